This design comes from an exercise in tuning for small area, a short achievable clock period and few clock cycles on the open sky130 flow, not from production work. Where RTL was checked, it was by simulation tests only, not by an equivalence proof against the original. Order is by start time. A run may have started before the one above it ended, and the first run may already hold edits. Not every run is shown, and edits may drop behaviour that the tests do not exercise. No functional check of the RTL was part of runs 3 to 5, 8 and 9. No activity file was given, so power comes from the tool's default toggle rates.

===== flow/run.sh =====
#!/bin/bash
# synth_recipe.tcl (not shown) runs the flow's synth.tcl, then flattens the netlist and writes it again
# the make line also repeats each setting of config.mk as NAME=value (left out here)
make -C /OpenROAD-flow-scripts/flow DESIGN_CONFIG=/design/flow/config.mk WORK_HOME=/design/flow/orfs CLKGATE_MAP_FILE= SYNTH_SCRIPT=/design/flow/synth_recipe.tcl finish

===== flow/config.mk =====
export PLATFORM = sky130hd
export DESIGN_NAME = height_map_smoother
export DESIGN_NICKNAME = height_map_smoother
export VERILOG_FILES = /design/flow/design.v
export SDC_FILE = /design/flow/constraint.sdc
export NUM_CORES = 4
export LEC_CHECK = 0
export CAP_MARGIN = 20
export CORE_MARGIN = 2
export CORE_UTILIZATION = 40
export SLEW_MARGIN = 20

===== flow/constraint.sdc =====
create_clock -name core_clock -period 8.0 [get_ports {clk}]
set_input_delay 1.6000 -clock core_clock [delete_from_list [all_inputs] [get_ports {clk}]]
set_output_delay 1.6000 -clock core_clock [all_outputs]
set_load 0.01 [all_outputs]

===== flow/design.v =====
package hms_pkg;
  localparam int GRID_SIZE     = 16;
  localparam int COORD_W       = $clog2(GRID_SIZE);
  localparam int ADDR_W        = $clog2(GRID_SIZE * GRID_SIZE);
  localparam int OPCODE_W      = 2;
  localparam int FIELD_COORD_W = 4;
  localparam int HEIGHT_W      = 8;
  localparam int COUNT_W       = 8;
  localparam int SUM_W         = $clog2(9 * 255 + 1);
  localparam int RECIP9        = 7282;
  localparam int RECIP_W       = 13;
  localparam int MEAN_SHIFT    = 16;
  localparam int PROD_W        = SUM_W + RECIP_W;
  localparam logic [HEIGHT_W-1:0] THRESH_RESET = HEIGHT_W'(2);
  typedef enum logic [OPCODE_W-1:0] {
    OP_WRITE  = 2'd0,
    OP_SMOOTH = 2'd1,
    OP_READ   = 2'd2
  } op_t;
  typedef enum logic [2:0] {
    ST_IDLE,
    ST_RD_DATA,
    ST_SM_READ,
    ST_SM_LAST,
    ST_SM_MUL,
    ST_SM_APPLY,
    ST_DONE
  } state_t;
  typedef struct packed {
    op_t                      opcode;
    logic [FIELD_COORD_W-1:0] cell_row;
    logic [FIELD_COORD_W-1:0] cell_col;
    logic [HEIGHT_W-1:0]      height_in;
  } cmd_t;
  typedef struct packed {
    logic [HEIGHT_W-1:0] height_out;
    logic [COUNT_W-1:0]  changed_count;
  } result_t;
  function automatic logic [ADDR_W-1:0] cell_addr(input logic [COORD_W-1:0] r,
                                                  input logic [COORD_W-1:0] c);
    cell_addr = ADDR_W'(ADDR_W'(r) * ADDR_W'(GRID_SIZE) + ADDR_W'(c));
  endfunction
endpackage
module hms_ram #(
  parameter int DATA_W = 8,
  parameter int ADDR_W = 8
) (
  input  logic              clk,
  input  logic              we,
  input  logic [ADDR_W-1:0] waddr,
  input  logic [DATA_W-1:0] wdata,
  input  logic              re,
  input  logic [ADDR_W-1:0] raddr,
  output logic [DATA_W-1:0] rdata
);
  logic [DATA_W-1:0] mem [2**ADDR_W];
  always_ff @(posedge clk) begin
    if (we) begin
      mem[waddr] <= wdata;
    end
  end
  always_ff @(posedge clk) begin
    if (re) begin
      rdata <= mem[raddr];
    end
  end
endmodule
import hms_pkg::*;
module hms_ctrl (
  input  logic                         clk,
  input  logic                         rst,
  input  logic                         cmd_valid,
  output logic                         cmd_ready,
  input  hms_pkg::cmd_t                cmd,
  input  logic [hms_pkg::HEIGHT_W-1:0] threshold,
  output logic                         res_valid,
  input  logic                         res_ready,
  output hms_pkg::result_t             res
);
  hms_pkg::state_t               state, state_next;
  logic [COORD_W-1:0]   row, col;
  logic [1:0]           dr, dc;
  logic [SUM_W-1:0]     sum;
  logic [HEIGHT_W-1:0]  centre;
  logic [PROD_W-1:0]    prod;
  logic [COUNT_W-1:0]   count, count_next;
  logic                 rd_pend, ctr_pend, rd_inrange;
  logic                 ram_we, ram_re;
  logic [ADDR_W-1:0]    ram_waddr, ram_raddr;
  logic [HEIGHT_W-1:0]  ram_wdata, rd_data;
  logic                 cmd_fire, in_grid, last_cell, smooth_en;
  logic [ADDR_W-1:0]    cmd_addr;
  logic [COORD_W-1:0]   nb_row, nb_col;
  logic [HEIGHT_W-1:0]  mean, diff, new_h;
  assign cmd_ready = (state == ST_IDLE);
  assign cmd_fire  = cmd_valid && cmd_ready;
  assign res_valid = (state == ST_DONE);
  assign in_grid  = (int'(cmd.cell_row) < GRID_SIZE) && (int'(cmd.cell_col) < GRID_SIZE);
  assign cmd_addr = hms_pkg::cell_addr(COORD_W'(cmd.cell_row), COORD_W'(cmd.cell_col));
  assign nb_row = COORD_W'(row + COORD_W'(dr) - COORD_W'(1));
  assign nb_col = COORD_W'(col + COORD_W'(dc) - COORD_W'(1));
  assign last_cell = (row == COORD_W'(GRID_SIZE - 2)) && (col == COORD_W'(GRID_SIZE - 2));
  assign mean      = prod[MEAN_SHIFT +: HEIGHT_W];
  assign diff      = (centre > mean) ? centre - mean : mean - centre;
  assign smooth_en = diff > threshold;
  assign new_h     = HEIGHT_W'((({1'b0, centre}) + ({1'b0, mean})) >> 1);
  assign count_next = (smooth_en && new_h != centre && count != '1) ?
                      COUNT_W'(count + 1'b1) : count;
  hms_ram #(
    .DATA_W (HEIGHT_W),
    .ADDR_W (ADDR_W)
  ) u_ram (
    .clk   (clk),
    .we    (ram_we),
    .waddr (ram_waddr),
    .wdata (ram_wdata),
    .re    (ram_re),
    .raddr (ram_raddr),
    .rdata (rd_data)
  );
  always_ff @(posedge clk) begin
    if (rst) begin
      state <= ST_IDLE;
    end else begin
      state <= state_next;
    end
  end
  always_comb begin
    state_next = state;
    ram_we     = 1'b0;
    ram_waddr  = hms_pkg::cell_addr(row, col);
    ram_wdata  = new_h;
    ram_re     = 1'b0;
    ram_raddr  = hms_pkg::cell_addr(nb_row, nb_col);
    unique case (state)
      ST_IDLE: begin
        ram_waddr = cmd_addr;
        ram_wdata = cmd.height_in;
        ram_raddr = cmd_addr;
        if (cmd_fire) begin
          unique case (cmd.opcode)
            OP_WRITE:  ram_we = in_grid;
            OP_READ: begin
              ram_re     = in_grid;
              state_next = ST_RD_DATA;
            end
            OP_SMOOTH: state_next = ST_SM_READ;
            default:   state_next = ST_IDLE;
          endcase
        end
      end
      ST_RD_DATA: state_next = ST_DONE;
      ST_SM_READ: begin
        ram_re = 1'b1;
        if (dr == 2'd2 && dc == 2'd2) begin
          state_next = ST_SM_LAST;
        end
      end
      ST_SM_LAST: state_next = ST_SM_MUL;
      ST_SM_MUL:  state_next = ST_SM_APPLY;
      ST_SM_APPLY: begin
        ram_we     = smooth_en;
        state_next = last_cell ? ST_DONE : ST_SM_READ;
      end
      ST_DONE: begin
        if (res_ready) begin
          state_next = ST_IDLE;
        end
      end
      default: state_next = ST_IDLE;
    endcase
  end
  always_ff @(posedge clk) begin
    if (rst) begin
      rd_pend  <= 1'b0;
      ctr_pend <= 1'b0;
    end else begin
      rd_pend  <= (state == ST_SM_READ);
      ctr_pend <= (state == ST_SM_READ) && (dr == 2'd1) && (dc == 2'd1);
    end
  end
  always_ff @(posedge clk) begin
    if (state == ST_IDLE || state == ST_SM_APPLY) begin
      sum <= '0;
    end else if (rd_pend) begin
      sum <= SUM_W'(sum + SUM_W'(rd_data));
    end
    if (ctr_pend) begin
      centre <= rd_data;
    end
    if (state == ST_SM_MUL) begin
      prod <= PROD_W'(sum * PROD_W'(RECIP9));
    end
    unique case (state)
      ST_IDLE: begin
        rd_inrange <= in_grid;
        row        <= COORD_W'(1);
        col        <= COORD_W'(1);
        dr         <= 2'd0;
        dc         <= 2'd0;
        count      <= '0;
      end
      ST_RD_DATA: begin
        res.height_out    <= rd_inrange ? rd_data : '0;
        res.changed_count <= '0;
      end
      ST_SM_READ: begin
        if (dc == 2'd2) begin
          dc <= 2'd0;
          dr <= dr + 2'd1;
        end else begin
          dc <= dc + 2'd1;
        end
      end
      ST_SM_APPLY: begin
        dr    <= 2'd0;
        dc    <= 2'd0;
        count <= count_next;
        if (col == COORD_W'(GRID_SIZE - 2)) begin
          col <= COORD_W'(1);
          row <= COORD_W'(row + 1'b1);
        end else begin
          col <= COORD_W'(col + 1'b1);
        end
        if (last_cell) begin
          res.height_out    <= '0;
          res.changed_count <= count_next;
        end
      end
      default: begin
      end
    endcase
  end
endmodule
import hms_pkg::*;
module height_map_smoother (
  input  logic        clk,
  input  logic        rst,
  input  logic        s_tvalid,
  output logic        s_tready,
  input  logic [15:0] s_tdata,    
  input  logic [1:0]  s_tuser,    
  output logic        m_tvalid,
  input  logic        m_tready,
  output logic [15:0] m_tdata,    
  input  logic        cfg_valid,
  output logic        cfg_ready,
  input  logic [7:0]  cfg_data
);
  hms_pkg::cmd_t       cmd;
  hms_pkg::result_t    res;
  logic                res_valid, res_ready;
  logic [HEIGHT_W-1:0] threshold;
  logic [HEIGHT_W-1:0] out_height;
  logic [COUNT_W-1:0]  out_count;
  assign cmd.opcode    = hms_pkg::op_t'(s_tuser);
  assign cmd.cell_row  = s_tdata[3:0];
  assign cmd.cell_col  = s_tdata[7:4];
  assign cmd.height_in = s_tdata[15:8];
  assign cfg_ready = 1'b1;
  always_ff @(posedge clk) begin
    if (rst) begin
      threshold <= THRESH_RESET;
    end else if (cfg_valid && cfg_ready) begin
      threshold <= cfg_data;
    end
  end
  hms_ctrl u_ctrl (
    .clk       (clk),
    .rst       (rst),
    .cmd_valid (s_tvalid),
    .cmd_ready (s_tready),
    .cmd       (cmd),
    .threshold (threshold),
    .res_valid (res_valid),
    .res_ready (res_ready),
    .res       (res)
  );
  assign res_ready = !m_tvalid || m_tready;
  always_ff @(posedge clk) begin
    if (rst) begin
      m_tvalid <= 1'b0;
    end else if (res_ready) begin
      m_tvalid <= res_valid;
    end
  end
  always_ff @(posedge clk) begin
    if (res_ready && res_valid) begin
      out_height <= res.height_out;
      out_count  <= res.changed_count;
    end
  end
  assign m_tdata = {out_count, out_height};
endmodule

==> results of run 1 <==
==> final cells by class <==
cell class | instances | share of cell area
Multi-Input combinational cell | 2613 | 0.216
Inverter | 119 | 0.00455
Tap cell | 2854 | 0.0364
Clock inverter | 130 | 0.0150
Sequential cell | 2150 | 0.655
Clock buffer | 267 | 0.0567
Antenna cell | 4 | 0.000102
Timing Repair Buffer | 161 | 0.0167
==> per-layer routing <==
layer	wire length (um)	up-vias	track usage
li1	-	20400	-
met1	95000	25100	0.285
met2	109000	2129	0.327
met3	19400	378	0.0400
met4	7410	6	0.0648
met5	34	-	0
==> layout by cell type, fill, tap and decap left out, types with 80 or more instances in the layout <==
| master | netlist | layout |
|---|---|---|
| nor2_1 | 348 | 340 |
| a22oi_1 | 113 | 113 |
| nand2_1 | 709 | 698 |
| and3_1 | 80 | 80 |
| a21oi_1 | 85 | 81 |
| buf_4 | 40 | 89 |
| mux4_2 | 357 | 357 |
| nand3_1 | 207 | 207 |
| inv_1 | 117 | 117 |
| ha_1 | 124 | 124 |
| clkbuf_16 | 0 | 214 |
| edfxtp_1 | 2124 | 2124 |
==> cells by family after synthesis <==
kind of cell,after synthesis,synth area share
compound gates,498,0.0381
xor+xnor,47,0.00504
fa+ha+maj,159,0.0259
buf+inv,397,0.0210
flops,2150,0.738
mux,386,0.0958
other cells,1,0.0000431
simple gates,1522,0.0758
==> metrics by stage <==
step,util,instance area [sq um],power (mW)
finish,0.453,98200,30.1
global route,0.453,98200,31.0
CTS,0.453,98200,30.2
detailed placement,0.420,91100,20.2
global placement,0.420,91100,20.2
floorplan,-,87100,17.8
==> power by group through the flow <==
stage          registers [mW]  clock network [mW]  logic, mW
3_5_place_dp             13.5                   0       6.66
2_1_floorplan            13.7                   0       4.11
6_report                 13.3                10.1       6.68
4_1_cts                  13.3                10.2       6.68
3_3_place_gp             13.5                   0       6.62
5_1_grt                  13.3                10.6       7.09
==> critical path, delay by kind of cell, from the launching register on <==
kind	cells	cell delay (ns)
compound gates	12	2.78
simple gates	4	1.24
fa+ha+maj	3	0.82
buf+inv	4	0.73
flops	1	0.46
mux	1	0.36
xor+xnor	1	0.18
==> final timing paths <==
path	to	cells past startpoint	slack, ns
max	u_ctrl.u_ram.mem[62][1]	25	1.05
min	out_height[4]	0	0.41
max reg2reg	u_ctrl.u_ram.mem[62][1]	25	1.05
min reg2reg	out_height[4]	0	0.41
==> metrics.yaml, run 1 <==
critical_path:
  criticalPathCategory: "reg2reg"
  arrival_ns: 7.44
  startpoint: "u_ctrl.centre[0]"
  crit_slowest_cell: "a2bb2oi_1"
  cpPeakStageDelay_ns: 0.80
  cp_data_required_time_ns: 8.49
  startpoint_type: "flop"
  cp_max_fo: 9
  cp-end-kind: "flop"
  r2r_start: "u_ctrl.centre[0]"
clock_tree:
  numCtsBuffers: 212
  cts_hold_buf: 0
  cts_max_path_buffers: 3
  root_buffer: "clkbuf_16"
  cts_setup_buffers: 0
  cts_tree: "built"
  post_cts_resized: 0
  cts.sinks: 2150
  clock_latency_ns: 0.86
  h-tree-depth: 4
  clk_pin_slew_worst_paths_ns: 0.06
layout:
  nets: 5447
  drive_gt1_frac: 0.153
  multi_input_area_sq_um: 21200
  largest_reg_flops: 2048
  fillers: 18400
  seq_area_sq_um: 64300
  fin_cells: 8298
  largest_register: "u_ctrl.u_ram.mem"
  areaGrowthSynthToFinish_pct: 12.8
  largestRegisters: "u_ctrl.u_ram.mem x2048, u_ctrl.res x16, u_ctrl.sum x12"
global_routing:
  grt_start_max_net_pins: 195
  grt_pass1_vias: 47100
  grt_usage: 0.205
  antenna_found_initial: 14
  grt_first_pass_wirelength_um: 334000
  overflow: 0
floorplanning:
  die_w_um: 471
  design.core.area_sq_um: 217000
  die_y_um: 471
  die_area_sq_um: 221000
  ioPinCount: 50
  start_util: 0.402
  core.rowCount: 171
pwr:
  powerDensity_nw_per_um2: 306
  p_clk_frac: 0.335
  p_int_mw: 21.1
  sw_frac_of_total: 0.300
  switchingPower_mw: 9.00
  combinationalPowerShare: 0.222
  leakagePower_nw: 31.8
  power_frac_seq: 0.443
  ir_drop_uv: 238
sta:
  slew_headroom: 0.200
  hold_ws_ns: 0.410
  hold_violations: 0
  fin_crit_sh: 0.869
  finClkSkew_ns: 0.0372
  setup_viol: 0
  max_freq_mhz: 144
  fin_ws_ns: 1.05
  maxSlewViolCount: 0
  worstMarginPinSlew_ns: 1.20
  tns_ns: 0
  fin_crit_ns: 6.95
  rsz0062_at_grt: "false"
routing:
  drtIter0Drc: 5636
  totalWireLength_um: 231000
  wl_per_cell_um: 27.8
  viasPerCell: 5.78
  dr_total_vias: 48000
  drtAntennaViolNets: 0
  drc: 0
  dr.pass1.iters: 6
min_path:
  hold_path.startpoint: "u_ctrl.res[12]"
  worstHoldPathType: "reg2reg"
placement:
  place_inst: 7895
  dp_hpwl_um: 142000
  port_buffers: 48
  gp_congestion: 0.870
  dpl_worst_slack_ns: 1.19
synth:
  yosysWarnings: 3
  syn-instance-count: 5160
  synth.area.top_cells: "edfxtp_1 73%, mux4_2 9.2%, nand2_1 3.1%"
  avgSynthCellArea_sq_um: 16.9
  yosysMostFrequentCell: "edfxtp_1"
  synth_edf_count: 2124
  synth_top_area_cell: "edfxtp_1"
  synth_common_cells: "2124 x edfxtp_1, 709 x nand2_1, 357 x mux4_2, 348 x nor2_1, 207 x nand3_1"
  syn-num-nets: 5350
  yosysTopAreaCellShare: 0.732
  synth_flop_cell: "edfxtp_1"
  ys_ff_latch: 2150
  ys_seq_area_frac: 0.738
  synth_cell_type_count: 72
  synth_area_sq_um: 87100
  ys_async_sr_fraction: 0
status:
  status: "finished clean"
flow_run:
  maxCapViolations: 0
Testbench counts, summed over its fixed seeds: cycles 45,864.
==> inputs of run 2 (changes only) <==
==> flow/design.v (replaced) <==
package hms_pkg;
  localparam int GRID_SIZE  = 16;
  localparam int NCELLS     = GRID_SIZE * GRID_SIZE;
  localparam int ADDR_W     = 8;
  localparam int HEIGHT_W   = 8;
  localparam int COUNT_W    = 8;
  localparam logic [1:0] OP_WRITE  = 2'd0;
  localparam logic [1:0] OP_SMOOTH = 2'd1;
  localparam logic [1:0] OP_READ   = 2'd2;
  localparam logic [HEIGHT_W-1:0] THRESH_RESET = HEIGHT_W'(2);
  localparam int U1_POS = 40;
  localparam int U_LAG  = 22;                  
  localparam int U2_POS = U1_POS + U_LAG;
  localparam int W_POS  = U1_POS + 17;
  localparam int R_POS  = U2_POS - 17;
endpackage
module hms_ram #(
  parameter int DATA_W = 8,
  parameter int DEPTH  = 256,
  parameter int W_POS  = 57,
  parameter int U1_POS = 40,
  parameter int U2_POS = 60
) (
  input  logic                         clk,
  input  logic [DATA_W-1:0]            w_d,    
  input  logic [DATA_W-1:0]            u1_d,   
  input  logic [DATA_W-1:0]            u2_d,   
  output logic [DEPTH-1:0][DATA_W-1:0] q
);
  always_ff @(posedge clk) begin
    for (int k = 0; k < DEPTH; k++) begin
      if (k == W_POS) begin
        q[k] <= w_d;
      end else if (k == U1_POS) begin
        q[k] <= u1_d;
      end else if (k == U2_POS) begin
        q[k] <= u2_d;
      end else begin
        q[k] <= q[(k + DEPTH - 1) % DEPTH];
      end
    end
  end
endmodule
module hms_div18 (
  input  logic [7:0] x,
  output logic [3:0] q,
  output logic [4:0] r
);
  logic [8:0] t;
  always_comb begin
    t = 9'd0;
    unique case (x)
      8'd0: t = {4'd0, 5'd0};
      8'd1: t = {4'd0, 5'd1};
      8'd2: t = {4'd0, 5'd2};
      8'd3: t = {4'd0, 5'd3};
      8'd4: t = {4'd0, 5'd4};
      8'd5: t = {4'd0, 5'd5};
      8'd6: t = {4'd0, 5'd6};
      8'd7: t = {4'd0, 5'd7};
      8'd8: t = {4'd0, 5'd8};
      8'd9: t = {4'd0, 5'd9};
      8'd10: t = {4'd0, 5'd10};
      8'd11: t = {4'd0, 5'd11};
      8'd12: t = {4'd0, 5'd12};
      8'd13: t = {4'd0, 5'd13};
      8'd14: t = {4'd0, 5'd14};
      8'd15: t = {4'd0, 5'd15};
      8'd16: t = {4'd0, 5'd16};
      8'd17: t = {4'd0, 5'd17};
      8'd18: t = {4'd1, 5'd0};
      8'd19: t = {4'd1, 5'd1};
      8'd20: t = {4'd1, 5'd2};
      8'd21: t = {4'd1, 5'd3};
      8'd22: t = {4'd1, 5'd4};
      8'd23: t = {4'd1, 5'd5};
      8'd24: t = {4'd1, 5'd6};
      8'd25: t = {4'd1, 5'd7};
      8'd26: t = {4'd1, 5'd8};
      8'd27: t = {4'd1, 5'd9};
      8'd28: t = {4'd1, 5'd10};
      8'd29: t = {4'd1, 5'd11};
      8'd30: t = {4'd1, 5'd12};
      8'd31: t = {4'd1, 5'd13};
      8'd32: t = {4'd1, 5'd14};
      8'd33: t = {4'd1, 5'd15};
      8'd34: t = {4'd1, 5'd16};
      8'd35: t = {4'd1, 5'd17};
      8'd36: t = {4'd2, 5'd0};
      8'd37: t = {4'd2, 5'd1};
      8'd38: t = {4'd2, 5'd2};
      8'd39: t = {4'd2, 5'd3};
      8'd40: t = {4'd2, 5'd4};
      8'd41: t = {4'd2, 5'd5};
      8'd42: t = {4'd2, 5'd6};
      8'd43: t = {4'd2, 5'd7};
      8'd44: t = {4'd2, 5'd8};
      8'd45: t = {4'd2, 5'd9};
      8'd46: t = {4'd2, 5'd10};
      8'd47: t = {4'd2, 5'd11};
      8'd48: t = {4'd2, 5'd12};
      8'd49: t = {4'd2, 5'd13};
      8'd50: t = {4'd2, 5'd14};
      8'd51: t = {4'd2, 5'd15};
      8'd52: t = {4'd2, 5'd16};
      8'd53: t = {4'd2, 5'd17};
      8'd54: t = {4'd3, 5'd0};
      8'd55: t = {4'd3, 5'd1};
      8'd56: t = {4'd3, 5'd2};
      8'd57: t = {4'd3, 5'd3};
      8'd58: t = {4'd3, 5'd4};
      8'd59: t = {4'd3, 5'd5};
      8'd60: t = {4'd3, 5'd6};
      8'd61: t = {4'd3, 5'd7};
      8'd62: t = {4'd3, 5'd8};
      8'd63: t = {4'd3, 5'd9};
      8'd64: t = {4'd3, 5'd10};
      8'd65: t = {4'd3, 5'd11};
      8'd66: t = {4'd3, 5'd12};
      8'd67: t = {4'd3, 5'd13};
      8'd68: t = {4'd3, 5'd14};
      8'd69: t = {4'd3, 5'd15};
      8'd70: t = {4'd3, 5'd16};
      8'd71: t = {4'd3, 5'd17};
      8'd72: t = {4'd4, 5'd0};
      8'd73: t = {4'd4, 5'd1};
      8'd74: t = {4'd4, 5'd2};
      8'd75: t = {4'd4, 5'd3};
      8'd76: t = {4'd4, 5'd4};
      8'd77: t = {4'd4, 5'd5};
      8'd78: t = {4'd4, 5'd6};
      8'd79: t = {4'd4, 5'd7};
      8'd80: t = {4'd4, 5'd8};
      8'd81: t = {4'd4, 5'd9};
      8'd82: t = {4'd4, 5'd10};
      8'd83: t = {4'd4, 5'd11};
      8'd84: t = {4'd4, 5'd12};
      8'd85: t = {4'd4, 5'd13};
      8'd86: t = {4'd4, 5'd14};
      8'd87: t = {4'd4, 5'd15};
      8'd88: t = {4'd4, 5'd16};
      8'd89: t = {4'd4, 5'd17};
      8'd90: t = {4'd5, 5'd0};
      8'd91: t = {4'd5, 5'd1};
      8'd92: t = {4'd5, 5'd2};
      8'd93: t = {4'd5, 5'd3};
      8'd94: t = {4'd5, 5'd4};
      8'd95: t = {4'd5, 5'd5};
      8'd96: t = {4'd5, 5'd6};
      8'd97: t = {4'd5, 5'd7};
      8'd98: t = {4'd5, 5'd8};
      8'd99: t = {4'd5, 5'd9};
      8'd100: t = {4'd5, 5'd10};
      8'd101: t = {4'd5, 5'd11};
      8'd102: t = {4'd5, 5'd12};
      8'd103: t = {4'd5, 5'd13};
      8'd104: t = {4'd5, 5'd14};
      8'd105: t = {4'd5, 5'd15};
      8'd106: t = {4'd5, 5'd16};
      8'd107: t = {4'd5, 5'd17};
      8'd108: t = {4'd6, 5'd0};
      8'd109: t = {4'd6, 5'd1};
      8'd110: t = {4'd6, 5'd2};
      8'd111: t = {4'd6, 5'd3};
      8'd112: t = {4'd6, 5'd4};
      8'd113: t = {4'd6, 5'd5};
      8'd114: t = {4'd6, 5'd6};
      8'd115: t = {4'd6, 5'd7};
      8'd116: t = {4'd6, 5'd8};
      8'd117: t = {4'd6, 5'd9};
      8'd118: t = {4'd6, 5'd10};
      8'd119: t = {4'd6, 5'd11};
      8'd120: t = {4'd6, 5'd12};
      8'd121: t = {4'd6, 5'd13};
      8'd122: t = {4'd6, 5'd14};
      8'd123: t = {4'd6, 5'd15};
      8'd124: t = {4'd6, 5'd16};
      8'd125: t = {4'd6, 5'd17};
      8'd126: t = {4'd7, 5'd0};
      8'd127: t = {4'd7, 5'd1};
      8'd128: t = {4'd7, 5'd2};
      8'd129: t = {4'd7, 5'd3};
      8'd130: t = {4'd7, 5'd4};
      8'd131: t = {4'd7, 5'd5};
      8'd132: t = {4'd7, 5'd6};
      8'd133: t = {4'd7, 5'd7};
      8'd134: t = {4'd7, 5'd8};
      8'd135: t = {4'd7, 5'd9};
      8'd136: t = {4'd7, 5'd10};
      8'd137: t = {4'd7, 5'd11};
      8'd138: t = {4'd7, 5'd12};
      8'd139: t = {4'd7, 5'd13};
      8'd140: t = {4'd7, 5'd14};
      8'd141: t = {4'd7, 5'd15};
      8'd142: t = {4'd7, 5'd16};
      8'd143: t = {4'd7, 5'd17};
      8'd144: t = {4'd8, 5'd0};
      8'd145: t = {4'd8, 5'd1};
      8'd146: t = {4'd8, 5'd2};
      8'd147: t = {4'd8, 5'd3};
      8'd148: t = {4'd8, 5'd4};
      8'd149: t = {4'd8, 5'd5};
      8'd150: t = {4'd8, 5'd6};
      8'd151: t = {4'd8, 5'd7};
      8'd152: t = {4'd8, 5'd8};
      8'd153: t = {4'd8, 5'd9};
      8'd154: t = {4'd8, 5'd10};
      8'd155: t = {4'd8, 5'd11};
      8'd156: t = {4'd8, 5'd12};
      8'd157: t = {4'd8, 5'd13};
      8'd158: t = {4'd8, 5'd14};
      8'd159: t = {4'd8, 5'd15};
      8'd160: t = {4'd8, 5'd16};
      8'd161: t = {4'd8, 5'd17};
      8'd162: t = {4'd9, 5'd0};
      8'd163: t = {4'd9, 5'd1};
      8'd164: t = {4'd9, 5'd2};
      8'd165: t = {4'd9, 5'd3};
      8'd166: t = {4'd9, 5'd4};
      8'd167: t = {4'd9, 5'd5};
      8'd168: t = {4'd9, 5'd6};
      8'd169: t = {4'd9, 5'd7};
      8'd170: t = {4'd9, 5'd8};
      8'd171: t = {4'd9, 5'd9};
      8'd172: t = {4'd9, 5'd10};
      8'd173: t = {4'd9, 5'd11};
      8'd174: t = {4'd9, 5'd12};
      8'd175: t = {4'd9, 5'd13};
      8'd176: t = {4'd9, 5'd14};
      8'd177: t = {4'd9, 5'd15};
      8'd178: t = {4'd9, 5'd16};
      8'd179: t = {4'd9, 5'd17};
      8'd180: t = {4'd10, 5'd0};
      8'd181: t = {4'd10, 5'd1};
      8'd182: t = {4'd10, 5'd2};
      8'd183: t = {4'd10, 5'd3};
      8'd184: t = {4'd10, 5'd4};
      8'd185: t = {4'd10, 5'd5};
      8'd186: t = {4'd10, 5'd6};
      8'd187: t = {4'd10, 5'd7};
      8'd188: t = {4'd10, 5'd8};
      8'd189: t = {4'd10, 5'd9};
      8'd190: t = {4'd10, 5'd10};
      8'd191: t = {4'd10, 5'd11};
      8'd192: t = {4'd10, 5'd12};
      8'd193: t = {4'd10, 5'd13};
      8'd194: t = {4'd10, 5'd14};
      8'd195: t = {4'd10, 5'd15};
      8'd196: t = {4'd10, 5'd16};
      8'd197: t = {4'd10, 5'd17};
      8'd198: t = {4'd11, 5'd0};
      8'd199: t = {4'd11, 5'd1};
      8'd200: t = {4'd11, 5'd2};
      8'd201: t = {4'd11, 5'd3};
      8'd202: t = {4'd11, 5'd4};
      8'd203: t = {4'd11, 5'd5};
      8'd204: t = {4'd11, 5'd6};
      8'd205: t = {4'd11, 5'd7};
      8'd206: t = {4'd11, 5'd8};
      8'd207: t = {4'd11, 5'd9};
      8'd208: t = {4'd11, 5'd10};
      8'd209: t = {4'd11, 5'd11};
      8'd210: t = {4'd11, 5'd12};
      8'd211: t = {4'd11, 5'd13};
      8'd212: t = {4'd11, 5'd14};
      8'd213: t = {4'd11, 5'd15};
      8'd214: t = {4'd11, 5'd16};
      8'd215: t = {4'd11, 5'd17};
      8'd216: t = {4'd12, 5'd0};
      8'd217: t = {4'd12, 5'd1};
      8'd218: t = {4'd12, 5'd2};
      8'd219: t = {4'd12, 5'd3};
      8'd220: t = {4'd12, 5'd4};
      8'd221: t = {4'd12, 5'd5};
      8'd222: t = {4'd12, 5'd6};
      8'd223: t = {4'd12, 5'd7};
      8'd224: t = {4'd12, 5'd8};
      8'd225: t = {4'd12, 5'd9};
      8'd226: t = {4'd12, 5'd10};
      8'd227: t = {4'd12, 5'd11};
      8'd228: t = {4'd12, 5'd12};
      8'd229: t = {4'd12, 5'd13};
      8'd230: t = {4'd12, 5'd14};
      8'd231: t = {4'd12, 5'd15};
      8'd232: t = {4'd12, 5'd16};
      8'd233: t = {4'd12, 5'd17};
      8'd234: t = {4'd13, 5'd0};
      8'd235: t = {4'd13, 5'd1};
      8'd236: t = {4'd13, 5'd2};
      8'd237: t = {4'd13, 5'd3};
      8'd238: t = {4'd13, 5'd4};
      8'd239: t = {4'd13, 5'd5};
      8'd240: t = {4'd13, 5'd6};
      8'd241: t = {4'd13, 5'd7};
      8'd242: t = {4'd13, 5'd8};
      8'd243: t = {4'd13, 5'd9};
      8'd244: t = {4'd13, 5'd10};
      8'd245: t = {4'd13, 5'd11};
      8'd246: t = {4'd13, 5'd12};
      8'd247: t = {4'd13, 5'd13};
      8'd248: t = {4'd13, 5'd14};
      8'd249: t = {4'd13, 5'd15};
      8'd250: t = {4'd13, 5'd16};
      8'd251: t = {4'd13, 5'd17};
      8'd252: t = {4'd14, 5'd0};
      8'd253: t = {4'd14, 5'd1};
      8'd254: t = {4'd14, 5'd2};
      8'd255: t = {4'd14, 5'd3};
      default: t = 9'd0;
    endcase
  end
  assign q = t[8:5];
  assign r = t[4:0];
endmodule
import hms_pkg::*;
module hms_unit (
  input  logic        clk,
  input  logic        rst,
  input  logic [7:0]  n0, n1, n2, n3, n4, n5, n6,   
  input  logic [7:0]  c4, c3, c2,                   
  input  logic [7:0]  c,                            
  input  logic [7:0]  x,                            
  input  logic [11:0] th9n,                         
  input  logic [11:0] th9p,                         
  input  logic        go,                           
  input  logic        last,                         
  input  logic        inner,                        
  output logic        act,
  output logic [7:0]  d,                            
  output logic        done,                         
  output logic [7:0]  count
);
  logic [10:0] n7;
  always_ff @(posedge clk) begin
    n7 <= 11'(n0) + 11'(n1) + 11'(n2) + 11'(n3) + 11'(n4) + 11'(n5) + 11'(n6);
  end
  logic [11:0] t;
  always_ff @(posedge clk) begin
    t <= 12'(n7) + 12'(c4) + (c4[0] ? 12'd9 : 12'd0);
  end
  logic [6:0]  tq;
  logic [4:0]  t5;
  logic [12:0] e;
  logic [21:0] tm;
  assign tm = (22'(t) << 9) - (22'(t) << 6) + (22'(t) << 3) - 22'(t) + 22'd256;
  always_ff @(posedge clk) begin
    tq <= tm[19:13];
    t5 <= t[4:0];
    e  <= 13'd4096 + (13'(c3) << 3) + 13'(c3) + (c3[0] ? 13'd9 : 13'd0) - 13'(t);
  end
  logic [7:0]  vq;
  logic [4:0]  g, vr;
  logic [8:0]  lo, hi;
  logic [13:0] lo_u, hi_u;           
  assign vr   = 5'(t5 - (5'(tq) << 4) - (5'(tq) << 1));
  assign lo_u = 14'(e) + 14'(th9n);
  assign hi_u = 14'(e) + 14'd2304 + 14'(th9p);
  always_ff @(posedge clk) begin
    vq <= 8'(c2[7:1]) + 8'(tq);
    g  <= 5'd18 - vr;
    lo <= (lo_u < 14'd6400) ? 9'd0 : (lo_u > 14'd6656) ? 9'd256 : 9'(lo_u - 14'd6400);
    hi <= (hi_u < 14'd6400) ? 9'd0 : (hi_u > 14'd6656) ? 9'd256 : 9'(hi_u - 14'd6400);
  end
  logic [3:0] xq;
  logic [4:0] xr;
  logic [7:0] nw0, nw1, nw;
  logic       cy, cond, run, upd;
  hms_div18 u_div (.x (x), .q (xq), .r (xr));
  assign nw0  = vq + 8'(xq);
  assign nw1  = vq + 8'(xq) + 8'd1;
  assign cy   = xr >= g;
  assign nw   = cy ? nw1 : nw0;
  assign cond = ({1'b0, x} < lo) || ({1'b0, x} >= hi);
  assign run  = act || go;
  assign upd  = run && inner && cond;
  assign d    = upd ? nw : c;
  logic       pu, pl, inc;
  logic [7:0] pc, cnt;
  assign inc   = pu && (x != pc);
  assign count = (inc && cnt != 8'hff) ? cnt + 8'd1 : cnt;
  always_ff @(posedge clk) begin
    pc <= c;
    pu <= upd;
    if (rst) begin
      act <= 1'b0;
      pl  <= 1'b0;
    end else begin
      act <= run && !last;
      pl  <= run && last;
    end
    cnt <= go ? 8'd0 : count;
  end
  assign done = pl;
endmodule
module hms_ctrl (
  input  logic        clk,
  input  logic        rst,
  input  logic        s_tvalid,
  output logic        s_tready,
  input  logic [15:0] s_tdata,
  input  logic [1:0]  s_tuser,
  input  logic [7:0]  threshold,
  input  logic        cfg_valid,
  output logic        m_tvalid,
  input  logic        m_tready,
  output logic [15:0] m_tdata
);
  localparam int D = NCELLS;
  logic [D-1:0][7:0] q;
  logic [7:0]        w_d, u1_d, u2_d;
  hms_ram #(
    .DATA_W (8),
    .DEPTH  (D),
    .W_POS  (W_POS),
    .U1_POS (U1_POS),
    .U2_POS (U2_POS)
  ) u_ram (
    .clk  (clk),
    .w_d  (w_d),
    .u1_d (u1_d),
    .u2_d (u2_d),
    .q    (q)
  );
  logic [7:0] cw, cr;
  logic       labeled;
  logic        c0v, c1v;
  logic [17:0] c0, c1;        
  logic        disp;
  logic        acc;
  logic [1:0]  np;
  logic [17:0] cin;
  assign acc = s_tvalid && s_tready;
  assign cin = {s_tuser, s_tdata};
  assign np  = 2'(c0v) + 2'(c1v) - 2'(disp);
  always_ff @(posedge clk) begin
    c0 <= (np == 2'd0) ? cin : (disp ? c1 : c0);
    if (np == 2'd1) c1 <= cin;
    if (rst) begin
      c0v      <= 1'b0;
      c1v      <= 1'b0;
      s_tready <= 1'b1;
    end else begin
      c0v      <= (np != 2'd0) || acc;
      c1v      <= (np == 2'd2) || (np == 2'd1 && acc);
      s_tready <= !((np == 2'd2) || (np == 2'd1 && acc));
    end
  end
  logic [1:0] op;
  logic [7:0] addr, wval;
  assign op   = c0[17:16];
  assign wval = c0[15:8];
  assign addr = {c0[3:0], c0[7:4]};    
  logic        a1, a2, done1, done2, go1, go2;
  logic [7:0]  cnt1, cnt2;
  logic        busy, res_ok;
  logic        first1, last1, inner1, first2, last2, inner2;
  logic [7:0]  cell1, cell2;
  assign cell1  = 8'(cw - 8'(U1_POS - W_POS));
  assign cell2  = 8'(cw - 8'(U2_POS - W_POS));
  assign first1 = cell1 == 8'd17;
  assign last1  = cell1 == 8'd238;
  assign inner1 = cell1[3:0] != 4'd0 && cell1[3:0] != 4'd15;
  assign first2 = cell2 == 8'd17;
  assign last2  = cell2 == 8'd238;
  assign inner2 = cell2[3:0] != 4'd0 && cell2[3:0] != 4'd15;
  logic [11:0] th9n, th9p;
  logic        cfg_d1, cfg_d2;
  always_ff @(posedge clk) begin
    th9n   <= 12'd2304 - (12'(threshold) << 3) - 12'(threshold);
    th9p   <= (12'(threshold) << 3) + 12'(threshold) + 12'd9;
    cfg_d1 <= cfg_valid;
    cfg_d2 <= cfg_d1;
  end
  assign busy = a1 || a2 || done1 || done2;
  assign go1  = c0v && op == OP_SMOOTH && !busy && first1 && res_ok && !cfg_d1 && !cfg_d2;
  assign go2  = c0v && op == OP_SMOOTH && a1 && !a2 && first2 && res_ok && !cfg_d1 && !cfg_d2;
  hms_unit u_unit1 (
    .clk (clk), .rst (rst),
    .n0 (q[U1_POS+12]), .n1 (q[U1_POS+11]), .n2 (q[U1_POS+10]), .n3 (q[U1_POS-6]),
    .n4 (q[U1_POS-20]), .n5 (q[U1_POS-21]), .n6 (q[U1_POS-22]),
    .c4 (q[U1_POS-4]), .c3 (q[U1_POS-3]), .c2 (q[U1_POS-2]), .c (q[U1_POS-1]), .x (q[U1_POS]),
    .th9n (th9n), .th9p (th9p),
    .go (go1), .last (last1), .inner (inner1),
    .act (a1), .d (u1_d), .done (done1), .count (cnt1)
  );
  hms_unit u_unit2 (
    .clk (clk), .rst (rst),
    .n0 (q[U2_POS+12]), .n1 (q[U2_POS+11]), .n2 (q[U2_POS+10]), .n3 (q[U2_POS-6]),
    .n4 (q[U2_POS-20]), .n5 (q[U2_POS-21]), .n6 (q[U2_POS-22]),
    .c4 (q[U2_POS-4]), .c3 (q[U2_POS-3]), .c2 (q[U2_POS-2]), .c (q[U2_POS-1]), .x (q[U2_POS]),
    .th9n (th9n), .th9p (th9p),
    .go (go2), .last (last2), .inner (inner2),
    .act (a2), .d (u2_d), .done (done2), .count (cnt2)
  );
  logic match_w, match_r, do_w, do_r;
  assign match_w = addr == cw;
  assign match_r = addr == cr;
  assign do_w = c0v && op == OP_WRITE && !busy && (match_w || !labeled);
  assign do_r = c0v && op == OP_READ && !busy && match_r && res_ok;
  assign disp = do_w || do_r || go1 || go2 || (c0v && op == 2'd3);
  assign w_d = do_w ? wval : q[W_POS-1];
  always_ff @(posedge clk) begin
    if (do_w && !labeled) begin
      cw <= addr + 8'd1;
      cr <= 8'(addr + 8'd1 - 8'(R_POS - W_POS + 1));
    end else begin
      cw <= cw + 8'd1;
      cr <= cr + 8'd1;
    end
    if (rst) begin
      labeled <= 1'b0;
    end else if (do_w) begin
      labeled <= 1'b1;
    end
  end
  logic [8:0] o0, o1, o2;     
  logic       o0v, o1v, o2v;
  logic [1:0] rc;
  logic       pop, push;
  logic [8:0] pin;
  logic [1:0] on;
  assign res_ok = rc != 2'd3;
  assign pop    = o0v && m_tready;
  assign push   = do_r || done1 || done2;
  assign pin    = do_r ? {1'b0, q[R_POS]} : {1'b1, done1 ? cnt1 : cnt2};
  assign on     = 2'(o0v) + 2'(o1v) + 2'(o2v) - 2'(pop);
  always_ff @(posedge clk) begin
    o0 <= (push && on == 2'd0) ? pin : (pop ? o1 : o0);
    o1 <= (push && on == 2'd1) ? pin : (pop ? o2 : o1);
    if (push && on == 2'd2) o2 <= pin;
    if (rst) begin
      o0v <= 1'b0;
      o1v <= 1'b0;
      o2v <= 1'b0;
      rc  <= 2'd0;
    end else begin
      o0v <= (on != 2'd0) || push;
      o1v <= (on >= 2'd2) || (on == 2'd1 && push);
      o2v <= (on == 2'd3) || (on == 2'd2 && push);
      rc  <= rc + 2'((do_r || go1 || go2) ? 1 : 0) - 2'(pop);
    end
  end
  assign m_tvalid = o0v;
  assign m_tdata  = o0[8] ? {o0[7:0], 8'd0} : {8'd0, o0[7:0]};
endmodule
import hms_pkg::*;
module height_map_smoother (
  input  logic        clk,
  input  logic        rst,
  input  logic        s_tvalid,
  output logic        s_tready,
  input  logic [15:0] s_tdata,    
  input  logic [1:0]  s_tuser,    
  output logic        m_tvalid,
  input  logic        m_tready,
  output logic [15:0] m_tdata,    
  input  logic        cfg_valid,
  output logic        cfg_ready,
  input  logic [7:0]  cfg_data
);
  logic [HEIGHT_W-1:0] threshold;
  assign cfg_ready = 1'b1;
  always_ff @(posedge clk) begin
    if (rst) begin
      threshold <= THRESH_RESET;
    end else if (cfg_valid) begin
      threshold <= cfg_data;
    end
  end
  hms_ctrl u_ctrl (
    .clk       (clk),
    .rst       (rst),
    .s_tvalid  (s_tvalid),
    .s_tready  (s_tready),
    .s_tdata   (s_tdata),
    .s_tuser   (s_tuser),
    .threshold (threshold),
    .cfg_valid (cfg_valid),
    .m_tvalid  (m_tvalid),
    .m_tready  (m_tready),
    .m_tdata   (m_tdata)
  );
endmodule
==> run 2 against run 1 <==
  * Still clean on timing, DRC and antenna
  * Sequential power hardly changed
  * Routed wire length decreased by 50%
  * Via count decreased by 32%
  * Count of clock-buffer cells in the layout grew 18
  * Clock power rose by 9.9%
  * Die area decreased by 23%
  * Sequential cell count is 229 higher
  * Critical path depth fell by 8
  * Area after synthesis shrank 23%
  * Fmax grew 26%
  * Synthesized cell count fell by 5.1%
  * Combinational power fell by 28%
  * Highest routed layer is now met4
==> metrics.yaml, run 2 <==
status:
  status: "finished clean"  # unchanged
synth:
  syn-instance-count: 4897  # was 5160
  ys_async_sr_fraction: 0  # unchanged
  yosysTopAreaCellShare: 0.689  # was 0.732
  synth.area.top_cells: "dfxtp_1 69%, ha_1 7.3%, fa_1 3.6%"  # was edfxtp_1 73%, mux4_2 9.2%, nand2_1 3.1%
  avgSynthCellArea_sq_um: 13.8  # was 16.9 sq um
  synth_area_sq_um: 67300  # was 87100 sq um
  synth_cell_type_count: 98  # was 72
  synth_flop_cell: "dfxtp_1"  # was edfxtp_1
  syn-num-nets: 5442  # was 5350
  ys_seq_area_frac: 0.717  # was 0.738
  yosysWarnings: 5  # was 3
  yosysMostFrequentCell: "dfxtp_1"  # was edfxtp_1
  synth_edf_count: 63  # was 2124
  synth_top_area_cell: "dfxtp_1"  # was edfxtp_1
  synth_common_cells: "2316 x dfxtp_1, 426 x inv_1, 393 x ha_1, 195 x a21oi_1, 180 x nor2_1"  # was 2124 x edfxtp_1, 709 x nand2_1, 357 x mux4_2, 348 x nor2_1, 207 x nand3_1
  ys_ff_latch: 2379  # was 2150
min_path:
  worstHoldPathType: "reg2reg"  # unchanged
  whs_endpoint: "u_ctrl.u_ram.q[902]"  # was out_height[4]
  hold_path.startpoint: "u_ctrl.u_ram.q[894]"  # was u_ctrl.res[12]
  whs_path_depth: 0  # unchanged
critical_path:
  cpPeakStageDelay_ns: 0.71  # was 0.80 ns
  path_delay_family: "compound AO/OA/AOI/OAI gates"  # unchanged
  startpoint_type: "flop"  # unchanged
  rr_endpoint: "u_ctrl.u_unit1.u_div.t[3]"  # was u_ctrl.u_ram.mem[62][1]
  path_buf_inv: 2  # was 4
  arrival_ns: 6.25  # was 7.44 ns
  r2r_start: "u_ctrl.cw[0]"  # was u_ctrl.centre[0]
  cp_data_required_time_ns: 8.75  # was 8.49 ns
  cp_max_fo: 26  # was 9
  criticalPathCategory: "reg2reg"  # unchanged
  cp-end-kind: "flop"  # unchanged
  r2r_setup_slack_ns: 2.50  # was 1.05 ns
  reg2reg_depth: 17  # was 25
  crit_path_cell_trace: "ha_1 -> and3_4 -> nand4_1 -> o311ai_1 -> o21a_1 -> o221a_1 -> buf_4 -> mux2_2 -> inv_1 -> ha_1 -> and3_1 -> a21oi_1 -> o32ai_1 -> a2111oi_1 -> a31oi_1 -> o221ai_1 -> a21oi_1"
  crit_slowest_cell: "a2111oi_1"  # was a2bb2oi_1
layout:
  mostFrequentLayoutCells: "2316 x dfxtp_1, 426 x inv_1, 393 x ha_1"  # was 2124 x edfxtp_1, 698 x nand2_1, 357 x mux4_2
  fillers: 14600  # was 18400
  layout_commonest_cell: "dfxtp_1"  # was edfxtp_1
  nets: 5652  # was 5447
  largestRegisters: "u_ctrl.u_ram.q x2048, u_ctrl.c0 x18, u_ctrl.c1 x18"  # was u_ctrl.u_ram.mem x2048, u_ctrl.res x16, u_ctrl.sum x12
  multi_input_area_sq_um: 17200  # was 21200 sq um
  seq_area_sq_um: 48300  # was 64300 sq um
  largest_register: "u_ctrl.u_ram.q"  # was u_ctrl.u_ram.mem
  areaGrowthSynthToFinish_pct: 16.5  # was 12.8%
  largest_reg_flops: 2048  # unchanged
  drive_gt1_frac: 0.0893  # was 0.153
  final_util: 0.469  # was 0.453
routing:
  viasPerCell: 4.36  # was 5.78
  dr_total_vias: 32700  # was 48000
  totalWireLength_um: 115000  # was 231000 um
  wl_per_cell_um: 15.3  # was 27.8 um
  drtAntennaViolNets: 0  # unchanged
  dr.pass1.iters: 7  # was 6
  drc: 0  # unchanged
  drtIter0Drc: 1457  # was 5636
sta:
  fin_ws_ns: 2.50  # was 1.05 ns
  slew_headroom: 0.320  # was 0.200
  hold_violations: 0  # unchanged
  setup_viol: 0  # unchanged
  tns_ns: 0  # unchanged
  hold_ws_ns: 0.247  # was 0.410 ns
  worstMarginPinSlew_ns: 1.02  # was 1.20 ns
  maxSlewViolCount: 0  # unchanged
  fin_crit_ns: 5.50  # was 6.95 ns
  finClkSkew_ns: 0.0943  # was 0.0372 ns
  max_freq_mhz: 182  # was 144 MHz
  fin_crit_sh: 0.688  # was 0.869
  rsz0062_at_grt: "false"  # unchanged
floorplanning:
  start_util: 0.403  # was 0.402
  die_area_sq_um: 172000  # was 221000 sq um
  design.core.area_sq_um: 167000  # was 217000 sq um
  ioPinCount: 50  # unchanged
  die_w_um: 414  # was 471 um
  core.rowCount: 150  # was 171
  die_y_um: 414  # was 471 um
flow_run:
  maxCapViolations: 0  # unchanged
pwr:
  leakagePower_nw: 32.8  # was 31.8 nW
  powerDensity_nw_per_um2: 370  # was 306 nW/um^2
  ir_drop_uv: 342  # was 238 uV
placement:
  gp_congestion: 0.820  # was 0.870
  dpl_worst_slack_ns: 2.51  # was 1.19 ns
  port_buffers: 48  # unchanged
  dp_hpwl_um: 76900  # was 142000 um
clock_tree:
  numCtsBuffers: 215  # was 212
  clock_latency_ns: 0.87  # was 0.86 ns
  cts_setup_buffers: 0  # unchanged
  cts.sinks: 2379  # was 2150
  h-tree-depth: 4  # unchanged
  clk_pin_slew_worst_paths_ns: 0.07  # was 0.06 ns
  cts_max_path_buffers: 3  # unchanged
  root_buffer: "clkbuf_16"  # unchanged
  cts_tree: "built"  # unchanged
  cts_hold_buf: 0  # unchanged
  post_cts_resized: 0  # unchanged
global_routing:
  grt_usage: 0.136  # was 0.205
  grt_start_max_net_pins: 32  # was 195
  antenna_found_initial: 5  # was 14
  grt_pass1_vias: 33600  # was 47100
  overflow: 0  # unchanged
  grt_first_pass_wirelength_um: 186000  # was 334000 um
-- run 2: changes by cell type after synthesis, moves of 82 or more --
cell | before | now
fa_1 | 35 | 121
mux4_2 | 357 | 1
a22oi_1 | 113 | 8
nand3_1 | 207 | 47
ha_1 | 124 | 393
xnor2_1 | 35 | 166
buf_2 | 100 | 18
edfxtp_1 | 2124 | 63
nand2_1 | 709 | 101
inv_1 | 117 | 426
a21oi_1 | 85 | 195
dfxtp_1 | 26 | 2316
nor2_1 | 348 | 180
-- run 2: metal layers --
metal / wire length, um / GRT usage
met5: 0 / 0
met4: 2890 / 0.0453
met3: 4240 / 0.0253
met2: 49300 / 0.206
met1: 58100 / 0.195
-- run 2: layout make-up --
class                           count  area share
Inverter                          434      0.0208
Multi-Input combinational cell   2015       0.219
Antenna cell                        2   0.0000638
Tap cell                         2204      0.0351
Clock inverter                    124      0.0255
Sequential cell                  2379       0.615
Clock buffer                      285      0.0773
Timing Repair Buffer               62     0.00746
-- run 2: cell families after synthesis --
group | share of synthesized area
compound gates | 0.0578
xor+xnor | 0.0318
fa+ha+maj | 0.109
buf+inv | 0.0292
flops | 0.717
mux | 0.0129
other cells | 0.0000557
simple gates | 0.0426
-- run 2: stage by stage --
step	std cells	total power, mW	area, sq um
global route	7503	30.6	78500
global placement	7094	18.1	70400
CTS	7503	29.4	78400
detailed placement	7094	18.2	70400
floorplan	4897	16.9	67300
finish	7505	29.0	78500
-- run 2: report_power, final --
| group | total [mW] | switching (mW) | internal [mW] |
|---|---|---|---|
| registers | 13.2 | 0.523 | 12.6 |
| logic | 4.78 | 2.65 | 2.13 |
| clock network | 11.1 | 4.48 | 6.61 |
| total | 29.0 | 7.66 | 21.4 |
-- run 2: worst max path at each step --
| stage | from | cells after the start | slack [ns] | end |
|---|---|---|---|---|
| 3_3_place_gp | u_ctrl.cw[0] | 17 | 2.52 | u_ctrl.u_unit1.u_div.t[3] |
| 2_1_floorplan | u_ctrl.cw[0] | 13 | 3.62 | u_ctrl.c0[0] |
| 3_5_place_dp | u_ctrl.cw[0] | 17 | 2.51 | u_ctrl.u_unit1.u_div.t[3] |
| 4_1_cts | u_ctrl.cw[0] | 17 | 2.53 | u_ctrl.u_unit1.u_div.t[3] |
| 6_report | u_ctrl.cw[0] | 17 | 2.50 | u_ctrl.u_unit1.u_div.t[3] |
| 5_1_grt | u_ctrl.cw[0] | 17 | 2.05 | u_ctrl.u_unit1.u_div.t[3] |
Testbench counts for the RTL of run 2, summed over its fixed seeds: cycles 6,072.
==> inputs of run 3 (changes only) <==
--- a/flow/design.v
+++ b/flow/design.v
@@ -318,8 +318,9 @@
   input  logic        rst,
-  input  logic [7:0]  n0, n1, n2, n3, n4, n5, n6,   
-  input  logic [7:0]  c4, c3, c2,                   
+  input  logic [7:0]  a0, a1, a2, r1,               
+  input  logic [7:0]  b0, b1, b2,                   
+  input  logic [7:0]  c4,                           
+  input  logic [7:0]  c1,                           
   input  logic [7:0]  c,                            
   input  logic [7:0]  x,                            
-  input  logic [11:0] th9n,                         
-  input  logic [11:0] th9p,                         
+  input  logic [11:0] th9,                          
   input  logic        go,                           
@@ -332,32 +333,36 @@
 );
-  logic [10:0] n7;
+  logic [9:0]  su;
+  logic [11:0] sl;
   always_ff @(posedge clk) begin
-    n7 <= 11'(n0) + 11'(n1) + 11'(n2) + 11'(n3) + 11'(n4) + 11'(n5) + 11'(n6);
+    su <= 10'(a0) + 10'(a1) + 10'(a2) + 10'(r1);
+    sl <= (12'(c4) << 3) + 12'd765 - 12'(b0) - 12'(b1) - 12'(b2);
   end
-  logic [11:0] t;
+  logic [11:0] f;
   always_ff @(posedge clk) begin
-    t <= 12'(n7) + 12'(c4) + (c4[0] ? 12'd9 : 12'd0);
+    f <= sl - 12'(su) + 12'd1035;
   end
-  logic [6:0]  tq;
-  logic [4:0]  t5;
-  logic [12:0] e;
-  logic [21:0] tm;
-  assign tm = (22'(t) << 9) - (22'(t) << 6) + (22'(t) << 3) - 22'(t) + 22'd256;
+  logic [7:0]  fq;
+  logic [4:0]  f5;
+  logic [11:0] f3;
+  logic [27:0] fm;
+  assign fm = (28'(f) << 12) - (28'(f) << 9) + (28'(f) << 6) - (28'(f) << 3) + 28'(f);
   always_ff @(posedge clk) begin
-    tq <= tm[19:13];
-    t5 <= t[4:0];
-    e  <= 13'd4096 + (13'(c3) << 3) + 13'(c3) + (c3[0] ? 13'd9 : 13'd0) - 13'(t);
+    fq <= fm[23:16];
+    f5 <= f[4:0];
+    f3 <= f;
   end
+  logic [4:0]  fr, g;
+  logic        nz;
   logic [7:0]  vq;
-  logic [4:0]  g, vr;
   logic [8:0]  lo, hi;
-  logic [13:0] lo_u, hi_u;           
-  assign vr   = 5'(t5 - (5'(tq) << 4) - (5'(tq) << 1));
-  assign lo_u = 14'(e) + 14'(th9n);
-  assign hi_u = 14'(e) + 14'd2304 + 14'(th9p);
+  logic [13:0] lo_t, hi_t;
+  assign fr   = 5'(f5 - (5'(fq) << 4) - (5'(fq) << 1));
+  assign nz   = fr != 5'd0;
+  assign lo_t = 14'(f3) - 14'(th9) - 14'd1800;
+  assign hi_t = 14'(f3) + 14'(th9) - 14'd1791;
   always_ff @(posedge clk) begin
-    vq <= 8'(c2[7:1]) + 8'(tq);
-    g  <= 5'd18 - vr;
-    lo <= (lo_u < 14'd6400) ? 9'd0 : (lo_u > 14'd6656) ? 9'd256 : 9'(lo_u - 14'd6400);
-    hi <= (hi_u < 14'd6400) ? 9'd0 : (hi_u > 14'd6656) ? 9'd256 : 9'(hi_u - 14'd6400);
+    vq <= 8'(c1 + 8'd100 - fq - 8'(nz));
+    g  <= nz ? fr : 5'd18;
+    lo <= lo_t[13] ? 9'd0 : (lo_t > 14'd256) ? 9'd256 : lo_t[8:0];
+    hi <= hi_t[13] ? 9'd0 : (hi_t > 14'd256) ? 9'd256 : hi_t[8:0];
   end
@@ -401,4 +406,4 @@
   input  logic [1:0]  s_tuser,
-  input  logic [7:0]  threshold,
   input  logic        cfg_valid,
+  input  logic [7:0]  cfg_data,
   output logic        m_tvalid,
@@ -408,2 +413,17 @@
   localparam int D = NCELLS;
+  logic        cfg_v1, cfg_v2;
+  logic [7:0]  cfg_d1;
+  logic [11:0] th9;
+  always_ff @(posedge clk) begin
+    cfg_d1 <= cfg_data;
+    if (rst) begin
+      cfg_v1 <= 1'b0;
+      cfg_v2 <= 1'b0;
+      th9    <= 12'(9 * THRESH_RESET);
+    end else begin
+      cfg_v1 <= cfg_valid;
+      cfg_v2 <= cfg_v1;
+      if (cfg_v1) th9 <= (12'(cfg_d1) << 3) + 12'(cfg_d1);
+    end
+  end
   logic [D-1:0][7:0] q;
@@ -423,8 +443,7 @@
   );
-  logic [7:0] cw, cr;
-  logic       labeled;
+  logic [7:0] cw, cr, cw_n;
+  logic       labeled, relabel;
   logic        c0v, c1v;
   logic [17:0] c0, c1;        
-  logic        disp;
-  logic        acc;
+  logic        disp, acc;
   logic [1:0]  np;
@@ -454,30 +473,25 @@
   logic [7:0]  cnt1, cnt2;
-  logic        busy, res_ok;
+  logic        busy, res_ok, cfg_hold;
   logic        first1, last1, inner1, first2, last2, inner2;
-  logic [7:0]  cell1, cell2;
-  assign cell1  = 8'(cw - 8'(U1_POS - W_POS));
-  assign cell2  = 8'(cw - 8'(U2_POS - W_POS));
-  assign first1 = cell1 == 8'd17;
-  assign last1  = cell1 == 8'd238;
-  assign inner1 = cell1[3:0] != 4'd0 && cell1[3:0] != 4'd15;
-  assign first2 = cell2 == 8'd17;
-  assign last2  = cell2 == 8'd238;
-  assign inner2 = cell2[3:0] != 4'd0 && cell2[3:0] != 4'd15;
-  logic [11:0] th9n, th9p;
-  logic        cfg_d1, cfg_d2;
+  logic [7:0]  cell1_n, cell2_n;
+  assign cell1_n = 8'(cw_n - 8'(U1_POS - W_POS));
+  assign cell2_n = 8'(cw_n - 8'(U2_POS - W_POS));
   always_ff @(posedge clk) begin
-    th9n   <= 12'd2304 - (12'(threshold) << 3) - 12'(threshold);
-    th9p   <= (12'(threshold) << 3) + 12'(threshold) + 12'd9;
-    cfg_d1 <= cfg_valid;
-    cfg_d2 <= cfg_d1;
+    first1 <= cell1_n == 8'd17;
+    last1  <= cell1_n == 8'd238;
+    inner1 <= cell1_n[3:0] != 4'd0 && cell1_n[3:0] != 4'd15;
+    first2 <= cell2_n == 8'd17;
+    last2  <= cell2_n == 8'd238;
+    inner2 <= cell2_n[3:0] != 4'd0 && cell2_n[3:0] != 4'd15;
   end
+  assign cfg_hold = cfg_v1 || cfg_v2;
   assign busy = a1 || a2 || done1 || done2;
-  assign go1  = c0v && op == OP_SMOOTH && !busy && first1 && res_ok && !cfg_d1 && !cfg_d2;
-  assign go2  = c0v && op == OP_SMOOTH && a1 && !a2 && first2 && res_ok && !cfg_d1 && !cfg_d2;
+  assign go1  = c0v && op == OP_SMOOTH && !busy && first1 && res_ok && !cfg_hold;
+  assign go2  = c0v && op == OP_SMOOTH && a1 && !a2 && first2 && res_ok && !cfg_hold;
   hms_unit u_unit1 (
     .clk (clk), .rst (rst),
-    .n0 (q[U1_POS+12]), .n1 (q[U1_POS+11]), .n2 (q[U1_POS+10]), .n3 (q[U1_POS-6]),
-    .n4 (q[U1_POS-20]), .n5 (q[U1_POS-21]), .n6 (q[U1_POS-22]),
-    .c4 (q[U1_POS-4]), .c3 (q[U1_POS-3]), .c2 (q[U1_POS-2]), .c (q[U1_POS-1]), .x (q[U1_POS]),
-    .th9n (th9n), .th9p (th9p),
+    .a0 (q[U1_POS+12]), .a1 (q[U1_POS+11]), .a2 (q[U1_POS+10]), .r1 (q[U1_POS-6]),
+    .b0 (q[U1_POS-20]), .b1 (q[U1_POS-21]), .b2 (q[U1_POS-22]),
+    .c4 (q[U1_POS-5]), .c1 (q[U1_POS-2]), .c (q[U1_POS-1]), .x (q[U1_POS]),
+    .th9 (th9),
     .go (go1), .last (last1), .inner (inner1),
@@ -487,6 +501,6 @@
     .clk (clk), .rst (rst),
-    .n0 (q[U2_POS+12]), .n1 (q[U2_POS+11]), .n2 (q[U2_POS+10]), .n3 (q[U2_POS-6]),
-    .n4 (q[U2_POS-20]), .n5 (q[U2_POS-21]), .n6 (q[U2_POS-22]),
-    .c4 (q[U2_POS-4]), .c3 (q[U2_POS-3]), .c2 (q[U2_POS-2]), .c (q[U2_POS-1]), .x (q[U2_POS]),
-    .th9n (th9n), .th9p (th9p),
+    .a0 (q[U2_POS+12]), .a1 (q[U2_POS+11]), .a2 (q[U2_POS+10]), .r1 (q[U2_POS-6]),
+    .b0 (q[U2_POS-20]), .b1 (q[U2_POS-21]), .b2 (q[U2_POS-22]),
+    .c4 (q[U2_POS-5]), .c1 (q[U2_POS-2]), .c (q[U2_POS-1]), .x (q[U2_POS]),
+    .th9 (th9),
     .go (go2), .last (last2), .inner (inner2),
@@ -497,14 +511,11 @@
   assign match_r = addr == cr;
-  assign do_w = c0v && op == OP_WRITE && !busy && (match_w || !labeled);
-  assign do_r = c0v && op == OP_READ && !busy && match_r && res_ok;
-  assign disp = do_w || do_r || go1 || go2 || (c0v && op == 2'd3);
-  assign w_d = do_w ? wval : q[W_POS-1];
+  assign do_w    = c0v && op == OP_WRITE && !busy && (match_w || !labeled);
+  assign do_r    = c0v && op == OP_READ && !busy && match_r && res_ok;
+  assign disp    = do_w || do_r || go1 || go2 || (c0v && op == 2'd3);
+  assign relabel = do_w && !labeled;
+  assign w_d  = do_w ? wval : q[W_POS-1];
+  assign cw_n = relabel ? addr + 8'd1 : cw + 8'd1;
   always_ff @(posedge clk) begin
-    if (do_w && !labeled) begin
-      cw <= addr + 8'd1;
-      cr <= 8'(addr + 8'd1 - 8'(R_POS - W_POS + 1));
-    end else begin
-      cw <= cw + 8'd1;
-      cr <= cr + 8'd1;
-    end
+    cw <= cw_n;
+    cr <= relabel ? 8'(addr + 8'd1 - 8'(R_POS - W_POS + 1)) : cr + 8'd1;
     if (rst) begin
@@ -515,17 +526,17 @@
   end
-  logic [8:0] o0, o1, o2;     
-  logic       o0v, o1v, o2v;
-  logic [1:0] rc;
-  logic       pop, push;
+  logic [8:0] o0, o1;         
+  logic       o0v, o1v;
+  logic       rc0, rc1;       
+  logic       pop, push, rsv;
   logic [8:0] pin;
   logic [1:0] on;
-  assign res_ok = rc != 2'd3;
+  assign res_ok = !rc1;
   assign pop    = o0v && m_tready;
   assign push   = do_r || done1 || done2;
+  assign rsv    = do_r || go1 || go2;
   assign pin    = do_r ? {1'b0, q[R_POS]} : {1'b1, done1 ? cnt1 : cnt2};
-  assign on     = 2'(o0v) + 2'(o1v) + 2'(o2v) - 2'(pop);
+  assign on     = 2'(o0v) + 2'(o1v) - 2'(pop);
   always_ff @(posedge clk) begin
-    o0 <= (push && on == 2'd0) ? pin : (pop ? o1 : o0);
-    o1 <= (push && on == 2'd1) ? pin : (pop ? o2 : o1);
-    if (push && on == 2'd2) o2 <= pin;
+    o0 <= (on == 2'd0) ? pin : (pop ? o1 : o0);
+    if (on == 2'd1) o1 <= pin;
     if (rst) begin
@@ -533,9 +544,14 @@
       o1v <= 1'b0;
-      o2v <= 1'b0;
-      rc  <= 2'd0;
+      rc0 <= 1'b0;
+      rc1 <= 1'b0;
     end else begin
       o0v <= (on != 2'd0) || push;
-      o1v <= (on >= 2'd2) || (on == 2'd1 && push);
-      o2v <= (on == 2'd3) || (on == 2'd2 && push);
-      rc  <= rc + 2'((do_r || go1 || go2) ? 1 : 0) - 2'(pop);
+      o1v <= (on == 2'd2) || (on == 2'd1 && push);
+      if (rsv && !pop) begin
+        rc1 <= rc0;
+        rc0 <= 1'b1;
+      end else if (pop && !rsv) begin
+        rc0 <= rc1;
+        rc1 <= 1'b0;
+      end
     end
@@ -560,11 +576,3 @@
 );
-  logic [HEIGHT_W-1:0] threshold;
   assign cfg_ready = 1'b1;
-  always_ff @(posedge clk) begin
-    if (rst) begin
-      threshold <= THRESH_RESET;
-    end else if (cfg_valid) begin
-      threshold <= cfg_data;
-    end
-  end
   hms_ctrl u_ctrl (
@@ -576,4 +584,4 @@
     .s_tuser   (s_tuser),
-    .threshold (threshold),
     .cfg_valid (cfg_valid),
+    .cfg_data  (cfg_data),
     .m_tvalid  (m_tvalid),
--- a/flow/config.mk
+++ b/flow/config.mk
@@ -9,3 +9,4 @@
 export CORE_MARGIN = 2
-export CORE_UTILIZATION = 40
+export CORE_UTILIZATION = 55
+export CTS_BUF_LIST = sky130_fd_sc_hd__clkbuf_4 sky130_fd_sc_hd__clkbuf_8
 export SLEW_MARGIN = 20
==> run 3 against run 2 <==
  * Hold slack gained 0.012 ns
  * Non-clock buffer count shrank 1
  * Sequential cell count shrank 1
  * Still clean on timing, DRC and antenna
  * Utilization grew 17 points
  * Sequential share of layout area grew 0.83 points
  * Routed wire length shrank 3.6%
==> metrics.yaml, run 3 <==
status:
  status: "finished clean"  # unchanged
layout:
  areaGrowthSynthToFinish_pct: 15.2  # was 16.5%
  mostFrequentLayoutCells: "2324 x dfxtp_1, 475 x clkbuf_8, 426 x inv_1"  # was 2316 x dfxtp_1, 426 x inv_1, 393 x ha_1
  layout_commonest_cell: "dfxtp_1"  # unchanged
  nets: 5733  # was 5652
  largest_register: "u_ctrl.u_ram.q"  # unchanged
  largest_reg_flops: 2048  # unchanged
  largestRegisters: "u_ctrl.u_ram.q x2048, u_ctrl.c0 x18, u_ctrl.c1 x18"  # unchanged
  drive_gt1_frac: 0.138  # was 0.0893
  final_util: 0.636  # was 0.469
synth:
  avgSynthCellArea_sq_um: 13.8  # about the same
  syn-instance-count: 4875  # was 4897
  syn-num-nets: 5376  # was 5442
  synth_cell_type_count: 115  # was 98
  synth_edf_count: 54  # was 63
  ys_async_sr_fraction: 0  # unchanged
  synth_top_area_cell: "dfxtp_1"  # unchanged
  ys_ff_latch: 2378  # was 2379
  synth.area.top_cells: "dfxtp_1 69%, ha_1 6.8%, fa_1 3.1%"  # was dfxtp_1 69%, ha_1 7.3%, fa_1 3.6%
  yosysWarnings: 4  # was 5
  synth_area_sq_um: 67100  # was 67300 sq um
  yosysMostFrequentCell: "dfxtp_1"  # unchanged
  synth_flop_cell: "dfxtp_1"  # unchanged
  synth_common_cells: "2324 x dfxtp_1, 426 x inv_1, 367 x ha_1, 164 x xnor2_1, 163 x a21oi_1"  # was 2316 x dfxtp_1, 426 x inv_1, 393 x ha_1, 195 x a21oi_1, 180 x nor2_1
  yosysTopAreaCellShare: 0.694  # was 0.689
  ys_seq_area_frac: 0.718  # was 0.717
critical_path:
  crit_top_cell: "inv_1"
  startpoint_type: "flop"  # unchanged
  cp-end-kind: "flop"  # unchanged
  path_delay_family: "compound AO/OA/AOI/OAI gates"  # unchanged
  criticalPathCategory: "reg2reg"  # unchanged
  cpPeakStageDelay_ns: 0.42  # was 0.71 ns
  crit_path_cell_trace: "inv_1 -> ha_1 -> nand2b_1 -> a2111oi_2 -> or3_1 -> nand2_1 -> o21ai_4 -> inv_2 -> mux2_2 -> inv_1 -> ha_1 -> inv_1 -> a211oi_1 -> o31a_1 -> mux2i_1 -> a221oi_1 -> a31o_1"  # was ha_1 -> and3_4 -> nand4_1 -> o311ai_1 -> o21a_1 -> o221a_1 -> buf_4 -> mux2_2 -> inv_1 -> ha_1 -> and3_1 -> a21oi_1 -> o32ai_1 -> a2111oi_1 -> a31oi_1 -> o221ai_1 -> a21oi_1
  cp_max_fo: 15  # was 26
  path_buf_inv: 4  # was 2
  cp_data_required_time_ns: 8.86  # was 8.75 ns
  arrival_ns: 5.35  # was 6.25 ns
  crit_slowest_cell: "mux2_2"  # was a2111oi_1
sta:
  slew_headroom: 0.309  # was 0.320
  hold_violations: 0  # unchanged
  tns_ns: 0  # unchanged
  setup_viol: 0  # unchanged
  fin_ws_ns: 3.51  # was 2.50 ns
  fin_crit_sh: 0.562  # was 0.688
  finClkSkew_ns: 0.0757  # was 0.0943 ns
  max_freq_mhz: 223  # was 182 MHz
  rsz0062_at_grt: "false"  # unchanged
  maxSlewViolCount: 0  # unchanged
  fin_crit_ns: 4.49  # was 5.50 ns
  worstMarginPinSlew_ns: 1.03  # was 1.02 ns
routing:
  wl_per_cell_um: 15.5  # was 15.3 um
  drc: 0  # unchanged
  drtIter0Drc: 1730  # was 1457
  dr_total_vias: 33300  # was 32700
  viasPerCell: 4.67  # was 4.36
  dr.pass1.iters: 6  # was 7
  totalWireLength_um: 110000  # was 115000 um
  drtAntennaViolNets: 0  # unchanged
placement:
  gp_congestion: 0.842  # was 0.820
  dpl_worst_slack_ns: 3.56  # was 2.51 ns
  port_buffers: 48  # unchanged
  dp_hpwl_um: 73300  # was 76900 um
pwr:
  ir_drop_uv: 222  # was 342 uV
  power.total_mw: 28.8  # was 29.0 mW
  leakagePower_nw: 32.4  # was 32.8 nW
  sw_frac_of_total: 0.268  # was 0.264
  combinationalPowerShare: 0.186  # was 0.165
  powerDensity_nw_per_um2: 373  # was 370 nW/um^2
  p_int_mw: 21.1  # was 21.4 mW
  p_clk_frac: 0.361  # was 0.382
  switchingPower_mw: 7.72  # was 7.66 mW
  power_frac_seq: 0.453  # about the same
floorplanning:
  core.rowCount: 128  # was 150
  die_y_um: 353  # was 414 um
  ioPinCount: 50  # unchanged
  die_w_um: 353  # was 414 um
  die_area_sq_um: 125000  # was 172000 sq um
  design.core.area_sq_um: 121000  # was 167000 sq um
  start_util: 0.552  # was 0.403
clock_tree:
  cts_hold_buf: 0  # unchanged
  cts_max_path_buffers: 4  # was 3
  clock_latency_ns: 0.97  # was 0.87 ns
  numCtsBuffers: 361  # was 215
  post_cts_resized: 0  # unchanged
  h-tree-depth: 5  # was 4
  clk_pin_slew_worst_paths_ns: 0.06  # was 0.07 ns
  cts_setup_buffers: 0  # unchanged
  cts.sinks: 2378  # was 2379
  cts_tree: "built"  # unchanged
  root_buffer: "clkbuf_8"  # was clkbuf_16
global_routing:
  overflow: 0  # unchanged
  grt_first_pass_wirelength_um: 178000  # was 186000 um
  grt_usage: 0.180  # was 0.136
  grt_start_max_net_pins: 41  # was 32
  antenna_found_initial: 7  # was 5
  grt_pass1_vias: 34000  # was 33600
min_path:
  worstHoldPathType: "reg2reg"  # unchanged
flow_run:
  maxCapViolations: 0  # unchanged
run 3: changes by cell type after synthesis, moves of 14 or more:
cell and delta:
a21oi_1 -32, nor2_1 -31, ha_1 -26, xor2_1 -24, fa_1 -18, nand2_1 +16
nand2b_1 +15, nand3_1 +15, clkbuf_1 -14
run 3: final timing paths:
check | start | endpoint | slack [ns] | cells past startpoint
worst max-delay path | u_ctrl.u_ram.q[320] | u_ctrl.u_unit1.u_div.t[2] | 3.51 | 17
worst min-delay path | u_ctrl.u_ram.q[1865] | u_ctrl.u_ram.q[1873] | 0.26 | 0
worst max register to register | u_ctrl.u_ram.q[320] | u_ctrl.u_unit1.u_div.t[2] | 3.51 | 17
worst min register to register | u_ctrl.u_ram.q[1865] | u_ctrl.u_ram.q[1873] | 0.26 | 0
run 3: power groups by stage:
| stage | clock network, mW | registers [mW] | logic [mW] |
|---|---|---|---|
| floorplan | 0 | 13.1 | 4.33 |
| global placement | 0 | 13.3 | 5.29 |
| detailed placement | 0 | 13.3 | 5.33 |
| CTS | 10.7 | 13.1 | 5.37 |
| global route | 11.3 | 13.1 | 6.11 |
| finish | 10.4 | 13.1 | 5.36 |
run 3: metrics by stage:
step | area, sq um | instances | hold WS (ns)
floorplan | 67100 | 4875 | 0.310
global placement | 69300 | 6494 | 0.310
detailed placement | 69300 | 6494 | 0.312
CTS | 77200 | 7120 | 0.253
global route | 77200 | 7123 | 0.256
finish | 77300 | 7128 | 0.259
run 3: final cells by class:
| class | count | area (sq um) |
|---|---|---|
| Fill cell | 9242 | 44100 |
| Tap cell | 1625 | 2030 |
| Multi-Input combinational cell | 1994 | 16900 |
| Inverter | 436 | 1640 |
| Clock buffer | 572 | 7270 |
| Sequential cell | 2378 | 48100 |
| Clock inverter | 54 | 636 |
| Timing Repair Buffer | 61 | 578 |
| Antenna cell | 8 | 20.0 |
run 3: worst register-to-register path, stage by stage, from the launching register on:
cell,delay (ns)
dfxtp_1,0.38
inv_1,0.14
ha_1,0.28
nand2b_1,0.15
a2111oi_2,0.35
or3_1,0.17
nand2_1,0.13
o21ai_4,0.35
inv_2,0.23
mux2_2,0.43
inv_1,0.20
ha_1,0.35
inv_1,0.14
a211oi_1,0.40
o31a_1,0.21
mux2i_1,0.07
a221oi_1,0.31
a31o_1,0.13
run 3: logic make-up (layout without fill, tap and decap cells):
group,after synthesis,in the layout,synth area share
multiplexers,84,84,0.0138
other,1,9,0.0000559
AND/OR/NAND/NOR,601,601,0.0460
XOR/XNOR,221,221,0.0295
adder cells (fa/ha/maj),472,472,0.0995
buffers and inverters,503,1123,0.0298
AO/OA/AOI/OAI,615,615,0.0635
flip-flops,2378,2378,0.718
run 3: metal layers:
metal	share of wire	up-vias	track usage	wire length [um]
li1	-	16900	-	-
met1	0.49	15600	0.253	54400
met2	0.43	596	0.266	47100
met3	0.044	243	0.0401	4900
met4	0.036	0	0.0854	3980
met5	0	-	0	0
==> inputs of run 4 (changes only) <==
--- a/flow/config.mk
+++ b/flow/config.mk
@@ -11,2 +11,3 @@
 export CTS_BUF_LIST = sky130_fd_sc_hd__clkbuf_4 sky130_fd_sc_hd__clkbuf_8
+export SETUP_SLACK_MARGIN = 4
 export SLEW_MARGIN = 20
==> run 4 against run 3 <==
  * Sequential cell count unchanged
  * Critical path depth is 3 lower
  * First-iteration DRC count grew 1.3%
  * Still clean on timing, DRC and antenna
  * Worst setup slack better by 0.58 ns
  * Combinational power up 2%
  * Via count up 0.21%
==> metrics.yaml, run 4 <==
layout:
  mostFrequentLayoutCells: "2320 x dfxtp_1, 475 x clkbuf_8, 425 x inv_1"  # was 2324 x dfxtp_1, 475 x clkbuf_8, 426 x inv_1
  largest_reg_flops: 2048  # unchanged
  fillers: 9231  # was 9242
  nets: 5740  # was 5733
  largestRegisters: "u_ctrl.u_ram.q x2048, u_ctrl.c0 x18, u_ctrl.c1 x18"  # unchanged
  layout_commonest_cell: "dfxtp_1"  # unchanged
  finish.instance_area_sq_um: 77500  # was 77300 sq um
  largest_register: "u_ctrl.u_ram.q"  # unchanged
  areaGrowthSynthToFinish_pct: 15.6  # was 15.2%
  drive_gt1_frac: 0.145  # was 0.138
routing:
  drc: 0  # unchanged
  drtIter0Drc: 1752  # was 1730
  drtAntennaViolNets: 0  # unchanged
  totalWireLength_um: 111000  # was 110000 um
  wl_per_cell_um: 15.5  # about the same
  dr.pass1.iters: 5  # was 6
  viasPerCell: 4.68  # was 4.67
  dr_total_vias: 33400  # was 33300
clock_tree:
  root_buffer: "clkbuf_8"  # unchanged
  clk_pin_slew_worst_paths_ns: 0.06  # about the same
  clock_latency_ns: 0.97  # about the same
  h-tree-depth: 5  # unchanged
  cts_tree: "built"  # unchanged
  numCtsBuffers: 361  # unchanged
  cts_max_path_buffers: 4  # unchanged
  cts_hold_buf: 0  # unchanged
  cts.sinks: 2378  # unchanged
floorplanning:
  design.core.area_sq_um: 121000  # unchanged
  core.rowCount: 128  # unchanged
  die_area_sq_um: 125000  # unchanged
  start_util: 0.552  # unchanged
  ioPinCount: 50  # unchanged
  die_y_um: 353  # unchanged
  die_w_um: 353  # unchanged
critical_path:
  criticalPathCategory: "reg2reg"  # unchanged
  cpPeakStageDelay_ns: 0.43  # was 0.42 ns
  cp_data_required_time_ns: 8.81  # was 8.86 ns
  crit_slowest_cell: "ha_1"  # was mux2_2
  cp_max_fo: 15  # unchanged
  startpoint_type: "flop"  # unchanged
  crit_path_cell_trace: "inv_1 -> ha_1 -> nand2b_1 -> a2111oi_2 -> or3_1 -> nand2_1 -> o21ai_4 -> inv_2 -> mux2_4 -> ha_1 -> mux2_2 -> a311oi_1 -> a221oi_1 -> a31o_1"  # was inv_1 -> ha_1 -> nand2b_1 -> a2111oi_2 -> or3_1 -> nand2_1 -> o21ai_4 -> inv_2 -> mux2_2 -> inv_1 -> ha_1 -> inv_1 -> a211oi_1 -> o31a_1 -> mux2i_1 -> a221oi_1 -> a31o_1
  crit_top_cell: "ha_1"  # was inv_1
  arrival_ns: 4.72  # was 5.35 ns
  cp-end-kind: "flop"  # unchanged
flow_run:
  maxCapViolations: 0  # unchanged
synth:
  synth_flop_cell: "dfxtp_1"  # unchanged
  ys_seq_area_frac: 0.718  # unchanged
  synth_edf_count: 54  # unchanged
  yosysWarnings: 4  # unchanged
  syn-num-nets: 5376  # unchanged
  synth.area.top_cells: "dfxtp_1 69%, ha_1 6.8%, fa_1 3.1%"  # unchanged
  synth_top_area_cell: "dfxtp_1"  # unchanged
  yosysMostFrequentCell: "dfxtp_1"  # unchanged
  yosysTopAreaCellShare: 0.694  # unchanged
  ys_ff_latch: 2378  # unchanged
  avgSynthCellArea_sq_um: 13.8  # unchanged
  synth_cell_type_count: 115  # unchanged
  ys_async_sr_fraction: 0  # unchanged
  synth_common_cells: "2324 x dfxtp_1, 426 x inv_1, 367 x ha_1, 164 x xnor2_1, 163 x a21oi_1"  # unchanged
  synth_area_sq_um: 67100  # unchanged
  syn-instance-count: 4875  # unchanged
placement:
  dp_hpwl_um: 73300  # unchanged
  gp_congestion: 0.842  # unchanged
  postPlaceCellArea_sq_um: 69300  # unchanged
  port_buffers: 48  # unchanged
sta:
  fin_crit_ns: 3.91  # was 4.49 ns
  setup_viol: 0  # unchanged
  tns_ns: 0  # unchanged
  worstMarginPinSlew_ns: 1.02  # was 1.03 ns
  fin_crit_sh: 0.489  # was 0.562
  slew_headroom: 0.317  # was 0.309
  max_freq_mhz: 256  # was 223 MHz
  finClkSkew_ns: 0.0758  # was 0.0757 ns
  rsz0062_at_grt: "true"  # was false
  maxSlewViolCount: 0  # unchanged
  hold_violations: 0  # unchanged
pwr:
  powerDensity_nw_per_um2: 373  # about the same
  ir_drop_uv: 222  # about the same
  leakagePower_nw: 32.4  # about the same
min_path:
  worstHoldPathType: "reg2reg"  # unchanged
global_routing:
  antenna_found_initial: 7  # unchanged
  overflow: 0  # unchanged
  grt_pass1_vias: 34000  # about the same
  grt_start_max_net_pins: 41  # unchanged
  grt_usage: 0.180  # about the same
  grt_first_pass_wirelength_um: 178000  # about the same
status:
  status: "finished clean"  # unchanged
-- run 4: cells by family (layout without fill, tap and decap cells) --
family          Yosys count  count (layout)  share of synthesized area
compound gates          615             615                     0.0635
xor+xnor                221             221                     0.0295
fa+ha+maj               472             472                     0.0995
buf+inv                 503            1130                     0.0298
flops                  2378            2378                      0.718
mux                      84              84                     0.0138
other cells               1              10                  0.0000559
simple gates            601             601                     0.0460
-- run 4: path summary, 6_finish.rpt --
path                            cells past startpoint  slack [ns]                  from                         to
worst max-delay path                               14        4.09   u_ctrl.u_ram.q[320]  u_ctrl.u_unit1.u_div.t[2]
worst min-delay path                                0        0.26  u_ctrl.u_ram.q[1865]       u_ctrl.u_ram.q[1873]
worst max register to register                     14        4.09   u_ctrl.u_ram.q[320]  u_ctrl.u_unit1.u_div.t[2]
worst min register to register                      0        0.26  u_ctrl.u_ram.q[1865]       u_ctrl.u_ram.q[1873]
-- run 4: report_power, final --
part	internal, mW	switching (mW)
sequential	12.6	0.471
combinational	2.41	3.06
clock	6.16	4.25
total	21.2	7.78
-- run 4: metrics by stage --
stage	setup slack [ns]	cells	power, mW	utilization	hold slack (ns)
after floorplan	4.15	4875	17.4	-	0.310
after detailed placement	3.56	6494	18.7	0.571	0.312
after CTS	3.90	7122	29.2	0.637	0.253
final	4.09	7136	29.0	0.639	0.260
after global placement	3.63	6494	18.6	0.571	0.310
after global routing	3.86	7130	30.6	0.639	0.256
-- run 4: area by class of cell --
type                    instances  area (sq um)  area share
diodes                          9          22.5    0.000290
flip-flops and latches       2378         48200       0.621
clock buffers                 572          7270      0.0937
inverters                     436          1650      0.0213
clock inverters                54           636     0.00820
repair buffers                 68           647     0.00834
well taps                    1625          2030      0.0262
multi-input cells            1994         17100       0.221
-- run 4: worst max-delay path, delay by kind of cell (launching register included) --
family / cells / cell delay, ns
AOI/OAI and AO/OA: 5 / 1.19
adders and majority gates: 2 / 0.71
DFF: 1 / 0.38
muxes: 2 / 0.73
and+or+nand+nor: 3 / 0.46
buffers and inverters: 2 / 0.31
-- run 4: timing repair --
| item | CTS | global route |
|---|---|---|
| pin swaps | 1 | 3 |
| gates cloned | 0 | 0 |
| setup endpoints to repair | 26 | 48 |
| setup buffers | 2 | 5 |
| gates resized for setup | 6 | 44 |
-- run 4: metal layers --
metal | share of wire | vias up | wire length [um] | global-route usage
met5 | 0 | - | 0 | 0
met2 | 0.43 | 590 | 47500 | 0.267
met4 | 0.035 | 0 | 3930 | 0.0842
met1 | 0.49 | 15600 | 54700 | 0.253
li1 | - | 16900 | - | -
met3 | 0.041 | 245 | 4540 | 0.0401
==> inputs of run 5 (changes only) <==
--- a/flow/config.mk
+++ b/flow/config.mk
@@ -10,3 +10,5 @@
 export CORE_UTILIZATION = 55
-export CTS_BUF_LIST = sky130_fd_sc_hd__clkbuf_4 sky130_fd_sc_hd__clkbuf_8
+export CTS_BUF_LIST = sky130_fd_sc_hd__clkbuf_16
+export CTS_CLUSTER_DIAMETER = 100
+export CTS_CLUSTER_SIZE = 30
 export SETUP_SLACK_MARGIN = 4
==> run 5 against run 4 <==
  * Clock skew decreased by 0.034 ns
  * Cell count decreased by 7.2%
  * Non-clock buffer count decreased by 1
  * Fmax increased by 2.4%
  * Cell area decreased by 6.9%
  * Worst setup slack improved by 0.091 ns
  * Largest cell class unchanged
  * Area after synthesis unchanged
  * First-iteration DRC count increased by 2.0%
  * Sequential share of layout area increased by 4.6 points
==> metrics.yaml, run 5 <==
status:
  status: "finished clean"  # unchanged
critical_path:
  r2r_setup_slack_ns: 4.18  # was 4.09 ns
  path_delay_family: "compound AO/OA/AOI/OAI gates"  # unchanged
  crit_top_cell: "ha_1"  # unchanged
  rr_endpoint: "u_ctrl.u_unit2.u_div.t[1]"  # was u_ctrl.u_unit1.u_div.t[2]
  criticalPathCategory: "reg2reg"  # unchanged
  endpoint: "u_ctrl.u_unit2.u_div.t[1]"  # was u_ctrl.u_unit1.u_div.t[2]
  path_buf_inv: 0  # was 2
  crit_path_cell_trace: "ha_1 -> fa_1 -> ha_1 -> nand2_1 -> nor3_2 -> a21oi_1 -> a2111oi_1 -> a31o_2 -> xnor2_1 -> a2111oi_0 -> a221oi_1 -> o21a_1"  # was inv_1 -> ha_1 -> nand2b_1 -> a2111oi_2 -> or3_1 -> nand2_1 -> o21ai_4 -> inv_2 -> mux2_4 -> ha_1 -> mux2_2 -> a311oi_1 -> a221oi_1 -> a31o_1
  cp_max_fo: 17  # was 15
  crit_slowest_cell: "fa_1"  # was ha_1
  cp_data_required_time_ns: 8.61  # was 8.81 ns
  reg2reg_depth: 12  # was 14
  arrival_ns: 4.43  # was 4.72 ns
  startpoint_type: "flop"  # unchanged
  r2r_start: "u_ctrl.u_unit2.u_div.t[5]"  # was u_ctrl.u_ram.q[320]
  startpoint: "u_ctrl.u_unit2.u_div.t[5]"  # was u_ctrl.u_ram.q[320]
  path_depth: 12  # was 14
  cp-end-kind: "flop"  # unchanged
  cpPeakStageDelay_ns: 0.63  # was 0.43 ns
floorplanning:
  die_w_um: 353  # unchanged
  core.rowCount: 128  # unchanged
  start_util: 0.552  # unchanged
  design.core.area_sq_um: 121000  # unchanged
  ioPinCount: 50  # unchanged
  die_area_sq_um: 125000  # unchanged
  die_y_um: 353  # unchanged
clock_tree:
  root_buffer: "clkbuf_16"  # was clkbuf_8
  cts_max_path_buffers: 3  # was 4
  cts_tree: "built"  # unchanged
  clock_latency_ns: 0.72  # was 0.97 ns
  cts_hold_buf: 0  # unchanged
  clk_pin_slew_worst_paths_ns: 0.10  # was 0.06 ns
  cts.sinks: 2378  # unchanged
  h-tree-depth: 3  # was 5
  numCtsBuffers: 91  # was 361
min_path:
  worstHoldPathType: "reg2reg"  # unchanged
global_routing:
  grt_first_pass_wirelength_um: 167000  # was 178000 um
  grt_usage: 0.169  # was 0.180
  grt_use_met1: 0.253  # about the same
  grt_pass1_vias: 30900  # was 34000
  antenna_found_initial: 6  # was 7
  grtUsageMet3: 0.0258  # was 0.0401
  grt_start_max_net_pins: 41  # unchanged
  overflow: 0  # unchanged
  top_usage_layer: "met2"  # unchanged
  met2_usage: 0.255  # was 0.267
placement:
  dp_hpwl_um: 73300  # unchanged
  dpl_worst_slack_ns: 3.56  # unchanged
  place_inst: 6494  # unchanged
  port_buffers: 48  # unchanged
  gp_congestion: 0.842  # unchanged
synth:
  synth_comb_area_leader: "adder cells"  # unchanged
  syn-num-nets: 5376  # unchanged
  yosysWarnings: 4  # unchanged
  yosysTopAreaCellShare: 0.694  # unchanged
  synth_flop_cell: "dfxtp_1"  # unchanged
  synth_xor_area_frac: 0.0295  # unchanged
  synth_cell_type_count: 115  # unchanged
  yosys.area_share.simple: 0.0460  # unchanged
  synth_edf_count: 54  # unchanged
  synth_area_sq_um: 67100  # unchanged
  synth_top_area_cell: "dfxtp_1"  # unchanged
  synth_compound_area_frac: 0.0635  # unchanged
  synth_common_cells: "2324 x dfxtp_1, 426 x inv_1, 367 x ha_1, 164 x xnor2_1, 163 x a21oi_1"  # unchanged
  synthAdderAreaFrac: 0.0995  # unchanged
  ys_seq_area_frac: 0.718  # unchanged
  yosysMostFrequentCell: "dfxtp_1"  # unchanged
  avgSynthCellArea_sq_um: 13.8  # unchanged
  ys_async_sr_fraction: 0  # unchanged
  ys_ff_latch: 2378  # unchanged
  muxShareOfSynthArea: 0.0138  # unchanged
  synth.area.top_cells: "dfxtp_1 69%, ha_1 6.8%, fa_1 3.1%"  # unchanged
  syn-instance-count: 4875  # unchanged
routing:
  viasPerCell: 4.74  # was 4.68
  dr.pass1.iters: 5  # unchanged
  drtIter0Drc: 1787  # was 1752
  dr_total_vias: 31400  # was 33400
  totalWireLength_um: 105000  # was 111000 um
  wl_per_cell_um: 15.9  # was 15.5 um
  drtAntennaViolNets: 0  # unchanged
  drc: 0  # unchanged
layout:
  seq_area_sq_um: 48200  # about the same
  fin_cells: 6622  # was 7136
  largest_register: "u_ctrl.u_ram.q"  # unchanged
  mostFrequentLayoutCells: "2319 x dfxtp_1, 435 x inv_1, 362 x ha_1"  # was 2320 x dfxtp_1, 475 x clkbuf_8, 425 x inv_1
  multi_input_area_sq_um: 17100  # about the same
  layout_commonest_cell: "dfxtp_1"  # unchanged
  drive_gt1_frac: 0.0559  # was 0.145
  areaGrowthSynthToFinish_pct: 7.64  # was 15.6%
  nets: 5469  # was 5740
  fillers: 9699  # was 9231
  largestRegisters: "u_ctrl.u_ram.q x2048, u_ctrl.c0 x18, u_ctrl.c1 x18"  # unchanged
  largest_reg_flops: 2048  # unchanged
sta:
  fin_crit_ns: 3.82  # was 3.91 ns
  tns_ns: 0  # unchanged
  hold_ws_ns: 0.295  # was 0.260 ns
  fin_crit_sh: 0.477  # was 0.489
  setup_viol: 0  # unchanged
  rsz0062_at_grt: "true"  # unchanged
  finClkSkew_ns: 0.0419  # was 0.0758 ns
  fin_ws_ns: 4.18  # was 4.09 ns
  hold_violations: 0  # unchanged
  maxSlewViolCount: 0  # unchanged
  worstMarginPinSlew_ns: 1.04  # was 1.02 ns
  max_freq_mhz: 262  # was 256 MHz
  slew_headroom: 0.298  # was 0.317
pwr:
  ir_drop_uv: 286  # was 222 uV
  powerDensity_nw_per_um2: 333  # was 373 nW/um^2
  leakagePower_nw: 29.5  # was 32.4 nW
flow_run:
  maxCapViolations: 0  # unchanged
run 5: cell types whose count changed in the layout (fill, tap and decap cells not counted), sizes merged:
| cell | delta |
|---|---|
| clkinv | -22 |
| inv | +15 |
| clkbuf | -480 |
| clkinvlp | -9 |
| diode | -5 |
| bufinv | -12 |
| buf | -1 |
run 5: worst min path at each step:
stage                    startpoint                   end  slack, ns  depth (start not counted)
2_1_floorplan  u_ctrl.u_ram.q[2040]     u_ctrl.u_ram.q[0]       0.31                          0
3_3_place_gp   u_ctrl.u_ram.q[1425]  u_ctrl.u_ram.q[1433]       0.31                          0
3_5_place_dp   u_ctrl.u_ram.q[1042]  u_ctrl.u_ram.q[1050]       0.31                          0
4_1_cts         u_ctrl.u_ram.q[264]   u_ctrl.u_ram.q[272]       0.29                          0
5_1_grt         u_ctrl.u_ram.q[518]   u_ctrl.u_ram.q[526]       0.31                          0
6_report        u_ctrl.u_ram.q[546]   u_ctrl.u_ram.q[554]       0.30                          0
run 5: repair_timing:
action,in CTS,in global routing
pin swaps,1,2
endpoints found under the setup margin,10,54
setup buffers,1,5
gates resized for setup,8,39
run 5: kinds of logic after synthesis:
| family | count (synthesis) |
|---|---|
| flops | 2378 |
| compound gates | 615 |
| simple gates | 601 |
| buf+inv | 503 |
| fa+ha+maj | 472 |
| xor+xnor | 221 |
| mux | 84 |
| other cells | 1 |
run 5: final cells by class:
| class | count | area share |
|---|---|---|
| Antenna cell | 4 | 0.000139 |
| Clock buffer | 92 | 0.0319 |
| Clock inverter | 26 | 0.00418 |
| Inverter | 436 | 0.0229 |
| Multi-Input combinational cell | 1994 | 0.237 |
| Sequential cell | 2378 | 0.667 |
| Tap cell | 1625 | 0.0282 |
| Timing Repair Buffer | 67 | 0.00880 |
run 5: metrics by stage:
step	utilization	area (sq um)	power [mW]
after global routing	0.595	72200	25.5
final	0.595	72200	24.0
after global placement	0.571	69300	18.6
after CTS	0.593	72000	24.2
after floorplan	-	67100	17.4
after detailed placement	0.571	69300	18.7
run 5: routing by layer:
| metal | routed length (um) | vias to the layer above |
|---|---|---|
| li1 | - | 16100 |
| met1 | 54100 | 14700 |
| met2 | 44200 | 393 |
| met3 | 3760 | 151 |
| met4 | 3250 | 0 |
| met5 | 0 | - |
run 5: power breakdown:
group	switching [mW]	leakage [nW]	internal, mW	total [mW]
registers	0.469	19.2	12.6	13.1
logic	3.04	8.99	2.41	5.45
clock network	3.36	1.29	2.17	5.54
total	6.88	29.5	17.2	24.0
run 5: worst reg2reg max path, delay by kind of cell (launching register included):
family,cells,cell delay (ns)
AND/OR/NAND/NOR,2,0.23
AO/OA/AOI/OAI,6,1.90
flip-flops,1,0.33
XOR/XNOR,1,0.18
adder cells (fa/ha/maj),3,1.08
==> inputs of run 6 (changes only) <==
==> flow/design.v (replaced) <==
package hms_pkg;
  localparam int GRID_SIZE  = 16;
  localparam int NCELLS     = GRID_SIZE * GRID_SIZE;
  localparam int ADDR_W     = 8;
  localparam int HEIGHT_W   = 8;
  localparam int COUNT_W    = 8;
  localparam logic [1:0] OP_WRITE  = 2'd0;
  localparam logic [1:0] OP_SMOOTH = 2'd1;
  localparam logic [1:0] OP_READ   = 2'd2;
  localparam logic [HEIGHT_W-1:0] THRESH_RESET = HEIGHT_W'(2);
  localparam int U1_POS = 40;
  localparam int U_LAG  = 22;                  
  localparam int U2_POS = U1_POS + U_LAG;
  localparam int W_POS  = U1_POS + 17;
  localparam int R_POS  = U2_POS - 17;
endpackage
module hms_ram #(
  parameter int DATA_W = 8,
  parameter int DEPTH  = 256,
  parameter int W_POS  = 57,
  parameter int U1_POS = 40,
  parameter int U2_POS = 60
) (
  input  logic                         clk,
  input  logic [DATA_W-1:0]            w_d,    
  input  logic [DATA_W-1:0]            u1_d,   
  input  logic [DATA_W-1:0]            u2_d,   
  output logic [DEPTH-1:0][DATA_W-1:0] q
);
  always_ff @(posedge clk) begin
    for (int k = 0; k < DEPTH; k++) begin
      if (k == W_POS) begin
        q[k] <= w_d;
      end else if (k == U1_POS) begin
        q[k] <= u1_d;
      end else if (k == U2_POS) begin
        q[k] <= u2_d;
      end else begin
        q[k] <= q[(k + DEPTH - 1) % DEPTH];
      end
    end
  end
endmodule
module hms_div18 (
  input  logic [7:0] x,
  output logic [3:0] q,
  output logic [4:0] r
);
  always_comb begin
    q = 4'd0;
    for (int k = 1; k <= 14; k++) begin
      if (x >= 8'(18 * k)) q = 4'(k);
    end
  end
  assign r = 5'(x[4:0] - (5'(q) << 4) - (5'(q) << 1));
endmodule
module hms_div9 (
  input  logic [6:0] x,
  output logic [3:0] q,
  output logic [3:0] r
);
  always_comb begin
    q = 4'd0;
    for (int k = 1; k <= 10; k++) begin
      if (x >= 7'(9 * k)) q = 4'(k);
    end
  end
  assign r = 4'(x[3:0] - (q << 3) - q);
endmodule
import hms_pkg::*;
module hms_unit (
  input  logic        clk,
  input  logic        rst,
  input  logic [7:0]  a0, a1, a2, r1,               
  input  logic [7:0]  b0, b1, b2,                   
  input  logic [7:0]  c4,                           
  input  logic [7:0]  c1,                           
  input  logic [7:0]  c,                            
  input  logic [7:0]  x,                            
  input  logic [13:0] k1n,                          
  input  logic [13:0] k2,                           
  input  logic        go,                           
  input  logic        last,                         
  input  logic        inner,                        
  output logic        act,
  output logic [7:0]  d,                            
  output logic        done,                         
  output logic [7:0]  count
);
  logic [9:0]  su;
  logic [11:0] sl;
  always_ff @(posedge clk) begin
    su <= 10'(a0) + 10'(a1) + 10'(a2) + 10'(r1);
    sl <= (12'(c4) << 3) + 12'd765 - 12'(b0) - 12'(b1) - 12'(b2);
  end
  logic [11:0] f;
  always_ff @(posedge clk) begin
    f <= sl - 12'(su) + 12'd1035;
  end
  logic [4:0]  fh, fh3;
  logic [6:0]  hl;
  logic [3:0]  hq, hr, hq3, hr3;
  logic        f03;
  logic [11:0] f3;
  assign fh = f[11:7];
  assign hl = 7'(fh) + 7'(f[6:1]);
  hms_div9 u_div9 (.x (hl), .q (hq), .r (hr));
  always_ff @(posedge clk) begin
    fh3 <= fh;
    hq3 <= hq;
    hr3 <= hr;
    f03 <= f[0];
    f3  <= f;
  end
  logic [4:0]  fr, g;
  logic        nz;
  logic [7:0]  vq;
  logic [8:0]  lo, hi;
  logic [13:0] lo_t, hi_t;
  assign fr   = {hr3, f03};
  assign nz   = fr != 5'd0;
  assign lo_t = 14'(f3) + k1n;
  assign hi_t = 14'(f3) + k2;
  always_ff @(posedge clk) begin
    vq <= 8'(c1 + 8'd100 - (8'(fh3) << 3) + 8'(fh3) - 8'(hq3) - 8'(nz));
    g  <= nz ? fr : 5'd18;
    lo <= lo_t[13] ? 9'd0 : (lo_t > 14'd256) ? 9'd256 : lo_t[8:0];
    hi <= hi_t[13] ? 9'd0 : (hi_t > 14'd256) ? 9'd256 : hi_t[8:0];
  end
  logic [3:0] xq;
  logic [4:0] xr;
  logic [7:0] nw0, nw1, nw;
  logic       cy, cond, run, upd;
  hms_div18 u_div (.x (x), .q (xq), .r (xr));
  assign nw0  = vq + 8'(xq);
  assign nw1  = vq + 8'(xq) + 8'd1;
  assign cy   = xr >= g;
  assign nw   = cy ? nw1 : nw0;
  assign cond = ({1'b0, x} < lo) || ({1'b0, x} >= hi);
  assign run  = act || go;
  assign upd  = run && inner && cond;
  assign d    = upd ? nw : c;
  logic       pu, pl, inc;
  logic [7:0] pc, cnt;
  assign inc   = pu && (x != pc);
  assign count = (inc && cnt != 8'hff) ? cnt + 8'd1 : cnt;
  always_ff @(posedge clk) begin
    pc <= c;
    pu <= upd;
    if (rst) begin
      act <= 1'b0;
      pl  <= 1'b0;
    end else begin
      act <= run && !last;
      pl  <= run && last;
    end
    cnt <= go ? 8'd0 : count;
  end
  assign done = pl;
endmodule
module hms_ctrl (
  input  logic        clk,
  input  logic        rst,
  input  logic        s_tvalid,
  output logic        s_tready,
  input  logic [15:0] s_tdata,
  input  logic [1:0]  s_tuser,
  input  logic        cfg_valid,
  input  logic [7:0]  cfg_data,
  output logic        m_tvalid,
  input  logic        m_tready,
  output logic [15:0] m_tdata
);
  localparam int D = NCELLS;
  logic        cfg_v1, cfg_v2;
  logic [7:0]  cfg_d1;
  logic [13:0] k1n, k2;
  always_ff @(posedge clk) begin
    cfg_d1 <= cfg_data;
    if (rst) begin
      cfg_v1 <= 1'b0;
      cfg_v2 <= 1'b0;
      k1n    <= 14'(-(9 * THRESH_RESET + 1800));
      k2     <= 14'(9 * THRESH_RESET - 1791);
    end else begin
      cfg_v1 <= cfg_valid;
      cfg_v2 <= cfg_v1;
      if (cfg_v1) begin
        k1n <= 14'd0 - (14'(cfg_d1) << 3) - 14'(cfg_d1) - 14'd1800;
        k2  <= (14'(cfg_d1) << 3) + 14'(cfg_d1) - 14'd1791;
      end
    end
  end
  logic [D-1:0][7:0] q;
  logic [7:0]        w_d, u1_d, u2_d;
  hms_ram #(
    .DATA_W (8),
    .DEPTH  (D),
    .W_POS  (W_POS),
    .U1_POS (U1_POS),
    .U2_POS (U2_POS)
  ) u_ram (
    .clk  (clk),
    .w_d  (w_d),
    .u1_d (u1_d),
    .u2_d (u2_d),
    .q    (q)
  );
  logic [7:0] cw, cr, cw_n, cr_n;
  logic       labeled, relabel;
  logic        c0v, c1v;
  logic [17:0] c0, c1;        
  logic        disp, acc;
  logic [1:0]  np;
  logic [17:0] cin;
  assign acc = s_tvalid && s_tready;
  assign cin = {s_tuser, s_tdata};
  assign np  = 2'(c0v) + 2'(c1v) - 2'(disp);
  logic [17:0] c0_n;
  logic        mw, mr;          
  assign c0_n = (np == 2'd0) ? cin : (disp ? c1 : c0);
  always_ff @(posedge clk) begin
    c0 <= c0_n;
    mw <= {c0_n[3:0], c0_n[7:4]} == cw_n;
    mr <= {c0_n[3:0], c0_n[7:4]} == cr_n;
    if (np == 2'd1) c1 <= cin;
    if (rst) begin
      c0v      <= 1'b0;
      c1v      <= 1'b0;
      s_tready <= 1'b1;
    end else begin
      c0v      <= (np != 2'd0) || acc;
      c1v      <= (np == 2'd2) || (np == 2'd1 && acc);
      s_tready <= !((np == 2'd2) || (np == 2'd1 && acc));
    end
  end
  logic [1:0] op;
  logic [7:0] addr, wval;
  assign op   = c0[17:16];
  assign wval = c0[15:8];
  assign addr = {c0[3:0], c0[7:4]};    
  logic        a1, a2, done1, done2, go1, go2;
  logic [7:0]  cnt1, cnt2;
  logic        busy, res_ok, cfg_hold;
  logic        first1, last1, inner1, first2, last2, inner2;
  logic [7:0]  cell1_n, cell2_n;
  assign cell1_n = 8'(cw_n - 8'(U1_POS - W_POS));
  assign cell2_n = 8'(cw_n - 8'(U2_POS - W_POS));
  always_ff @(posedge clk) begin
    first1 <= cell1_n == 8'd17;
    last1  <= cell1_n == 8'd238;
    inner1 <= cell1_n[3:0] != 4'd0 && cell1_n[3:0] != 4'd15;
    first2 <= cell2_n == 8'd17;
    last2  <= cell2_n == 8'd238;
    inner2 <= cell2_n[3:0] != 4'd0 && cell2_n[3:0] != 4'd15;
  end
  assign cfg_hold = cfg_v1 || cfg_v2;
  assign busy = a1 || a2 || done1 || done2;
  assign go1  = c0v && op == OP_SMOOTH && !busy && first1 && res_ok && !cfg_hold;
  assign go2  = c0v && op == OP_SMOOTH && a1 && !a2 && first2 && res_ok && !cfg_hold;
  hms_unit u_unit1 (
    .clk (clk), .rst (rst),
    .a0 (q[U1_POS+12]), .a1 (q[U1_POS+11]), .a2 (q[U1_POS+10]), .r1 (q[U1_POS-6]),
    .b0 (q[U1_POS-20]), .b1 (q[U1_POS-21]), .b2 (q[U1_POS-22]),
    .c4 (q[U1_POS-5]), .c1 (q[U1_POS-2]), .c (q[U1_POS-1]), .x (q[U1_POS]),
    .k1n (k1n), .k2 (k2),
    .go (go1), .last (last1), .inner (inner1),
    .act (a1), .d (u1_d), .done (done1), .count (cnt1)
  );
  hms_unit u_unit2 (
    .clk (clk), .rst (rst),
    .a0 (q[U2_POS+12]), .a1 (q[U2_POS+11]), .a2 (q[U2_POS+10]), .r1 (q[U2_POS-6]),
    .b0 (q[U2_POS-20]), .b1 (q[U2_POS-21]), .b2 (q[U2_POS-22]),
    .c4 (q[U2_POS-5]), .c1 (q[U2_POS-2]), .c (q[U2_POS-1]), .x (q[U2_POS]),
    .k1n (k1n), .k2 (k2),
    .go (go2), .last (last2), .inner (inner2),
    .act (a2), .d (u2_d), .done (done2), .count (cnt2)
  );
  logic do_w, do_r;
  assign do_w    = c0v && op == OP_WRITE && !busy && (mw || !labeled);
  assign do_r    = c0v && op == OP_READ && !busy && mr && res_ok;
  assign disp    = do_w || do_r || go1 || go2 || (c0v && op == 2'd3);
  assign relabel = do_w && !labeled;
  assign w_d  = do_w ? wval : q[W_POS-1];
  assign cw_n = relabel ? addr + 8'd1 : cw + 8'd1;
  assign cr_n = relabel ? 8'(addr + 8'd1 - 8'(R_POS - W_POS + 1)) : cr + 8'd1;
  always_ff @(posedge clk) begin
    cw <= cw_n;
    cr <= cr_n;
    if (rst) begin
      labeled <= 1'b0;
    end else if (do_w) begin
      labeled <= 1'b1;
    end
  end
  logic [15:0] o0;            
  logic [8:0]  o1;            
  logic       o0v, o1v;
  logic       rc0, rc1;       
  logic       pop, push, rsv;
  logic [8:0] pin;
  logic [1:0] on;
  function automatic logic [15:0] tdata(input logic [8:0] e);
    tdata = e[8] ? {e[7:0], 8'd0} : {8'd0, e[7:0]};
  endfunction
  assign res_ok = !rc1;
  assign pop    = o0v && m_tready;
  assign push   = do_r || done1 || done2;
  assign rsv    = do_r || go1 || go2;
  assign pin    = do_r ? {1'b0, q[R_POS]} : {1'b1, done1 ? cnt1 : cnt2};
  assign on     = 2'(o0v) + 2'(o1v) - 2'(pop);
  always_ff @(posedge clk) begin
    o0 <= (on == 2'd0) ? tdata(pin) : (pop ? tdata(o1) : o0);
    if (on == 2'd1) o1 <= pin;
    if (rst) begin
      o0v <= 1'b0;
      o1v <= 1'b0;
      rc0 <= 1'b0;
      rc1 <= 1'b0;
    end else begin
      o0v <= (on != 2'd0) || push;
      o1v <= (on == 2'd2) || (on == 2'd1 && push);
      if (rsv && !pop) begin
        rc1 <= rc0;
        rc0 <= 1'b1;
      end else if (pop && !rsv) begin
        rc0 <= rc1;
        rc1 <= 1'b0;
      end
    end
  end
  assign m_tvalid = o0v;
  assign m_tdata  = o0;
endmodule
import hms_pkg::*;
module height_map_smoother (
  input  logic        clk,
  input  logic        rst,
  input  logic        s_tvalid,
  output logic        s_tready,
  input  logic [15:0] s_tdata,    
  input  logic [1:0]  s_tuser,    
  output logic        m_tvalid,
  input  logic        m_tready,
  output logic [15:0] m_tdata,    
  input  logic        cfg_valid,
  output logic        cfg_ready,
  input  logic [7:0]  cfg_data
);
  assign cfg_ready = 1'b1;
  hms_ctrl u_ctrl (
    .clk       (clk),
    .rst       (rst),
    .s_tvalid  (s_tvalid),
    .s_tready  (s_tready),
    .s_tdata   (s_tdata),
    .s_tuser   (s_tuser),
    .cfg_valid (cfg_valid),
    .cfg_data  (cfg_data),
    .m_tvalid  (m_tvalid),
    .m_tready  (m_tready),
    .m_tdata   (m_tdata)
  );
endmodule
==> run 6 against run 5 <==
  * Hold slack gained 0.019 ns
  * Clock power shrank 1%
  * Sequential cell count grew 8
  * Critical path depth shrank 2
  * Largest power group unchanged
==> metrics.yaml, run 6 <==
routing:
  dr_total_vias: 29100  # was 31400
  drtIter0Drc: 1450  # was 1787
  dr.pass1.iters: 5  # unchanged
  drc: 0  # unchanged
  totalWireLength_um: 94800  # was 105000 um
  wl_per_cell_um: 15.3  # was 15.9 um
  viasPerCell: 4.69  # was 4.74
  drtAntennaViolNets: 0  # unchanged
placement:
  dp_hpwl_um: 65300  # was 73300 um
  gp_congestion: 0.873  # was 0.842
  port_buffers: 48  # unchanged
  place_inst: 6085  # was 6494
layout:
  largest_register: "u_ctrl.u_ram.q"  # unchanged
  largestRegisters: "u_ctrl.u_ram.q x2048, u_ctrl.c0 x18, u_ctrl.c1 x18"  # unchanged
  mostFrequentLayoutCells: "2318 x dfxtp_1, 367 x inv_1, 293 x ha_1"  # was 2319 x dfxtp_1, 435 x inv_1, 362 x ha_1
  fin_cells: 6202  # was 6622
  layout_commonest_cell: "dfxtp_1"  # unchanged
  final_util: 0.596  # was 0.595
  drive_gt1_frac: 0.0445  # was 0.0559
  largest_reg_flops: 2048  # unchanged
  fillers: 9165  # was 9699
  nets: 5065  # was 5469
  areaGrowthSynthToFinish_pct: 7.76  # was 7.64%
floorplanning:
  core.rowCount: 125  # was 128
  die_area_sq_um: 119000  # was 125000 sq um
  start_util: 0.553  # was 0.552
  die_y_um: 345  # was 353 um
  ioPinCount: 50  # unchanged
  die_w_um: 345  # was 353 um
  design.core.area_sq_um: 116000  # was 121000 sq um
sta:
  slew_headroom: 0.414  # was 0.298
  rsz0062_at_grt: "true"  # unchanged
  hold_ws_ns: 0.314  # was 0.295 ns
  worstMarginPinSlew_ns: 0.877  # was 1.04 ns
  maxSlewViolCount: 0  # unchanged
  finClkSkew_ns: 0.0374  # was 0.0419 ns
  hold_violations: 0  # unchanged
  fin_crit_ns: 3.86  # was 3.82 ns
  fin_crit_sh: 0.483  # was 0.477
  tns_ns: 0  # unchanged
  max_freq_mhz: 259  # was 262 MHz
  setup_viol: 0  # unchanged
global_routing:
  grt_usage: 0.162  # was 0.169
  antenna_found_initial: 5  # was 6
  grt_pass1_vias: 28500  # was 30900
  grt_start_max_net_pins: 35  # was 41
  grt_first_pass_wirelength_um: 154000  # was 167000 um
  overflow: 0  # unchanged
synth:
  synth_edf_count: 53  # was 54
  synth_common_cells: "2333 x dfxtp_1, 362 x inv_1, 293 x ha_1, 175 x xnor2_1, 153 x a21oi_1"  # was 2324 x dfxtp_1, 426 x inv_1, 367 x ha_1, 164 x xnor2_1, 163 x a21oi_1
  synth.area.top_cells: "dfxtp_1 73%, ha_1 5.7%, fa_1 2.5%"  # was dfxtp_1 69%, ha_1 6.8%, fa_1 3.1%
  synth_cell_type_count: 78  # was 115
  ys_ff_latch: 2386  # was 2378
  synth_flop_cell: "dfxtp_1"  # unchanged
  syn-num-nets: 4976  # was 5376
  yosysWarnings: 5  # was 4
  avgSynthCellArea_sq_um: 14.0  # was 13.8 sq um
  ys_seq_area_frac: 0.754  # was 0.718
  ys_async_sr_fraction: 0  # unchanged
  synth_top_area_cell: "dfxtp_1"  # unchanged
  synth_area_sq_um: 64100  # was 67100 sq um
  yosysTopAreaCellShare: 0.729  # was 0.694
  syn-instance-count: 4571  # was 4875
  yosysMostFrequentCell: "dfxtp_1"  # unchanged
critical_path:
  criticalPathCategory: "reg2reg"  # unchanged
  cp-end-kind: "flop"  # unchanged
  startpoint_type: "flop"  # unchanged
  cp_max_fo: 20  # was 17
  cp_data_required_time_ns: 8.64  # was 8.61 ns
  arrival_ns: 4.50  # was 4.43 ns
clock_tree:
  cts_max_path_buffers: 3  # unchanged
  clock_latency_ns: 0.71  # was 0.72 ns
  clk_pin_slew_worst_paths_ns: 0.12  # was 0.10 ns
  h-tree-depth: 3  # unchanged
  cts.sinks: 2386  # was 2378
  cts_hold_buf: 0  # unchanged
  numCtsBuffers: 91  # unchanged
  root_buffer: "clkbuf_16"  # unchanged
  cts_tree: "built"  # unchanged
pwr:
  switchingPower_mw: 6.06  # was 6.88 mW
  ir_drop_uv: 235  # was 286 uV
  power_frac_seq: 0.577  # was 0.543
  p_clk_frac: 0.241  # was 0.230
  p_int_mw: 16.6  # was 17.2 mW
  powerDensity_nw_per_um2: 328  # was 333 nW/um^2
  combinationalPowerShare: 0.183  # was 0.227
  sw_frac_of_total: 0.267  # was 0.286
  leakagePower_nw: 28.3  # was 29.5 nW
flow_run:
  maxCapViolations: 0  # unchanged
min_path:
  worstHoldPathType: "reg2reg"  # unchanged
status:
  status: "finished clean"  # unchanged
-- run 6: logic make-up after synthesis --
kind of cell / share of synthesized area
compound gates: 0.0501
xor+xnor: 0.0346
fa+ha+maj: 0.0828
buf+inv: 0.0253
flops: 0.754
mux: 0.00814
other cells: 0.0000585
simple gates: 0.0452
-- run 6: routing by layer --
layer	global-route usage	routed length, um	share of wire	vias up
met1	0.246	49500	0.52	13700
met3	0.0235	3560	0.038	131
met2	0.242	39800	0.42	371
met4	0.0420	1940	0.020	0
li1	-	-	-	14900
met5	0	0	0	-
-- run 6: power groups by stage --
stage | combinational [mW] | sequential, mW | clock [mW]
finish | 4.14 | 13.1 | 5.46
global route | 4.72 | 13.1 | 6.10
CTS | 4.09 | 13.1 | 5.69
detailed placement | 4.03 | 13.3 | 0
global placement | 3.99 | 13.3 | 0
floorplan | 3.26 | 13.1 | 0
-- run 6: worst paths after layout --
kind                                           start                    to  slack, ns  cells after the start
worst max-delay path                   u_ctrl.c0[16]             u_ctrl.mr       4.14                     10
worst min register to register  u_ctrl.u_ram.q[1273]  u_ctrl.u_ram.q[1281]       0.31                      0
worst min-delay path            u_ctrl.u_ram.q[1273]  u_ctrl.u_ram.q[1281]       0.31                      0
worst max register to register         u_ctrl.c0[16]             u_ctrl.mr       4.14                     10
-- run 6: per-stage QoR --
step	cell area (sq um)	power, mW	worst slack [ns]
6_report	69000	22.7	4.14
3_5_place_dp	66200	17.4	3.39
2_1_floorplan	64100	16.4	4.08
3_3_place_gp	66200	17.3	3.49
4_1_cts	68900	22.9	3.97
5_1_grt	69000	24.0	3.89
-- run 6: worst max-delay path, cell delays in order, from the launching register on --
cell,delay [ns]
edfxtp_1,0.45
or4_4,0.59
or4_4,0.65
and4bb_4,0.37
and2_1,0.21
ha_1,0.41
nor2_4,0.11
o21ai_0,0.48
xnor2_1,0.18
nand3_1,0.12
nor4_2,0.24
-- run 6: timing repair --
item                       CTS  global route
pin swaps                    3             6
gates cloned                 1             0
gates resized for setup     23            40
setup buffers                1             4
setup endpoints to repair   40            37
-- run 6: layout make-up --
class	instances	area, sq um	share of cell area
Tap cell	1524	1910	0.0276
Multi-Input combinational cell	1762	14400	0.208
Antenna cell	2	5.00	0.0000725
Sequential cell	2386	48300	0.700
Clock buffer	93	2330	0.0337
Inverter	362	1360	0.0197
Timing Repair Buffer	57	552	0.00799
Clock inverter	16	200	0.00290
Testbench counts for the RTL of run 6, summed over its fixed seeds: cycles 6,072.
==> inputs of run 7 (changes only) <==
--- a/flow/config.mk
+++ b/flow/config.mk
@@ -13,3 +13,3 @@
 export CTS_CLUSTER_SIZE = 30
-export SETUP_SLACK_MARGIN = 4
+export SETUP_SLACK_MARGIN = 4.7
 export SLEW_MARGIN = 20
==> run 7 against run 6 <==
  * Worst setup slack better by 0.31 ns
  * Sequential power hardly changed
  * Fmax is 8.6% higher
  * Still clean
  * Clock skew is 0.0048 ns lower
==> metrics.yaml, run 7 <==
synth:
  synth_compound_area_frac: 0.0501  # unchanged
  synth_top_area_cell: "dfxtp_1"  # unchanged
  yosysWarnings: 5  # unchanged
  yosysTopAreaCellShare: 0.729  # unchanged
  ys_seq_area_frac: 0.754  # unchanged
  yosys.area_share.simple: 0.0452  # unchanged
  synth.area.top_cells: "dfxtp_1 73%, ha_1 5.7%, fa_1 2.5%"  # unchanged
  synth_flop_cell: "dfxtp_1"  # unchanged
  synth_cell_type_count: 78  # unchanged
  synth_edf_count: 53  # unchanged
  syn-instance-count: 4571  # unchanged
  synth_xor_area_frac: 0.0346  # unchanged
  synth_area_sq_um: 64100  # unchanged
  synth_common_cells: "2333 x dfxtp_1, 362 x inv_1, 293 x ha_1, 175 x xnor2_1, 153 x a21oi_1"  # unchanged
  synthAdderAreaFrac: 0.0828  # unchanged
  yosysMostFrequentCell: "dfxtp_1"  # unchanged
  ys_ff_latch: 2386  # unchanged
  synth_comb_area_leader: "adder cells"  # unchanged
  syn-num-nets: 4976  # unchanged
  muxShareOfSynthArea: 0.00814  # unchanged
  ys_async_sr_fraction: 0  # unchanged
  avgSynthCellArea_sq_um: 14.0  # unchanged
sta:
  tns_ns: 0  # unchanged
  worstMarginPinSlew_ns: 0.840  # was 0.877 ns
  fin_crit_sh: 0.444  # was 0.483
  hold_violations: 0  # unchanged
  slew_headroom: 0.439  # was 0.414
  hold_ws_ns: 0.310  # was 0.314 ns
  max_freq_mhz: 281  # was 259 MHz
  maxSlewViolCount: 0  # unchanged
  finClkSkew_ns: 0.0326  # was 0.0374 ns
  setup_viol: 0  # unchanged
  rsz0062_at_grt: "true"  # unchanged
  fin_ws_ns: 4.45  # was 4.14 ns
  fin_crit_ns: 3.55  # was 3.86 ns
routing:
  totalWireLength_um: 97000  # was 94800 um
  drtIter0Drc: 1411  # was 1450
  drtAntennaViolNets: 0  # unchanged
  viasPerCell: 4.66  # was 4.69
  dr.pass1.iters: 5  # unchanged
  dr_total_vias: 29400  # was 29100
  wl_per_cell_um: 15.4  # was 15.3 um
  drc: 0  # unchanged
clock_tree:
  cts.sinks: 2386  # unchanged
  cts_tree: "built"  # unchanged
  numCtsBuffers: 90  # was 91
  clk_pin_slew_worst_paths_ns: 0.11  # was 0.12 ns
  h-tree-depth: 3  # unchanged
  clock_latency_ns: 0.70  # was 0.71 ns
  cts_max_path_buffers: 3  # unchanged
  root_buffer: "clkbuf_16"  # unchanged
floorplanning:
  core.rowCount: 125  # unchanged
  design.core.area_sq_um: 116000  # unchanged
  die_y_um: 345  # unchanged
  die_w_um: 345  # unchanged
  die_area_sq_um: 119000  # unchanged
  ioPinCount: 50  # unchanged
  start_util: 0.553  # unchanged
layout:
  mostFrequentLayoutCells: "2302 x dfxtp_1, 351 x inv_1, 269 x ha_1"  # was 2318 x dfxtp_1, 367 x inv_1, 293 x ha_1
  layout_commonest_cell: "dfxtp_1"  # unchanged
  largest_register: "u_ctrl.u_ram.q"  # unchanged
  drive_gt1_frac: 0.0960  # was 0.0445
  largest_reg_flops: 2048  # unchanged
  areaGrowthSynthToFinish_pct: 10.1  # was 7.76%
  largestRegisters: "u_ctrl.u_ram.q x2048, u_ctrl.c0 x18, u_ctrl.c1 x18"  # unchanged
  nets: 5156  # was 5065
  antenna_cells: 0  # was 2
global_routing:
  grt_first_pass_wirelength_um: 155000  # was 154000 um
  antenna_found_initial: 2  # was 5
  grt_pass1_vias: 28900  # was 28500
  grt_start_max_net_pins: 35  # unchanged
  grt_usage: 0.163  # was 0.162
  overflow: 0  # unchanged
critical_path:
  arrival_ns: 4.13  # was 4.50 ns
  cp-end-kind: "flop"  # unchanged
  cp_max_fo: 3  # was 20
  criticalPathCategory: "reg2reg"  # unchanged
  startpoint_type: "flop"  # unchanged
  cp_data_required_time_ns: 8.57  # was 8.64 ns
flow_run:
  maxCapViolations: 0  # unchanged
placement:
  dp_hpwl_um: 64800  # was 65300 um
  gp_congestion: 0.855  # was 0.873
  port_buffers: 48  # unchanged
  dpl_worst_slack_ns: 3.77  # was 3.39 ns
pwr:
  ir_drop_uv: 305  # was 235 uV
  leakagePower_nw: 28.8  # was 28.3 nW
  powerDensity_nw_per_um2: 329  # was 328 nW/um^2
status:
  status: "finished clean"  # unchanged
min_path:
  worstHoldPathType: "reg2reg"  # unchanged
## run 7: cell counts after synthesis
Identical to the previous run, type by type.
## run 7: kinds of logic (layout without fill, tap and decap cells)
| logic type | after synthesis | after routing |
|---|---|---|
| flops | 2386 | 2386 |
| simple gates | 575 | 578 |
| compound gates | 511 | 511 |
| buf+inv | 424 | 621 |
| fa+ha+maj | 376 | 376 |
| xor+xnor | 253 | 253 |
| mux | 45 | 45 |
| other cells | 1 | 1 |
## run 7: layout make-up
| cell class | count | area (sq um) |
|---|---|---|
| Clock buffer | 92 | 2300 |
| Sequential cell | 2386 | 48400 |
| Timing Repair Buffer | 147 | 1250 |
| Clock inverter | 20 | 189 |
| Tap cell | 1524 | 1910 |
| Fill cell | 8949 | 45400 |
| Inverter | 362 | 1380 |
| Multi-Input combinational cell | 1764 | 15100 |
## run 7: power by group
part	switching, mW	internal [mW]	leakage (nW)
sequential	0.399	12.6	19.4
clock	3.28	2.12	1.25
combinational	2.54	2.21	8.21
total	6.22	16.9	28.8
## run 7: repair_timing
| action | CTS | global route |
|---|---|---|
| cloned | 3 | 0 |
| setup buffers | 56 | 40 |
| hold buffers | 0 | 0 |
| resized for setup | 95 | 133 |
| endpoints found under the setup margin | 84 | 81 |
| pin swaps | 50 | 82 |
## run 7: per-layer routing
metal | track usage | wire (um) | part of all wire
met1 | 0.238 | 49200 | 0.51
met2 | 0.250 | 41800 | 0.43
met3 | 0.0255 | 3430 | 0.035
met4 | 0.0486 | 2610 | 0.027
met5 | 0 | 0 | 0
## run 7: through the flow
step                      cells  power, mW   util  instance area, sq um
final                      6295       23.2  0.608                 70500
after global routing       6295       24.5  0.608                 70500
after CTS                  6255       23.1  0.602                 69700
after detailed placement   6084       17.5  0.574                 66500
after global placement     6084       17.5  0.574                 66500
after floorplan            4571       16.6      -                 64500
## run 7: worst max-delay path, stage by stage, from the launching register on
cell and delay (ns):
dfxtp_1 0.33, ha_2 0.20, fa_2 0.40, a21o_1 0.23, a211oi_4 0.29, buf_4 0.17
a2111oi_0 0.05, o21bai_1 0.17, a31oi_1 0.10, o21ai_1 0.18, a21o_1 0.16, ha_2 0.20
inv_1 0.05, ha_1 0.27, a211oi_2 0.20, xnor2_1 0.18, xnor2_1 0.13, xnor2_1 0.14
## run 7: worst paths after layout
path                            start                     to  slack (ns)  cells after the start
hold / removal    u_ctrl.u_ram.q[466]    u_ctrl.u_ram.q[474]        0.31                      0
setup / recovery  u_ctrl.u_unit1.f[7]  u_ctrl.u_unit1.hr3[3]        4.45                     17
setup reg to reg  u_ctrl.u_unit1.f[7]  u_ctrl.u_unit1.hr3[3]        4.45                     17
hold reg to reg   u_ctrl.u_ram.q[466]    u_ctrl.u_ram.q[474]        0.31                      0
==> inputs of run 8 (changes only) <==
--- a/flow/design.v
+++ b/flow/design.v
@@ -58,4 +58,3 @@
   input  logic [6:0] x,
-  output logic [3:0] q,
-  output logic [3:0] r
+  output logic [3:0] q
 );
@@ -67,3 +66,2 @@
   end
-  assign r = 4'(x[3:0] - (q << 3) - q);
 endmodule
@@ -74,3 +72,4 @@
   input  logic [7:0]  a0, a1, a2, r1,               
-  input  logic [7:0]  b0, b1, b2,                   
+  input  logic [7:0]  b0, b1,                       
+  input  logic [7:0]  b2,                           
   input  logic [7:0]  c4,                           
@@ -93,3 +92,3 @@
     su <= 10'(a0) + 10'(a1) + 10'(a2) + 10'(r1);
-    sl <= (12'(c4) << 3) + 12'd765 - 12'(b0) - 12'(b1) - 12'(b2);
+    sl <= (12'(c4) << 3) + 12'd510 - 12'(b0) - 12'(b1);
   end
@@ -97,7 +96,8 @@
   always_ff @(posedge clk) begin
-    f <= sl - 12'(su) + 12'd1035;
+    f <= sl - 12'(su) - 12'(b2) + 12'd1290;
   end
-  logic [4:0]  fh, fh3;
+  logic [4:0]  fh;
   logic [6:0]  hl;
-  logic [3:0]  hq, hr, hq3, hr3;
+  logic [3:0]  hq, hq3, hl3;
+  logic [7:0]  f7;
   logic        f03;
@@ -106,7 +106,7 @@
   assign hl = 7'(fh) + 7'(f[6:1]);
-  hms_div9 u_div9 (.x (hl), .q (hq), .r (hr));
+  hms_div9 u_div9 (.x (hl), .q (hq));
   always_ff @(posedge clk) begin
-    fh3 <= fh;
+    f7  <= (8'(fh) << 3) - 8'(fh);
     hq3 <= hq;
-    hr3 <= hr;
+    hl3 <= hl[3:0];
     f03 <= f[0];
@@ -114,9 +114,12 @@
   end
+  logic [3:0]  hr;
   logic [4:0]  fr, g;
   logic        nz;
-  logic [7:0]  vq;
+  logic [7:0]  vq, vqa;
   logic [8:0]  lo, hi;
   logic [13:0] lo_t, hi_t;
-  assign fr   = {hr3, f03};
+  assign hr   = 4'(hl3 - (hq3 << 3) - hq3);
+  assign fr   = {hr, f03};
   assign nz   = fr != 5'd0;
+  assign vqa  = 8'(c1 + 8'd100 - f7 - 8'(hq3));
   assign lo_t = 14'(f3) + k1n;
@@ -124,3 +127,3 @@
   always_ff @(posedge clk) begin
-    vq <= 8'(c1 + 8'd100 - (8'(fh3) << 3) + 8'(fh3) - 8'(hq3) - 8'(nz));
+    vq <= nz ? vqa - 8'd1 : vqa;
     g  <= nz ? fr : 5'd18;
@@ -208,4 +211,5 @@
   );
-  logic [7:0] cw, cr, cw_n, cr_n;
+  logic [7:0] cw, cw_n;
   logic       labeled, relabel;
+  localparam logic [7:0] R_OFS = 8'(R_POS - W_POS + 1);
   logic        c0v, c1v;
@@ -214,13 +218,26 @@
   logic [1:0]  np;
-  logic [17:0] cin;
+  logic [17:0] cin, c0_n;
+  logic [7:0]  ain;
+  logic        m;             
   assign acc = s_tvalid && s_tready;
-  assign cin = {s_tuser, s_tdata};
+  assign ain = {s_tdata[3:0], s_tdata[7:4]};    
+  assign cin = {s_tuser, s_tdata[15:8], (s_tuser == OP_READ) ? 8'(ain + R_OFS) : ain};
   assign np  = 2'(c0v) + 2'(c1v) - 2'(disp);
-  logic [17:0] c0_n;
-  logic        mw, mr;          
   assign c0_n = (np == 2'd0) ? cin : (disp ? c1 : c0);
+  logic [7:0] cw1, ct1;
+  logic       m_n;
+  assign cw1 = cw + 8'd1;
+  assign ct1 = c0[7:0] + 8'd1;
+  always_comb begin
+    if (np == 2'd0) begin
+      m_n = relabel ? (cin[7:0] == ct1) : (cin[7:0] == cw1);
+    end else if (disp) begin
+      m_n = relabel ? (c1[7:0] == ct1) : (c1[7:0] == cw1);
+    end else begin
+      m_n = c0[7:0] == cw1;
+    end
+  end
   always_ff @(posedge clk) begin
     c0 <= c0_n;
-    mw <= {c0_n[3:0], c0_n[7:4]} == cw_n;
-    mr <= {c0_n[3:0], c0_n[7:4]} == cr_n;
+    m  <= m_n;
     if (np == 2'd1) c1 <= cin;
@@ -237,6 +254,6 @@
   logic [1:0] op;
-  logic [7:0] addr, wval;
+  logic [7:0] tgt, wval;
   assign op   = c0[17:16];
   assign wval = c0[15:8];
-  assign addr = {c0[3:0], c0[7:4]};    
+  assign tgt  = c0[7:0];
   logic        a1, a2, done1, done2, go1, go2;
@@ -257,3 +274,5 @@
   assign cfg_hold = cfg_v1 || cfg_v2;
-  assign busy = a1 || a2 || done1 || done2;
+  always_ff @(posedge clk) begin
+    busy <= !rst && (a1 || go1 || a2 || go2);
+  end
   assign go1  = c0v && op == OP_SMOOTH && !busy && first1 && res_ok && !cfg_hold;
@@ -263,3 +282,3 @@
     .a0 (q[U1_POS+12]), .a1 (q[U1_POS+11]), .a2 (q[U1_POS+10]), .r1 (q[U1_POS-6]),
-    .b0 (q[U1_POS-20]), .b1 (q[U1_POS-21]), .b2 (q[U1_POS-22]),
+    .b0 (q[U1_POS-20]), .b1 (q[U1_POS-21]), .b2 (q[U1_POS-21]),
     .c4 (q[U1_POS-5]), .c1 (q[U1_POS-2]), .c (q[U1_POS-1]), .x (q[U1_POS]),
@@ -272,3 +291,3 @@
     .a0 (q[U2_POS+12]), .a1 (q[U2_POS+11]), .a2 (q[U2_POS+10]), .r1 (q[U2_POS-6]),
-    .b0 (q[U2_POS-20]), .b1 (q[U2_POS-21]), .b2 (q[U2_POS-22]),
+    .b0 (q[U2_POS-20]), .b1 (q[U2_POS-21]), .b2 (q[U2_POS-21]),
     .c4 (q[U2_POS-5]), .c1 (q[U2_POS-2]), .c (q[U2_POS-1]), .x (q[U2_POS]),
@@ -279,4 +298,4 @@
   logic do_w, do_r;
-  assign do_w    = c0v && op == OP_WRITE && !busy && (mw || !labeled);
-  assign do_r    = c0v && op == OP_READ && !busy && mr && res_ok;
+  assign do_w    = c0v && op == OP_WRITE && !busy && (m || !labeled);
+  assign do_r    = c0v && op == OP_READ && !busy && m && res_ok;
   assign disp    = do_w || do_r || go1 || go2 || (c0v && op == 2'd3);
@@ -284,7 +303,5 @@
   assign w_d  = do_w ? wval : q[W_POS-1];
-  assign cw_n = relabel ? addr + 8'd1 : cw + 8'd1;
-  assign cr_n = relabel ? 8'(addr + 8'd1 - 8'(R_POS - W_POS + 1)) : cr + 8'd1;
+  assign cw_n = relabel ? ct1 : cw1;
   always_ff @(posedge clk) begin
     cw <= cw_n;
-    cr <= cr_n;
     if (rst) begin
--- a/flow/config.mk
+++ b/flow/config.mk
@@ -13,3 +13,3 @@
 export CTS_CLUSTER_SIZE = 30
-export SETUP_SLACK_MARGIN = 4.7
+export SETUP_SLACK_MARGIN = 5
 export SLEW_MARGIN = 20
==> run 8 against run 7 <==
  * Clock power is essentially flat
  * Hold slack got worse by 0.026 ns
  * Via count up 4.4%
  * Sequential cell count is 6 higher
  * Utilization is 0.31 points higher
  * Sequential share of layout area shrank 1.0 points
  * Routed wire length rose by 4.7%
  * Clock skew grew 0.028 ns
  * Sequential power hardly changed
  * Critical path type unchanged
  * Highest routed layer is now met5
==> metrics.yaml, run 8 <==
status:
  status: "finished clean"  # unchanged
layout:
  finish.instance_area_sq_um: 71900  # was 70500 sq um
  largest_reg_flops: 2048  # unchanged
  largest_register: "u_ctrl.u_ram.q"  # unchanged
  layout_commonest_cell: "dfxtp_1"  # unchanged
  fillers: 9191  # was 8949
  final_util: 0.612  # was 0.608
  nets: 5278  # was 5156
  mostFrequentLayoutCells: "2284 x dfxtp_1, 341 x inv_1, 272 x ha_1"  # was 2302 x dfxtp_1, 351 x inv_1, 269 x ha_1
  largestRegisters: "u_ctrl.u_ram.q x2048, u_ctrl.c0 x18, u_ctrl.c1 x18"  # unchanged
  drive_gt1_frac: 0.110  # was 0.0960
  areaGrowthSynthToFinish_pct: 10.7  # was 10.1%
floorplanning:
  design.core.area_sq_um: 118000  # was 116000 sq um
  die_y_um: 348  # was 345 um
  ioPinCount: 50  # unchanged
  die_w_um: 348  # was 345 um
  core.rowCount: 126  # was 125
  start_util: 0.552  # was 0.553
  die_area_sq_um: 121000  # was 119000 sq um
placement:
  dpl_worst_slack_ns: 3.80  # was 3.77 ns
  gp_congestion: 0.838  # was 0.855
  port_buffers: 48  # unchanged
  postPlaceCellArea_sq_um: 67500  # was 66500 sq um
  dp_hpwl_um: 69000  # was 64800 um
routing:
  drtIter0Drc: 1906  # was 1411
  dr.pass1.iters: 6  # was 5
  drc: 0  # unchanged
  drtAntennaViolNets: 0  # unchanged
  wl_per_cell_um: 15.8  # was 15.4 um
  dr_total_vias: 30700  # was 29400
  totalWireLength_um: 102000  # was 97000 um
  viasPerCell: 4.77  # was 4.66
global_routing:
  antenna_found_initial: 8  # was 2
  grt_first_pass_wirelength_um: 160000  # was 155000 um
  grt_start_max_net_pins: 39  # was 35
  overflow: 0  # unchanged
  grt_pass1_vias: 29600  # was 28900
  grt_usage: 0.167  # was 0.163
critical_path:
  cp-end-kind: "flop"  # unchanged
  r2r_setup_slack_ns: 4.22  # was 4.45 ns
  cpPeakStageDelay_ns: 0.39  # was 0.40 ns
  arrival_ns: 4.36  # was 4.13 ns
  crit_path_cell_trace: "inv_4 -> ha_4 -> or2_4 -> a221oi_2 -> mux4_2 -> o311ai_4 -> nand2_2 -> nand2_4 -> ha_4 -> nand2_2 -> a21oi_2 -> xnor2_1 -> xnor2_1 -> ha_1 -> buf_4 -> a21oi_4 -> o21ai_4 -> buf_6 -> nor3b_4 -> mux2i_1 -> o2111ai_1 -> mux2_4"  # was ha_2 -> fa_2 -> a21o_1 -> a211oi_4 -> buf_4 -> a2111oi_0 -> o21bai_1 -> a31oi_1 -> o21ai_1 -> a21o_1 -> ha_2 -> inv_1 -> ha_1 -> a211oi_2 -> xnor2_1 -> xnor2_1 -> xnor2_1
  startpoint_type: "flop"  # unchanged
  crit_slowest_cell: "dfxtp_4"  # was fa_2
  cp_max_fo: 4  # was 3
  cp_data_required_time_ns: 8.58  # was 8.57 ns
  criticalPathCategory: "reg2reg"  # unchanged
  reg2reg_depth: 22  # was 17
clock_tree:
  h-tree-depth: 3  # unchanged
  cts_hold_buf: 0  # unchanged
  root_buffer: "clkbuf_16"  # unchanged
  clk_pin_slew_worst_paths_ns: 0.11  # about the same
  numCtsBuffers: 90  # unchanged
  cts_tree: "built"  # unchanged
  cts_max_path_buffers: 3  # unchanged
  clock_latency_ns: 0.73  # was 0.70 ns
  cts.sinks: 2392  # was 2386
sta:
  slew_headroom: 0.208  # was 0.439
  finClkSkew_ns: 0.0604  # was 0.0326 ns
  fin_crit_ns: 3.78  # was 3.55 ns
  max_freq_mhz: 264  # was 281 MHz
  hold_violations: 0  # unchanged
  worstMarginPinSlew_ns: 1.18  # was 0.840 ns
  setup_viol: 0  # unchanged
  tns_ns: 0  # unchanged
  fin_ws_ns: 4.22  # was 4.45 ns
  rsz0062_at_grt: "true"  # unchanged
  hold_ws_ns: 0.283  # was 0.310 ns
  fin_crit_sh: 0.473  # was 0.444
  maxSlewViolCount: 0  # unchanged
synth:
  ys_async_sr_fraction: 0  # unchanged
  synth_cell_type_count: 95  # was 78
  yosysWarnings: 5  # unchanged
  synth_common_cells: "2331 x dfxtp_1, 354 x inv_1, 296 x ha_1, 162 x nand2_1, 160 x xnor2_1"  # was 2333 x dfxtp_1, 362 x inv_1, 293 x ha_1, 175 x xnor2_1, 153 x a21oi_1
  synth_top_area_cell: "dfxtp_1"  # unchanged
  synth.area.top_cells: "dfxtp_1 72%, ha_1 5.7%, edfxtp_1 2.8%"  # was dfxtp_1 73%, ha_1 5.7%, fa_1 2.5%
  syn-num-nets: 5072  # was 4976
  synth_flop_cell: "dfxtp_1"  # unchanged
  yosysMostFrequentCell: "dfxtp_1"  # unchanged
  yosysTopAreaCellShare: 0.718  # was 0.729
  synth_area_sq_um: 65000  # was 64100 sq um
  synth_edf_count: 61  # was 53
  syn-instance-count: 4670  # was 4571
  avgSynthCellArea_sq_um: 13.9  # was 14.0 sq um
  ys_seq_area_frac: 0.747  # was 0.754
  ys_ff_latch: 2392  # was 2386
min_path:
  whs_path_depth: 0  # unchanged
  worstHoldPathType: "reg2reg"  # unchanged
pwr:
  powerDensity_nw_per_um2: 336  # was 329 nW/um^2
  leakagePower_nw: 29.5  # was 28.8 nW
  ir_drop_uv: 279  # was 305 uV
flow_run:
  maxCapViolations: 0  # unchanged
==> run 8: changes by cell type after synthesis, sizes merged, moves of 15 or more <==
cell,delta
a211oi,+15
xnor2,-15
nor3,+15
nand2,+17
xor2,+16
nor4,+24
nand4,-15
nor2,+21
clkbuf,-15
==> run 8: final cells by class <==
| cell class | count | area, sq um | share of cell area |
|---|---|---|---|
| tap | 1536 | 1920 | 0.0267 |
| timing repair buffer | 162 | 1420 | 0.0198 |
| sequential | 2392 | 48600 | 0.676 |
| multi-input combinational | 1873 | 16100 | 0.224 |
| inverter | 357 | 1360 | 0.0189 |
| clock buffer | 90 | 2250 | 0.0313 |
| antenna | 6 | 15.0 | 0.000209 |
| clock inverter | 19 | 221 | 0.00308 |
==> run 8: worst paths after layout <==
kind | end | startpoint
setup reg to reg | u_ctrl.u_ram.q[502] | u_ctrl.u_ram.q[496]
setup / recovery | u_ctrl.u_ram.q[502] | u_ctrl.u_ram.q[496]
hold / removal | u_ctrl.u_ram.q[376] | u_ctrl.u_ram.q[368]
hold reg to reg | u_ctrl.u_ram.q[376] | u_ctrl.u_ram.q[368]
==> run 8: where the power goes <==
| group | internal [mW] | switching, mW | total [mW] | leakage, nW |
|---|---|---|---|---|
| combinational | 2.52 | 3.00 | 5.52 | 8.78 |
| clock | 2.09 | 3.34 | 5.43 | 1.23 |
| sequential | 12.8 | 0.466 | 13.2 | 19.5 |
==> run 8: critical path: cells and delay by family, from the launching register on <==
kind | cells | cell delay (ns)
DFF | 1 | 0.39
adders and majority gates | 3 | 0.57
muxes | 3 | 0.77
and+or+nand+nor | 5 | 0.59
AOI/OAI and AO/OA | 6 | 0.74
xor gates and xnor gates | 2 | 0.32
buffers and inverters | 3 | 0.31
==> run 8: per-layer routing <==
metal,vias to the layer above,GRT usage,part of all wire,wire length (um)
met5,-,0,0.00021,21
met4,2,0.0445,0.024,2470
met1,14400,0.245,0.51,51400
li1,15700,-,-,-
met2,435,0.254,0.43,43300
met3,150,0.0323,0.043,4390
==> run 8: cell families after synthesis <==
logic type,count (synthesis),synth area share
adders and majority gates,375,0.0807
other,1,0.0000577
buffers and inverters,405,0.0236
muxes,54,0.00913
AOI/OAI and AO/OA,551,0.0558
and+or+nand+nor,638,0.0498
DFF,2392,0.747
xor gates and xnor gates,254,0.0342
==> run 8: per-stage QoR <==
step	power, mW	std cells
floorplan	17.2	4670
global placement	18.3	6215
detailed placement	18.3	6215
CTS	24.1	6380
global route	25.6	6429
finish	24.2	6435
==> run 8: what timing repair did <==
action                                  CTS  global route
endpoints found under the setup margin  193           106
cloned                                    1             1
setup buffers                            55            48
endpoints found under the hold margin     0             0
pin swaps                                60            98
gates resized for setup                 210           161
==> inputs of run 9 (changes only) <==
==> flow/flow/run.sh (new file) <==
#!/bin/bash
# Own layout flow: the standard flow (standard.sh), with two changes:
#  - no adder cells in synthesis (ADDER_MAP_FILE empty): ABC maps the adders itself;
#    the registers, their names and cell types are those of the standard synthesis
#  - the port buffers that the flow puts on every input and output are buf_4 cells
# Each step's full output stays in orfs/logs/; make's own output goes to make_finish.log.
set -euo pipefail
export ADDER_MAP_FILE=
export BUFFER_PORTS_ARGS="-buffer_cell sky130_fd_sc_hd__buf_4"
bash standard.sh finish > make_finish.log 2>&1
==> flow/standard.sh (new file) <==
#!/bin/bash
# synth_recipe.tcl (not shown) runs the flow's synth.tcl, then flattens the netlist and writes it again
# the make line also repeats each setting of config.mk as NAME=value (left out here)
make -C /OpenROAD-flow-scripts/flow DESIGN_CONFIG=/design/flow/config.mk WORK_HOME=/design/flow/orfs CLKGATE_MAP_FILE= SYNTH_SCRIPT=/design/flow/synth_recipe.tcl "${@:-finish}"
removed: flow/run.sh
==> run 9 against run 8 <==
  * Highest routed layer is now met4
  * Clock power hardly changed
  * Sequential cell count stayed put
  * Synthesized cell count is 5.7% higher
  * Worst setup slack better by 0.28 ns
  * Via count is 6.5% higher
  * Sequential share of layout area is 0.36 points lower
  * Fmax is 8.1% higher
  * Count of clock-buffer cells in the layout is 1 higher
  * Critical path type unchanged
  * Area after synthesis is 0.30% lower
  * Power is 9.6% lower
  * Utilization is 1.0 points higher
==> metrics.yaml, run 9 <==
clock_tree:
  cts.sinks: 2392  # unchanged
  root_buffer: "clkbuf_16"  # unchanged
  cts_max_path_buffers: 3  # unchanged
  clock_latency_ns: 0.74  # was 0.73 ns
  h-tree-depth: 3  # unchanged
  numCtsBuffers: 90  # unchanged
  clk_pin_slew_worst_paths_ns: 0.11  # about the same
  cts_hold_buf: 0  # unchanged
  cts_tree: "built"  # unchanged
synth:
  yosysMostFrequentCell: "dfxtp_1"  # unchanged
  synth_area_sq_um: 64800  # was 65000 sq um
  syn-instance-count: 4935  # was 4670
  yosysWarnings: 5  # unchanged
  syn-num-nets: 4966  # was 5072
  yosysTopAreaCellShare: 0.721  # was 0.718
  synth_flop_cell: "dfxtp_1"  # unchanged
  ys_ff_latch: 2392  # unchanged
  synth.area.top_cells: "dfxtp_1 72%, xnor2_1 4.6%, edfxtp_1 2.8%"  # was dfxtp_1 72%, ha_1 5.7%, edfxtp_1 2.8%
  ys_async_sr_fraction: 0  # unchanged
  synth_cell_type_count: 107  # was 95
  synth_top_area_cell: "dfxtp_1"  # unchanged
  avgSynthCellArea_sq_um: 13.1  # was 13.9 sq um
  ys_seq_area_frac: 0.749  # was 0.747
  synth_edf_count: 61  # unchanged
  synth_common_cells: "2331 x dfxtp_1, 341 x xnor2_1, 300 x nor2_1, 243 x nand2_1, 175 x a21oi_1"  # was 2331 x dfxtp_1, 354 x inv_1, 296 x ha_1, 162 x nand2_1, 160 x xnor2_1
sta:
  maxSlewViolCount: 0  # unchanged
  hold_violations: 0  # unchanged
  worstMarginPinSlew_ns: 1.06  # was 1.18 ns
  tns_ns: 0  # unchanged
  finClkSkew_ns: 0.0480  # was 0.0604 ns
  rsz0062_at_grt: "true"  # unchanged
  setup_viol: 0  # unchanged
  slew_headroom: 0.293  # was 0.208
  fin_crit_ns: 3.50  # was 3.78 ns
  fin_crit_sh: 0.437  # was 0.473
  max_freq_mhz: 286  # was 264 MHz
critical_path:
  rr_endpoint: "u_ctrl.u_ram.q[498]"  # was u_ctrl.u_ram.q[502]
  r2r_start: "u_ctrl.u_ram.q[496]"  # unchanged
  crit_top_cell: "maj3_2"
  crit_slowest_cell: "dfxtp_4"  # unchanged
  arrival_ns: 4.10  # was 4.36 ns
  crit_path_cell_trace: "nor2b_1 -> maj3_2 -> maj3_2 -> maj3_2 -> maj3_2 -> maj3_2 -> maj3_2 -> maj3_2 -> o21bai_4 -> buf_4 -> o221ai_4 -> a221o_1"  # was inv_4 -> ha_4 -> or2_4 -> a221oi_2 -> mux4_2 -> o311ai_4 -> nand2_2 -> nand2_4 -> ha_4 -> nand2_2 -> a21oi_2 -> xnor2_1 -> xnor2_1 -> ha_1 -> buf_4 -> a21oi_4 -> o21ai_4 -> buf_6 -> nor3b_4 -> mux2i_1 -> o2111ai_1 -> mux2_4
  cp_max_fo: 5  # was 4
  startpoint_type: "flop"  # unchanged
  cp_data_required_time_ns: 8.60  # was 8.58 ns
  cpPeakStageDelay_ns: 0.40  # was 0.39 ns
  r2r_setup_slack_ns: 4.50  # was 4.22 ns
  cp-end-kind: "flop"  # unchanged
  reg2reg_depth: 12  # was 22
  criticalPathCategory: "reg2reg"  # unchanged
floorplanning:
  start_util: 0.556  # was 0.552
  design.core.area_sq_um: 117000  # was 118000 sq um
  ioPinCount: 50  # unchanged
  core.rowCount: 125  # was 126
  die_y_um: 347  # was 348 um
  die_w_um: 347  # was 348 um
  die_area_sq_um: 121000  # about the same
placement:
  dp_hpwl_um: 66700  # was 69000 um
  port_buffers: 48  # unchanged
  gp_congestion: 0.829  # was 0.838
layout:
  largest_reg_flops: 2048  # unchanged
  largestRegisters: "u_ctrl.u_ram.q x2048, u_ctrl.c0 x18, u_ctrl.c1 x18"  # unchanged
  mostFrequentLayoutCells: "2254 x dfxtp_1, 309 x xnor2_1, 276 x nor2_1"  # was 2284 x dfxtp_1, 341 x inv_1, 272 x ha_1
  areaGrowthSynthToFinish_pct: 11.8  # was 10.7%
  nets: 5136  # was 5278
  largest_register: "u_ctrl.u_ram.q"  # unchanged
  fillers: 9041  # was 9191
  layout_commonest_cell: "dfxtp_1"  # unchanged
  drive_gt1_frac: 0.153  # was 0.110
  final_util: 0.622  # was 0.612
global_routing:
  grt_first_pass_wirelength_um: 164000  # was 160000 um
  antenna_found_initial: 0  # was 8
  grt_start_max_net_pins: 48  # was 39
  grt_usage: 0.169  # was 0.167
  overflow: 0  # unchanged
  grt_pass1_vias: 30500  # was 29600
routing:
  drtAntennaViolNets: 0  # unchanged
  drtIter0Drc: 1871  # was 1906
  drc: 0  # unchanged
  wl_per_cell_um: 15.6  # was 15.8 um
  dr.pass1.iters: 5  # was 6
  dr_total_vias: 32700  # was 30700
  viasPerCell: 4.91  # was 4.77
  totalWireLength_um: 104000  # was 102000 um
flow_run:
  maxCapViolations: 0  # unchanged
pwr:
  leakagePower_nw: 28.0  # was 29.5 nW
  power.total_mw: 21.9  # was 24.2 mW
  powerDensity_nw_per_um2: 302  # was 336 nW/um^2
  ir_drop_uv: 202  # was 279 uV
min_path:
  whs_endpoint: "u_ctrl.u_ram.q[387]"  # was u_ctrl.u_ram.q[376]
  worstHoldPathType: "reg2reg"  # unchanged
  hold_path.startpoint: "u_ctrl.u_ram.q[379]"  # was u_ctrl.u_ram.q[368]
  whs_path_depth: 0  # unchanged
status:
  status: "finished clean"  # unchanged
run 9: cell count changes after synthesis, moves of 38 or more:
cell / change
fa_1: -75
inv_1: -242
nand2_1: +81
maj3_1: +62
ha_1: -296
nor2_1: +145
maj3_2: +38
clkbuf_1: +75
xnor2_1: +181
xor2_1: +49
run 9: routing by layer:
| layer | part of all wire | vias to the layer above | wire length, um | track usage |
|---|---|---|---|---|
| met2 | 0.42 | 402 | 43800 | 0.249 |
| met5 | 0 | - | 0 | 0 |
| met1 | 0.53 | 15500 | 55100 | 0.262 |
| li1 | - | 16700 | - | - |
| met3 | 0.028 | 140 | 2940 | 0.0244 |
| met4 | 0.021 | 0 | 2230 | 0.0416 |
run 9: worst max-delay path by stage:
stage,end,cells past startpoint,startpoint,slack (ns)
after floorplan,u_ctrl.u_ram.q[322],13,u_ctrl.u_ram.q[322],4.71
after global placement,u_ctrl.u_ram.q[502],12,u_ctrl.u_ram.q[501],4.11
after detailed placement,u_ctrl.u_ram.q[502],12,u_ctrl.u_ram.q[501],4.04
after CTS,u_ctrl.u_unit1.hi[2],12,u_ctrl.u_unit1.f3[1],4.54
after global routing,u_ctrl.u_ram.q[322],13,u_ctrl.u_ram.q[322],4.37
final,u_ctrl.u_ram.q[498],12,u_ctrl.u_ram.q[496],4.50
run 9: what timing repair did:
item	4_1_cts	5_1_grt
setup buffers	83	72
cloned	2	1
resized for setup	195	247
setup endpoints to repair	145	134
pin swaps	101	137
run 9: report_power, final:
part | internal [mW] | leakage (nW) | total (mW) | switching, mW
combinational | 1.69 | 7.29 | 3.53 | 1.84
clock | 2.13 | 1.26 | 5.45 | 3.32
sequential | 12.4 | 19.5 | 12.9 | 0.480
run 9: cell type report:
cell class / count / area (sq um) / share of cell area
clock buffer: 91 / 2280 / 0.0314
tap: 1524 / 1910 / 0.0263
timing repair buffer: 210 / 1770 / 0.0244
clock inverter: 21 / 219 / 0.00302
inverter: 116 / 448 / 0.00619
sequential: 2392 / 48700 / 0.672
multi-input combinational: 2295 / 17100 / 0.236
antenna: 3 / 7.51 / 0.000104
run 9: cells by family after synthesis:
group,after synthesis,synth area share
compound gates,680,0.0703
xor+xnor,493,0.0686
fa+ha+maj,104,0.0168
buf+inv,251,0.0151
flops,2392,0.749
mux,54,0.00889
other cells,1,0.0000579
simple gates,960,0.0714
run 9: worst max-delay path: cells and delay by family, from the launching register on:
| family | cells | cell delay [ns] |
|---|---|---|
| adders and majority gates | 7 | 2.07 |
| AOI/OAI and AO/OA | 3 | 0.70 |
| DFF | 1 | 0.40 |
| buffers and inverters | 1 | 0.17 |
| and+or+nand+nor | 1 | 0.05 |
run 9: stage by stage:
| stage | instances | hold slack (ns) | instance area (sq um) | worst slack, ns |
|---|---|---|---|---|
| finish | 6652 | 0.312 | 72400 | 4.50 |
| CTS | 6576 | 0.311 | 70800 | 4.54 |
| global placement | 6379 | 0.309 | 66800 | 4.11 |
| floorplan | 4935 | 0.310 | 65100 | 4.71 |
| detailed placement | 6379 | 0.312 | 66800 | 4.04 |
| global route | 6649 | 0.330 | 72400 | 4.37 |

## separate check: timing with driven ports
In the flow no input, the clock included, has a driving cell. The finished layouts below were timed again as built, in two steps.
Step 1, drivers: a clkbuf_16 drives clk and a buf_2 each remaining input, both assumed.
Step 2 also shifts input and output timing later by t, the mid clock arrival at the registers, as if the neighbouring blocks saw the same clock.
Slacks: no drivers / after step 1 / after step 2; pairs: no drivers / after step 1.
run	shift t [ns]	slack for setup (ns)	worst slew at a driven data input, ns	cell pins on the clock port's net
run 1	0.938	1.051 / 1.051 / 1.051	0.14	1
run 2	0.895	2.498 / 2.498 / 2.498	0.08	1
run 3	0.995	3.508 / 3.508 / 3.508	0.13	1
run 4	0.995	4.090 / 4.090 / 4.090	0.13	1
run 5	0.760	4.181 / 4.181 / 4.126	0.13	1
run 6	0.764	4.139 / 4.139 / 4.139	0.08	1
run 7	0.756	4.446 / 4.446 / 4.178	0.12	1
run 8	0.770	4.218 / 4.218 / 4.218	0.09	1
run 9	0.782	4.502 / 4.502 / 4.502	0.08	1
After both steps every run listed still meets setup and hold. For run 7, which loses most, drivers alone change the setup slack by 0.000 ns; drivers and shift together by -0.268 ns.
